Source: an optimization exercise on an open RTL-to-GDS flow (aim: small area, a short achievable clock period and few clock cycles). Production flows keep margins and buffers that such runs may drop. At most, simulation tests tie the RTL to the original design; equivalence was not proved. The runs stand in the order in which they began. Some may have run side by side, so a run need not build on the results above it, and the first need not be the original design. Some runs may be left out. An edit can pass the tests and still lose a function that they never use. No functional check of the RTL was part of runs 3 to 9, 13 to 19 and 25. Power figures rest on the tool's default switching activity, not on a simulated workload.

==> design.v <==
module la_capture_ram #(
   parameter  int DATA_W = 18,
   parameter  int DEPTH  = 256,
   localparam int AW     = $clog2(DEPTH)
) (
   input  logic              clk_i,
   input  logic              we_i,
   input  logic [AW-1:0]     waddr_i,
   input  logic [DATA_W-1:0] wdata_i,
   input  logic              re_i,
   input  logic [AW-1:0]     raddr_i,
   output logic [DATA_W-1:0] rdata_o
);
   logic [DATA_W-1:0] mem [DEPTH];
   logic [DATA_W-1:0] rdata_q;
   always_ff @(posedge clk_i) begin
      if (we_i) begin
         mem[waddr_i] <= wdata_i;
      end
   end
   always_ff @(posedge clk_i) begin
      if (re_i) begin
         rdata_q <= mem[raddr_i];
      end
   end
   assign rdata_o = rdata_q;
endmodule
module la_capture #(
   parameter  int DATA_W = 18,
   parameter  int DEPTH  = 256,
   localparam int AW     = $clog2(DEPTH)
) (
   input  logic              clk_i,
   input  logic              rst_i,
   input  logic [DATA_W-1:0] data_i,
   input  logic              trig_i,
   input  logic [1:0]        trig_mode_i,
   input  logic [AW-1:0]     pretrig_i,
   input  logic              arm_i,
   input  logic [7:0]        trig_cnt_i,
   output logic              armed_o,
   output logic              triggered_o,
   output logic              done_o,
   output logic              rd_valid_o,
   input  logic              rd_ready_i,
   output logic [DATA_W-1:0] rd_data_o,
   output logic              rd_last_o
);
   localparam logic [AW:0] NUM_WORDS = (AW+1)'(DEPTH);
   localparam logic [AW:0] LAST_WORD = NUM_WORDS - (AW+1)'(1);
   localparam logic [2:0] ST_IDLE = 3'd0;
   localparam logic [2:0] ST_PRE  = 3'd1;
   localparam logic [2:0] ST_WAIT = 3'd2;
   localparam logic [2:0] ST_POST = 3'd3;
   localparam logic [2:0] ST_READ = 3'd4;
   localparam logic [1:0] TRIG_LEVEL_HIGH = 2'd0;
   localparam logic [1:0] TRIG_LEVEL_LOW  = 2'd1;
   localparam logic [1:0] TRIG_RISING     = 2'd2;
   localparam logic [1:0] TRIG_FALLING    = 2'd3;
   function automatic logic trigMatch(input logic [1:0] mode,
                                      input logic       cur,
                                      input logic       prev);
      case (mode)
         TRIG_LEVEL_HIGH: trigMatch = cur;
         TRIG_LEVEL_LOW:  trigMatch = ~cur;
         TRIG_RISING:     trigMatch = cur & ~prev;
         TRIG_FALLING:    trigMatch = ~cur & prev;
         default:         trigMatch = 1'b0;
      endcase
   endfunction
   logic [2:0]        state_q, state_d;
   logic [1:0]        mode_q, mode_d;
   logic [AW-1:0]     pretrig_q, pretrig_d;
   logic [AW-1:0]     wrPtr_q, wrPtr_d;
   logic [AW-1:0]     trigPtr_q, trigPtr_d;
   logic              trigPrev_q;
   logic              triggered_q, triggered_d;
   logic [AW:0]       rdCnt_q, rdCnt_d;
   logic              ramVld_q, ramVld_d;
   logic              ramLast_q, ramLast_d;
   logic              rdValid_q, rdValid_d;
   logic              rdLast_q, rdLast_d;
   logic [DATA_W-1:0] rdData_q, rdData_d;
   logic              capturing, wrEn, waitMatch, fire;
   logic [AW-1:0]     startPtr, lastPostPtr, ramAddr;
   logic              inRead, xfer, finalXfer, loadOut, slotFree, issue;
   logic [DATA_W-1:0] ramRdata;
   assign capturing   = (state_q == ST_PRE) || (state_q == ST_WAIT) || (state_q == ST_POST);
   assign wrEn        = capturing && !arm_i;
   assign waitMatch   = (state_q == ST_WAIT) && !arm_i && trigMatch(mode_q, trig_i, trigPrev_q);
   assign startPtr    = trigPtr_q - pretrig_q;
   assign lastPostPtr = startPtr - AW'(1);
   assign inRead    = (state_q == ST_READ);
   assign xfer      = rdValid_q && rd_ready_i;
   assign finalXfer = inRead && xfer && rdLast_q;
   assign loadOut   = inRead && ramVld_q && (!rdValid_q || rd_ready_i);
   assign slotFree  = !ramVld_q || loadOut;
   assign issue     = inRead && slotFree && (rdCnt_q < NUM_WORDS);
   assign ramAddr   = startPtr + rdCnt_q[AW-1:0];
   logic [7:0] trigCnt_q, matchCnt_q, trigTarget;
   assign trigTarget = (trigCnt_q == 8'd0) ? 8'd1 : trigCnt_q;
   assign fire       = waitMatch && ((matchCnt_q + 8'd1) >= trigTarget);
   always_ff @(posedge clk_i) begin
      if (rst_i) begin
         trigCnt_q  <= 8'd0;
         matchCnt_q <= 8'd0;
      end else if (arm_i) begin
         trigCnt_q  <= trig_cnt_i;
         matchCnt_q <= 8'd0;
      end else if (waitMatch) begin
         matchCnt_q <= matchCnt_q + 8'd1;
      end
   end
   la_capture_ram #(
      .DATA_W (DATA_W),
      .DEPTH  (DEPTH)
   ) u_ram (
      .clk_i   (clk_i),
      .we_i    (wrEn),
      .waddr_i (wrPtr_q),
      .wdata_i (data_i),
      .re_i    (issue),
      .raddr_i (ramAddr),
      .rdata_o (ramRdata)
   );
   always_ff @(posedge clk_i) begin
      if (rst_i) begin
         state_q <= ST_IDLE;
      end else begin
         state_q <= state_d;
      end
   end
   always_comb begin
      state_d = state_q;
      if (arm_i) begin
         state_d = (pretrig_i == '0) ? ST_WAIT : ST_PRE;
      end else begin
         case (state_q)
            ST_PRE:  if (wrPtr_q == pretrig_q - AW'(1)) state_d = ST_WAIT;
            ST_WAIT: if (fire) state_d = (&pretrig_q) ? ST_READ : ST_POST;
            ST_POST: if (wrPtr_q == lastPostPtr) state_d = ST_READ;
            ST_READ: if (finalXfer) state_d = ST_IDLE;
            default: ;
         endcase
      end
   end
   always_comb begin
      armed_o = capturing;
      done_o  = inRead;
   end
   always_comb begin
      mode_d      = mode_q;
      pretrig_d   = pretrig_q;
      wrPtr_d     = wrEn ? (wrPtr_q + AW'(1)) : wrPtr_q;
      trigPtr_d   = trigPtr_q;
      triggered_d = triggered_q;
      rdCnt_d     = rdCnt_q;
      ramVld_d    = ramVld_q;
      ramLast_d   = ramLast_q;
      rdValid_d   = rdValid_q;
      rdLast_d    = rdLast_q;
      rdData_d    = rdData_q;
      if (arm_i) begin
         mode_d      = trig_mode_i;
         pretrig_d   = pretrig_i;
         wrPtr_d     = '0;
         triggered_d = 1'b0;
         rdCnt_d     = '0;
         ramVld_d    = 1'b0;
         ramLast_d   = 1'b0;
         rdValid_d   = 1'b0;
         rdLast_d    = 1'b0;
      end else begin
         if (fire) begin
            trigPtr_d   = wrPtr_q;
            triggered_d = 1'b1;
         end
         if (issue) begin
            rdCnt_d   = rdCnt_q + (AW+1)'(1);
            ramLast_d = (rdCnt_q == LAST_WORD);
         end
         ramVld_d = issue || (ramVld_q && !loadOut);
         if (loadOut) begin
            rdData_d  = ramRdata;
            rdValid_d = 1'b1;
            rdLast_d  = ramLast_q;
         end else if (xfer) begin
            rdValid_d = 1'b0;
            rdLast_d  = 1'b0;
         end
         if (finalXfer) begin
            rdCnt_d  = '0;
            ramVld_d = 1'b0;
         end
      end
   end
   always_ff @(posedge clk_i) begin
      if (rst_i) begin
         mode_q      <= TRIG_LEVEL_HIGH;
         pretrig_q   <= '0;
         wrPtr_q     <= '0;
         trigPtr_q   <= '0;
         triggered_q <= 1'b0;
         rdCnt_q     <= '0;
         ramVld_q    <= 1'b0;
         ramLast_q   <= 1'b0;
         rdValid_q   <= 1'b0;
         rdLast_q    <= 1'b0;
         rdData_q    <= '0;
      end else begin
         mode_q      <= mode_d;
         pretrig_q   <= pretrig_d;
         wrPtr_q     <= wrPtr_d;
         trigPtr_q   <= trigPtr_d;
         triggered_q <= triggered_d;
         rdCnt_q     <= rdCnt_d;
         ramVld_q    <= ramVld_d;
         ramLast_q   <= ramLast_d;
         rdValid_q   <= rdValid_d;
         rdLast_q    <= rdLast_d;
         rdData_q    <= rdData_d;
      end
   end
   always_ff @(posedge clk_i) begin
      if (rst_i) begin
         trigPrev_q <= 1'b0;
      end else begin
         trigPrev_q <= trig_i;
      end
   end
   assign triggered_o = triggered_q;
   assign rd_valid_o  = rdValid_q;
   assign rd_data_o   = rdData_q;
   assign rd_last_o   = rdLast_q;
endmodule
==> run.sh <==
#!/bin/bash
# synth_recipe.tcl (not shown) runs the flow's synth.tcl, then flattens the netlist and writes it again
# the make line also repeats each setting of config.mk as NAME=value (left out here)
make -C /OpenROAD-flow-scripts/flow DESIGN_CONFIG=/design/flow/config.mk WORK_HOME=/design/flow/orfs CLKGATE_MAP_FILE= SYNTH_SCRIPT=/design/flow/synth_recipe.tcl finish
==> config.mk <==
export PLATFORM = sky130hd
export DESIGN_NAME = la_capture
export DESIGN_NICKNAME = la_capture
export VERILOG_FILES = /design/flow/design.v
export SDC_FILE = /design/flow/constraint.sdc
export NUM_CORES = 4
export LEC_CHECK = 0
export CAP_MARGIN = 20
export CORE_MARGIN = 2
export CORE_UTILIZATION = 45
export SLEW_MARGIN = 20
export SYNTH_MEMORY_MAX_BITS = 8192
==> constraint.sdc <==
create_clock -name core_clock -period 6.0 [get_ports {clk_i}]
set_input_delay 1.2000 -clock core_clock [delete_from_list [all_inputs] [get_ports {clk_i}]]
set_output_delay 1.2000 -clock core_clock [all_outputs]
set_load 0.01 [all_outputs]
==> results of run 1 <==
area by class of cell:
cell class	count	share of cell area, %
antenna	6	0.007232
clock buffer	554	5.796
clock inverter	303	1.516
inverter	28	0.05062
multi-input combinational	2676	19.04
sequential	4704	67.66
tap	5265	3.173
timing repair buffer	596	2.752
Yosys cell counts (all sizes together), types with 2 or more instances:
| master | number |
|---|---|
| a2111oi | 2 |
| a211o | 2 |
| a211oi | 5 |
| a21o | 7 |
| a21oi | 83 |
| a311oi | 2 |
| a31oi | 3 |
| and2 | 3 |
| and3 | 6 |
| buf | 180 |
| clkbuf | 244 |
| dfxtp | 78 |
| edfxtp | 4626 |
| fa | 2 |
| ha | 31 |
| inv | 28 |
| mux2i | 29 |
| mux4 | 1440 |
| nand2 | 274 |
| nand2b | 7 |
| nand3 | 97 |
| nand3b | 2 |
| nand4 | 10 |
| nor2 | 483 |
| nor2b | 9 |
| nor3 | 9 |
| nor4 | 20 |
| o211ai | 5 |
| o21ai | 17 |
| o21bai | 4 |
| o22ai | 35 |
| or2 | 4 |
| or3 | 5 |
| or4 | 2 |
| xnor2 | 32 |
| xor2 | 31 |
through the flow:
step                      setup slack, ns  area (um2)  power, mW  instances
after detailed placement           0.3895      192300      42.95      13270
final                              0.3367      207600      71.39      14130
after floorplan                     2.031      181100      40.14       7832
after global placement             0.3539      192300      42.90      13270
after global routing               0.1949      207600      73.31      14130
after CTS                          0.3887      207500      71.85      14120
per-layer routing:
metal	wire (um)	part of all wire, %	up-vias	global-route usage (%)
met2	227800	48	4274	36.68
li1	-	-	34460	-
met1	193400	40	47160	33.78
met3	44320	9.3	638	4.359
met5	55	0.012	-	0
met4	12570	2.6	8	5.680
registers in the layout, summed over array words and instances, names as in the netlist, 8 cells and up:
signal	flops
u_ram.mem	4608
rdData_q	18
u_ram.rdata_q	18
rdCnt_q	9
matchCnt_q	8
pretrig_q	8
trigCnt_q	8
trigPtr_q	8
wrPtr_q	8
worst min-delay path, delay by kind of cell, from the launching register on:
kind / cells / cell delay [ns]
AND/OR/NAND/NOR: 1 / 0.05
flip-flops: 1 / 0.31
AO/OA/AOI/OAI: 1 / 0.05
power by group:
group	internal (mW)	total, mW	leakage (nW)	switching [mW]
combinational	2.35	6.11	14.2	3.76
clock	16.8	29.1	7.42	12.3
sequential	36.1	36.1	42.2	0.0178
total	55.3	71.4	63.8	16.1
worst min path at each step:
| stage | startpoint | cells after the start | to | slack [ns] |
|---|---|---|---|---|
| global route | rdData_q[4] | 2 | rdData_q[4] | 0.48 |
| CTS | rdData_q[12] | 2 | rdData_q[12] | 0.47 |
| detailed placement | rdData_q[12] | 2 | rdData_q[12] | 0.46 |
| finish | rdData_q[4] | 2 | rdData_q[4] | 0.46 |
| floorplan | ramLast_q | 2 | rdLast_q | 0.44 |
| global placement | rdData_q[4] | 2 | rdData_q[4] | 0.45 |
placed cells by master, fill, tap and decap left out, types with 44 or more instances in the layout:
cell	Yosys	routed
sky130_fd_sc_hd__nor2_2	0	195
sky130_fd_sc_hd__bufinv_16	0	59
sky130_fd_sc_hd__edfxtp_1	4626	4626
sky130_fd_sc_hd__mux4_2	1440	1440
sky130_fd_sc_hd__buf_4	4	455
sky130_fd_sc_hd__clkinv_1	0	115
sky130_fd_sc_hd__clkbuf_16	0	468
sky130_fd_sc_hd__a21oi_1	83	83
sky130_fd_sc_hd__nand3_1	95	85
sky130_fd_sc_hd__nor2_1	483	276
sky130_fd_sc_hd__buf_12	0	75
sky130_fd_sc_hd__nand2_1	274	271
sky130_fd_sc_hd__dfxtp_1	78	78
sky130_fd_sc_hd__clkinv_2	0	92
sky130_fd_sc_hd__clkdlybuf4s50_1	0	44
sky130_fd_sc_hd__clkbuf_1	244	86
logic make-up after synthesis:
group	count (synthesis)
mux	1469
simple gates	935
buf+inv	452
xor+xnor	63
compound gates	175
fa+ha+maj	34
flops	4704
==> results.sh, run 1 <==
export IMPL_worst_setup_path_end_kind="register"
export IMPL_gp_routability_congestion=0.8592
export IMPL_finalWirelength_um=478100
export IMPL_post_synth_fa_ha_maj_area_fraction_pct=0.2425
export IMPL_io_buffers=63
export IMPL_cts_hold_buf=0
export IMPL_critical_path_cell_chain="ha_1, inv_1, fa_1, xor2_1, ha_1, a21o_1, a21oi_1, o21bai_1, maj3_2, xnor2_4, buf_12, buf_12, nor2_1, nor2_1, o22ai_1, nor4_1"
export IMPL_synth_top_cell_area_share_pct=76.70
export IMPL_yosysWarningCount=2
export IMPL_timing_rr_start="pretrig_q[0]"
export IMPL_num_vias=86540
export IMPL_io_pins=64
export IMPL_synth_largest_area_cell="sky130_fd_sc_hd__edfxtp_1"
export IMPL_clock_latency_on_the_worst_skew_pair_ns=1.03
export IMPL_clkTransAtPathRegs_ns=0.06
export IMPL_row_count=232
export IMPL_setup_viol_count_final=0
export IMPL_synth_compound_gate_area_share_pct=0.5893
export IMPL_number_of_antenna_violations_at_the_first_check_in_global_routing=22
export IMPL_postRouteAntennaNets=0
export IMPL_timing_critical_path_slowest_stage_cell="sky130_fd_sc_hd__nor2_1"
export IMPL_final_setup_tns_ns=0
export IMPL_crit_cells=16
export IMPL_critPathMaxFanout=58
export IMPL_vdd_ir_drop_worst_uv=263.7
export IMPL_grt_first_pass_wirelength_um=670400
export IMPL_worst_endpoint_required_ns=6.81
export IMPL_layout_drive_gt1_share_pct=32.73
export IMPL_number_of_enable_flip_flop_cells_after_synthesis=4626
export IMPL_drt_first_iter_violations=12160
export IMPL_worstPathArrival_ns=6.48
export IMPL_ctsRootBufferMaster="sky130_fd_sc_hd__clkbuf_16"
export IMPL_dp_wirelength_um=280600
export IMPL_nature_of_the_critical_path_startpoint="register"
export IMPL_cp_endpoint="u_ram.rdata_q[17]"
export IMPL_synthTopCellsByArea="sky130_fd_sc_hd__edfxtp_1 77%, sky130_fd_sc_hd__mux4_2 18%, sky130_fd_sc_hd__nor2_1 1.0%"
export IMPL_worst_path_buf_inv=3
export IMPL_worst_clock_skew_ns=0.08685
export IMPL_synth_comb_area_leader="multiplexers"
export IMPL_hold_class="register to register"
export IMPL_cellLeakagePower_nw=63.77
export IMPL_timing_final_max_slew_violations=0
export IMPL_r2r_worst_path_cells=16
export IMPL_grt_max_degree=177
export IMPL_die_width_um=638.4
export IMPL_rsz0062_at_grt="false"
export IMPL_clock_path_buffers=4
export IMPL_floorplan_initialDensity_pct=45.28
export IMPL_synth_seq_cells=4704
export IMPL_regToRegSetupSlack_ns=0.34
export IMPL_fin_hold_ws_ns=0.4625
export IMPL_timing_max_slew_rel_slack_pct=13.21
export IMPL_fin_util_pct=51.90
export IMPL_synthXorXnorAreaFrac_pct=0.3233
export IMPL_first_global_vias=86520
export IMPL_fillCellCount=30660
export IMPL_design_final_nets=8543
export IMPL_cts_resized=0
export IMPL_synth_distinct_cells=64
export IMPL_period_minus_slack_ns=5.663
export IMPL_r2r_end="u_ram.rdata_q[17]"
export IMPL_path_delay_family="adder cells"
export IMPL_syn_instance_count=7832
export IMPL_timing_setup_critical_path_class="register to register"
export IMPL_post_cts_setup_buffers=0
export IMPL_routed_via_density=6.124
export IMPL_ys_flop_type="sky130_fd_sc_hd__edfxtp_1"
export IMPL_share_of_the_yosys_chip_area_belonging_to_registers_pct=77.56
export IMPL_htree_levels=5
export IMPL_tritoncts="done"
export IMPL_sequential_area_um2=140500
export IMPL_cts_buffers=463
export IMPL_postSynthNetCount=7906
export IMPL_area_growth_synth_to_final_pct=14.63
export IMPL_synthesis_area_um2=181100
export IMPL_outcome="no timing/DRC/antenna violations"
export IMPL_drt_pass1_iter_count=8
export IMPL_async_reset_ff_share_pct=0
export IMPL_grt_remaining_overflow=0
export IMPL_remaining_drc_errors=0
export IMPL_fmax_mhz=176.6
export IMPL_post_route_period_util_pct=94.39
export IMPL_die_h_um=638.4
export IMPL_crit_start="pretrig_q[0]"
export IMPL_clkSinkCount=4704
export IMPL_synth_area_mux_share_pct=18.07
export IMPL_multiInputGateArea_um2=39540
export IMPL_tightestPinTransition_ns=1.302
export IMPL_count_of_max_cap_constraint_violations=0
export IMPL_total_routing_usage_gr_pct=23.24
export IMPL_synth_avg_cell_area_um2=23.13
export IMPL_mean_routed_wirelength_per_cell_um=33.83
export IMPL_cpPeakStageDelay_ns=0.71
export IMPL_power_per_cell_area_nw_per_um2=343.8
export IMPL_die_area_um2=407600
export IMPL_synth_simple_gate_area_share_pct=2.161
export IMPL_report_final_hold_viol_count=0
export IMPL_core_region_area_um2=400000
Testbench counts, summed over its fixed seeds: cycles 12,676.
==> inputs of run 2 (changes only) <==
==> design.v (replaced) <==
module la_capture_ram #(
   parameter  int DATA_W = 18,
   parameter  int DEPTH  = 256,
   parameter  int NTAP   = 8
) (
   input  logic                   clk_i,
   input  logic                   cap_i,
   input  logic [DATA_W-1:0]      wdata_i,
   output logic [NTAP*DATA_W-1:0] taps_o
);
   localparam int SPACE = DEPTH / NTAP;
   logic [DEPTH*DATA_W-1:0] ring_q;
   always_ff @(posedge clk_i) begin
      ring_q <= {ring_q[(DEPTH-1)*DATA_W-1:0],
                 cap_i ? wdata_i : ring_q[DEPTH*DATA_W-1 -: DATA_W]};
   end
   for (genvar k = 0; k < NTAP; k++) begin : g_tap
      assign taps_o[k*DATA_W +: DATA_W] = ring_q[(k*SPACE + SPACE - 2)*DATA_W +: DATA_W];
   end
endmodule
module la_capture #(
   parameter  int DATA_W = 18,
   parameter  int DEPTH  = 256,
   localparam int AW     = $clog2(DEPTH)
) (
   input  logic              clk_i,
   input  logic              rst_i,
   input  logic [DATA_W-1:0] data_i,
   input  logic              trig_i,
   input  logic [1:0]        trig_mode_i,
   input  logic [AW-1:0]     pretrig_i,
   input  logic              arm_i,
   input  logic [7:0]        trig_cnt_i,
   output logic              armed_o,
   output logic              triggered_o,
   output logic              done_o,
   output logic              rd_valid_o,
   input  logic              rd_ready_i,
   output logic [DATA_W-1:0] rd_data_o,
   output logic              rd_last_o
);
   localparam int NTAP = 8;
   localparam int TW   = $clog2(NTAP);
   localparam int SW   = AW - TW;           
   localparam logic [1:0] TRIG_LEVEL_HIGH = 2'd0;
   localparam logic [1:0] TRIG_LEVEL_LOW  = 2'd1;
   localparam logic [1:0] TRIG_RISING     = 2'd2;
   localparam logic [1:0] TRIG_FALLING    = 2'd3;
   function automatic logic trigMatch(input logic [1:0] mode,
                                      input logic       cur,
                                      input logic       prev);
      case (mode)
         TRIG_LEVEL_HIGH: trigMatch = cur;
         TRIG_LEVEL_LOW:  trigMatch = ~cur;
         TRIG_RISING:     trigMatch = cur & ~prev;
         TRIG_FALLING:    trigMatch = ~cur & prev;
         default:         trigMatch = 1'b0;
      endcase
   endfunction
   logic          armed_q, pre_q, wait_q, post_q, done_q;
   logic [1:0]    mode_q;
   logic [AW-1:0] pretrig_q;
   logic [AW-1:0] cnt_q;         
   logic          trigPrev_q;
   logic          triggered_q;
   logic          waitMatch, fire, preEnd, postEnd, capEnd;
   logic [7:0]    matchLeft_q;   
   assign fire = waitMatch && (matchLeft_q[7:1] == 7'd0);
   always_ff @(posedge clk_i) begin
      if (rst_i) begin
         matchLeft_q <= 8'd0;
      end else if (arm_i) begin
         matchLeft_q <= trig_cnt_i;
      end else if (waitMatch) begin
         matchLeft_q <= matchLeft_q - 8'd1;
      end
   end
   assign waitMatch = wait_q && !arm_i && trigMatch(mode_q, trig_i, trigPrev_q);
   assign preEnd    = pre_q && (cnt_q == AW'(1));
   assign postEnd   = post_q && (cnt_q == AW'(1));
   assign capEnd    = !arm_i && (postEnd || (fire && (&pretrig_q)));
   logic [AW-1:0]     lag_q;       
   logic [AW-1:0]     next_q;      
   logic              rdValid_q, rdLast_q;
   logic [DATA_W-1:0] rdData_q;
   logic [NTAP*DATA_W-1:0] taps;
   logic [DATA_W-1:0] tapWord;
   logic              canLoad, load, xfer;
   la_capture_ram #(
      .DATA_W (DATA_W),
      .DEPTH  (DEPTH),
      .NTAP   (NTAP)
   ) u_ram (
      .clk_i   (clk_i),
      .cap_i   (armed_q),
      .wdata_i (data_i),
      .taps_o  (taps)
   );
   assign tapWord = taps[lag_q[AW-1 -: TW]*DATA_W +: DATA_W];
   assign xfer    = rdValid_q && rd_ready_i;
   assign canLoad = done_q && !rdLast_q && (lag_q[SW-1:0] == '0);
   assign load    = canLoad && (!rdValid_q || rd_ready_i);
   always_ff @(posedge clk_i) begin
      if (rst_i) begin
         armed_q     <= 1'b0;
         pre_q       <= 1'b0;
         wait_q      <= 1'b0;
         post_q      <= 1'b0;
         done_q      <= 1'b0;
         triggered_q <= 1'b0;
         mode_q      <= TRIG_LEVEL_HIGH;
         pretrig_q   <= '0;
         cnt_q       <= '0;
      end else if (arm_i) begin
         armed_q     <= 1'b1;
         pre_q       <= (pretrig_i != '0);
         wait_q      <= (pretrig_i == '0);
         post_q      <= 1'b0;
         done_q      <= 1'b0;
         triggered_q <= 1'b0;
         mode_q      <= trig_mode_i;
         pretrig_q   <= pretrig_i;
         cnt_q       <= pretrig_i;
      end else begin
         if (pre_q) begin
            cnt_q <= cnt_q - AW'(1);
            if (preEnd) begin
               pre_q  <= 1'b0;
               wait_q <= 1'b1;
            end
         end
         if (fire) begin
            triggered_q <= 1'b1;
            wait_q      <= 1'b0;
            post_q      <= !(&pretrig_q);
            cnt_q       <= ~pretrig_q;
         end
         if (post_q) begin
            cnt_q <= cnt_q - AW'(1);
            if (postEnd) post_q <= 1'b0;
         end
         if (capEnd) begin
            armed_q <= 1'b0;
            done_q  <= 1'b1;
         end
         if (xfer && rdLast_q) begin
            done_q <= 1'b0;
         end
      end
   end
   always_ff @(posedge clk_i) begin
      if (rst_i) begin
         trigPrev_q <= 1'b0;
      end else begin
         trigPrev_q <= trig_i;
      end
   end
   always_ff @(posedge clk_i) begin
      if (rst_i || arm_i) begin
         rdValid_q <= 1'b0;
         rdLast_q  <= 1'b0;
      end else if (capEnd) begin
         rdValid_q <= 1'b1;
         rdLast_q  <= 1'b0;
      end else if (!rdValid_q || rd_ready_i) begin
         rdValid_q <= load;
         rdLast_q  <= load && (&next_q);
      end
   end
   always_ff @(posedge clk_i) begin
      if (!rdValid_q || rd_ready_i) begin
         rdData_q <= tapWord;
      end
   end
   always_ff @(posedge clk_i) begin
      if (!done_q) begin
         lag_q  <= AW'((NTAP-1) << SW);
         next_q <= AW'(1);
      end else begin
         lag_q <= load ? lag_q : lag_q + AW'(1);
         if (load) next_q <= next_q + AW'(1);
      end
   end
   assign armed_o     = armed_q;
   assign triggered_o = triggered_q;
   assign done_o      = done_q;
   assign rd_valid_o  = rdValid_q;
   assign rd_data_o   = rdData_q;
   assign rd_last_o   = rdLast_q;
endmodule
==> results.sh, run 2 <==
export IMPL_outcome="no timing/DRC/antenna violations"
export IMPL_post_cts_setup_buffers=0
export IMPL_fillCellCount=16680
export IMPL_mean_routed_wirelength_per_cell_um=12.85
export IMPL_report_final_hold_viol_count=0
export IMPL_clkTransAtPathRegs_ns=0.06
export IMPL_multiInputGateArea_um2=2681
export IMPL_synthTopCellsByArea="sky130_fd_sc_hd__dfxtp_1 97%, sky130_fd_sc_hd__mux4_2 0.84%, sky130_fd_sc_hd__edfxtp_1 0.56%"
export IMPL_grt_max_degree=39
export IMPL_die_h_um=467.4
export IMPL_ys_flop_type="sky130_fd_sc_hd__dfxtp_1"
export IMPL_path_delay_family="flip-flops"
export IMPL_worst_path_buf_inv=1
export IMPL_leading_cell_types_in_the_layout_fill_and_taps_excluded="4,655 x sky130_fd_sc_hd__dfxtp_1, 429 x sky130_fd_sc_hd__clkbuf_16, 99 x sky130_fd_sc_hd__clkbuf_8"
export IMPL_clock_path_buffers=4
export IMPL_drt_first_iter_violations=1411
export IMPL_yosys_top_cells_count="4,659 x sky130_fd_sc_hd__dfxtp_1, 36 x sky130_fd_sc_hd__mux2_2, 36 x sky130_fd_sc_hd__mux4_2"
export IMPL_yosysWarningCount=2
export IMPL_floorplan_initialDensity_pct=45.17
export IMPL_timing_max_slew_rel_slack_pct=34.57
export IMPL_count_of_max_cap_constraint_violations=0
export IMPL_power_sequential_fraction_pct=54.2
export IMPL_layout_drive_gt1_share_pct=13.30
export IMPL_gr_usage_met1_pct=14.80
export IMPL_swShare_pct=18.54
export IMPL_cpPeakStageDelay_ns=0.67
export IMPL_dp_wirelength_um=53820
export IMPL_number_of_enable_flip_flop_cells_after_synthesis=18
export IMPL_row_count=170
export IMPL_fin_hold_ws_ns=0.2617
export IMPL_net_switching_power_mw=10.81
export IMPL_nature_of_the_critical_path_startpoint="register"
export IMPL_cell_internal_pwr_mw=47.50
export IMPL_synth_top_cell_area_share_pct=96.50
export IMPL_crit_start="done_q"
export IMPL_timing_critical_path_slowest_stage_cell="sky130_fd_sc_hd__dfxtp_1"
export IMPL_design_final_nets=5526
export IMPL_total_routing_usage_gr_pct=10.41
export IMPL_synthesis_area_um2=96650
export IMPL_worst_setup_path_end_kind="output port"
export IMPL_clock_network_fraction_of_design_power_pct=45.6
export IMPL_met3_usage_pct=3.347
export IMPL_finalWirelength_um=111100
export IMPL_max_flop_register="u_ram.ring_q"
export IMPL_grt_first_pass_wirelength_um=182000
export IMPL_final_setup_tns_ns=0
export IMPL_power_mw=58.31
export IMPL_worst_clock_skew_ns=0.06485
export IMPL_clock_latency_on_the_worst_skew_pair_ns=0.96
export IMPL_die_width_um=467.4
export IMPL_remaining_drc_errors=0
export IMPL_preCtsSetupSlack_ns=2.173
export IMPL_syn_instance_count=5012
export IMPL_grtUsageMet2_pct=14.44
export IMPL_timing_rr_start="lag_q[5]"
export IMPL_tritoncts="done"
export IMPL_clkSinkCount=4677
export IMPL_share_comb_of_total_power_pct=0.2
export IMPL_core_region_area_um2=214000
export IMPL_grt_remaining_overflow=0
export IMPL_gr_peak_layer="met1"
export IMPL_synth_seq_cells=4677
export IMPL_vdd_ir_drop_worst_uv=324.1
export IMPL_cts_buffers=424
export IMPL_first_global_vias=34120
export IMPL_number_of_antenna_violations_at_the_first_check_in_global_routing=15
export IMPL_drt_pass1_iter_count=4
export IMPL_largest_register_ff_count=4608
export IMPL_hold_path_startpoint="u_ram.ring_q[1410]"
export IMPL_rsz0062_at_grt="false"
export IMPL_post_synth_top_count_cell="sky130_fd_sc_hd__dfxtp_1"
export IMPL_postSynthNetCount=5059
export IMPL_routed_via_density=3.847
export IMPL_timing_setup_critical_path_class="register to output port"
export IMPL_tightestPinTransition_ns=0.9784
export IMPL_synth_distinct_cells=50
export IMPL_sequential_area_um2=93820
export IMPL_cellLeakagePower_nw=46.21
export IMPL_htree_levels=5
export IMPL_gp_routability_congestion=0.6926
export IMPL_hold_class="register to register"
export IMPL_synth_avg_cell_area_um2=19.28
export IMPL_cts_resized=0
export IMPL_setup_viol_count_final=0
export IMPL_timing_final_max_slew_violations=0
export IMPL_postRouteAntennaNets=0
export IMPL_share_of_the_yosys_chip_area_belonging_to_registers_pct=97.06
export IMPL_largestRegisters="u_ram.ring_q (4608), rdData_q (18)"
export IMPL_critPathMaxFanout=19
export IMPL_area_growth_synth_to_final_pct=18.99
export IMPL_fin_util_pct=53.75
export IMPL_final_common_cell="sky130_fd_sc_hd__dfxtp_1"
export IMPL_post_route_period_util_pct=57.02
export IMPL_num_vias=33270
export IMPL_critical_path_cell_chain="clkdlybuf4s50_1"
export IMPL_worst_endpoint_required_ns=4.80
export IMPL_io_pins=64
export IMPL_post_route_worst_setup_slack_ns=2.579
export IMPL_fmax_mhz=292.3
export IMPL_io_buffers=63
export IMPL_period_minus_slack_ns=3.421
export IMPL_async_reset_ff_share_pct=0
export IMPL_worstPathArrival_ns=2.22
export IMPL_cts_hold_buf=0
export IMPL_power_per_cell_area_nw_per_um2=507.0
export IMPL_ctsRootBufferMaster="sky130_fd_sc_hd__clkbuf_16"
export IMPL_synth_largest_area_cell="sky130_fd_sc_hd__dfxtp_1"
export IMPL_die_area_um2=218500
==> run 2: final timing paths <==
check	end	slack, ns	depth (start not counted)
setup / recovery	done_o	2.58	1
setup reg to reg	rdData_q[14]	3.57	3
hold reg to reg	u_ram.ring_q[1428]	0.26	0
hold / removal	u_ram.ring_q[1428]	0.26	0
==> run 2: layer usage <==
layer,routed length (um),vias to the layer above
li1,-,16720
met1,56940,15630
met2,44450,574
met3,5995,340
met4,3699,8
met5,49,-
==> run 2: kinds of logic (layout without fill, tap and decap cells) <==
| family | Yosys count | count (layout) | synth area share, % |
|---|---|---|---|
| compound gates | 59 | 59 | 0.4156 |
| xor+xnor | 21 | 21 | 0.1903 |
| simple gates | 127 | 127 | 0.7159 |
| mux | 83 | 83 | 1.372 |
| flops | 4677 | 4677 | 97.06 |
| other cells | 0 | 4 | 0 |
| buf+inv | 39 | 832 | 0.1683 |
| fa+ha+maj | 6 | 6 | 0.07767 |
==> run 2: layout make-up <==
cell class / count / area share [%]
Multi-Input combinational cell: 296 / 2.331
Tap cell: 2838 / 3.088
Clock inverter: 151 / 1.619
Inverter: 12 / 0.03916
Sequential cell: 4677 / 81.58
Antenna cell: 4 / 0.008703
Clock buffer: 601 / 10.76
Timing Repair Buffer: 68 / 0.5809
==> run 2: per-stage QoR <==
| step | cells | area (um2) |
|---|---|---|
| 6_report | 8647 | 115000 |
| 5_1_grt | 8644 | 115000 |
| 4_1_cts | 8643 | 115000 |
| 3_5_place_dp | 7891 | 100800 |
| 3_3_place_gp | 7891 | 100800 |
| 2_1_floorplan | 5012 | 96650 |
==> run 2: power groups by stage <==
stage	Sequential (mW)	Clock, mW	Combinational, mW
3_3_place_gp	32.3	0	0.133
2_1_floorplan	32.2	0	0.0800
3_5_place_dp	32.3	0	0.138
5_1_grt	31.6	28.6	0.149
6_report	31.6	26.6	0.135
4_1_cts	31.6	27.4	0.139
Testbench counts for the RTL of run 2, summed over its fixed seeds: cycles 12,628.
==> inputs of run 3 (changes only) <==
--- a/design.v
+++ b/design.v
@@ -9,10 +9,11 @@
    output logic [NTAP*DATA_W-1:0] taps_o
 );
    localparam int SPACE = DEPTH / NTAP;
-   logic [DEPTH*DATA_W-1:0] ring_q;
+   localparam int SLOTS = DEPTH - 1;
+   logic [SLOTS*DATA_W-1:0] ring_q;
    always_ff @(posedge clk_i) begin
-      ring_q <= {ring_q[(DEPTH-1)*DATA_W-1:0],
-                 cap_i ? wdata_i : ring_q[DEPTH*DATA_W-1 -: DATA_W]};
+      ring_q <= {ring_q[(SLOTS-1)*DATA_W-1:0],
+                 cap_i ? wdata_i : ring_q[SLOTS*DATA_W-1 -: DATA_W]};
    end
    for (genvar k = 0; k < NTAP; k++) begin : g_tap
       assign taps_o[k*DATA_W +: DATA_W] = ring_q[(k*SPACE + SPACE - 2)*DATA_W +: DATA_W];
@@ -79,7 +80,7 @@
    assign preEnd    = pre_q && (cnt_q == AW'(1));
    assign postEnd   = post_q && (cnt_q == AW'(1));
    assign capEnd    = !arm_i && (postEnd || (fire && (&pretrig_q)));
-   logic [AW-1:0]     lag_q;       
+   logic [AW-1:0]     pos_q;       
    logic [AW-1:0]     next_q;      
    logic              rdValid_q, rdLast_q;
    logic [DATA_W-1:0] rdData_q;
@@ -96,9 +97,9 @@
       .wdata_i (data_i),
       .taps_o  (taps)
    );
-   assign tapWord = taps[lag_q[AW-1 -: TW]*DATA_W +: DATA_W];
+   assign tapWord = taps[pos_q[AW-1 -: TW]*DATA_W +: DATA_W];
    assign xfer    = rdValid_q && rd_ready_i;
-   assign canLoad = done_q && !rdLast_q && (lag_q[SW-1:0] == '0);
+   assign canLoad = done_q && !rdLast_q && (pos_q[SW-1:0] == SW'((1 << SW) - 2));
    assign load    = canLoad && (!rdValid_q || rd_ready_i);
    always_ff @(posedge clk_i) begin
       if (rst_i) begin
@@ -174,11 +175,12 @@
    end
    always_ff @(posedge clk_i) begin
       if (!done_q) begin
-         lag_q  <= AW'((NTAP-1) << SW);
+         pos_q  <= AW'(DEPTH - 2);
          next_q <= AW'(1);
+      end else if (load) begin
+         next_q <= next_q + AW'(1);
       end else begin
-         lag_q <= load ? lag_q : lag_q + AW'(1);
-         if (load) next_q <= next_q + AW'(1);
+         pos_q <= (pos_q == AW'(DEPTH - 2)) ? '0 : pos_q + AW'(1);
       end
    end
    assign armed_o     = armed_q;
--- a/config.mk
+++ b/config.mk
@@ -8,5 +8,6 @@
 export CAP_MARGIN = 20
 export CORE_MARGIN = 2
 export CORE_UTILIZATION = 45
+export CTS_BUF_LIST = sky130_fd_sc_hd__clkbuf_4 sky130_fd_sc_hd__clkbuf_8
+export SETUP_SLACK_MARGIN = 3.5
 export SLEW_MARGIN = 20
-export SYNTH_MEMORY_MAX_BITS = 8192
==> results.sh, run 3 <==
export IMPL_outcome="no timing/DRC/antenna violations"
export IMPL_final_setup_tns_ns=0
export IMPL_synth_avg_cell_area_um2=19.27
export IMPL_gp_routability_congestion=0.7203
export IMPL_total_routing_usage_gr_pct=10.35
export IMPL_rsz0062_at_grt="true"
export IMPL_die_area_um2=217700
export IMPL_postSynthNetCount=5045
export IMPL_area_growth_synth_to_final_pct=18.71
export IMPL_number_of_enable_flip_flop_cells_after_synthesis=18
export IMPL_period_minus_slack_ns=2.895
export IMPL_floorplan_initialDensity_pct=45.36
export IMPL_clock_latency_on_the_worst_skew_pair_ns=1.01
export IMPL_row_count=169
export IMPL_io_buffers=63
export IMPL_power_per_cell_area_nw_per_um2=493.8
export IMPL_cellLeakagePower_nw=46.41
export IMPL_ys_flop_type="sky130_fd_sc_hd__dfxtp_1"
export IMPL_path_delay_family="flip-flops"
export IMPL_routed_via_density=3.835
export IMPL_sequential_area_um2=93470
export IMPL_worst_endpoint_required_ns=4.80
export IMPL_whs_path_depth=0
export IMPL_power_mw=56.45
export IMPL_synthesis_area_um2=96290
export IMPL_timing_max_slew_rel_slack_pct=34.33
export IMPL_fmax_mhz=345.4
export IMPL_clock_network_fraction_of_design_power_pct=44.2
export IMPL_timing_setup_critical_path_class="register to output port"
export IMPL_cpPeakStageDelay_ns=0.52
export IMPL_synth_top_cell_area_share_pct=96.49
export IMPL_power_sequential_fraction_pct=55.6
export IMPL_grt_first_pass_wirelength_um=182600
export IMPL_leading_cell_types_in_the_layout_fill_and_taps_excluded="4,633 x sky130_fd_sc_hd__dfxtp_1, 833 x sky130_fd_sc_hd__clkbuf_8, 211 x sky130_fd_sc_hd__clkbuf_4"
export IMPL_multiInputGateArea_um2=2681
export IMPL_net_switching_power_mw=10.74
export IMPL_largest_register_ff_count=4590
export IMPL_clock_path_buffers=4
export IMPL_regToRegSetupSlack_ns=3.68
export IMPL_synth_largest_area_cell="sky130_fd_sc_hd__dfxtp_1"
export IMPL_hold_path_end="u_ram.ring_q[1048]"
export IMPL_worst_setup_path_end_kind="output port"
export IMPL_syn_instance_count=4998
export IMPL_post_route_period_util_pct=48.25
export IMPL_design_final_nets=5755
export IMPL_synth_distinct_cells=56
export IMPL_synth_seq_cells=4659
export IMPL_timing_rr_start="pos_q[5]"
export IMPL_cts_hold_buf=0
export IMPL_fillCellCount=16740
export IMPL_number_of_antenna_violations_at_the_first_check_in_global_routing=5
export IMPL_clkSinkCount=4659
export IMPL_final_common_cell="sky130_fd_sc_hd__dfxtp_1"
export IMPL_nature_of_the_critical_path_startpoint="register"
export IMPL_die_h_um=466.6
export IMPL_vdd_ir_drop_worst_uv=268.6
export IMPL_critPathMaxFanout=1
export IMPL_crit_start="rdData_q[11]"
export IMPL_async_reset_ff_share_pct=0
export IMPL_share_comb_of_total_power_pct=0.3
export IMPL_tritoncts="done"
export IMPL_tightestPinTransition_ns=0.9836
export IMPL_clkTransAtPathRegs_ns=0.06
export IMPL_postRouteAntennaNets=0
export IMPL_timing_critical_path_slowest_stage_cell="sky130_fd_sc_hd__edfxtp_1"
export IMPL_hold_path_startpoint="u_ram.ring_q[1030]"
export IMPL_io_pins=64
export IMPL_post_synth_top_count_cell="sky130_fd_sc_hd__dfxtp_1"
export IMPL_worst_clock_skew_ns=0.05138
export IMPL_cell_internal_pwr_mw=45.71
export IMPL_ctsRootBufferMaster="sky130_fd_sc_hd__clkbuf_8"
export IMPL_synthTopCellsByArea="sky130_fd_sc_hd__dfxtp_1 96%, sky130_fd_sc_hd__mux4_2 0.84%, sky130_fd_sc_hd__edfxtp_1 0.56%"
export IMPL_remaining_drc_errors=0
export IMPL_count_of_max_cap_constraint_violations=0
export IMPL_die_width_um=466.6
export IMPL_share_of_the_yosys_chip_area_belonging_to_registers_pct=97.05
export IMPL_worstPathArrival_ns=1.70
export IMPL_layout_drive_gt1_share_pct=20.33
export IMPL_setup_viol_count_final=0
export IMPL_drt_pass1_iter_count=5
export IMPL_grt_max_degree=41
export IMPL_hold_class="register to register"
export IMPL_grt_remaining_overflow=0
export IMPL_report_final_hold_viol_count=0
export IMPL_core_region_area_um2=212300
export IMPL_worst_path_buf_inv=1
export IMPL_cts_buffers=661
export IMPL_htree_levels=6
export IMPL_drt_first_iter_violations=1349
export IMPL_largestRegisters="u_ram.ring_q (4590), rdData_q (18)"
export IMPL_dp_wirelength_um=50450
export IMPL_num_vias=34490
export IMPL_first_global_vias=36330
export IMPL_r2r_end="rdData_q[12]"
export IMPL_yosysWarningCount=2
export IMPL_mean_routed_wirelength_per_cell_um=12.29
export IMPL_max_flop_register="u_ram.ring_q"
export IMPL_yosys_top_cells_count="4,641 x sky130_fd_sc_hd__dfxtp_1, 36 x sky130_fd_sc_hd__mux2_2, 36 x sky130_fd_sc_hd__mux4_2"
export IMPL_r2r_worst_path_cells=3
export IMPL_timing_final_max_slew_violations=0
export IMPL_swShare_pct=19.03
export IMPL_finalWirelength_um=110600
export IMPL_critical_path_cell_chain="buf_2"
==> run 3: timing repair <==
action	in CTS	in global routing
setup endpoints to repair	36	25
setup buffers	2	6
pin swaps	0	1
gates resized for setup	115	4
hold endpoints to repair	0	0
==> run 3: power groups by stage <==
stage                     Sequential [mW]  Clock [mW]  Combinational (mW)
final                                31.4        24.9               0.148
after global routing                 31.4        27.2               0.162
after CTS                            31.4        25.8               0.145
after detailed placement             32.1           0               0.144
after global placement               32.0           0               0.139
after floorplan                      32.0           0              0.0895
==> run 3: per-layer routing <==
layer / part of all wire, % / wire length [um] / global-route usage (%)
met1: 53 / 58240 / 14.83
met2: 38 / 42270 / 13.34
met3: 5.5 / 6027 / 3.702
met4: 3.6 / 4030 / 5.982
met5: 0 / 0 / 0
==> run 3: through the flow <==
| stage | util [%] | setup WS, ns | hold slack [ns] | cells | instance area [um2] |
|---|---|---|---|---|---|
| final | 53.84 | 3.105 | 0.2802 | 8993 | 114300 |
| after global routing | 53.84 | 2.956 | 0.2853 | 8992 | 114300 |
| after CTS | 53.81 | 2.939 | 0.2823 | 8983 | 114200 |
| after detailed placement | 47.28 | 2.459 | 0.3121 | 7858 | 100400 |
| after global placement | 47.28 | 2.534 | 0.3095 | 7858 | 100400 |
| after floorplan | - | 3.502 | 0.3096 | 4998 | 96300 |
==> run 3: kinds of logic (layout without fill, tap and decap cells) <==
group	after synthesis	count (layout)	synth area share [%]
xor+xnor	19	19	0.1728
simple gates	121	121	0.6276
compound gates	73	73	0.5691
buf+inv	42	1212	0.1767
fa+ha+maj	6	6	0.07796
other cells	0	4	0
mux	78	78	1.325
flops	4659	4659	97.05
==> run 3: worst max-delay path by stage <==
stage                          to  slack [ns]  cells past startpoint
detailed placement       cnt_q[2]        2.46                      6
finish              rd_data_o[11]        3.10                      1
floorplan                cnt_q[4]        3.50                      6
CTS                 rd_data_o[11]        2.94                      1
global route         rd_data_o[2]        2.96                      1
global placement         cnt_q[2]        2.53                      6
==> run 3: worst reg2reg max path, cell delays in order (launching register included) <==
cell and delay (ns):
sky130_fd_sc_hd__dfxtp_4 0.59, sky130_fd_sc_hd__buf_6 0.51, sky130_fd_sc_hd__mux4_2 0.67, sky130_fd_sc_hd__mux2_2 0.29
==> run 3: layout make-up <==
| cell class | count | area share, % |
|---|---|---|
| timing repair buffer | 75 | 0.5944 |
| multi-input combinational | 297 | 2.346 |
| antenna | 4 | 0.008757 |
| clock inverter | 79 | 0.7334 |
| inverter | 14 | 0.04597 |
| clock buffer | 1044 | 11.42 |
| tap | 2821 | 3.088 |
| sequential | 4659 | 81.77 |
==> inputs of run 4 (changes only) <==
--- a/config.mk
+++ b/config.mk
@@ -8,6 +8,5 @@
 export CAP_MARGIN = 20
 export CORE_MARGIN = 2
 export CORE_UTILIZATION = 45
-export CTS_BUF_LIST = sky130_fd_sc_hd__clkbuf_4 sky130_fd_sc_hd__clkbuf_8
 export SETUP_SLACK_MARGIN = 3.5
 export SLEW_MARGIN = 20
==> results.sh, run 4 <==
export IMPL_outcome="no timing/DRC/antenna violations"
export IMPL_worst_endpoint_required_ns=4.80
export IMPL_postSynthNetCount=5045
export IMPL_worst_path_buf_inv=1
export IMPL_io_buffers=63
export IMPL_row_count=169
export IMPL_period_minus_slack_ns=2.840
export IMPL_share_comb_of_total_power_pct=0.3
export IMPL_power_sequential_fraction_pct=53.5
export IMPL_count_of_max_cap_constraint_violations=0
export IMPL_area_growth_synth_to_final_pct=19.40
export IMPL_fin_hold_ws_ns=0.2757
export IMPL_clock_latency_on_the_worst_skew_pair_ns=0.94
export IMPL_number_of_enable_flip_flop_cells_after_synthesis=18
export IMPL_grt_max_degree=41
export IMPL_post_route_period_util_pct=47.33
export IMPL_critical_path_cell_chain="buf_2"
export IMPL_timing_critical_path_slowest_stage_cell="sky130_fd_sc_hd__edfxtp_1"
export IMPL_worst_clock_skew_ns=0.05124
export IMPL_die_area_um2=217700
export IMPL_timing_max_slew_rel_slack_pct=29.49
export IMPL_die_width_um=466.6
export IMPL_num_vias=33140
export IMPL_max_flop_register="u_ram.ring_q"
export IMPL_fmax_mhz=352.1
export IMPL_leading_cell_types_in_the_layout_fill_and_taps_excluded="4,633 x sky130_fd_sc_hd__dfxtp_1, 429 x sky130_fd_sc_hd__clkbuf_16, 83 x sky130_fd_sc_hd__clkbuf_8"
export IMPL_grt_first_pass_wirelength_um=177300
export IMPL_vdd_ir_drop_worst_uv=286.3
export IMPL_final_common_cell="sky130_fd_sc_hd__dfxtp_1"
export IMPL_synthesis_area_um2=96290
export IMPL_timing_final_max_slew_violations=0
export IMPL_mean_routed_wirelength_per_cell_um=12.46
export IMPL_net_switching_power_mw=10.79
export IMPL_share_of_the_yosys_chip_area_belonging_to_registers_pct=97.05
export IMPL_synth_seq_cells=4659
export IMPL_largestRegisters="u_ram.ring_q (4590), rdData_q (18)"
export IMPL_cts_hold_buf=0
export IMPL_synthTopCellsByArea="sky130_fd_sc_hd__dfxtp_1 96%, sky130_fd_sc_hd__mux4_2 0.84%, sky130_fd_sc_hd__edfxtp_1 0.56%"
export IMPL_finalWirelength_um=107400
export IMPL_clock_network_fraction_of_design_power_pct=46.3
export IMPL_largest_register_ff_count=4590
export IMPL_cell_internal_pwr_mw=47.86
export IMPL_nature_of_the_critical_path_startpoint="register"
export IMPL_ys_flop_type="sky130_fd_sc_hd__dfxtp_1"
export IMPL_clkSinkCount=4659
export IMPL_yosysWarningCount=2
export IMPL_clock_path_buffers=4
export IMPL_core_region_area_um2=212300
export IMPL_sequential_area_um2=93470
export IMPL_path_delay_family="flip-flops"
export IMPL_synth_top_cell_area_share_pct=96.49
export IMPL_floorplan_initialDensity_pct=45.36
export IMPL_worstPathArrival_ns=1.64
export IMPL_power_per_cell_area_nw_per_um2=510.2
export IMPL_first_global_vias=33860
export IMPL_cellLeakagePower_nw=46.23
export IMPL_total_routing_usage_gr_pct=10.06
export IMPL_yosys_top_cells_count="4,641 x sky130_fd_sc_hd__dfxtp_1, 36 x sky130_fd_sc_hd__mux2_2, 36 x sky130_fd_sc_hd__mux4_2"
export IMPL_grt_remaining_overflow=0
export IMPL_report_final_hold_viol_count=0
export IMPL_dp_wirelength_um=50450
export IMPL_rsz0062_at_grt="true"
export IMPL_syn_instance_count=4998
export IMPL_multiInputGateArea_um2=2688
export IMPL_setup_viol_count_final=0
export IMPL_fillCellCount=16440
export IMPL_remaining_drc_errors=0
export IMPL_gp_routability_congestion=0.7203
export IMPL_timing_setup_critical_path_class="register to output port"
export IMPL_drt_pass1_iter_count=5
export IMPL_io_pins=64
export IMPL_die_h_um=466.6
export IMPL_synth_largest_area_cell="sky130_fd_sc_hd__dfxtp_1"
export IMPL_ctsRootBufferMaster="sky130_fd_sc_hd__clkbuf_16"
export IMPL_tightestPinTransition_ns=1.056
export IMPL_clkTransAtPathRegs_ns=0.06
export IMPL_design_final_nets=5512
export IMPL_tritoncts="done"
export IMPL_number_of_antenna_violations_at_the_first_check_in_global_routing=4
export IMPL_drt_first_iter_violations=1650
export IMPL_layout_drive_gt1_share_pct=14.12
export IMPL_postRouteAntennaNets=0
export IMPL_routed_via_density=3.845
export IMPL_synth_avg_cell_area_um2=19.27
export IMPL_cpPeakStageDelay_ns=0.51
export IMPL_htree_levels=5
export IMPL_fin_util_pct=54.15
export IMPL_swShare_pct=18.40
export IMPL_final_setup_tns_ns=0
export IMPL_regToRegSetupSlack_ns=3.66
export IMPL_critPathMaxFanout=1
export IMPL_post_synth_top_count_cell="sky130_fd_sc_hd__dfxtp_1"
export IMPL_cts_buffers=417
export IMPL_async_reset_ff_share_pct=0
export IMPL_synth_distinct_cells=56
export IMPL_worst_setup_path_end_kind="output port"
export IMPL_hold_class="register to register"
==> run 4: cell count changes in the layout (fill, tap and decap cells not counted), sizes merged <==
cell | previous run | this run
clkbuf | 1044 | 576
clkinv | 40 | 88
bufinv | 14 | 56
inv | 18 | 23
clkinvlp | 21 | 19
buf | 36 | 37
diode | 4 | 3
==> run 4: worst reg2reg max path, stage by stage, from the launching register on <==
cell and delay (ns):
sky130_fd_sc_hd__dfxtp_4 0.60, sky130_fd_sc_hd__buf_6 0.53, sky130_fd_sc_hd__mux4_2 0.67, sky130_fd_sc_hd__mux2_2 0.29
==> run 4: cell families after synthesis <==
logic type | synth area share [%]
buffers and inverters | 0.1767
AO/OA/AOI/OAI | 0.5691
AND/OR/NAND/NOR | 0.6276
flip-flops | 97.05
XOR/XNOR | 0.1728
multiplexers | 1.325
adder cells (fa/ha/maj) | 0.07796
==> run 4: power groups by stage <==
stage / Combinational [mW] / Sequential, mW / Clock (mW)
floorplan: 0.0895 / 32.0 / 0
global placement: 0.139 / 32.0 / 0
detailed placement: 0.144 / 32.1 / 0
CTS: 0.145 / 31.4 / 27.9
global route: 0.164 / 31.4 / 29.2
finish: 0.150 / 31.4 / 27.1
==> run 4: final timing paths <==
check                                        from                 to  depth (start not counted)
worst max register to register           pos_q[5]        rdData_q[6]                          3
worst min-delay path            u_ram.ring_q[651]  u_ram.ring_q[669]                          0
worst max-delay path                 rdData_q[11]      rd_data_o[11]                          1
worst min register to register  u_ram.ring_q[651]  u_ram.ring_q[669]                          0
==> run 4: stage by stage <==
stage          cell area [um2]  std cells  total power, mW  worst slack [ns]
2_1_floorplan            96300       4998            32.10             3.502
3_3_place_gp            100400       7858            32.19             2.534
3_5_place_dp            100400       7858            32.19             2.459
4_1_cts                 114900       8608            59.42             3.054
5_1_grt                 115000       8617            60.73             3.072
6_report                115000       8618            58.66             3.160
==> run 4: area by class of cell <==
type	count	share of cell area, %
Sequential cell	4659	81.30
Multi-Input combinational cell	297	2.338
Timing Repair Buffer	76	0.5975
Inverter	14	0.04897
Clock inverter	172	2.097
Clock buffer	576	10.54
Tap cell	2821	3.070
Antenna cell	3	0.006530
==> run 4: metal layers <==
metal | GRT usage, % | up-vias | part of all wire (%)
met2 | 13.16 | 554 | 38
li1 | - | 16720 | -
met1 | 15.09 | 15530 | 54
met5 | 0 | - | 0
met4 | 4.982 | 0 | 3.6
met3 | 2.826 | 334 | 4.4
==> run 4: timing repair <==
item                                   in CTS  in global routing
pin swaps                                   1                  1
resized for setup                         114                  7
setup endpoints to repair                  37                 31
endpoints found under the hold margin       0                  0
setup buffers                               2                  7
==> inputs of run 5 (changes only) <==
--- a/config.mk
+++ b/config.mk
@@ -8,5 +8,7 @@
 export CAP_MARGIN = 20
 export CORE_MARGIN = 2
 export CORE_UTILIZATION = 45
-export SETUP_SLACK_MARGIN = 3.5
+export CTS_CLUSTER_DIAMETER = 100
+export CTS_CLUSTER_SIZE = 30
+export SETUP_SLACK_MARGIN = 4
 export SLEW_MARGIN = 20
==> results.sh, run 5 <==
export IMPL_synth_area_mux_share_pct=1.325
export IMPL_cpPeakStageDelay_ns=0.56
export IMPL_setup_viol_count_final=0
export IMPL_floorplan_initialDensity_pct=45.36
export IMPL_core_region_area_um2=212300
export IMPL_worstPathArrival_ns=1.59
export IMPL_tritoncts="done"
export IMPL_leading_cell_types_in_the_layout_fill_and_taps_excluded="4,630 x sky130_fd_sc_hd__dfxtp_1, 178 x sky130_fd_sc_hd__clkbuf_16, 37 x sky130_fd_sc_hd__clkdlybuf4s50_1"
export IMPL_cts_hold_buf=0
export IMPL_number_of_enable_flip_flop_cells_after_synthesis=18
export IMPL_post_route_period_util_pct=46.53
export IMPL_synth_seq_cells=4659
export IMPL_worst_endpoint_required_ns=4.80
export IMPL_path_delay_family="flip-flops"
export IMPL_power_mw=45.21
export IMPL_preCtsSetupSlack_ns=2.340
export IMPL_yosys_top_cells_count="4,641 x sky130_fd_sc_hd__dfxtp_1, 36 x sky130_fd_sc_hd__mux2_2, 36 x sky130_fd_sc_hd__mux4_2"
export IMPL_grt_max_degree=33
export IMPL_fin_hold_ws_ns=0.3151
export IMPL_sequential_area_um2=93480
export IMPL_num_vias=31070
export IMPL_die_area_um2=217700
export IMPL_largest_register_ff_count=4590
export IMPL_worst_setup_path_end_kind="output port"
export IMPL_max_flop_register="u_ram.ring_q"
export IMPL_io_buffers=63
export IMPL_power_per_cell_area_nw_per_um2=429.0
export IMPL_syn_instance_count=4998
export IMPL_die_width_um=466.6
export IMPL_cts_buffers=174
export IMPL_fillCellCount=17320
export IMPL_cellLeakagePower_nw=41.43
export IMPL_placedInstanceArea_um2=100500
export IMPL_timing_setup_critical_path_class="register to output port"
export IMPL_clock_path_buffers=3
export IMPL_synth_compound_gate_area_share_pct=0.5691
export IMPL_synthTopCellsByArea="sky130_fd_sc_hd__dfxtp_1 96%, sky130_fd_sc_hd__mux4_2 0.84%, sky130_fd_sc_hd__edfxtp_1 0.56%"
export IMPL_post_synth_top_count_cell="sky130_fd_sc_hd__dfxtp_1"
export IMPL_number_of_antenna_violations_at_the_first_check_in_global_routing=7
export IMPL_synth_simple_gate_area_share_pct=0.6276
export IMPL_tightestPinTransition_ns=0.6967
export IMPL_gp_routability_congestion=0.6946
export IMPL_clock_latency_on_the_worst_skew_pair_ns=0.83
export IMPL_postRouteAntennaNets=0
export IMPL_ctsRootBufferMaster="sky130_fd_sc_hd__clkbuf_16"
export IMPL_outcome="no timing/DRC/antenna violations"
export IMPL_nature_of_the_critical_path_startpoint="register"
export IMPL_hold_class="register to register"
export IMPL_placed_cells_incl_taps=7858
export IMPL_post_synth_fa_ha_maj_area_fraction_pct=0.07796
export IMPL_synth_top_cell_area_share_pct=96.49
export IMPL_synth_comb_area_leader="multiplexers"
export IMPL_mean_routed_wirelength_per_cell_um=12.64
export IMPL_worst_clock_skew_ns=0.02961
export IMPL_routed_via_density=3.843
export IMPL_remaining_drc_errors=0
export IMPL_synthXorXnorAreaFrac_pct=0.1728
export IMPL_critPathMaxFanout=1
export IMPL_synth_distinct_cells=56
export IMPL_synth_avg_cell_area_um2=19.27
export IMPL_first_global_vias=30640
export IMPL_postSynthNetCount=5045
export IMPL_area_growth_synth_to_final_pct=9.437
export IMPL_largestRegisters="u_ram.ring_q (4590), rdData_q (18)"
export IMPL_timing_final_max_slew_violations=0
export IMPL_count_of_max_cap_constraint_violations=0
export IMPL_drt_first_iter_violations=1611
export IMPL_stdcell_area_um2=105400
export IMPL_die_h_um=466.6
export IMPL_total_routing_usage_gr_pct=9.425
export IMPL_multiInputGateArea_um2=2835
export IMPL_worst_path_buf_inv=1
export IMPL_share_of_the_yosys_chip_area_belonging_to_registers_pct=97.05
export IMPL_fin_util_pct=49.64
export IMPL_grt_remaining_overflow=0
export IMPL_finalNonFillerCells=8084
export IMPL_final_common_cell="sky130_fd_sc_hd__dfxtp_1"
export IMPL_dp_wirelength_um=51230
export IMPL_io_pins=64
export IMPL_finalWirelength_um=102200
export IMPL_drt_pass1_iter_count=5
export IMPL_period_minus_slack_ns=2.792
export IMPL_fmax_mhz=358.2
export IMPL_timing_critical_path_slowest_stage_cell="sky130_fd_sc_hd__edfxtp_1"
export IMPL_report_final_hold_viol_count=0
export IMPL_grt_first_pass_wirelength_um=165000
export IMPL_ys_flop_type="sky130_fd_sc_hd__dfxtp_1"
export IMPL_critical_path_cell_chain="buf_2"
export IMPL_vdd_ir_drop_worst_uv=308.4
export IMPL_layout_drive_gt1_share_pct=6.730
export IMPL_clkSinkCount=4659
export IMPL_async_reset_ff_share_pct=0
export IMPL_htree_levels=4
export IMPL_post_route_worst_setup_slack_ns=3.208
export IMPL_final_setup_tns_ns=0
export IMPL_timing_max_slew_rel_slack_pct=53.12
export IMPL_design_final_nets=5277
export IMPL_synthesis_area_um2=96290
export IMPL_synth_largest_area_cell="sky130_fd_sc_hd__dfxtp_1"
export IMPL_row_count=169
export IMPL_clkTransAtPathRegs_ns=0.10
export IMPL_rsz0062_at_grt="true"
export IMPL_yosysWarningCount=2
[run 5: cell counts after synthesis]
Identical to the previous run, type by type.
[run 5: cell type report]
| cell class | instances | area share, % |
|---|---|---|
| diodes | 3 | 0.007124 |
| clock buffers | 197 | 4.274 |
| clock inverters | 9 | 0.1306 |
| inverters | 14 | 0.05343 |
| multi-input cells | 297 | 2.691 |
| flip-flops and latches | 4659 | 88.71 |
| well taps | 2821 | 3.350 |
| repair buffers | 84 | 0.7884 |
[run 5: worst paths after layout]
path / startpoint / to / slack [ns] / cells after the start
setup reg to reg: matchLeft_q[3] / cnt_q[4] / 3.98 / 6
hold reg to reg: u_ram.ring_q[849] / u_ram.ring_q[867] / 0.32 / 0
hold / removal: u_ram.ring_q[849] / u_ram.ring_q[867] / 0.32 / 0
setup / recovery: rdData_q[13] / rd_data_o[13] / 3.21 / 1
[run 5: cell families after synthesis]
| logic type | after synthesis |
|---|---|
| AND/OR/NAND/NOR | 121 |
| buffers and inverters | 42 |
| AO/OA/AOI/OAI | 73 |
| XOR/XNOR | 19 |
| flip-flops | 4659 |
| adder cells (fa/ha/maj) | 6 |
| multiplexers | 78 |
[run 5: where the power goes]
group	total, mW	leakage [nW]	internal [mW]	switching [mW]
sequential	31.3	37.8	31.2	0.0971
clock	13.7	2.27	5.42	8.29
combinational	0.161	1.38	0.0826	0.0787
total	45.2	41.4	36.7	8.46
[run 5: what timing repair did]
item	4_1_cts	5_1_grt
pin swaps	2	6
gates cloned	0	1
gates resized for setup	129	17
hold endpoints to repair	0	0
setup endpoints to repair	92	35
setup buffers	10	6
[run 5: routing by layer]
metal / GRT usage (%) / wire length (um)
met5: 0 / 0
met4: 3.295 / 2680
met3: 2.205 / 3715
met2: 12.37 / 38330
met1: 14.94 / 57430
==> inputs of run 6 (changes only) <==
--- a/config.mk
+++ b/config.mk
@@ -8,6 +8,7 @@
 export CAP_MARGIN = 20
 export CORE_MARGIN = 2
 export CORE_UTILIZATION = 45
+export CTS_BUF_LIST = sky130_fd_sc_hd__clkbuf_8 sky130_fd_sc_hd__clkbuf_16
 export CTS_CLUSTER_DIAMETER = 100
 export CTS_CLUSTER_SIZE = 30
 export SETUP_SLACK_MARGIN = 4
==> results.sh, run 6 <==
export IMPL_power_per_cell_area_nw_per_um2=428.7
export IMPL_leading_cell_types_in_the_layout_fill_and_taps_excluded="4,630 x sky130_fd_sc_hd__dfxtp_1, 178 x sky130_fd_sc_hd__clkbuf_16, 37 x sky130_fd_sc_hd__clkdlybuf4s50_1"
export IMPL_finalWirelength_um=102200
export IMPL_largest_register_ff_count=4590
export IMPL_clock_latency_on_the_worst_skew_pair_ns=0.83
export IMPL_path_delay_family="flip-flops"
export IMPL_yosys_top_cells_count="4,641 x sky130_fd_sc_hd__dfxtp_1, 36 x sky130_fd_sc_hd__mux2_2, 36 x sky130_fd_sc_hd__mux4_2"
export IMPL_clkSinkCount=4659
export IMPL_max_flop_register="u_ram.ring_q"
export IMPL_worstPathArrival_ns=1.59
export IMPL_dp_wirelength_um=51230
export IMPL_area_growth_synth_to_final_pct=9.437
export IMPL_post_synth_top_count_cell="sky130_fd_sc_hd__dfxtp_1"
export IMPL_async_reset_ff_share_pct=0
export IMPL_remaining_drc_errors=0
export IMPL_total_routing_usage_gr_pct=9.424
export IMPL_nature_of_the_critical_path_startpoint="register"
export IMPL_ys_flop_type="sky130_fd_sc_hd__dfxtp_1"
export IMPL_grt_remaining_overflow=0
export IMPL_htree_levels=4
export IMPL_synth_top_cell_area_share_pct=96.49
export IMPL_outcome="no timing/DRC/antenna violations"
export IMPL_drt_pass1_iter_count=5
export IMPL_power_mw=45.18
export IMPL_mean_routed_wirelength_per_cell_um=12.64
export IMPL_period_minus_slack_ns=2.792
export IMPL_synthTopCellsByArea="sky130_fd_sc_hd__dfxtp_1 96%, sky130_fd_sc_hd__mux4_2 0.84%, sky130_fd_sc_hd__edfxtp_1 0.56%"
export IMPL_critical_path_cell_chain="buf_2"
export IMPL_synth_largest_area_cell="sky130_fd_sc_hd__dfxtp_1"
export IMPL_worst_path_buf_inv=1
export IMPL_clock_path_buffers=3
export IMPL_number_of_enable_flip_flop_cells_after_synthesis=18
export IMPL_gp_routability_congestion=0.6946
export IMPL_worst_clock_skew_ns=0.03085
export IMPL_timing_final_max_slew_violations=0
export IMPL_die_width_um=466.6
export IMPL_first_global_vias=30650
export IMPL_setup_viol_count_final=0
export IMPL_drt_first_iter_violations=1615
export IMPL_whs_path_depth=0
export IMPL_worst_setup_path_end_kind="output port"
export IMPL_final_setup_tns_ns=0
export IMPL_clkTransAtPathRegs_ns=0.10
export IMPL_layout_drive_gt1_share_pct=6.730
export IMPL_tritoncts="done"
export IMPL_rsz0062_at_grt="true"
export IMPL_cts_buffers=174
export IMPL_cellLeakagePower_nw=41.51
export IMPL_hold_class="register to register"
export IMPL_critPathMaxFanout=1
export IMPL_timing_setup_critical_path_class="register to output port"
export IMPL_io_buffers=63
export IMPL_post_route_period_util_pct=46.54
export IMPL_floorplan_initialDensity_pct=45.36
export IMPL_vdd_ir_drop_worst_uv=308.7
export IMPL_share_of_the_yosys_chip_area_belonging_to_registers_pct=97.05
export IMPL_synth_distinct_cells=56
export IMPL_postSynthNetCount=5045
export IMPL_design_final_nets=5277
export IMPL_routed_via_density=3.844
export IMPL_syn_instance_count=4998
export IMPL_postRouteAntennaNets=0
export IMPL_number_of_antenna_violations_at_the_first_check_in_global_routing=7
export IMPL_final_common_cell="sky130_fd_sc_hd__dfxtp_1"
export IMPL_tightestPinTransition_ns=0.7025
export IMPL_grt_first_pass_wirelength_um=165000
export IMPL_count_of_max_cap_constraint_violations=0
export IMPL_synthesis_area_um2=96290
export IMPL_synth_avg_cell_area_um2=19.27
export IMPL_timing_critical_path_slowest_stage_cell="sky130_fd_sc_hd__edfxtp_1"
export IMPL_fmax_mhz=358.1
export IMPL_grt_max_degree=33
export IMPL_die_h_um=466.6
export IMPL_cpPeakStageDelay_ns=0.56
export IMPL_io_pins=64
export IMPL_synth_seq_cells=4659
export IMPL_r2r_worst_path_cells=6
export IMPL_largestRegisters="u_ram.ring_q (4590), rdData_q (18)"
export IMPL_ctsRootBufferMaster="sky130_fd_sc_hd__clkbuf_16"
export IMPL_num_vias=31070
export IMPL_report_final_hold_viol_count=0
export IMPL_crit_cells=1
export IMPL_row_count=169
export IMPL_yosysWarningCount=2
export IMPL_timing_max_slew_rel_slack_pct=52.73
export IMPL_cts_hold_buf=0
export IMPL_worst_endpoint_required_ns=4.80
export IMPL_core_region_area_um2=212300
export IMPL_die_area_um2=217700
[run 6: cell counts after synthesis]
Identical to the previous run, type by type.
[run 6: path summary, 6_finish.rpt]
path                                        start           endpoint  slack, ns
worst max register to register     matchLeft_q[3]           cnt_q[4]       3.98
worst min register to register  u_ram.ring_q[849]  u_ram.ring_q[867]       0.32
worst min-delay path            u_ram.ring_q[849]  u_ram.ring_q[867]       0.32
worst max-delay path                 rdData_q[13]      rd_data_o[13]       3.21
[run 6: cells by family after synthesis]
logic type | synth area share [%]
adders and majority gates | 0.07796
muxes | 1.325
xor gates and xnor gates | 0.1728
DFF | 97.05
buffers and inverters | 0.1767
AOI/OAI and AO/OA | 0.5691
and+or+nand+nor | 0.6276
[run 6: final cells by class]
type | count | area, um2
inverters | 14 | 56.30
flip-flops and latches | 4659 | 93480
multi-input cells | 297 | 2835
diodes | 3 | 7.507
repair buffers | 84 | 830.8
clock buffers | 177 | 4429
well taps | 2821 | 3530
fillers | 17320 | 106900
clock inverters | 29 | 212.7
[run 6: what timing repair did]
| item | 4_1_cts | 5_1_grt |
|---|---|---|
| endpoints found under the hold margin | 0 | 0 |
| cloned | 0 | 1 |
| pin swaps | 2 | 6 |
| endpoints found under the setup margin | 92 | 35 |
| setup buffers | 10 | 6 |
| gates resized for setup | 129 | 17 |
[run 6: metal layers]
layer / up-vias / share of wire (%) / track usage [%]
li1: 15920 / - / -
met1: 14630 / 56 / 14.94
met2: 322 / 37 / 12.37
met3: 202 / 3.7 / 2.205
met4: 0 / 2.6 / 3.295
met5: - / 0 / 0
[run 6: through the flow]
stage                     hold WS (ns)  setup WS [ns]  instances  area (um2)  util (%)
after CTS                       0.3169          3.115       8074      105200     49.57
final                           0.3151          3.208       8084      105400     49.64
after floorplan                 0.3096          3.524       4998       96440         -
after global routing            0.3211          3.113       8082      105400     49.63
after detailed placement        0.3121          2.340       7858      100500     47.33
after global placement          0.3096          2.336       7858      100500     47.33
[run 6: where the power goes]
part	internal, mW	switching [mW]
logic	0.0826	0.0787
registers	31.2	0.0971
clock network	5.38	8.29
total	36.7	8.47
[run 6: worst register-to-register path: cells and delay by family, from the launching register on]
| family | cells | cell delay, ns |
|---|---|---|
| mux | 1 | 0.26 |
| simple gates | 3 | 0.95 |
| compound gates | 1 | 0.12 |
| buf+inv | 1 | 0.18 |
| flops | 1 | 0.38 |
==> inputs of run 7 (changes only) <==
--- a/config.mk
+++ b/config.mk
@@ -7,9 +7,8 @@
 export LEC_CHECK = 0
 export CAP_MARGIN = 20
 export CORE_MARGIN = 2
-export CORE_UTILIZATION = 45
-export CTS_BUF_LIST = sky130_fd_sc_hd__clkbuf_8 sky130_fd_sc_hd__clkbuf_16
-export CTS_CLUSTER_DIAMETER = 100
+export CORE_UTILIZATION = 65
+export CTS_CLUSTER_DIAMETER = 60
 export CTS_CLUSTER_SIZE = 30
 export SETUP_SLACK_MARGIN = 4
 export SLEW_MARGIN = 20
==> results.sh, run 7 <==
export IMPL_crit_cells=1
export IMPL_period_minus_slack_ns=2.701
export IMPL_rsz0062_at_grt="true"
export IMPL_whs_path_depth=0
export IMPL_ys_flop_type="sky130_fd_sc_hd__dfxtp_1"
export IMPL_fmax_mhz=370.3
export IMPL_report_final_hold_viol_count=0
export IMPL_async_reset_ff_share_pct=0
export IMPL_drt_pass1_iter_count=4
export IMPL_critical_path_cell_chain="buf_2"
export IMPL_core_region_area_um2=147500
export IMPL_outcome="no timing/DRC/antenna violations"
export IMPL_placedInstanceArea_um2=99380
export IMPL_die_width_um=388.9
export IMPL_synth_largest_area_cell="sky130_fd_sc_hd__dfxtp_1"
export IMPL_mean_routed_wirelength_per_cell_um=13.84
export IMPL_htree_levels=4
export IMPL_synth_seq_cells=4659
export IMPL_grt_max_degree=33
export IMPL_setup_viol_count_final=0
export IMPL_num_vias=31110
export IMPL_layout_drive_gt1_share_pct=7.962
export IMPL_stdcell_area_um2=105300
export IMPL_vdd_ir_drop_worst_uv=320.1
export IMPL_synth_avg_cell_area_um2=19.27
export IMPL_die_area_um2=151200
export IMPL_timing_max_slew_rel_slack_pct=47.81
export IMPL_remaining_drc_errors=0
export IMPL_synth_simple_gate_area_share_pct=0.6276
export IMPL_placed_cells_incl_taps=6969
export IMPL_postSynthNetCount=5045
export IMPL_tritoncts="done"
export IMPL_post_route_period_util_pct=45.01
export IMPL_clkSinkCount=4659
export IMPL_largestRegisters="u_ram.ring_q (4590), rdData_q (18)"
export IMPL_io_pins=64
export IMPL_clock_path_buffers=3
export IMPL_worstPathArrival_ns=1.50
export IMPL_synth_compound_gate_area_share_pct=0.5691
export IMPL_power_per_cell_area_nw_per_um2=440.6
export IMPL_finalWirelength_um=100600
export IMPL_max_flop_register="u_ram.ring_q"
export IMPL_preCtsSetupSlack_ns=2.392
export IMPL_cellLeakagePower_nw=41.89
export IMPL_worst_clock_skew_ns=0.02411
export IMPL_largest_register_ff_count=4590
export IMPL_timing_final_max_slew_violations=0
export IMPL_synthXorXnorAreaFrac_pct=0.1728
export IMPL_clkTransAtPathRegs_ns=0.10
export IMPL_post_synth_top_count_cell="sky130_fd_sc_hd__dfxtp_1"
export IMPL_number_of_enable_flip_flop_cells_after_synthesis=18
export IMPL_postRouteAntennaNets=0
export IMPL_floorplan_initialDensity_pct=65.29
export IMPL_cts_hold_buf=0
export IMPL_hold_class="register to register"
export IMPL_critPathMaxFanout=1
export IMPL_leading_cell_types_in_the_layout_fill_and_taps_excluded="4,630 x sky130_fd_sc_hd__dfxtp_1, 192 x sky130_fd_sc_hd__clkbuf_16, 38 x sky130_fd_sc_hd__clkdlybuf4s50_1"
export IMPL_design_final_nets=5289
export IMPL_row_count=141
export IMPL_nature_of_the_critical_path_startpoint="register"
export IMPL_number_of_antenna_violations_at_the_first_check_in_global_routing=6
export IMPL_drt_first_iter_violations=1271
export IMPL_synth_comb_area_leader="multiplexers"
export IMPL_clock_latency_on_the_worst_skew_pair_ns=0.80
export IMPL_area_growth_synth_to_final_pct=9.340
export IMPL_total_routing_usage_gr_pct=13.47
export IMPL_final_common_cell="sky130_fd_sc_hd__dfxtp_1"
export IMPL_ctsRootBufferMaster="sky130_fd_sc_hd__clkbuf_16"
export IMPL_grt_first_pass_wirelength_um=162300
export IMPL_share_of_the_yosys_chip_area_belonging_to_registers_pct=97.05
export IMPL_synth_top_cell_area_share_pct=96.49
export IMPL_dp_wirelength_um=49970
export IMPL_worst_endpoint_required_ns=4.80
export IMPL_timing_critical_path_slowest_stage_cell="sky130_fd_sc_hd__edfxtp_1"
export IMPL_post_synth_fa_ha_maj_area_fraction_pct=0.07796
export IMPL_count_of_max_cap_constraint_violations=0
export IMPL_synth_distinct_cells=56
export IMPL_worst_path_buf_inv=1
export IMPL_cts_buffers=185
export IMPL_synth_area_mux_share_pct=1.325
export IMPL_path_delay_family="flip-flops"
export IMPL_worst_setup_path_end_kind="output port"
export IMPL_yosys_top_cells_count="4,641 x sky130_fd_sc_hd__dfxtp_1, 36 x sky130_fd_sc_hd__mux2_2, 36 x sky130_fd_sc_hd__mux4_2"
export IMPL_final_setup_tns_ns=0
export IMPL_post_route_worst_setup_slack_ns=3.299
export IMPL_tightestPinTransition_ns=0.7757
export IMPL_synthTopCellsByArea="sky130_fd_sc_hd__dfxtp_1 96%, sky130_fd_sc_hd__mux4_2 0.84%, sky130_fd_sc_hd__edfxtp_1 0.56%"
export IMPL_syn_instance_count=4998
export IMPL_first_global_vias=30000
export IMPL_io_buffers=63
export IMPL_die_h_um=388.9
export IMPL_timing_setup_critical_path_class="register to output port"
export IMPL_grt_remaining_overflow=0
export IMPL_fillCellCount=9341
export IMPL_synthesis_area_um2=96290
export IMPL_yosysWarningCount=2
export IMPL_gp_routability_congestion=0.7074
export IMPL_routed_via_density=4.279
export IMPL_cpPeakStageDelay_ns=0.50
export IMPL_finalNonFillerCells=7270
export IMPL_r2r_worst_path_cells=5
-- run 7: cell count changes in the layout (fill, tap and decap cells not counted), sizes merged, moves of 2 or more --
cell      delta
clkinvlp    +14
buf          -2
inv          -2
clkinv      +16
clkbuf      +45
bufinv       +4
-- run 7: what timing repair did --
| action | in CTS | in global routing |
|---|---|---|
| resized for setup | 123 | 22 |
| cloned | 1 | 1 |
| setup buffers | 10 | 4 |
| pin swaps | 2 | 6 |
| endpoints found under the setup margin | 83 | 37 |
-- run 7: cells by family (layout without fill, tap and decap cells) --
kind of cell	count (synthesis)	count (layout)
AO/OA/AOI/OAI	73	73
XOR/XNOR	19	19
adder cells (fa/ha/maj)	6	6
buffers and inverters	42	382
flip-flops	4659	4659
multiplexers	78	78
other	0	2
AND/OR/NAND/NOR	121	121
-- run 7: final timing paths --
check,slack [ns],to,from
max,3.30,rd_data_o[15],rdData_q[15]
min,0.32,u_ram.ring_q[3996],u_ram.ring_q[3978]
max reg2reg,4.01,cnt_q[2],matchLeft_q[6]
min reg2reg,0.32,u_ram.ring_q[3996],u_ram.ring_q[3978]
-- run 7: routing by layer --
layer / wire length [um] / up-vias / track usage, %
met5: 0 / - / 0
met4: 2520 / 0 / 4.278
met2: 38270 / 310 / 18.00
met1: 56370 / 14580 / 21.81
li1: - / 16020 / -
met3: 3425 / 194 / 2.944
-- run 7: stage by stage --
step	hold WS [ns]	util (%)	power, mW
5_1_grt	0.3195	71.38	47.99
6_report	0.3154	71.39	46.38
4_1_cts	0.3162	71.30	46.86
2_1_floorplan	0.3096	-	32.11
3_5_place_dp	0.3121	67.38	32.20
3_3_place_gp	0.3097	67.38	32.20
-- run 7: layout make-up --
class | count | area [um2] | share of cell area, %
Inverter | 14 | 58.81 | 0.05586
Clock inverter | 61 | 660.6 | 0.6275
Clock buffer | 222 | 4956 | 4.707
Tap cell | 1930 | 2415 | 2.294
Antenna cell | 2 | 5.005 | 0.004754
Sequential cell | 4659 | 93480 | 88.79
Timing Repair Buffer | 85 | 865.8 | 0.8224
Multi-Input combinational cell | 297 | 2846 | 2.704
-- run 7: report_power, final --
part | internal, mW | leakage [nW] | switching, mW
sequential | 31.2 | 37.8 | 0.0947
clock | 6.23 | 2.71 | 8.65
combinational | 0.0878 | 1.40 | 0.0772
==> inputs of run 8 (changes only) <==
--- a/design.v
+++ b/design.v
@@ -83,7 +83,7 @@
    logic [AW-1:0]     pos_q;       
    logic [AW-1:0]     next_q;      
    logic              rdValid_q, rdLast_q;
-   logic [DATA_W-1:0] rdData_q;
+   logic [DATA_W-1:0] rdData_q, rdHold_q;
    logic [NTAP*DATA_W-1:0] taps;
    logic [DATA_W-1:0] tapWord;
    logic              canLoad, load, xfer;
@@ -170,8 +170,11 @@
    end
    always_ff @(posedge clk_i) begin
       if (!rdValid_q || rd_ready_i) begin
-         rdData_q <= tapWord;
+         rdHold_q <= tapWord;
       end
+   end
+   always_ff @(posedge clk_i) begin
+      rdData_q <= (!rdValid_q || rd_ready_i) ? tapWord : rdHold_q;
    end
    always_ff @(posedge clk_i) begin
       if (!done_q) begin
==> results.sh, run 8 <==
export IMPL_outcome="no timing/DRC/antenna violations"
export IMPL_timing_critical_path_slowest_stage_cell="sky130_fd_sc_hd__edfxtp_1"
export IMPL_grt_first_pass_wirelength_um=163600
export IMPL_worst_path_buf_inv=1
export IMPL_timing_setup_critical_path_class="register to output port"
export IMPL_synth_distinct_cells=59
export IMPL_hold_class="register to register"
export IMPL_syn_instance_count=4997
export IMPL_routed_via_density=4.284
export IMPL_leading_cell_types_in_the_layout_fill_and_taps_excluded="4,629 x sky130_fd_sc_hd__dfxtp_1, 192 x sky130_fd_sc_hd__clkbuf_16, 37 x sky130_fd_sc_hd__clkdlybuf4s50_1"
export IMPL_r2r_end="cnt_q[5]"
export IMPL_cpPeakStageDelay_ns=0.49
export IMPL_clkTransAtPathRegs_ns=0.10
export IMPL_drt_pass1_iter_count=5
export IMPL_count_of_max_cap_constraint_violations=0
export IMPL_critPathMaxFanout=1
export IMPL_synth_seq_cells=4659
export IMPL_grt_max_degree=35
export IMPL_clock_path_buffers=3
export IMPL_share_of_the_yosys_chip_area_belonging_to_registers_pct=97.02
export IMPL_postSynthNetCount=5044
export IMPL_timing_rr_start="matchLeft_q[4]"
export IMPL_tritoncts="done"
export IMPL_largestRegisters="u_ram.ring_q (4590), rdHold_q (18)"
export IMPL_synthTopCellsByArea="sky130_fd_sc_hd__dfxtp_1 96%, sky130_fd_sc_hd__mux4_2 0.84%, sky130_fd_sc_hd__edfxtp_1 0.56%"
export IMPL_cp_endpoint="rd_data_o[3]"
export IMPL_first_global_vias=30230
export IMPL_yosys_top_cells_count="4,641 x sky130_fd_sc_hd__dfxtp_1, 36 x sky130_fd_sc_hd__mux2_2, 36 x sky130_fd_sc_hd__mux4_2"
export IMPL_postRouteAntennaNets=0
export IMPL_post_synth_top_count_cell="sky130_fd_sc_hd__dfxtp_1"
export IMPL_total_routing_usage_gr_pct=13.63
export IMPL_largest_register_ff_count=4590
export IMPL_remaining_drc_errors=0
export IMPL_nature_of_the_critical_path_startpoint="register"
export IMPL_crit_start="rdHold_q[3]"
export IMPL_die_width_um=389.0
export IMPL_number_of_enable_flip_flop_cells_after_synthesis=18
export IMPL_synth_avg_cell_area_um2=19.28
export IMPL_io_pins=64
export IMPL_cellLeakagePower_nw=42.08
export IMPL_period_minus_slack_ns=2.678
export IMPL_tightestPinTransition_ns=0.6527
export IMPL_row_count=141
export IMPL_final_common_cell="sky130_fd_sc_hd__dfxtp_1"
export IMPL_setup_viol_count_final=0
export IMPL_area_growth_synth_to_final_pct=9.483
export IMPL_die_area_um2=151300
export IMPL_core_region_area_um2=147500
export IMPL_rsz0062_at_grt="true"
export IMPL_design_final_nets=5297
export IMPL_drt_first_iter_violations=1281
export IMPL_num_vias=31160
export IMPL_ctsRootBufferMaster="sky130_fd_sc_hd__clkbuf_16"
export IMPL_timing_final_max_slew_violations=0
export IMPL_cts_buffers=184
export IMPL_ys_flop_type="sky130_fd_sc_hd__dfxtp_1"
export IMPL_worstPathArrival_ns=1.48
export IMPL_timing_max_slew_rel_slack_pct=56.49
export IMPL_r2r_worst_path_cells=6
export IMPL_fmax_mhz=373.4
export IMPL_worst_endpoint_required_ns=4.80
export IMPL_max_flop_register="u_ram.ring_q"
export IMPL_fin_hold_ws_ns=0.3182
export IMPL_htree_levels=4
export IMPL_layout_drive_gt1_share_pct=8.218
export IMPL_post_route_period_util_pct=44.63
export IMPL_power_per_cell_area_nw_per_um2=441.6
export IMPL_synthesis_area_um2=96320
export IMPL_floorplan_initialDensity_pct=65.31
export IMPL_synth_top_cell_area_share_pct=96.46
export IMPL_clkSinkCount=4659
export IMPL_clock_latency_on_the_worst_skew_pair_ns=0.81
export IMPL_yosysWarningCount=2
export IMPL_vdd_ir_drop_worst_uv=317.3
export IMPL_insertedDiodeCount=0
export IMPL_report_final_hold_viol_count=0
export IMPL_grt_remaining_overflow=0
export IMPL_mean_routed_wirelength_per_cell_um=13.99
export IMPL_worst_clock_skew_ns=0.02278
export IMPL_final_setup_tns_ns=0
export IMPL_gp_routability_congestion=0.7138
export IMPL_synth_largest_area_cell="sky130_fd_sc_hd__dfxtp_1"
export IMPL_worst_setup_path_end_kind="output port"
export IMPL_io_buffers=63
export IMPL_critical_path_cell_chain="buf_2"
export IMPL_number_of_antenna_violations_at_the_first_check_in_global_routing=3
export IMPL_crit_cells=1
export IMPL_dp_wirelength_um=49800
export IMPL_die_h_um=389.0
export IMPL_regToRegSetupSlack_ns=3.92
export IMPL_finalWirelength_um=101800
export IMPL_fillCellCount=9360
export IMPL_path_delay_family="flip-flops"
export IMPL_async_reset_ff_share_pct=0
run 8: changes by cell type after synthesis, sizes merged, moves of 5 or more:
cell    before  now
nand4        2    7
a31oi        6    1
clkbuf      16   24
nor2        35   26
run 8: through the flow:
step	cell area (um2)	instances	total power, mW	setup WS, ns	util [%]
5_1_grt	105500	7272	48.20	3.222	71.50
3_5_place_dp	99370	6963	32.29	2.282	67.38
4_1_cts	105300	7267	47.02	3.197	71.41
6_report	105500	7272	46.57	3.322	71.50
3_3_place_gp	99370	6963	32.29	2.369	67.38
2_1_floorplan	96470	4997	32.19	3.532	-
run 8: kinds of logic (layout without fill, tap and decap cells):
| logic type | count (synthesis) | count (layout) | synth area share, % |
|---|---|---|---|
| AO/OA/AOI/OAI | 74 | 74 | 0.5534 |
| XOR/XNOR | 19 | 19 | 0.1728 |
| adder cells (fa/ha/maj) | 6 | 6 | 0.07794 |
| buffers and inverters | 43 | 388 | 0.1819 |
| flip-flops | 4659 | 4659 | 97.02 |
| multiplexers | 77 | 77 | 1.315 |
| AND/OR/NAND/NOR | 119 | 119 | 0.6807 |
run 8: final cells by class:
type	instances	area [um2]	area share (%)
timing repair inverter	2	16.27	0.01542
clock buffer	220	4947	4.691
inverter	11	57.56	0.05458
clock inverter	58	688.2	0.6526
sequential	4659	93480	88.64
timing repair buffer	97	955.9	0.9065
multi-input combinational	295	2898	2.748
tap	1930	2415	2.290
run 8: where the power goes:
group	internal, mW	switching [mW]
registers	31.3	0.114
clock network	6.33	8.62
logic	0.0904	0.0827
run 8: repair_timing:
action                                 4_1_cts  5_1_grt
pin swaps                                   12        8
gates cloned                                 3        1
setup buffers                               23        4
endpoints found under the hold margin        0        0
setup endpoints to repair                   77       42
resized for setup                          146       25
hold buffers                                 0        0
run 8: worst min path at each step:
stage	startpoint	to	slack (ns)	cells past startpoint
6_report	u_ram.ring_q[2574]	u_ram.ring_q[2592]	0.32	0
5_1_grt	u_ram.ring_q[1466]	u_ram.ring_q[1484]	0.32	0
4_1_cts	u_ram.ring_q[1215]	u_ram.ring_q[1233]	0.31	0
3_5_place_dp	u_ram.ring_q[997]	u_ram.ring_q[1015]	0.31	0
3_3_place_gp	u_ram.ring_q[2]	u_ram.ring_q[20]	0.31	0
2_1_floorplan	u_ram.ring_q[982]	u_ram.ring_q[1000]	0.31	0
run 8: routing by layer:
layer  share of wire [%]  vias up  GRT usage (%)
met5                   0        -              0
met4                 2.7        0          4.679
met3                 3.7      205          2.944
met2                  38      323          18.00
met1                  56    14580          22.12
li1                    -    16050              -
run 8: worst register-to-register path, stage by stage (launching register included):
cell	delay (ns)
sky130_fd_sc_hd__dfxtp_2	0.35
sky130_fd_sc_hd__or4_4	0.56
sky130_fd_sc_hd__buf_6	0.16
sky130_fd_sc_hd__buf_4	0.14
sky130_fd_sc_hd__o41a_1	0.44
sky130_fd_sc_hd__a21oi_1	0.19
sky130_fd_sc_hd__a211oi_1	0.11
==> inputs of run 9 (changes only) <==
--- a/config.mk
+++ b/config.mk
@@ -7,7 +7,7 @@
 export LEC_CHECK = 0
 export CAP_MARGIN = 20
 export CORE_MARGIN = 2
-export CORE_UTILIZATION = 65
+export CORE_UTILIZATION = 55
 export CTS_CLUSTER_DIAMETER = 60
 export CTS_CLUSTER_SIZE = 30
 export SETUP_SLACK_MARGIN = 4
==> results.sh, run 9 <==
export IMPL_count_of_max_cap_constraint_violations=0
export IMPL_io_buffers=63
export IMPL_cts_hold_buf=0
export IMPL_synth_seq_cells=4659
export IMPL_async_reset_ff_share_pct=0
export IMPL_drt_first_iter_violations=1528
export IMPL_worst_clock_skew_ns=0.02536
export IMPL_gp_routability_congestion=0.7119
export IMPL_period_minus_slack_ns=2.739
export IMPL_postRouteAntennaNets=0
export IMPL_power_sequential_fraction_pct=66.0
export IMPL_timing_critical_path_slowest_stage_cell="sky130_fd_sc_hd__edfxtp_1"
export IMPL_synth_largest_area_cell="sky130_fd_sc_hd__dfxtp_1"
export IMPL_design_final_nets=5304
export IMPL_fillCellCount=12510
export IMPL_grt_max_degree=35
export IMPL_synthesis_area_um2=96320
export IMPL_largestRegisters="u_ram.ring_q (4590), rdHold_q (18)"
export IMPL_finalNonFillerCells=7702
export IMPL_dp_wirelength_um=48620
export IMPL_final_common_cell="sky130_fd_sc_hd__dfxtp_1"
export IMPL_finalWirelength_um=102100
export IMPL_max_flop_register="u_ram.ring_q"
export IMPL_rsz0062_at_grt="true"
export IMPL_clock_path_buffers=3
export IMPL_synthXorXnorAreaFrac_pct=0.1728
export IMPL_routed_via_density=4.065
export IMPL_postSynthNetCount=5044
export IMPL_hold_path_end="u_ram.ring_q[4209]"
export IMPL_sequential_area_um2=93480
export IMPL_remaining_drc_errors=0
export IMPL_synth_simple_gate_area_share_pct=0.6807
export IMPL_report_final_hold_viol_count=0
export IMPL_swShare_pct=19.22
export IMPL_fmax_mhz=365.1
export IMPL_ys_flop_type="sky130_fd_sc_hd__dfxtp_1"
export IMPL_clkTransAtPathRegs_ns=0.10
export IMPL_cell_internal_pwr_mw=38.48
export IMPL_largest_register_ff_count=4590
export IMPL_tightestPinTransition_ns=0.6854
export IMPL_synth_distinct_cells=59
export IMPL_share_of_the_yosys_chip_area_belonging_to_registers_pct=97.02
export IMPL_number_of_enable_flip_flop_cells_after_synthesis=18
export IMPL_path_delay_family="flip-flops"
export IMPL_die_area_um2=178500
export IMPL_critical_path_cell_chain="buf_6"
export IMPL_cellLeakagePower_nw=42.41
export IMPL_worstPathArrival_ns=1.54
export IMPL_htree_levels=4
export IMPL_vdd_ir_drop_worst_uv=311.0
export IMPL_synth_top_cell_area_share_pct=96.46
export IMPL_final_setup_tns_ns=0
export IMPL_post_route_period_util_pct=45.65
export IMPL_worst_path_buf_inv=1
export IMPL_post_synth_fa_ha_maj_area_fraction_pct=0.07794
export IMPL_mean_routed_wirelength_per_cell_um=13.25
export IMPL_critPathMaxFanout=1
export IMPL_synth_comb_area_leader="multiplexers"
export IMPL_area_growth_synth_to_final_pct=10.72
export IMPL_worst_setup_path_end_kind="output port"
export IMPL_timing_final_max_slew_violations=0
export IMPL_row_count=153
export IMPL_drt_pass1_iter_count=5
export IMPL_r2r_end="cnt_q[2]"
export IMPL_cpPeakStageDelay_ns=0.52
export IMPL_multiInputGateArea_um2=2883
export IMPL_total_routing_usage_gr_pct=11.64
export IMPL_setup_viol_count_final=0
export IMPL_net_switching_power_mw=9.152
export IMPL_share_comb_of_total_power_pct=0.3
export IMPL_leading_cell_types_in_the_layout_fill_and_taps_excluded="4,627 x sky130_fd_sc_hd__dfxtp_1, 203 x sky130_fd_sc_hd__clkbuf_16, 36 x sky130_fd_sc_hd__mux4_2, 36 x sky130_fd_sc_hd__mux2_2, 36 x sky130_fd_sc_hd__clkdlybuf4s50_1"
export IMPL_hold_path_startpoint="u_ram.ring_q[4191]"
export IMPL_num_vias=31310
export IMPL_post_synth_top_count_cell="sky130_fd_sc_hd__dfxtp_1"
export IMPL_power_per_cell_area_nw_per_um2=446.6
export IMPL_core_region_area_um2=174000
export IMPL_synth_area_mux_share_pct=1.315
export IMPL_timing_rr_start="matchLeft_q[6]"
export IMPL_synthTopCellsByArea="sky130_fd_sc_hd__dfxtp_1 96%, sky130_fd_sc_hd__mux4_2 0.84%, sky130_fd_sc_hd__edfxtp_1 0.56%"
export IMPL_outcome="no timing/DRC/antenna violations"
export IMPL_regToRegSetupSlack_ns=3.89
export IMPL_die_h_um=422.5
export IMPL_placed_cells_incl_taps=7356
export IMPL_synth_compound_gate_area_share_pct=0.5534
export IMPL_first_global_vias=30650
export IMPL_number_of_antenna_violations_at_the_first_check_in_global_routing=1
export IMPL_synth_avg_cell_area_um2=19.28
export IMPL_io_pins=64
export IMPL_tritoncts="done"
export IMPL_r2r_worst_path_cells=5
export IMPL_clock_latency_on_the_worst_skew_pair_ns=0.81
export IMPL_cts_buffers=194
export IMPL_hold_class="register to register"
export IMPL_syn_instance_count=4997
export IMPL_yosysWarningCount=2
export IMPL_yosys_top_cells_count="4,641 x sky130_fd_sc_hd__dfxtp_1, 36 x sky130_fd_sc_hd__mux2_2, 36 x sky130_fd_sc_hd__mux4_2"
export IMPL_timing_max_slew_rel_slack_pct=54.31
export IMPL_nature_of_the_critical_path_startpoint="register"
export IMPL_floorplan_initialDensity_pct=55.35
export IMPL_clock_network_fraction_of_design_power_pct=33.7
export IMPL_timing_setup_critical_path_class="register to output port"
export IMPL_grt_first_pass_wirelength_um=166100
export IMPL_ctsRootBufferMaster="sky130_fd_sc_hd__clkbuf_16"
export IMPL_grt_remaining_overflow=0
export IMPL_worst_endpoint_required_ns=4.80
export IMPL_die_width_um=422.5
export IMPL_clkSinkCount=4659
export IMPL_layout_drive_gt1_share_pct=8.984
export IMPL_whs_path_depth=0
export IMPL_power_mw=47.63
run 9: timing repair:
| item | in CTS | in global routing |
|---|---|---|
| setup endpoints to repair | 82 | 50 |
| pin swaps | 13 | 17 |
| setup buffers | 23 | 5 |
| hold endpoints to repair | 0 | 0 |
| cloned | 2 | 0 |
| gates resized for setup | 130 | 25 |
run 9: cell type report:
cell class	count	share of cell area (%)
inverter	11	0.05397
clock buffer	230	4.943
antenna	1	0.002346
timing repair inverter	2	0.01291
multi-input combinational	295	2.703
tap	2325	2.728
timing repair buffer	94	0.8353
clock inverter	85	1.072
sequential	4659	87.65
run 9: routing by layer:
| metal | wire length (um) | up-vias | track usage (%) |
|---|---|---|---|
| met4 | 2626 | 0 | 4.220 |
| met2 | 38750 | 331 | 15.48 |
| li1 | - | 16070 | - |
| met5 | 0 | - | 0 |
| met3 | 3851 | 207 | 2.664 |
| met1 | 56860 | 14700 | 18.43 |
run 9: stage by stage:
step                setup slack (ns)  hold WS (ns)  utilization, %  instance area [um2]
global placement               2.038        0.3097           57.38                99850
finish                         3.261        0.2985           61.29               106600
detailed placement             2.064        0.3121           57.38                99840
global route                   3.162        0.2890           61.29               106600
CTS                            3.138        0.2961           61.22               106500
floorplan                      3.532        0.3096               -                96470
run 9: cell families after synthesis:
group / after synthesis
AO/OA/AOI/OAI: 74
XOR/XNOR: 19
adder cells (fa/ha/maj): 6
buffers and inverters: 43
flip-flops: 4659
multiplexers: 77
AND/OR/NAND/NOR: 119
run 9: worst max-delay path by stage:
| stage | to | cells after the start | startpoint |
|---|---|---|---|
| after floorplan | cnt_q[3] | 7 | trig_i |
| after global placement | rdValid_q | 6 | arm_i |
| after detailed placement | rdValid_q | 6 | arm_i |
| after CTS | rd_data_o[15] | 1 | rdHold_q[15] |
| after global routing | rd_data_o[15] | 1 | rdHold_q[15] |
| final | rd_data_o[15] | 1 | rdHold_q[15] |
run 9: power by group through the flow:
stage	registers [mW]	clock network, mW	logic, mW
2_1_floorplan	32.1	0	0.0905
3_3_place_gp	32.2	0	0.140
3_5_place_dp	32.1	0	0.142
4_1_cts	31.4	16.6	0.154
5_1_grt	31.5	17.7	0.172
6_report	31.4	16.0	0.159
==> inputs of run 10 (changes only) <==
--- a/design.v
+++ b/design.v
@@ -169,7 +169,7 @@
       end
    end
    always_ff @(posedge clk_i) begin
-      if (!rdValid_q || rd_ready_i) begin
+      if (!done_q || load) begin
          rdHold_q <= tapWord;
       end
    end
--- a/config.mk
+++ b/config.mk
@@ -7,8 +7,8 @@
 export LEC_CHECK = 0
 export CAP_MARGIN = 20
 export CORE_MARGIN = 2
-export CORE_UTILIZATION = 55
+export CORE_UTILIZATION = 65
 export CTS_CLUSTER_DIAMETER = 60
 export CTS_CLUSTER_SIZE = 30
-export SETUP_SLACK_MARGIN = 4
+export SETUP_SLACK_MARGIN = 3.6
 export SLEW_MARGIN = 20
==> results.sh, run 10 <==
export IMPL_total_routing_usage_gr_pct=13.73
export IMPL_net_switching_power_mw=8.815
export IMPL_grt_max_degree=41
export IMPL_die_area_um2=152200
export IMPL_area_growth_synth_to_final_pct=9.170
export IMPL_die_width_um=390.2
export IMPL_outcome="no timing/DRC/antenna violations"
export IMPL_leading_cell_types_in_the_layout_fill_and_taps_excluded="4,633 x sky130_fd_sc_hd__dfxtp_1, 192 x sky130_fd_sc_hd__clkbuf_16, 75 x sky130_fd_sc_hd__nor2_1"
export IMPL_mean_routed_wirelength_per_cell_um=14.12
export IMPL_yosysWarningCount=2
export IMPL_clkSinkCount=4677
export IMPL_timing_critical_path_slowest_stage_cell="sky130_fd_sc_hd__dfxtp_4"
export IMPL_htree_levels=4
export IMPL_core_region_area_um2=147800
export IMPL_yosys_top_cells_count="4,659 x sky130_fd_sc_hd__dfxtp_1, 77 x sky130_fd_sc_hd__nor2_1, 36 x sky130_fd_sc_hd__mux2_2, 36 x sky130_fd_sc_hd__mux4_2, 29 x sky130_fd_sc_hd__nand2_1"
export IMPL_worst_endpoint_required_ns=4.80
export IMPL_cts_buffers=185
export IMPL_worst_clock_skew_ns=0.02657
export IMPL_postSynthNetCount=5120
export IMPL_worst_path_buf_inv=1
export IMPL_floorplan_initialDensity_pct=65.56
export IMPL_first_global_vias=30480
export IMPL_async_reset_ff_share_pct=0
export IMPL_share_of_the_yosys_chip_area_belonging_to_registers_pct=96.78
export IMPL_grt_first_pass_wirelength_um=165000
export IMPL_cellLeakagePower_nw=42.24
export IMPL_insertedDiodeCount=0
export IMPL_final_setup_tns_ns=0
export IMPL_io_buffers=63
export IMPL_remaining_drc_errors=0
export IMPL_tightestPinTransition_ns=0.8690
export IMPL_drt_first_iter_violations=1191
export IMPL_ctsRootBufferMaster="sky130_fd_sc_hd__clkbuf_16"
export IMPL_critPathMaxFanout=4
export IMPL_r2r_worst_path_cells=5
export IMPL_postRouteAntennaNets=0
export IMPL_whs_path_depth=0
export IMPL_hold_class="register to register"
export IMPL_worst_setup_path_end_kind="output port"
export IMPL_routed_via_density=4.317
export IMPL_dp_wirelength_um=53550
export IMPL_ys_flop_type="sky130_fd_sc_hd__dfxtp_1"
export IMPL_layout_drive_gt1_share_pct=7.904
export IMPL_hold_path_startpoint="u_ram.ring_q[3362]"
export IMPL_timing_max_slew_rel_slack_pct=42.07
export IMPL_synth_avg_cell_area_um2=19.11
export IMPL_power_sequential_fraction_pct=67.6
export IMPL_report_final_hold_viol_count=0
export IMPL_synthesis_area_um2=96930
export IMPL_max_flop_register="u_ram.ring_q"
export IMPL_timing_final_max_slew_violations=0
export IMPL_sequential_area_um2=93880
export IMPL_critical_path_cell_chain="buf_6"
export IMPL_synth_distinct_cells=57
export IMPL_row_count=141
export IMPL_setup_viol_count_final=0
export IMPL_vdd_ir_drop_worst_uv=355.8
export IMPL_drt_pass1_iter_count=4
export IMPL_power_per_cell_area_nw_per_um2=441.4
export IMPL_cell_internal_pwr_mw=37.90
export IMPL_regToRegSetupSlack_ns=3.73
export IMPL_final_common_cell="sky130_fd_sc_hd__dfxtp_1"
export IMPL_post_synth_top_count_cell="sky130_fd_sc_hd__dfxtp_1"
export IMPL_syn_instance_count=5073
export IMPL_clkTransAtPathRegs_ns=0.10
export IMPL_gp_routability_congestion=0.7201
export IMPL_rsz0062_at_grt="true"
export IMPL_synth_largest_area_cell="sky130_fd_sc_hd__dfxtp_1"
export IMPL_tritoncts="done"
export IMPL_post_route_period_util_pct=43.32
export IMPL_count_of_max_cap_constraint_violations=0
export IMPL_r2r_end="rdData_q[9]"
export IMPL_hold_path_end="u_ram.ring_q[3380]"
export IMPL_fillCellCount=9388
export IMPL_clock_latency_on_the_worst_skew_pair_ns=0.80
export IMPL_die_h_um=390.2
export IMPL_clock_network_fraction_of_design_power_pct=32.1
export IMPL_largest_register_ff_count=4590
export IMPL_nature_of_the_critical_path_startpoint="register"
export IMPL_clock_path_buffers=3
export IMPL_worstPathArrival_ns=1.40
export IMPL_synth_top_cell_area_share_pct=96.22
export IMPL_synth_seq_cells=4677
export IMPL_synthTopCellsByArea="sky130_fd_sc_hd__dfxtp_1 96%, sky130_fd_sc_hd__mux4_2 0.84%, sky130_fd_sc_hd__edfxtp_1 0.56%"
export IMPL_design_final_nets=5352
export IMPL_multiInputGateArea_um2=3039
export IMPL_largestRegisters="u_ram.ring_q (4590), rdData_q (18), rdHold_q (18)"
export IMPL_finalWirelength_um=103400
export IMPL_path_delay_family="flip-flops"
export IMPL_grt_remaining_overflow=0
export IMPL_cpPeakStageDelay_ns=0.46
export IMPL_swShare_pct=18.87
export IMPL_number_of_enable_flip_flop_cells_after_synthesis=18
export IMPL_number_of_antenna_violations_at_the_first_check_in_global_routing=6
export IMPL_fmax_mhz=384.7
export IMPL_share_comb_of_total_power_pct=0.3
export IMPL_num_vias=31600
export IMPL_period_minus_slack_ns=2.599
export IMPL_timing_setup_critical_path_class="register to output port"
export IMPL_io_pins=64
export IMPL_timing_rr_start="pos_q[5]"
export IMPL_fin_util_pct=71.58
-- run 10: cell types whose count changed in the layout (fill, tap and decap cells not counted), moves of 6 or more --
cell                        before   now
sky130_fd_sc_hd__nor2_1         24    75
sky130_fd_sc_hd__buf_2          16     1
sky130_fd_sc_hd__buf_6          11    24
sky130_fd_sc_hd__clkbuf_16     203   192
sky130_fd_sc_hd__dfxtp_4         4    15
sky130_fd_sc_hd__buf_4          22    12
sky130_fd_sc_hd__clkinv_2       15     7
sky130_fd_sc_hd__clkinv_4       13     5
sky130_fd_sc_hd__inv_8          14     6
sky130_fd_sc_hd__inv_6          11    18
sky130_fd_sc_hd__dfxtp_1      4627  4633
-- run 10: worst register-to-register path, cell delays in order, from the launching register on --
cell and delay, ns:
sky130_fd_sc_hd__dfxtp_4 0.47, sky130_fd_sc_hd__buf_6 0.56, sky130_fd_sc_hd__mux4_2 0.65, sky130_fd_sc_hd__mux2_2 0.33, sky130_fd_sc_hd__nor2_1 0.12, sky130_fd_sc_hd__nor2_1 0.05
-- run 10: final cells by class --
| cell class | count | share of cell area, % |
|---|---|---|
| multi-input cells | 352 | 2.872 |
| flip-flops and latches | 4677 | 88.72 |
| inverters | 11 | 0.04138 |
| repair buffers | 78 | 0.7331 |
| clock inverters | 59 | 0.6905 |
| well taps | 1930 | 2.282 |
| clock buffers | 213 | 4.662 |
-- run 10: worst max-delay path by stage --
stage	from	end	slack (ns)	cells past startpoint
after floorplan	trig_i	cnt_q[4]	3.43	7
after global placement	trig_i	cnt_q[0]	2.23	6
after detailed placement	trig_i	cnt_q[2]	2.17	6
after CTS	rdLast_q	rd_last_o	3.33	1
after global routing	rdLast_q	rd_last_o	3.33	1
final	rdLast_q	rd_last_o	3.40	1
-- run 10: through the flow --
step / power, mW / hold slack [ns] / cell area (um2) / setup WS, ns / std cells
2_1_floorplan: 32.32 / 0.3096 / 97000 / 3.432 / 5073
3_3_place_gp: 32.42 / 0.3095 / 99950 / 2.225 / 7040
3_5_place_dp: 32.42 / 0.3121 / 99950 / 2.170 / 7040
4_1_cts: 47.21 / 0.3093 / 105800 / 3.326 / 7318
5_1_grt: 48.36 / 0.3108 / 105800 / 3.326 / 7320
6_report: 46.71 / 0.3092 / 105800 / 3.401 / 7320
-- run 10: power by group through the flow --
stage	clock (mW)	combinational [mW]	sequential, mW
floorplan	0	0.0943	32.2
global placement	0	0.142	32.3
detailed placement	0	0.144	32.3
CTS	15.5	0.148	31.6
global route	16.6	0.161	31.6
finish	15.0	0.148	31.6
-- run 10: routing by layer --
| layer | track usage [%] | routed length, um | vias to the layer above |
|---|---|---|---|
| met2 | 18.34 | 39280 | 299 |
| met5 | 0 | 13 | - |
| li1 | - | - | 16200 |
| met3 | 3.086 | 3875 | 206 |
| met1 | 22.14 | 57640 | 14890 |
| met4 | 4.388 | 2562 | 2 |
-- run 10: timing repair --
action,in CTS,in global routing
pin swaps,1,0
setup endpoints to repair,94,37
resized for setup,172,5
hold buffers,0,0
setup buffers,6,2
-- run 10: cells by family after synthesis --
family	synth area share, %
compound gates	0.5564
xor+xnor	0.1988
fa+ha+maj	0.07745
buf+inv	0.1923
flops	96.78
mux	1.296
simple gates	0.8971
Testbench counts for the RTL of run 10, summed over its fixed seeds: cycles 12,628.
==> inputs of run 11 (changes only) <==
--- a/config.mk
+++ b/config.mk
@@ -10,5 +10,5 @@
 export CORE_UTILIZATION = 65
 export CTS_CLUSTER_DIAMETER = 60
 export CTS_CLUSTER_SIZE = 30
-export SETUP_SLACK_MARGIN = 3.6
+export SETUP_SLACK_MARGIN = 4
 export SLEW_MARGIN = 20
==> results.sh, run 11 <==
export IMPL_synthesis_area_um2=96930
export IMPL_multiInputGateArea_um2=3186
export IMPL_hold_class="register to register"
export IMPL_leading_cell_types_in_the_layout_fill_and_taps_excluded="4,629 x sky130_fd_sc_hd__dfxtp_1, 196 x sky130_fd_sc_hd__clkbuf_16, 75 x sky130_fd_sc_hd__nor2_1"
export IMPL_r2r_worst_path_cells=5
export IMPL_worst_path_buf_inv=1
export IMPL_clkSinkCount=4677
export IMPL_drt_pass1_iter_count=4
export IMPL_outcome="no timing/DRC/antenna violations"
export IMPL_grt_first_pass_wirelength_um=168500
export IMPL_setup_viol_count_final=0
export IMPL_ctsRootBufferMaster="sky130_fd_sc_hd__clkbuf_16"
export IMPL_final_common_cell="sky130_fd_sc_hd__dfxtp_1"
export IMPL_fin_hold_ws_ns=0.3132
export IMPL_routed_via_density=4.321
export IMPL_timing_critical_path_slowest_stage_cell="sky130_fd_sc_hd__dfxtp_4"
export IMPL_fillCellCount=9248
export IMPL_mean_routed_wirelength_per_cell_um=14.40
export IMPL_layout_drive_gt1_share_pct=8.750
export IMPL_critPathMaxFanout=2
export IMPL_clkTransAtPathRegs_ns=0.10
export IMPL_power_per_cell_area_nw_per_um2=440.5
export IMPL_fmax_mhz=388.9
export IMPL_number_of_enable_flip_flop_cells_after_synthesis=18
export IMPL_preCtsSetupSlack_ns=2.163
export IMPL_postSynthNetCount=5120
export IMPL_grt_remaining_overflow=0
export IMPL_share_of_the_yosys_chip_area_belonging_to_registers_pct=96.78
export IMPL_die_h_um=390.2
export IMPL_synth_top_cell_area_share_pct=96.22
export IMPL_post_route_worst_setup_slack_ns=3.429
export IMPL_yosys_top_cells_count="4,659 x sky130_fd_sc_hd__dfxtp_1, 77 x sky130_fd_sc_hd__nor2_1, 36 x sky130_fd_sc_hd__mux2_2, 36 x sky130_fd_sc_hd__mux4_2, 29 x sky130_fd_sc_hd__nand2_1"
export IMPL_postRouteAntennaNets=0
export IMPL_floorplan_initialDensity_pct=65.56
export IMPL_io_pins=64
export IMPL_timing_max_slew_rel_slack_pct=54.93
export IMPL_cpPeakStageDelay_ns=0.43
export IMPL_number_of_antenna_violations_at_the_first_check_in_global_routing=9
export IMPL_placedInstanceArea_um2=100000
export IMPL_ys_flop_type="sky130_fd_sc_hd__dfxtp_1"
export IMPL_final_setup_tns_ns=0
export IMPL_post_synth_top_count_cell="sky130_fd_sc_hd__dfxtp_1"
export IMPL_synth_seq_cells=4677
export IMPL_synth_largest_area_cell="sky130_fd_sc_hd__dfxtp_1"
export IMPL_largest_register_ff_count=4590
export IMPL_clock_path_buffers=3
export IMPL_crit_cells=1
export IMPL_tritoncts="done"
export IMPL_htree_levels=4
export IMPL_path_delay_family="flip-flops"
export IMPL_timing_final_max_slew_violations=0
export IMPL_remaining_drc_errors=0
export IMPL_report_final_hold_viol_count=0
export IMPL_sequential_area_um2=93890
export IMPL_async_reset_ff_share_pct=0
export IMPL_die_area_um2=152200
export IMPL_synthTopCellsByArea="sky130_fd_sc_hd__dfxtp_1 96%, sky130_fd_sc_hd__mux4_2 0.84%, sky130_fd_sc_hd__edfxtp_1 0.56%"
export IMPL_design_final_nets=5381
export IMPL_cts_buffers=186
export IMPL_io_buffers=63
export IMPL_rsz0062_at_grt="true"
export IMPL_grt_max_degree=35
export IMPL_max_flop_register="u_ram.ring_q"
export IMPL_clock_latency_on_the_worst_skew_pair_ns=0.81
export IMPL_post_route_period_util_pct=42.85
export IMPL_vdd_ir_drop_worst_uv=341.7
export IMPL_nature_of_the_critical_path_startpoint="register"
export IMPL_core_region_area_um2=147800
export IMPL_tightestPinTransition_ns=0.6761
export IMPL_worst_endpoint_required_ns=4.80
export IMPL_dp_wirelength_um=54590
export IMPL_drt_first_iter_violations=1174
export IMPL_stdcell_area_um2=106400
export IMPL_num_vias=31750
export IMPL_finalWirelength_um=105800
export IMPL_gp_routability_congestion=0.7266
export IMPL_count_of_max_cap_constraint_violations=0
export IMPL_timing_setup_critical_path_class="register to output port"
export IMPL_whs_path_depth=0
export IMPL_row_count=141
export IMPL_synth_avg_cell_area_um2=19.11
export IMPL_worst_setup_path_end_kind="output port"
export IMPL_area_growth_synth_to_final_pct=9.735
export IMPL_synth_distinct_cells=57
export IMPL_die_width_um=390.2
export IMPL_worst_clock_skew_ns=0.02161
export IMPL_first_global_vias=30920
export IMPL_largestRegisters="u_ram.ring_q (4590), rdData_q (18), rdHold_q (18)"
export IMPL_period_minus_slack_ns=2.571
export IMPL_total_routing_usage_gr_pct=14.08
export IMPL_critical_path_cell_chain="buf_6"
export IMPL_cellLeakagePower_nw=42.51
export IMPL_syn_instance_count=5073
export IMPL_yosysWarningCount=2
export IMPL_worstPathArrival_ns=1.37
run 11: cell types whose count changed in the layout (fill, tap and decap cells not counted), moves of 4 or more:
cell	change
sky130_fd_sc_hd__buf_12	+6
sky130_fd_sc_hd__buf_4	+20
sky130_fd_sc_hd__clkbuf_1	-5
sky130_fd_sc_hd__clkbuf_16	+4
sky130_fd_sc_hd__clkbuf_8	+4
sky130_fd_sc_hd__clkinv_8	-5
sky130_fd_sc_hd__dfxtp_1	-4
sky130_fd_sc_hd__nor3_4	+4
run 11: worst paths after layout:
path | slack (ns) | end | start
worst min register to register | 0.31 | u_ram.ring_q[1854] | u_ram.ring_q[1836]
worst max register to register | 3.93 | cnt_q[6] | matchLeft_q[6]
worst min-delay path | 0.31 | u_ram.ring_q[1854] | u_ram.ring_q[1836]
worst max-delay path | 3.43 | armed_o | armed_q
run 11: per-layer routing:
metal / routed length (um) / vias to the layer above / track usage [%] / share of wire, %
met5: 35 / - / 0 / 0.033
met4: 2652 / 6 / 4.493 / 2.5
met3: 4097 / 212 / 3.145 / 3.9
met2: 40540 / 329 / 19.03 / 38
met1: 58490 / 14930 / 22.52 / 55
li1: - / 16270 / - / -
run 11: logic make-up (layout without fill, tap and decap cells):
group,count (synthesis),count (layout),share of synthesized area [%]
buffers and inverters,44,386,0.1923
AND/OR/NAND/NOR,175,177,0.8971
flip-flops,4677,4677,96.78
AO/OA/AOI/OAI,73,73,0.5564
multiplexers,76,76,1.296
adder cells (fa/ha/maj),6,6,0.07745
other,0,1,0
XOR/XNOR,22,22,0.1988
run 11: layout make-up:
class                      count  area share (%)
tap                         1930           2.270
timing repair buffer         104           1.018
antenna                        1        0.002353
clock buffer                 214           4.719
sequential                  4677           88.27
clock inverter                57          0.6776
inverter                      11         0.04588
multi-input combinational    354           2.995
run 11: what timing repair did:
| action | in CTS | in global routing |
|---|---|---|
| pin swaps | 11 | 11 |
| hold buffers | 0 | 0 |
| setup buffers | 18 | 14 |
| resized for setup | 193 | 22 |
| setup endpoints to repair | 98 | 57 |
| cloned | 2 | 2 |
| endpoints found under the hold margin | 0 | 0 |
run 11: stage by stage:
stage,power [mW],utilization (%),std cells
after floorplan,32.32,-,5073
after global placement,32.42,67.64,7040
after detailed placement,32.42,67.64,7040
after CTS,47.33,71.78,7331
after global routing,48.49,71.94,7347
final,46.86,71.95,7348
run 11: where the power goes:
part | internal [mW] | switching, mW | total [mW]
logic | 0.0900 | 0.0808 | 0.171
registers | 31.4 | 0.117 | 31.6
clock network | 6.45 | 8.68 | 15.1
==> inputs of run 12 (changes only) <==
--- a/config.mk
+++ b/config.mk
@@ -7,7 +7,7 @@
 export LEC_CHECK = 0
 export CAP_MARGIN = 20
 export CORE_MARGIN = 2
-export CORE_UTILIZATION = 65
+export CORE_UTILIZATION = 80
 export CTS_CLUSTER_DIAMETER = 60
 export CTS_CLUSTER_SIZE = 30
 export SETUP_SLACK_MARGIN = 4
==> results.sh, run 12 <==
export IMPL_outcome="did not finish"
export IMPL_stop_stage="3_5_place_dp"
export IMPL_first_error="[ERROR DPL-0033] detailed placement checks failed during check placement."
export IMPL_synthTopCellsByArea="sky130_fd_sc_hd__dfxtp_1 96%, sky130_fd_sc_hd__mux4_2 0.84%, sky130_fd_sc_hd__edfxtp_1 0.56%"
export IMPL_synth_largest_area_cell="sky130_fd_sc_hd__dfxtp_1"
export IMPL_yosys_top_cells_count="4,659 x sky130_fd_sc_hd__dfxtp_1, 77 x sky130_fd_sc_hd__nor2_1, 36 x sky130_fd_sc_hd__mux2_2, 36 x sky130_fd_sc_hd__mux4_2, 29 x sky130_fd_sc_hd__nand2_1"
export IMPL_dp_wirelength_um=80350
export IMPL_synth_distinct_cells=57
export IMPL_floorplan_initialDensity_pct=80.69
export IMPL_die_h_um=352.1
export IMPL_ys_flop_type="sky130_fd_sc_hd__dfxtp_1"
export IMPL_post_synth_top_count_cell="sky130_fd_sc_hd__dfxtp_1"
export IMPL_die_width_um=352.1
export IMPL_yosysWarningCount=2
export IMPL_postSynthNetCount=5120
export IMPL_gp_routability_congestion=0.7532
export IMPL_async_reset_ff_share_pct=0
export IMPL_number_of_enable_flip_flop_cells_after_synthesis=18
export IMPL_io_pins=64
export IMPL_synth_seq_cells=4677
export IMPL_share_of_the_yosys_chip_area_belonging_to_registers_pct=96.78
export IMPL_synth_avg_cell_area_um2=19.11
export IMPL_syn_instance_count=5073
export IMPL_row_count=127
export IMPL_synthesis_area_um2=96930
export IMPL_io_buffers=63
export IMPL_synth_top_cell_area_share_pct=96.22
==> run 12: cell counts after synthesis <==
Identical to the previous run, type by type.
==> run 12: kinds of logic after synthesis <==
group	Yosys count	synth area share [%]
DFF	4677	96.78
and+or+nand+nor	175	0.8971
xor gates and xnor gates	22	0.1988
muxes	76	1.296
buffers and inverters	44	0.1923
adders and majority gates	6	0.07745
AOI/OAI and AO/OA	73	0.5564
==> run 12: worst max-delay path by stage <==
stage / end / slack (ns) / depth (start not counted)
floorplan: cnt_q[4] / 3.43 / 7
global placement: cnt_q[1] / 2.24 / 6
==> run 12: power by group through the flow <==
| stage | Combinational (mW) | Clock, mW | Sequential (mW) |
|---|---|---|---|
| 2_1_floorplan | 0.0948 | 0 | 32.2 |
| 3_3_place_gp | 0.141 | 0 | 32.3 |
==> run 12: metrics by stage <==
stage / setup WS [ns] / hold slack, ns / power (mW) / cell area (um2) / std cells
2_1_floorplan: 3.432 / 0.3096 / 32.32 / 97070 / 5073
3_3_place_gp: 2.239 / 0.3095 / 32.42 / 99590 / 6720
==> inputs of run 13 (changes only) <==
--- a/design.v
+++ b/design.v
@@ -60,7 +60,7 @@
    endfunction
    logic          armed_q, pre_q, wait_q, post_q, done_q;
    logic [1:0]    mode_q;
-   logic [AW-1:0] pretrig_q;
+   logic [AW-1:0] pretrig_q;     
    logic [AW-1:0] cnt_q;         
    logic          trigPrev_q;
    logic          triggered_q;
@@ -80,8 +80,7 @@
    assign preEnd    = pre_q && (cnt_q == AW'(1));
    assign postEnd   = post_q && (cnt_q == AW'(1));
    assign capEnd    = !arm_i && (postEnd || (fire && (&pretrig_q)));
-   logic [AW-1:0]     pos_q;       
-   logic [AW-1:0]     next_q;      
+   logic [TW-1:0]     tapSel;
    logic              rdValid_q, rdLast_q;
    logic [DATA_W-1:0] rdData_q, rdHold_q;
    logic [NTAP*DATA_W-1:0] taps;
@@ -97,9 +96,10 @@
       .wdata_i (data_i),
       .taps_o  (taps)
    );
-   assign tapWord = taps[pos_q[AW-1 -: TW]*DATA_W +: DATA_W];
+   assign tapSel  = pretrig_q[AW-1 -: TW] | {TW{!done_q}};
+   assign tapWord = taps[tapSel*DATA_W +: DATA_W];
    assign xfer    = rdValid_q && rd_ready_i;
-   assign canLoad = done_q && !rdLast_q && (pos_q[SW-1:0] == SW'((1 << SW) - 2));
+   assign canLoad = done_q && !rdLast_q && (pretrig_q[SW-1:0] == SW'((1 << SW) - 2));
    assign load    = canLoad && (!rdValid_q || rd_ready_i);
    always_ff @(posedge clk_i) begin
       if (rst_i) begin
@@ -141,8 +141,16 @@
             if (postEnd) post_q <= 1'b0;
          end
          if (capEnd) begin
-            armed_q <= 1'b0;
-            done_q  <= 1'b1;
+            armed_q   <= 1'b0;
+            done_q    <= 1'b1;
+            pretrig_q <= AW'(DEPTH - 2);
+         end
+         if (done_q) begin
+            if (load) begin
+               cnt_q <= cnt_q - AW'(1);
+            end else begin
+               pretrig_q <= (pretrig_q == AW'(DEPTH - 2)) ? '0 : pretrig_q + AW'(1);
+            end
          end
          if (xfer && rdLast_q) begin
             done_q <= 1'b0;
@@ -165,7 +173,7 @@
          rdLast_q  <= 1'b0;
       end else if (!rdValid_q || rd_ready_i) begin
          rdValid_q <= load;
-         rdLast_q  <= load && (&next_q);
+         rdLast_q  <= load && (cnt_q == AW'(2));
       end
    end
    always_ff @(posedge clk_i) begin
@@ -176,16 +184,6 @@
    always_ff @(posedge clk_i) begin
       rdData_q <= (!rdValid_q || rd_ready_i) ? tapWord : rdHold_q;
    end
-   always_ff @(posedge clk_i) begin
-      if (!done_q) begin
-         pos_q  <= AW'(DEPTH - 2);
-         next_q <= AW'(1);
-      end else if (load) begin
-         next_q <= next_q + AW'(1);
-      end else begin
-         pos_q <= (pos_q == AW'(DEPTH - 2)) ? '0 : pos_q + AW'(1);
-      end
-   end
    assign armed_o     = armed_q;
    assign triggered_o = triggered_q;
    assign done_o      = done_q;
--- a/config.mk
+++ b/config.mk
@@ -7,7 +7,7 @@
 export LEC_CHECK = 0
 export CAP_MARGIN = 20
 export CORE_MARGIN = 2
-export CORE_UTILIZATION = 80
+export CORE_UTILIZATION = 65
 export CTS_CLUSTER_DIAMETER = 60
 export CTS_CLUSTER_SIZE = 30
 export SETUP_SLACK_MARGIN = 4
==> results.sh, run 13 <==
export IMPL_die_area_um2=151500
export IMPL_io_buffers=63
export IMPL_layout_drive_gt1_share_pct=9.247
export IMPL_die_width_um=389.2
export IMPL_remaining_drc_errors=0
export IMPL_yosys_top_cells_count="4,643 x sky130_fd_sc_hd__dfxtp_1, 51 x sky130_fd_sc_hd__mux2_2, 36 x sky130_fd_sc_hd__a21oi_1"
export IMPL_synth_simple_gate_area_share_pct=0.6967
export IMPL_gp_routability_congestion=0.7755
export IMPL_setup_viol_count_final=0
export IMPL_power_per_cell_area_nw_per_um2=436.3
export IMPL_cellLeakagePower_nw=42.39
export IMPL_tritoncts="done"
export IMPL_sequential_area_um2=93550
export IMPL_timing_max_slew_rel_slack_pct=37.69
export IMPL_worst_clock_skew_ns=0.02270
export IMPL_ctsRootBufferMaster="sky130_fd_sc_hd__clkbuf_16"
export IMPL_number_of_antenna_violations_at_the_first_check_in_global_routing=12
export IMPL_first_global_vias=30570
export IMPL_power_sequential_fraction_pct=67.7
export IMPL_clock_network_fraction_of_design_power_pct=31.9
export IMPL_leading_cell_types_in_the_layout_fill_and_taps_excluded="4,617 x sky130_fd_sc_hd__dfxtp_1, 190 x sky130_fd_sc_hd__clkbuf_16, 44 x sky130_fd_sc_hd__buf_6"
export IMPL_gr_peak_layer="met1"
export IMPL_final_setup_tns_ns=0
export IMPL_synth_top_cell_area_share_pct=96.38
export IMPL_drt_first_iter_violations=1364
export IMPL_period_minus_slack_ns=2.538
export IMPL_power_mw=46.33
export IMPL_fin_util_pct=72.00
export IMPL_synth_comb_area_leader="multiplexers"
export IMPL_crit_start="triggered_q"
export IMPL_floorplan_initialDensity_pct=65.39
export IMPL_postRouteAntennaNets=0
export IMPL_tightestPinTransition_ns=0.9346
export IMPL_htree_levels=4
export IMPL_die_h_um=389.2
export IMPL_placed_cells_incl_taps=7008
export IMPL_preCtsSetupSlack_ns=1.459
export IMPL_post_route_period_util_pct=42.30
export IMPL_critical_path_cell_chain="buf_6"
export IMPL_ys_flop_type="sky130_fd_sc_hd__dfxtp_1"
export IMPL_clock_latency_on_the_worst_skew_pair_ns=0.82
export IMPL_clkTransAtPathRegs_ns=0.10
export IMPL_postSynthNetCount=5088
export IMPL_synthTopCellsByArea="sky130_fd_sc_hd__dfxtp_1 96%, sky130_fd_sc_hd__mux2_2 0.60%, sky130_fd_sc_hd__edfxtp_1 0.56%"
export IMPL_fillCellCount=9210
export IMPL_multiInputGateArea_um2=3167
export IMPL_report_final_hold_viol_count=0
export IMPL_nature_of_the_critical_path_startpoint="register"
export IMPL_outcome="no timing/DRC/antenna violations"
export IMPL_met3_usage_pct=3.348
export IMPL_fmax_mhz=394.0
export IMPL_drt_pass1_iter_count=5
export IMPL_routed_via_density=4.360
export IMPL_worst_endpoint_required_ns=4.80
export IMPL_post_route_worst_setup_slack_ns=3.462
export IMPL_post_synth_top_count_cell="sky130_fd_sc_hd__dfxtp_1"
export IMPL_grt_remaining_overflow=0
export IMPL_grt_max_degree=40
export IMPL_largest_register_ff_count=4590
export IMPL_synth_area_mux_share_pct=1.293
export IMPL_total_routing_usage_gr_pct=14.32
export IMPL_worstPathArrival_ns=1.34
export IMPL_share_comb_of_total_power_pct=0.4
export IMPL_finalNonFillerCells=7358
export IMPL_synthXorXnorAreaFrac_pct=0.09081
export IMPL_io_pins=64
export IMPL_hold_path_startpoint="u_ram.ring_q[2959]"
export IMPL_dp_wirelength_um=57650
export IMPL_timing_setup_critical_path_class="register to output port"
export IMPL_synthesis_area_um2=96440
export IMPL_cpPeakStageDelay_ns=0.41
export IMPL_design_final_nets=5376
export IMPL_final_common_cell="sky130_fd_sc_hd__dfxtp_1"
export IMPL_hold_class="register to register"
export IMPL_synth_largest_area_cell="sky130_fd_sc_hd__dfxtp_1"
export IMPL_post_synth_fa_ha_maj_area_fraction_pct=0.07784
export IMPL_timing_final_max_slew_violations=0
export IMPL_gr_usage_met1_pct=22.89
export IMPL_cts_buffers=184
export IMPL_clkSinkCount=4661
export IMPL_worst_setup_path_end_kind="output port"
export IMPL_area_growth_synth_to_final_pct=10.11
export IMPL_timing_rr_start="done_q"
export IMPL_synth_compound_gate_area_share_pct=0.6993
export IMPL_yosysWarningCount=2
export IMPL_finalWirelength_um=109200
export IMPL_swShare_pct=19.03
export IMPL_async_reset_ff_share_pct=0
export IMPL_synth_distinct_cells=57
export IMPL_max_flop_register="u_ram.ring_q"
export IMPL_synth_seq_cells=4661
export IMPL_row_count=141
export IMPL_num_vias=32080
export IMPL_grt_first_pass_wirelength_um=167600
export IMPL_synth_avg_cell_area_um2=19.13
export IMPL_cell_internal_pwr_mw=37.51
export IMPL_net_switching_power_mw=8.815
export IMPL_timing_critical_path_slowest_stage_cell="sky130_fd_sc_hd__dfxtp_4"
export IMPL_largestRegisters="u_ram.ring_q (4590), rdData_q (18), rdHold_q (18)"
export IMPL_core_region_area_um2=147500
export IMPL_worst_path_buf_inv=1
export IMPL_number_of_enable_flip_flop_cells_after_synthesis=18
export IMPL_clock_path_buffers=3
export IMPL_grtUsageMet2_pct=19.17
export IMPL_syn_instance_count=5041
export IMPL_count_of_max_cap_constraint_violations=0
export IMPL_vdd_ir_drop_worst_uv=324.1
export IMPL_mean_routed_wirelength_per_cell_um=14.84
export IMPL_rsz0062_at_grt="true"
export IMPL_share_of_the_yosys_chip_area_belonging_to_registers_pct=96.94
export IMPL_path_delay_family="flip-flops"
export IMPL_critPathMaxFanout=2
run 13: cell count changes after synthesis, sizes merged, moves of 12 or more:
| cell | before | now |
|---|---|---|
| a21oi | 24 | 36 |
| mux2 | 36 | 51 |
| mux2i | 4 | 20 |
| mux4 | 36 | 21 |
| nor2 | 78 | 31 |
| dfxtp | 4659 | 4643 |
| a221oi | 1 | 17 |
run 13: power by group through the flow:
stage               clock network, mW  logic (mW)  registers, mW
global placement                    0       0.163           32.1
detailed placement                  0       0.165           32.1
finish                           14.8       0.206           31.4
CTS                              15.2       0.194           31.4
floorplan                           0       0.100           32.0
global route                     16.3       0.220           31.4
run 13: what timing repair did:
| item | in CTS | in global routing |
|---|---|---|
| setup buffers | 45 | 16 |
| hold buffers | 0 | 0 |
| endpoints found under the setup margin | 105 | 79 |
| cloned | 4 | 0 |
| resized for setup | 250 | 50 |
| pin swaps | 8 | 19 |
run 13: final cells by class:
class	count	area share, %
Inverter	9	0.03888
Timing Repair Buffer	133	1.368
Antenna cell	10	0.02356
Clock buffer	216	4.654
Clock inverter	59	0.5620
Multi-Input combinational cell	339	2.982
Timing Repair inverter	1	0.007069
Tap cell	1930	2.274
Sequential cell	4661	88.09
run 13: logic make-up (layout without fill, tap and decap cells):
family | Yosys count | count (layout)
other cells | 0 | 10
buf+inv | 42 | 418
compound gates | 97 | 97
xor+xnor | 10 | 10
simple gates | 133 | 134
mux | 92 | 92
flops | 4661 | 4661
fa+ha+maj | 6 | 6
run 13: final timing paths:
path	end	slack [ns]	cells after the start
min reg2reg	u_ram.ring_q[2977]	0.31	0
min	u_ram.ring_q[2977]	0.31	0
max reg2reg	rdData_q[0]	3.57	10
max	triggered_o	3.46	1
run 13: per-layer routing:
| layer | routed length, um | share of wire, % |
|---|---|---|
| met5 | 27 | 0.025 |
| met4 | 2701 | 2.5 |
| met3 | 4683 | 4.3 |
| met2 | 41910 | 38 |
| met1 | 59850 | 55 |
run 13: metrics by stage:
stage,cell area (um2),hold WS (ns)
6_report,106200,0.3149
5_1_grt,106200,0.3242
4_1_cts,105800,0.3157
3_5_place_dp,99460,0.3121
3_3_place_gp,99460,0.3097
2_1_floorplan,96550,0.3096
==> inputs of run 14 (changes only) <==
--- a/config.mk
+++ b/config.mk
@@ -10,5 +10,4 @@
 export CORE_UTILIZATION = 65
 export CTS_CLUSTER_DIAMETER = 60
 export CTS_CLUSTER_SIZE = 30
-export SETUP_SLACK_MARGIN = 4
 export SLEW_MARGIN = 20
==> results.sh, run 14 <==
export IMPL_synth_avg_cell_area_um2=19.13
export IMPL_met3_usage_pct=2.969
export IMPL_nature_of_the_critical_path_startpoint="input pin"
export IMPL_routed_via_density=4.352
export IMPL_clkSinkCount=4661
export IMPL_die_width_um=389.2
export IMPL_timing_critical_path_slowest_stage_cell="sky130_fd_sc_hd__clkdlybuf4s50_1"
export IMPL_outcome="no timing/DRC/antenna violations"
export IMPL_floorplan_initialDensity_pct=65.39
export IMPL_synthesis_area_um2=96440
export IMPL_sequential_area_um2=93490
export IMPL_core_region_area_um2=147500
export IMPL_final_common_cell="sky130_fd_sc_hd__dfxtp_1"
export IMPL_cpPeakStageDelay_ns=0.85
export IMPL_die_area_um2=151500
export IMPL_grt_max_degree=40
export IMPL_ys_flop_type="sky130_fd_sc_hd__dfxtp_1"
export IMPL_ctsRootBufferMaster="sky130_fd_sc_hd__clkbuf_16"
export IMPL_net_switching_power_mw=8.774
export IMPL_hold_path_startpoint="u_ram.ring_q[1648]"
export IMPL_postRouteAntennaNets=0
export IMPL_cell_internal_pwr_mw=37.87
export IMPL_finalWirelength_um=104000
export IMPL_hold_class="register to register"
export IMPL_number_of_enable_flip_flop_cells_after_synthesis=18
export IMPL_share_comb_of_total_power_pct=0.4
export IMPL_max_flop_register="u_ram.ring_q"
export IMPL_total_routing_usage_gr_pct=13.77
export IMPL_tightestPinTransition_ns=1.134
export IMPL_critical_path_cell_chain="clkdlybuf4s50_1, nand2b_1, nor3_1, or4b_1, o21ai_4, a221oi_1, nor3_1"
export IMPL_tritoncts="done"
export IMPL_mean_routed_wirelength_per_cell_um=14.28
export IMPL_gp_routability_congestion=0.7272
export IMPL_fillCellCount=9357
export IMPL_count_of_max_cap_constraint_violations=0
export IMPL_cts_hold_buf=0
export IMPL_largestRegisters="u_ram.ring_q (4590), rdData_q (18), rdHold_q (18)"
export IMPL_grtUsageMet2_pct=17.55
export IMPL_worst_clock_skew_ns=0.02735
export IMPL_fin_hold_ws_ns=0.3184
export IMPL_swShare_pct=18.81
export IMPL_synth_seq_cells=4661
export IMPL_largest_register_ff_count=4590
export IMPL_remaining_drc_errors=0
export IMPL_clock_latency_on_the_worst_skew_pair_ns=0.81
export IMPL_synthTopCellsByArea="sky130_fd_sc_hd__dfxtp_1 96%, sky130_fd_sc_hd__mux2_2 0.60%, sky130_fd_sc_hd__edfxtp_1 0.56%"
export IMPL_clock_network_fraction_of_design_power_pct=32.4
export IMPL_power_sequential_fraction_pct=67.2
export IMPL_post_route_period_util_pct=58.00
export IMPL_vdd_ir_drop_worst_uv=305.8
export IMPL_number_of_antenna_violations_at_the_first_check_in_global_routing=9
export IMPL_cts_buffers=183
export IMPL_power_mw=46.65
export IMPL_die_h_um=389.2
export IMPL_setup_viol_count_final=0
export IMPL_share_of_the_yosys_chip_area_belonging_to_registers_pct=96.94
export IMPL_final_setup_tns_ns=0
export IMPL_dp_wirelength_um=54260
export IMPL_timing_final_max_slew_violations=0
export IMPL_worst_endpoint_required_ns=6.70
export IMPL_critPathMostFrequentCell="sky130_fd_sc_hd__nor3_1"
export IMPL_cellLeakagePower_nw=41.87
export IMPL_synth_largest_area_cell="sky130_fd_sc_hd__dfxtp_1"
export IMPL_clock_path_buffers=3
export IMPL_period_minus_slack_ns=3.480
export IMPL_drt_pass1_iter_count=5
export IMPL_grt_remaining_overflow=0
export IMPL_timing_setup_critical_path_class="input pin to register"
export IMPL_whs_path_depth=0
export IMPL_path_delay_family="simple AND/OR/NAND/NOR gates"
export IMPL_yosys_top_cells_count="4,643 x sky130_fd_sc_hd__dfxtp_1, 51 x sky130_fd_sc_hd__mux2_2, 36 x sky130_fd_sc_hd__a21oi_1"
export IMPL_design_final_nets=5312
export IMPL_worst_setup_path_end_kind="register"
export IMPL_worstPathArrival_ns=4.18
export IMPL_rsz0062_at_grt="false"
export IMPL_io_buffers=63
export IMPL_num_vias=31700
export IMPL_worst_path_buf_inv=1
export IMPL_async_reset_ff_share_pct=0
export IMPL_fmax_mhz=287.3
export IMPL_timing_max_slew_rel_slack_pct=24.41
export IMPL_postSynthNetCount=5088
export IMPL_drt_first_iter_violations=1445
export IMPL_timing_rr_start="pretrig_q[7]"
export IMPL_synth_top_cell_area_share_pct=96.38
export IMPL_critPathMaxFanout=22
export IMPL_report_final_hold_viol_count=0
export IMPL_r2r_end="rdData_q[3]"
export IMPL_post_cts_setup_buffers=0
export IMPL_htree_levels=4
export IMPL_io_pins=64
export IMPL_regToRegSetupSlack_ns=3.26
export IMPL_post_synth_top_count_cell="sky130_fd_sc_hd__dfxtp_1"
export IMPL_grt_first_pass_wirelength_um=163000
export IMPL_hold_path_end="u_ram.ring_q[1666]"
export IMPL_synth_distinct_cells=57
export IMPL_layout_drive_gt1_share_pct=6.634
export IMPL_cts_resized=0
export IMPL_yosysWarningCount=2
export IMPL_gr_usage_met1_pct=22.93
export IMPL_gr_peak_layer="met1"
export IMPL_clkTransAtPathRegs_ns=0.10
export IMPL_multiInputGateArea_um2=2778
export IMPL_row_count=141
export IMPL_leading_cell_types_in_the_layout_fill_and_taps_excluded="4,640 x sky130_fd_sc_hd__dfxtp_1, 191 x sky130_fd_sc_hd__clkbuf_16, 63 x sky130_fd_sc_hd__clkdlybuf4s50_1"
export IMPL_power_per_cell_area_nw_per_um2=443.5
export IMPL_area_growth_synth_to_final_pct=9.060
export IMPL_syn_instance_count=5041
export IMPL_r2r_worst_path_cells=7
export IMPL_first_global_vias=30090
[run 14: routing by layer]
metal,wire length (um),vias to the layer above
met5,0,-
met4,2652,0
met3,4255,220
met2,37620,407
met1,59480,14920
li1,-,16150
[run 14: layout make-up]
cell class / count / area share, %
diodes: 2 / 0.004758
clock buffers: 220 / 4.790
clock inverters: 51 / 0.6662
inverters: 9 / 0.03212
multi-input cells: 338 / 2.641
flip-flops and latches: 4661 / 88.89
well taps: 1930 / 2.296
repair buffers: 72 / 0.6828
[run 14: logic make-up (layout without fill, tap and decap cells)]
group           after synthesis  in the layout  share of synthesized area, %
xor+xnor                     10             10                       0.09082
other cells                   0              2                             0
simple gates                133            133                        0.6967
mux                          92             92                         1.293
buf+inv                      42            352                        0.2050
flops                      4661           4661                         96.94
fa+ha+maj                     6              6                       0.07784
compound gates               97             97                        0.6993
[run 14: stage by stage]
step / util, % / instance area (um2) / setup slack (ns) / cells
3_3_place_gp: 67.40 / 99410 / 1.851 / 7009
6_report: 71.32 / 105200 / 2.520 / 7283
5_1_grt: 71.31 / 105200 / 2.322 / 7281
2_1_floorplan: - / 96440 / 3.252 / 5041
3_5_place_dp: 67.42 / 99440 / 1.782 / 7010
4_1_cts: 71.31 / 105200 / 2.626 / 7281
[run 14: worst register-to-register path, delay by kind of cell (launching register included)]
family                 cells  cell delay [ns]
AOI/OAI and AO/OA          2             0.44
buffers and inverters      3             0.85
DFF                        1             0.79
muxes                      2             0.57
[run 14: power groups by stage]
stage          registers (mW)  logic [mW]  clock network [mW]
6_report                 31.4       0.165                15.1
3_3_place_gp             32.1       0.162                   0
4_1_cts                  31.4       0.165                15.6
3_5_place_dp             32.1       0.164                   0
5_1_grt                  31.4       0.180                16.6
2_1_floorplan            32.0      0.0977                   0
[run 14: how the worst max path moves through the flow]
stage          cells after the start            to   from
4_1_cts                            7  pretrig_q[7]  arm_i
2_1_floorplan                      8  pretrig_q[6]  arm_i
3_3_place_gp                       7  pretrig_q[7]  arm_i
3_5_place_dp                       7  pretrig_q[7]  arm_i
6_report                           7  pretrig_q[7]  arm_i
5_1_grt                            7  pretrig_q[7]  arm_i
==> inputs of run 15 (changes only) <==
--- a/config.mk
+++ b/config.mk
@@ -7,7 +7,8 @@
 export LEC_CHECK = 0
 export CAP_MARGIN = 20
 export CORE_MARGIN = 2
-export CORE_UTILIZATION = 65
+export CORE_UTILIZATION = 60
 export CTS_CLUSTER_DIAMETER = 60
 export CTS_CLUSTER_SIZE = 30
+export SETUP_SLACK_MARGIN = 4
 export SLEW_MARGIN = 20
==> results.sh, run 15 <==
export IMPL_count_of_max_cap_constraint_violations=0
export IMPL_setup_viol_count_final=0
export IMPL_ctsRootBufferMaster="sky130_fd_sc_hd__clkbuf_16"
export IMPL_r2r_worst_path_cells=6
export IMPL_post_synth_top_count_cell="sky130_fd_sc_hd__dfxtp_1"
export IMPL_timing_critical_path_slowest_stage_cell="sky130_fd_sc_hd__dfxtp_4"
export IMPL_hold_class="register to register"
export IMPL_number_of_enable_flip_flop_cells_after_synthesis=18
export IMPL_grt_first_pass_wirelength_um=171300
export IMPL_power_mw=47.26
export IMPL_finalWirelength_um=109400
export IMPL_yosysWarningCount=2
export IMPL_postRouteAntennaNets=0
export IMPL_yosys_top_cells_count="4,643 x sky130_fd_sc_hd__dfxtp_1, 51 x sky130_fd_sc_hd__mux2_2, 36 x sky130_fd_sc_hd__a21oi_1"
export IMPL_synth_top_cell_area_share_pct=96.38
export IMPL_grt_max_degree=40
export IMPL_clock_path_buffers=3
export IMPL_postSynthNetCount=5088
export IMPL_outcome="no timing/DRC/antenna violations"
export IMPL_hold_path_end="u_ram.ring_q[1685]"
export IMPL_row_count=147
export IMPL_fin_hold_ws_ns=0.3171
export IMPL_critPathMaxFanout=2
export IMPL_cellLeakagePower_nw=42.73
export IMPL_critical_path_cell_chain="buf_12, buf_6"
export IMPL_layout_drive_gt1_share_pct=10.02
export IMPL_timing_rr_start="pretrig_q[7]"
export IMPL_routed_via_density=4.266
export IMPL_clkSinkCount=4661
export IMPL_max_flop_register="u_ram.ring_q"
export IMPL_timing_final_max_slew_violations=0
export IMPL_vdd_ir_drop_worst_uv=361.9
export IMPL_htree_levels=4
export IMPL_synthesis_area_um2=96440
export IMPL_post_route_period_util_pct=43.65
export IMPL_report_final_hold_viol_count=0
export IMPL_worst_clock_skew_ns=0.01914
export IMPL_post_synth_fa_ha_maj_area_fraction_pct=0.07784
export IMPL_drt_pass1_iter_count=6
export IMPL_floorplan_initialDensity_pct=60.27
export IMPL_final_setup_tns_ns=0
export IMPL_period_minus_slack_ns=2.619
export IMPL_cpPeakStageDelay_ns=0.38
export IMPL_synth_largest_area_cell="sky130_fd_sc_hd__dfxtp_1"
export IMPL_synth_compound_gate_area_share_pct=0.6993
export IMPL_synth_simple_gate_area_share_pct=0.6967
export IMPL_number_of_antenna_violations_at_the_first_check_in_global_routing=10
export IMPL_cts_hold_buf=0
export IMPL_async_reset_ff_share_pct=0
export IMPL_mean_routed_wirelength_per_cell_um=14.52
export IMPL_remaining_drc_errors=0
export IMPL_io_buffers=63
export IMPL_synth_comb_area_leader="multiplexers"
export IMPL_cts_buffers=190
export IMPL_timing_max_slew_rel_slack_pct=52.50
export IMPL_grt_remaining_overflow=0
export IMPL_tritoncts="done"
export IMPL_whs_path_depth=0
export IMPL_die_width_um=404.9
export IMPL_leading_cell_types_in_the_layout_fill_and_taps_excluded="4,616 x sky130_fd_sc_hd__dfxtp_1, 195 x sky130_fd_sc_hd__clkbuf_16, 36 x sky130_fd_sc_hd__clkdlybuf4s50_1"
export IMPL_first_global_vias=30790
export IMPL_die_h_um=404.9
export IMPL_clkTransAtPathRegs_ns=0.10
export IMPL_worst_setup_path_end_kind="output port"
export IMPL_dp_wirelength_um=55950
export IMPL_synthTopCellsByArea="sky130_fd_sc_hd__dfxtp_1 96%, sky130_fd_sc_hd__mux2_2 0.60%, sky130_fd_sc_hd__edfxtp_1 0.56%"
export IMPL_num_vias=32130
export IMPL_worst_endpoint_required_ns=4.80
export IMPL_synth_avg_cell_area_um2=19.13
export IMPL_total_routing_usage_gr_pct=13.45
export IMPL_design_final_nets=5376
export IMPL_gp_routability_congestion=0.7225
export IMPL_syn_instance_count=5041
export IMPL_fmax_mhz=381.8
export IMPL_synth_distinct_cells=57
export IMPL_worstPathArrival_ns=1.42
export IMPL_ys_flop_type="sky130_fd_sc_hd__dfxtp_1"
export IMPL_share_of_the_yosys_chip_area_belonging_to_registers_pct=96.94
export IMPL_largestRegisters="u_ram.ring_q (4590), rdData_q (18), rdHold_q (18)"
export IMPL_r2r_end="rdData_q[4]"
export IMPL_regToRegSetupSlack_ns=3.81
export IMPL_hold_path_startpoint="u_ram.ring_q[1667]"
export IMPL_rsz0062_at_grt="true"
export IMPL_core_region_area_um2=160000
export IMPL_synth_area_mux_share_pct=1.293
export IMPL_largest_register_ff_count=4590
export IMPL_clock_latency_on_the_worst_skew_pair_ns=0.81
export IMPL_nature_of_the_critical_path_startpoint="register"
export IMPL_synth_seq_cells=4661
export IMPL_io_pins=64
export IMPL_power_per_cell_area_nw_per_um2=441.0
export IMPL_area_growth_synth_to_final_pct=11.11
export IMPL_tightestPinTransition_ns=0.7125
export IMPL_final_common_cell="sky130_fd_sc_hd__dfxtp_1"
export IMPL_synthXorXnorAreaFrac_pct=0.09081
export IMPL_die_area_um2=164000
export IMPL_timing_setup_critical_path_class="register to output port"
export IMPL_drt_first_iter_violations=1689
==> run 15: cell counts after synthesis <==
No cell type changed its count.
==> run 15: cell families after synthesis <==
logic type | after synthesis
multiplexers | 92
AND/OR/NAND/NOR | 133
buffers and inverters | 42
adder cells (fa/ha/maj) | 6
XOR/XNOR | 10
AO/OA/AOI/OAI | 97
flip-flops | 4661
==> run 15: report_power, final <==
| group | switching (mW) | internal, mW |
|---|---|---|
| sequential | 0.0971 | 31.3 |
| clock | 8.85 | 6.84 |
| combinational | 0.112 | 0.107 |
==> run 15: critical path, delay by kind of cell, from the launching register on <==
kind / cells / cell delay [ns]
flops: 1 / 0.38
buf+inv: 2 / 0.24
==> run 15: area by class of cell <==
cell class	count	area (um2)
Fill cell	10810	52860
Clock inverter	88	1115
Clock buffer	214	5001
Timing Repair Buffer	128	1499
Antenna cell	6	15.01
Multi-Input combinational cell	339	3322
Sequential cell	4661	93560
Tap cell	2086	2610
Inverter	9	41.29
==> run 15: per-layer routing <==
layer  wire length (um)  global-route usage, %
met1              60260                  21.58
met2              41150                  17.73
met3               5168                  3.276
met4               2797                  4.321
met5                  0                      0
==> run 15: worst max-delay path by stage <==
stage	slack, ns	from	end
final	3.38	done_q	done_o
after global placement	2.16	arm_i	cnt_q[4]
after detailed placement	2.14	rd_ready_i	rdHold_q[5]
after floorplan	3.31	arm_i	pretrig_q[6]
after CTS	3.31	done_q	done_o
after global routing	3.31	done_q	done_o
==> run 15: per-stage QoR <==
stage	instances	util, %	cell area [um2]	worst slack [ns]
final	7531	66.97	107200	3.381
after global routing	7525	66.96	107100	3.310
after CTS	7515	66.76	106800	3.313
after detailed placement	7166	62.29	99670	2.142
after global placement	7166	62.29	99670	2.156
after floorplan	5041	-	96550	3.309
==> run 15: repair_timing <==
item / in CTS / in global routing
gates resized for setup: 281 / 52
cloned: 4 / 0
endpoints found under the setup margin: 105 / 81
pin swaps: 20 / 30
setup buffers: 43 / 10
==> inputs of run 16 (changes only) <==
--- a/config.mk
+++ b/config.mk
@@ -7,8 +7,8 @@
 export LEC_CHECK = 0
 export CAP_MARGIN = 20
 export CORE_MARGIN = 2
-export CORE_UTILIZATION = 60
+export CORE_UTILIZATION = 65
 export CTS_CLUSTER_DIAMETER = 60
 export CTS_CLUSTER_SIZE = 30
-export SETUP_SLACK_MARGIN = 4
+export SETUP_SLACK_MARGIN = 5
 export SLEW_MARGIN = 20
==> results.sh, run 16 <==
export IMPL_final_common_cell="sky130_fd_sc_hd__dfxtp_1"
export IMPL_syn_instance_count=5041
export IMPL_die_area_um2=151500
export IMPL_nature_of_the_critical_path_startpoint="register"
export IMPL_timing_setup_critical_path_class="register to output port"
export IMPL_period_minus_slack_ns=2.527
export IMPL_clkSinkCount=4661
export IMPL_number_of_enable_flip_flop_cells_after_synthesis=18
export IMPL_placed_cells_incl_taps=7007
export IMPL_synth_seq_cells=4661
export IMPL_worstPathArrival_ns=1.33
export IMPL_synth_distinct_cells=57
export IMPL_grt_max_degree=40
export IMPL_first_global_vias=30670
export IMPL_hold_class="register to register"
export IMPL_largest_register_ff_count=4590
export IMPL_postRouteAntennaNets=0
export IMPL_ys_flop_type="sky130_fd_sc_hd__dfxtp_1"
export IMPL_cpPeakStageDelay_ns=0.42
export IMPL_power_sequential_fraction_pct=67.5
export IMPL_die_width_um=389.2
export IMPL_cell_internal_pwr_mw=37.66
export IMPL_post_route_period_util_pct=42.12
export IMPL_clock_path_buffers=3
export IMPL_dp_wirelength_um=58930
export IMPL_number_of_antenna_violations_at_the_first_check_in_global_routing=13
export IMPL_gp_routability_congestion=0.7443
export IMPL_rsz0062_at_grt="true"
export IMPL_routed_via_density=4.374
export IMPL_synthesis_area_um2=96440
export IMPL_remaining_drc_errors=0
export IMPL_finalNonFillerCells=7368
export IMPL_worst_clock_skew_ns=0.01803
export IMPL_critical_path_cell_chain="buf_6"
export IMPL_leading_cell_types_in_the_layout_fill_and_taps_excluded="4,608 x sky130_fd_sc_hd__dfxtp_1, 191 x sky130_fd_sc_hd__clkbuf_16, 55 x sky130_fd_sc_hd__buf_6"
export IMPL_vdd_ir_drop_worst_uv=333.1
export IMPL_htree_levels=4
export IMPL_timing_critical_path_slowest_stage_cell="sky130_fd_sc_hd__dfxtp_4"
export IMPL_post_synth_top_count_cell="sky130_fd_sc_hd__dfxtp_1"
export IMPL_synth_largest_area_cell="sky130_fd_sc_hd__dfxtp_1"
export IMPL_postSynthNetCount=5088
export IMPL_worst_path_buf_inv=1
export IMPL_yosys_top_cells_count="4,643 x sky130_fd_sc_hd__dfxtp_1, 51 x sky130_fd_sc_hd__mux2_2, 36 x sky130_fd_sc_hd__a21oi_1"
export IMPL_net_switching_power_mw=8.773
export IMPL_die_h_um=389.2
export IMPL_clock_network_fraction_of_design_power_pct=32.0
export IMPL_power_per_cell_area_nw_per_um2=434.4
export IMPL_drt_pass1_iter_count=6
export IMPL_tritoncts="done"
export IMPL_ctsRootBufferMaster="sky130_fd_sc_hd__clkbuf_16"
export IMPL_io_pins=64
export IMPL_grtUsageMet2_pct=18.89
export IMPL_share_comb_of_total_power_pct=0.5
export IMPL_share_of_the_yosys_chip_area_belonging_to_registers_pct=96.94
export IMPL_gr_usage_met1_pct=24.10
export IMPL_async_reset_ff_share_pct=0
export IMPL_cellLeakagePower_nw=42.69
export IMPL_synth_avg_cell_area_um2=19.13
export IMPL_row_count=141
export IMPL_count_of_max_cap_constraint_violations=0
export IMPL_max_flop_register="u_ram.ring_q"
export IMPL_layout_drive_gt1_share_pct=10.34
export IMPL_timing_max_slew_rel_slack_pct=49.98
export IMPL_critPathMaxFanout=1
export IMPL_io_buffers=63
export IMPL_final_setup_tns_ns=0
export IMPL_fmax_mhz=395.7
export IMPL_met3_usage_pct=3.126
export IMPL_swShare_pct=18.89
export IMPL_area_growth_synth_to_final_pct=10.83
export IMPL_report_final_hold_viol_count=0
export IMPL_tightestPinTransition_ns=0.7496
export IMPL_clkTransAtPathRegs_ns=0.10
export IMPL_drt_first_iter_violations=1438
export IMPL_fin_hold_ws_ns=0.3220
export IMPL_cts_hold_buf=0
export IMPL_gr_peak_layer="met1"
export IMPL_floorplan_initialDensity_pct=65.39
export IMPL_core_region_area_um2=147500
export IMPL_worst_endpoint_required_ns=4.80
export IMPL_outcome="no timing/DRC/antenna violations"
export IMPL_timing_final_max_slew_violations=0
export IMPL_largestRegisters="u_ram.ring_q (4590), rdData_q (18), rdHold_q (18)"
export IMPL_regToRegSetupSlack_ns=3.83
export IMPL_design_final_nets=5403
export IMPL_synth_top_cell_area_share_pct=96.38
export IMPL_setup_viol_count_final=0
export IMPL_num_vias=32230
export IMPL_path_delay_family="flip-flops"
export IMPL_clock_latency_on_the_worst_skew_pair_ns=0.79
export IMPL_finalWirelength_um=110800
export IMPL_synthTopCellsByArea="sky130_fd_sc_hd__dfxtp_1 96%, sky130_fd_sc_hd__mux2_2 0.60%, sky130_fd_sc_hd__edfxtp_1 0.56%"
export IMPL_grt_first_pass_wirelength_um=170300
export IMPL_worst_setup_path_end_kind="output port"
export IMPL_mean_routed_wirelength_per_cell_um=15.04
export IMPL_cts_buffers=184
export IMPL_total_routing_usage_gr_pct=14.60
export IMPL_yosysWarningCount=2
export IMPL_grt_remaining_overflow=0
[run 16: cell counts after synthesis]
Identical to the previous run, type by type.
[run 16: per-layer routing]
metal,vias up,share of wire (%)
met5,-,0.011
met4,2,2.7
met3,251,4.3
met2,470,37
met1,15210,56
li1,16290,-
[run 16: final timing paths]
| path | startpoint | end | depth (start not counted) |
|---|---|---|---|
| hold reg to reg | u_ram.ring_q[3558] | u_ram.ring_q[3576] | 0 |
| setup reg to reg | done_q | rdData_q[6] | 7 |
| setup / recovery | rdData_q[5] | rd_data_o[5] | 1 |
| hold / removal | u_ram.ring_q[3558] | u_ram.ring_q[3576] | 0 |
[run 16: cell families after synthesis]
family                   after synthesis  share of synthesized area (%)
AO/OA/AOI/OAI                         97                         0.6993
XOR/XNOR                              10                        0.09082
adder cells (fa/ha/maj)                6                        0.07784
buffers and inverters                 42                         0.2050
flip-flops                          4661                          96.94
multiplexers                          92                          1.293
AND/OR/NAND/NOR                      133                         0.6967
[run 16: layout make-up]
cell class / instances / area, um2
Sequential cell: 4661 / 93600
Fill cell: 9079 / 40600
Clock buffer: 219 / 5014
Multi-Input combinational cell: 340 / 3447
Tap cell: 1930 / 2415
Timing Repair Buffer: 159 / 1807
Clock inverter: 44 / 549.3
Inverter: 9 / 43.79
Antenna cell: 5 / 12.51
Timing Repair inverter: 1 / 7.507
[run 16: stage by stage]
step | power [mW] | setup WS, ns | util, % | area [um2]
floorplan | 32.13 | 3.309 | - | 96880
global placement | 32.23 | 1.758 | 67.59 | 99680
detailed placement | 32.24 | 1.651 | 67.61 | 99710
CTS | 46.86 | 3.387 | 72.21 | 106500
global route | 48.00 | 3.384 | 72.47 | 106900
finish | 46.43 | 3.473 | 72.48 | 106900
[run 16: repair_timing]
action / 4_1_cts / 5_1_grt
setup buffers: 68 / 20
endpoints found under the setup margin: 130 / 128
gates resized for setup: 303 / 46
pin swaps: 32 / 35
cloned: 4 / 1
[run 16: power by group through the flow]
stage	Combinational (mW)	Sequential [mW]	Clock, mW
global route	0.264	31.4	16.3
detailed placement	0.174	32.1	0
CTS	0.229	31.4	15.3
global placement	0.171	32.1	0
finish	0.250	31.3	14.8
floorplan	0.113	32.0	0
==> inputs of run 17 (changes only) <==
--- a/config.mk
+++ b/config.mk
@@ -10,5 +10,6 @@
 export CORE_UTILIZATION = 65
 export CTS_CLUSTER_DIAMETER = 60
 export CTS_CLUSTER_SIZE = 30
-export SETUP_SLACK_MARGIN = 5
+export GPL_TIMING_DRIVEN = 0
+export SETUP_SLACK_MARGIN = 4
 export SLEW_MARGIN = 20
==> results.sh, run 17 <==
export IMPL_clkSinkCount=4661
export IMPL_drt_first_iter_violations=1164
export IMPL_critPathMaxFanout=2
export IMPL_report_final_hold_viol_count=0
export IMPL_vdd_ir_drop_worst_uv=365.2
export IMPL_period_minus_slack_ns=2.541
export IMPL_design_final_nets=5384
export IMPL_post_synth_top_count_cell="sky130_fd_sc_hd__dfxtp_1"
export IMPL_ys_flop_type="sky130_fd_sc_hd__dfxtp_1"
export IMPL_floorplan_initialDensity_pct=65.39
export IMPL_mean_routed_wirelength_per_cell_um=14.92
export IMPL_fmax_mhz=393.5
export IMPL_yosys_top_cells_count="4,643 x sky130_fd_sc_hd__dfxtp_1, 51 x sky130_fd_sc_hd__mux2_2, 36 x sky130_fd_sc_hd__a21oi_1"
export IMPL_synthesis_area_um2=96440
export IMPL_synth_compound_gate_area_share_pct=0.6993
export IMPL_nature_of_the_critical_path_startpoint="register"
export IMPL_final_common_cell="sky130_fd_sc_hd__dfxtp_1"
export IMPL_die_width_um=389.2
export IMPL_num_vias=31900
export IMPL_grt_max_degree=32
export IMPL_synthXorXnorAreaFrac_pct=0.09081
export IMPL_cts_hold_buf=0
export IMPL_routed_via_density=4.328
export IMPL_synth_avg_cell_area_um2=19.13
export IMPL_layout_drive_gt1_share_pct=9.476
export IMPL_finalWirelength_um=110000
export IMPL_core_region_area_um2=147500
export IMPL_fin_util_pct=72.21
export IMPL_largest_register_ff_count=4590
export IMPL_drt_pass1_iter_count=5
export IMPL_clock_path_buffers=3
export IMPL_count_of_max_cap_constraint_violations=0
export IMPL_timing_critical_path_slowest_stage_cell="sky130_fd_sc_hd__dfxtp_4"
export IMPL_async_reset_ff_share_pct=0
export IMPL_leading_cell_types_in_the_layout_fill_and_taps_excluded="4,621 x sky130_fd_sc_hd__dfxtp_1, 192 x sky130_fd_sc_hd__clkbuf_16, 37 x sky130_fd_sc_hd__clkdlybuf4s50_1"
export IMPL_power_per_cell_area_nw_per_um2=439.5
export IMPL_fin_hold_ws_ns=0.3184
export IMPL_clock_latency_on_the_worst_skew_pair_ns=0.80
export IMPL_synth_comb_area_leader="multiplexers"
export IMPL_tightestPinTransition_ns=0.6458
export IMPL_synth_largest_area_cell="sky130_fd_sc_hd__dfxtp_1"
export IMPL_number_of_antenna_violations_at_the_first_check_in_global_routing=10
export IMPL_yosysWarningCount=2
export IMPL_worst_path_buf_inv=1
export IMPL_gp_routability_congestion=0.7457
export IMPL_synth_seq_cells=4661
export IMPL_synth_simple_gate_area_share_pct=0.6967
export IMPL_timing_max_slew_rel_slack_pct=56.94
export IMPL_post_route_worst_setup_slack_ns=3.459
export IMPL_fillCellCount=9232
export IMPL_clkTransAtPathRegs_ns=0.11
export IMPL_remaining_drc_errors=0
export IMPL_tritoncts="done"
export IMPL_post_route_period_util_pct=42.36
export IMPL_post_synth_fa_ha_maj_area_fraction_pct=0.07784
export IMPL_synthTopCellsByArea="sky130_fd_sc_hd__dfxtp_1 96%, sky130_fd_sc_hd__mux2_2 0.60%, sky130_fd_sc_hd__edfxtp_1 0.56%"
export IMPL_number_of_enable_flip_flop_cells_after_synthesis=18
export IMPL_synth_distinct_cells=57
export IMPL_max_flop_register="u_ram.ring_q"
export IMPL_cpPeakStageDelay_ns=0.42
export IMPL_worst_endpoint_required_ns=4.80
export IMPL_first_global_vias=30620
export IMPL_cts_buffers=186
export IMPL_final_setup_tns_ns=0
export IMPL_hold_class="register to register"
export IMPL_worst_clock_skew_ns=0.02144
export IMPL_largestRegisters="u_ram.ring_q (4590), rdData_q (18), rdHold_q (18)"
export IMPL_placedInstanceArea_um2=99650
export IMPL_synth_top_cell_area_share_pct=96.38
export IMPL_worst_setup_path_end_kind="output port"
export IMPL_grt_first_pass_wirelength_um=170900
export IMPL_ctsRootBufferMaster="sky130_fd_sc_hd__clkbuf_16"
export IMPL_total_routing_usage_gr_pct=14.60
export IMPL_postRouteAntennaNets=0
export IMPL_die_h_um=389.2
export IMPL_syn_instance_count=5041
export IMPL_grt_remaining_overflow=0
export IMPL_htree_levels=4
export IMPL_area_growth_synth_to_final_pct=10.42
export IMPL_preCtsSetupSlack_ns=1.937
export IMPL_path_delay_family="flip-flops"
export IMPL_postSynthNetCount=5088
export IMPL_rsz0062_at_grt="true"
export IMPL_share_of_the_yosys_chip_area_belonging_to_registers_pct=96.94
export IMPL_dp_wirelength_um=57620
export IMPL_cellLeakagePower_nw=42.53
export IMPL_timing_final_max_slew_violations=0
export IMPL_io_pins=64
export IMPL_critical_path_cell_chain="buf_6"
export IMPL_synth_area_mux_share_pct=1.293
export IMPL_stdcell_area_um2=106500
export IMPL_outcome="no timing/DRC/antenna violations"
export IMPL_worstPathArrival_ns=1.34
export IMPL_die_area_um2=151500
export IMPL_timing_setup_critical_path_class="register to output port"
export IMPL_setup_viol_count_final=0
export IMPL_row_count=141
export IMPL_io_buffers=63
[run 17: kinds of logic after synthesis]
| logic type | after synthesis |
|---|---|
| compound gates | 97 |
| xor+xnor | 10 |
| fa+ha+maj | 6 |
| buf+inv | 42 |
| flops | 4661 |
| mux | 92 |
| simple gates | 133 |
[run 17: worst paths after layout]
kind / startpoint / end / slack [ns] / cells after the start
max: triggered_q / triggered_o / 3.46 / 1
max reg2reg: done_q / rdData_q[10] / 3.63 / 8
min reg2reg: u_ram.ring_q[3273] / u_ram.ring_q[3291] / 0.32 / 0
min: u_ram.ring_q[3273] / u_ram.ring_q[3291] / 0.32 / 0
[run 17: worst reg2reg max path, stage by stage (launching register included)]
cell                      delay, ns
sky130_fd_sc_hd__dfxtp_4       0.39
sky130_fd_sc_hd__buf_4         0.11
sky130_fd_sc_hd__buf_6         0.12
sky130_fd_sc_hd__nor2b_4       0.17
sky130_fd_sc_hd__buf_12        0.14
sky130_fd_sc_hd__buf_16        0.18
sky130_fd_sc_hd__mux4_2        0.59
sky130_fd_sc_hd__mux2_4        0.30
sky130_fd_sc_hd__mux2_4        0.27
[run 17: per-layer routing]
metal	wire (um)	track usage, %
met3	4014	2.914
met5	0	0
met2	42020	19.73
met1	61140	23.60
met4	2780	4.665
[run 17: per-stage QoR]
step / std cells / power, mW
6_report: 7371 / 46.80
5_1_grt: 7365 / 48.38
3_5_place_dp: 7036 / 32.26
3_3_place_gp: 7034 / 32.25
4_1_cts: 7354 / 47.25
2_1_floorplan: 5041 / 32.12
[run 17: timing repair]
| item | in CTS | in global routing |
|---|---|---|
| setup buffers | 29 | 11 |
| setup endpoints to repair | 109 | 86 |
| pin swaps | 10 | 25 |
| resized for setup | 241 | 62 |
| gates cloned | 3 | 0 |
[run 17: power by group]
part,internal (mW),total (mW),switching (mW)
clock,6.53,15.2,8.71
sequential,31.3,31.3,0.0937
combinational,0.101,0.221,0.119
[run 17: final cells by class]
| class | count | area (um2) | area share [%] |
|---|---|---|---|
| inverters | 9 | 41.29 | 0.03877 |
| plain buffers | 33 | 350.3 | 0.3290 |
| repair buffers | 107 | 1117 | 1.049 |
| flip-flops and latches | 4661 | 93540 | 87.83 |
| well taps | 1930 | 2415 | 2.267 |
| multi-input cells | 338 | 3189 | 2.995 |
| repair inverters | 1 | 7.507 | 0.007049 |
| clock inverters | 71 | 850.8 | 0.7989 |
| diodes | 6 | 15.01 | 0.01410 |
| clock buffers | 215 | 4970 | 4.667 |
==> inputs of run 18 (changes only) <==
--- a/config.mk
+++ b/config.mk
@@ -8,8 +8,7 @@
 export CAP_MARGIN = 20
 export CORE_MARGIN = 2
 export CORE_UTILIZATION = 65
-export CTS_CLUSTER_DIAMETER = 60
-export CTS_CLUSTER_SIZE = 30
-export GPL_TIMING_DRIVEN = 0
+export CTS_CLUSTER_DIAMETER = 65
+export CTS_CLUSTER_SIZE = 32
 export SETUP_SLACK_MARGIN = 4
 export SLEW_MARGIN = 20
==> results.sh, run 18 <==
export IMPL_clock_latency_on_the_worst_skew_pair_ns=0.81
export IMPL_number_of_antenna_violations_at_the_first_check_in_global_routing=10
export IMPL_report_final_hold_viol_count=0
export IMPL_cts_hold_buf=0
export IMPL_fillCellCount=9299
export IMPL_largestRegisters="u_ram.ring_q (4590), rdData_q (18), rdHold_q (18)"
export IMPL_count_of_max_cap_constraint_violations=0
export IMPL_ctsRootBufferMaster="sky130_fd_sc_hd__clkbuf_16"
export IMPL_path_delay_family="flip-flops"
export IMPL_htree_levels=4
export IMPL_placed_cells_incl_taps=7008
export IMPL_die_width_um=389.2
export IMPL_die_area_um2=151500
export IMPL_grt_first_pass_wirelength_um=166700
export IMPL_preCtsSetupSlack_ns=1.459
export IMPL_rsz0062_at_grt="true"
export IMPL_worst_path_buf_inv=1
export IMPL_num_vias=31830
export IMPL_vdd_ir_drop_worst_uv=324.2
export IMPL_grt_max_degree=40
export IMPL_swShare_pct=18.78
export IMPL_synth_distinct_cells=57
export IMPL_clock_path_buffers=3
export IMPL_post_route_worst_setup_slack_ns=3.464
export IMPL_cell_internal_pwr_mw=37.00
export IMPL_r2r_end="rdData_q[4]"
export IMPL_period_minus_slack_ns=2.536
export IMPL_post_synth_top_count_cell="sky130_fd_sc_hd__dfxtp_1"
export IMPL_area_growth_synth_to_final_pct=9.356
export IMPL_yosysWarningCount=2
export IMPL_timing_rr_start="done_q"
export IMPL_setup_viol_count_final=0
export IMPL_largest_register_ff_count=4590
export IMPL_finalWirelength_um=108400
export IMPL_hold_path_end="u_ram.ring_q[4210]"
export IMPL_r2r_worst_path_cells=7
export IMPL_die_h_um=389.2
export IMPL_gp_routability_congestion=0.7755
export IMPL_tightestPinTransition_ns=0.9227
export IMPL_mean_routed_wirelength_per_cell_um=14.84
export IMPL_hold_path_startpoint="u_ram.ring_q[4192]"
export IMPL_synth_largest_area_cell="sky130_fd_sc_hd__dfxtp_1"
export IMPL_synth_top_cell_area_share_pct=96.38
export IMPL_drt_pass1_iter_count=7
export IMPL_power_mw=45.55
export IMPL_outcome="no timing/DRC/antenna violations"
export IMPL_worst_endpoint_required_ns=4.80
export IMPL_drt_first_iter_violations=1134
export IMPL_timing_setup_critical_path_class="register to output port"
export IMPL_row_count=141
export IMPL_tritoncts="done"
export IMPL_worst_clock_skew_ns=0.02597
export IMPL_first_global_vias=30410
export IMPL_grt_remaining_overflow=0
export IMPL_routed_via_density=4.358
export IMPL_cpPeakStageDelay_ns=0.42
export IMPL_net_switching_power_mw=8.557
export IMPL_finalNonFillerCells=7304
export IMPL_layout_drive_gt1_share_pct=8.352
export IMPL_total_routing_usage_gr_pct=14.23
export IMPL_cts_buffers=169
export IMPL_io_buffers=63
export IMPL_clkTransAtPathRegs_ns=0.10
export IMPL_clock_network_fraction_of_design_power_pct=30.7
export IMPL_final_common_cell="sky130_fd_sc_hd__dfxtp_1"
export IMPL_floorplan_initialDensity_pct=65.39
export IMPL_share_of_the_yosys_chip_area_belonging_to_registers_pct=96.94
export IMPL_yosys_top_cells_count="4,643 x sky130_fd_sc_hd__dfxtp_1, 51 x sky130_fd_sc_hd__mux2_2, 36 x sky130_fd_sc_hd__a21oi_1"
export IMPL_cellLeakagePower_nw=42.07
export IMPL_synthesis_area_um2=96440
export IMPL_clkSinkCount=4661
export IMPL_number_of_enable_flip_flop_cells_after_synthesis=18
export IMPL_share_comb_of_total_power_pct=0.4
export IMPL_power_sequential_fraction_pct=68.8
export IMPL_critPathMaxFanout=2
export IMPL_dp_wirelength_um=57650
export IMPL_worstPathArrival_ns=1.34
export IMPL_max_flop_register="u_ram.ring_q"
export IMPL_io_pins=64
export IMPL_syn_instance_count=5041
export IMPL_post_route_period_util_pct=42.27
export IMPL_timing_critical_path_slowest_stage_cell="sky130_fd_sc_hd__dfxtp_4"
export IMPL_nature_of_the_critical_path_startpoint="register"
export IMPL_timing_max_slew_rel_slack_pct=38.49
export IMPL_hold_class="register to register"
export IMPL_fmax_mhz=394.3
export IMPL_async_reset_ff_share_pct=0
export IMPL_whs_path_depth=0
export IMPL_final_setup_tns_ns=0
export IMPL_design_final_nets=5354
export IMPL_postSynthNetCount=5088
export IMPL_critical_path_cell_chain="buf_6"
export IMPL_fin_util_pct=71.51
export IMPL_synthTopCellsByArea="sky130_fd_sc_hd__dfxtp_1 96%, sky130_fd_sc_hd__mux2_2 0.60%, sky130_fd_sc_hd__edfxtp_1 0.56%"
export IMPL_timing_final_max_slew_violations=0
export IMPL_postRouteAntennaNets=0
export IMPL_ys_flop_type="sky130_fd_sc_hd__dfxtp_1"
export IMPL_power_per_cell_area_nw_per_um2=431.9
export IMPL_core_region_area_um2=147500
export IMPL_regToRegSetupSlack_ns=3.83
export IMPL_leading_cell_types_in_the_layout_fill_and_taps_excluded="4,616 x sky130_fd_sc_hd__dfxtp_1, 176 x sky130_fd_sc_hd__clkbuf_16, 39 x sky130_fd_sc_hd__buf_6"
export IMPL_worst_setup_path_end_kind="output port"
export IMPL_synth_seq_cells=4661
export IMPL_remaining_drc_errors=0
export IMPL_synth_avg_cell_area_um2=19.13
-- run 18: changes by cell type in the layout (fill, tap and decap cells not counted), sizes merged, moves of 2 or more --
cell	previous run	this run
buf	84	86
bufinv	10	3
clkbuf	233	199
clkinv	24	11
clkinvlp	15	4
diode	6	10
inv	32	23
-- run 18: repair_timing --
item / CTS / global route
pin swaps: 11 / 19
setup buffers: 37 / 17
endpoints found under the setup margin: 105 / 88
gates resized for setup: 243 / 46
gates cloned: 4 / 0
-- run 18: through the flow --
| stage | cell area [um2] | hold slack (ns) |
|---|---|---|
| CTS | 105100 | 0.3109 |
| finish | 105500 | 0.3096 |
| floorplan | 96550 | 0.3096 |
| global route | 105400 | 0.3093 |
| detailed placement | 99460 | 0.3121 |
| global placement | 99460 | 0.3097 |
-- run 18: logic make-up after synthesis --
logic type,synth area share [%]
compound gates,0.6993
simple gates,0.6967
fa+ha+maj,0.07784
buf+inv,0.2050
mux,1.293
flops,96.94
xor+xnor,0.09082
-- run 18: layout make-up --
| cell class | count | area [um2] | share of cell area, % |
|---|---|---|---|
| clock inverter | 31 | 384.1 | 0.3642 |
| timing repair inverter | 1 | 7.507 | 0.007118 |
| multi-input combinational | 339 | 3164 | 3.000 |
| inverter | 9 | 41.29 | 0.03915 |
| timing repair buffer | 126 | 1346 | 1.277 |
| clock buffer | 197 | 4533 | 4.298 |
| tap | 1930 | 2415 | 2.290 |
| antenna | 10 | 25.02 | 0.02373 |
| sequential | 4661 | 93550 | 88.70 |
-- run 18: power by group through the flow --
stage          clock [mW]  combinational, mW  sequential [mW]
2_1_floorplan           0              0.100             32.0
3_3_place_gp            0              0.163             32.1
3_5_place_dp            0              0.165             32.1
4_1_cts              14.4              0.188             31.4
5_1_grt              15.5              0.216             31.4
6_report             14.0              0.203             31.4
-- run 18: routing by layer --
| metal | share of wire, % | GRT usage [%] |
|---|---|---|
| met1 | 55 | 22.58 |
| met2 | 39 | 19.24 |
| met3 | 3.9 | 3.331 |
| met4 | 2.6 | 4.665 |
| met5 | 0.010 | 0 |
-- run 18: how the worst max path moves through the flow --
| stage | startpoint | to | slack, ns | cells past startpoint |
|---|---|---|---|---|
| 6_report | triggered_q | triggered_o | 3.46 | 1 |
| 5_1_grt | triggered_q | triggered_o | 3.40 | 1 |
| 4_1_cts | rdData_q[10] | rd_data_o[10] | 3.40 | 1 |
| 3_5_place_dp | rd_ready_i | pretrig_q[0] | 1.46 | 7 |
| 3_3_place_gp | rd_ready_i | pretrig_q[0] | 1.54 | 7 |
| 2_1_floorplan | arm_i | pretrig_q[6] | 3.31 | 8 |
==> inputs of run 19 (changes only) <==
--- a/config.mk
+++ b/config.mk
@@ -8,7 +8,7 @@
 export CAP_MARGIN = 20
 export CORE_MARGIN = 2
 export CORE_UTILIZATION = 65
-export CTS_CLUSTER_DIAMETER = 65
-export CTS_CLUSTER_SIZE = 32
+export CTS_CLUSTER_DIAMETER = 70
+export CTS_CLUSTER_SIZE = 36
 export SETUP_SLACK_MARGIN = 4
 export SLEW_MARGIN = 20
==> results.sh, run 19 <==
export IMPL_critical_path_cell_chain="buf_6"
export IMPL_cellLeakagePower_nw=41.78
export IMPL_mean_routed_wirelength_per_cell_um=14.79
export IMPL_report_final_hold_viol_count=0
export IMPL_layout_drive_gt1_share_pct=7.874
export IMPL_synth_avg_cell_area_um2=19.13
export IMPL_power_mw=44.85
export IMPL_first_global_vias=30240
export IMPL_async_reset_ff_share_pct=0
export IMPL_cpPeakStageDelay_ns=0.42
export IMPL_final_setup_tns_ns=0
export IMPL_dp_wirelength_um=57650
export IMPL_synth_seq_cells=4661
export IMPL_clkSinkCount=4661
export IMPL_worst_setup_path_end_kind="output port"
export IMPL_outcome="no timing/DRC/antenna violations"
export IMPL_ys_flop_type="sky130_fd_sc_hd__dfxtp_1"
export IMPL_regToRegSetupSlack_ns=3.82
export IMPL_max_flop_register="u_ram.ring_q"
export IMPL_synthTopCellsByArea="sky130_fd_sc_hd__dfxtp_1 96%, sky130_fd_sc_hd__mux2_2 0.60%, sky130_fd_sc_hd__edfxtp_1 0.56%"
export IMPL_synthesis_area_um2=96440
export IMPL_fmax_mhz=393.7
export IMPL_timing_max_slew_rel_slack_pct=38.28
export IMPL_grt_remaining_overflow=0
export IMPL_die_area_um2=151500
export IMPL_clock_path_buffers=3
export IMPL_remaining_drc_errors=0
export IMPL_yosys_top_cells_count="4,643 x sky130_fd_sc_hd__dfxtp_1, 51 x sky130_fd_sc_hd__mux2_2, 36 x sky130_fd_sc_hd__a21oi_1"
export IMPL_core_region_area_um2=147500
export IMPL_ctsRootBufferMaster="sky130_fd_sc_hd__clkbuf_16"
export IMPL_die_h_um=389.2
export IMPL_area_growth_synth_to_final_pct=8.772
export IMPL_cts_buffers=151
export IMPL_final_common_cell="sky130_fd_sc_hd__dfxtp_1"
export IMPL_drt_first_iter_violations=1287
export IMPL_finalWirelength_um=107600
export IMPL_postRouteAntennaNets=0
export IMPL_worst_path_buf_inv=1
export IMPL_design_final_nets=5334
export IMPL_num_vias=31650
export IMPL_gp_routability_congestion=0.7755
export IMPL_grt_max_degree=40
export IMPL_count_of_max_cap_constraint_violations=0
export IMPL_io_buffers=63
export IMPL_leading_cell_types_in_the_layout_fill_and_taps_excluded="4,615 x sky130_fd_sc_hd__dfxtp_1, 156 x sky130_fd_sc_hd__clkbuf_16, 36 x sky130_fd_sc_hd__clkdlybuf4s50_1, 36 x sky130_fd_sc_hd__buf_6, 35 x sky130_fd_sc_hd__buf_4"
export IMPL_worstPathArrival_ns=1.34
export IMPL_floorplan_initialDensity_pct=65.39
export IMPL_clock_latency_on_the_worst_skew_pair_ns=0.80
export IMPL_synth_distinct_cells=57
export IMPL_yosysWarningCount=2
export IMPL_period_minus_slack_ns=2.540
export IMPL_postSynthNetCount=5088
export IMPL_die_width_um=389.2
export IMPL_power_per_cell_area_nw_per_um2=427.5
export IMPL_routed_via_density=4.353
export IMPL_drt_pass1_iter_count=5
export IMPL_tritoncts="done"
export IMPL_worst_endpoint_required_ns=4.80
export IMPL_timing_critical_path_slowest_stage_cell="sky130_fd_sc_hd__dfxtp_4"
export IMPL_vdd_ir_drop_worst_uv=349.0
export IMPL_grt_first_pass_wirelength_um=165900
export IMPL_critPathMaxFanout=2
export IMPL_clkTransAtPathRegs_ns=0.12
export IMPL_htree_levels=4
export IMPL_io_pins=64
export IMPL_nature_of_the_critical_path_startpoint="register"
export IMPL_post_route_period_util_pct=42.33
export IMPL_path_delay_family="flip-flops"
export IMPL_timing_setup_critical_path_class="register to output port"
export IMPL_syn_instance_count=5041
export IMPL_number_of_enable_flip_flop_cells_after_synthesis=18
export IMPL_placedInstanceArea_um2=99460
export IMPL_worst_clock_skew_ns=0.03151
export IMPL_largest_register_ff_count=4590
export IMPL_largestRegisters="u_ram.ring_q (4590), rdData_q (18), rdHold_q (18)"
export IMPL_setup_viol_count_final=0
export IMPL_synth_largest_area_cell="sky130_fd_sc_hd__dfxtp_1"
export IMPL_tightestPinTransition_ns=0.9258
export IMPL_fillCellCount=9362
export IMPL_number_of_antenna_violations_at_the_first_check_in_global_routing=10
export IMPL_post_synth_top_count_cell="sky130_fd_sc_hd__dfxtp_1"
export IMPL_synth_top_cell_area_share_pct=96.38
export IMPL_stdcell_area_um2=104900
export IMPL_row_count=141
export IMPL_timing_final_max_slew_violations=0
export IMPL_rsz0062_at_grt="true"
export IMPL_share_of_the_yosys_chip_area_belonging_to_registers_pct=96.94
export IMPL_total_routing_usage_gr_pct=14.15
export IMPL_hold_class="register to register"
==> run 19: cell counts after synthesis <==
Identical to the previous run, type by type.
==> run 19: through the flow <==
stage,utilization [%],hold slack [ns],worst slack [ns],instances
2_1_floorplan,-,0.3096,3.309,5041
3_3_place_gp,67.44,0.3097,1.539,7008
3_5_place_dp,67.44,0.3121,1.459,7008
4_1_cts,70.90,0.3083,3.391,7253
5_1_grt,71.12,0.3130,3.396,7264
6_report,71.13,0.3102,3.460,7271
==> run 19: logic make-up after synthesis <==
family,after synthesis,share of synthesized area [%]
AND/OR/NAND/NOR,133,0.6967
adder cells (fa/ha/maj),6,0.07784
flip-flops,4661,96.94
XOR/XNOR,10,0.09082
AO/OA/AOI/OAI,97,0.6993
buffers and inverters,42,0.2050
multiplexers,92,1.293
==> run 19: final cells by class <==
cell class	count	area (um2)	share of cell area [%]
Tap cell	1930	2415	2.302
Clock inverter	26	351.6	0.3352
Timing Repair Buffer	124	1323	1.261
Clock buffer	174	4011	3.824
Antenna cell	7	17.52	0.01670
Multi-Input combinational cell	339	3183	3.034
Timing Repair inverter	1	7.507	0.007156
Inverter	9	41.29	0.03936
Sequential cell	4661	93550	89.18
==> run 19: power by group <==
part           switching [mW]  leakage (nW)  internal [mW]  total, mW
registers               0.100          37.8           31.3       31.4
logic                   0.103          1.84         0.0980      0.201
clock network            8.23          2.14           5.05       13.3
==> run 19: what timing repair did <==
item                       in CTS  in global routing
hold endpoints to repair        0                  0
setup endpoints to repair     105                 73
gates cloned                    4                  0
pin swaps                       9                 22
setup buffers                  41                 11
hold buffers                    0                  0
resized for setup             241                 55
==> run 19: path summary, 6_finish.rpt <==
check | startpoint | cells after the start | endpoint
max | triggered_q | 1 | triggered_o
min reg2reg | u_ram.ring_q[2876] | 0 | u_ram.ring_q[2894]
min | u_ram.ring_q[2876] | 0 | u_ram.ring_q[2894]
max reg2reg | done_q | 7 | rdData_q[0]
==> run 19: routing by layer <==
metal	GRT usage [%]	share of wire, %	vias up
met1	22.53	55	14980
met2	19.24	39	369
met3	3.071	3.9	186
met5	0	0.011	-
met4	4.679	2.4	2
li1	-	-	16110
==> inputs of run 20 (changes only) <==
--- a/design.v
+++ b/design.v
@@ -68,9 +68,7 @@
    logic [7:0]    matchLeft_q;   
    assign fire = waitMatch && (matchLeft_q[7:1] == 7'd0);
    always_ff @(posedge clk_i) begin
-      if (rst_i) begin
-         matchLeft_q <= 8'd0;
-      end else if (arm_i) begin
+      if (arm_i) begin
          matchLeft_q <= trig_cnt_i;
       end else if (waitMatch) begin
          matchLeft_q <= matchLeft_q - 8'd1;
@@ -109,9 +107,6 @@
          post_q      <= 1'b0;
          done_q      <= 1'b0;
          triggered_q <= 1'b0;
-         mode_q      <= TRIG_LEVEL_HIGH;
-         pretrig_q   <= '0;
-         cnt_q       <= '0;
       end else if (arm_i) begin
          armed_q     <= 1'b1;
          pre_q       <= (pretrig_i != '0);
@@ -119,30 +114,41 @@
          post_q      <= 1'b0;
          done_q      <= 1'b0;
          triggered_q <= 1'b0;
-         mode_q      <= trig_mode_i;
-         pretrig_q   <= pretrig_i;
-         cnt_q       <= pretrig_i;
       end else begin
-         if (pre_q) begin
-            cnt_q <= cnt_q - AW'(1);
-            if (preEnd) begin
-               pre_q  <= 1'b0;
-               wait_q <= 1'b1;
-            end
+         if (preEnd) begin
+            pre_q  <= 1'b0;
+            wait_q <= 1'b1;
          end
          if (fire) begin
             triggered_q <= 1'b1;
             wait_q      <= 1'b0;
             post_q      <= !(&pretrig_q);
-            cnt_q       <= ~pretrig_q;
          end
-         if (post_q) begin
-            cnt_q <= cnt_q - AW'(1);
-            if (postEnd) post_q <= 1'b0;
+         if (postEnd) begin
+            post_q <= 1'b0;
          end
          if (capEnd) begin
-            armed_q   <= 1'b0;
-            done_q    <= 1'b1;
+            armed_q <= 1'b0;
+            done_q  <= 1'b1;
+         end
+         if (xfer && rdLast_q) begin
+            done_q <= 1'b0;
+         end
+      end
+   end
+   always_ff @(posedge clk_i) begin
+      if (arm_i) begin
+         mode_q    <= trig_mode_i;
+         pretrig_q <= pretrig_i;
+         cnt_q     <= pretrig_i;
+      end else begin
+         if (pre_q || post_q) begin
+            cnt_q <= cnt_q - AW'(1);
+         end
+         if (fire) begin
+            cnt_q <= ~pretrig_q;
+         end
+         if (capEnd) begin
             pretrig_q <= AW'(DEPTH - 2);
          end
          if (done_q) begin
@@ -152,17 +158,10 @@
                pretrig_q <= (pretrig_q == AW'(DEPTH - 2)) ? '0 : pretrig_q + AW'(1);
             end
          end
-         if (xfer && rdLast_q) begin
-            done_q <= 1'b0;
-         end
       end
    end
    always_ff @(posedge clk_i) begin
-      if (rst_i) begin
-         trigPrev_q <= 1'b0;
-      end else begin
-         trigPrev_q <= trig_i;
-      end
+      trigPrev_q <= trig_i;
    end
    always_ff @(posedge clk_i) begin
       if (rst_i || arm_i) begin
==> results.sh, run 20 <==
export IMPL_outcome="no timing/DRC/antenna violations"
export IMPL_synthTopCellsByArea="sky130_fd_sc_hd__dfxtp_1 96%, sky130_fd_sc_hd__edfxtp_1 0.87%, sky130_fd_sc_hd__mux4_2 0.84%"
export IMPL_r2r_worst_path_cells=5
export IMPL_io_buffers=63
export IMPL_hold_path_startpoint="u_ram.ring_q[4222]"
export IMPL_synth_seq_cells=4661
export IMPL_worst_clock_skew_ns=0.02914
export IMPL_hold_class="register to register"
export IMPL_cell_internal_pwr_mw=36.36
export IMPL_number_of_antenna_violations_at_the_first_check_in_global_routing=9
export IMPL_remaining_drc_errors=0
export IMPL_yosysWarningCount=2
export IMPL_area_growth_synth_to_final_pct=9.001
export IMPL_nature_of_the_critical_path_startpoint="register"
export IMPL_synth_distinct_cells=63
export IMPL_layout_drive_gt1_share_pct=8.377
export IMPL_post_synth_top_count_cell="sky130_fd_sc_hd__dfxtp_1"
export IMPL_mean_routed_wirelength_per_cell_um=14.95
export IMPL_whs_path_depth=0
export IMPL_total_routing_usage_gr_pct=14.44
export IMPL_worstPathArrival_ns=1.31
export IMPL_timing_critical_path_slowest_stage_cell="sky130_fd_sc_hd__dfxtp_4"
export IMPL_grt_remaining_overflow=0
export IMPL_io_pins=64
export IMPL_clkSinkCount=4661
export IMPL_timing_setup_critical_path_class="register to output port"
export IMPL_cellLeakagePower_nw=41.91
export IMPL_final_common_cell="sky130_fd_sc_hd__dfxtp_1"
export IMPL_r2r_end="cnt_q[2]"
export IMPL_timing_final_max_slew_violations=0
export IMPL_rsz0062_at_grt="true"
export IMPL_num_vias=31710
export IMPL_grt_first_pass_wirelength_um=169700
export IMPL_synth_area_mux_share_pct=1.283
export IMPL_synth_largest_area_cell="sky130_fd_sc_hd__dfxtp_1"
export IMPL_regToRegSetupSlack_ns=3.70
export IMPL_synth_top_cell_area_share_pct=96.08
export IMPL_multiInputGateArea_um2=3259
export IMPL_dp_wirelength_um=54260
export IMPL_die_area_um2=151600
export IMPL_net_switching_power_mw=8.440
export IMPL_synthXorXnorAreaFrac_pct=0.1089
export IMPL_gp_routability_congestion=0.7476
export IMPL_timing_rr_start="matchLeft_q[4]"
export IMPL_report_final_hold_viol_count=0
export IMPL_cpPeakStageDelay_ns=0.41
export IMPL_worst_setup_path_end_kind="output port"
export IMPL_die_width_um=389.4
export IMPL_drt_first_iter_violations=1372
export IMPL_finalWirelength_um=108800
export IMPL_leading_cell_types_in_the_layout_fill_and_taps_excluded="4,606 x sky130_fd_sc_hd__dfxtp_1, 157 x sky130_fd_sc_hd__clkbuf_16, 54 x sky130_fd_sc_hd__nor2_1"
export IMPL_synthesis_area_um2=96530
export IMPL_syn_instance_count=5036
export IMPL_synth_simple_gate_area_share_pct=0.8736
export IMPL_synth_compound_gate_area_share_pct=0.5496
export IMPL_power_sequential_fraction_pct=70.1
export IMPL_die_h_um=389.4
export IMPL_count_of_max_cap_constraint_violations=0
export IMPL_cts_hold_buf=0
export IMPL_path_delay_family="flip-flops"
export IMPL_drt_pass1_iter_count=6
export IMPL_setup_viol_count_final=0
export IMPL_row_count=141
export IMPL_worst_path_buf_inv=1
export IMPL_synth_comb_area_leader="multiplexers"
export IMPL_clock_latency_on_the_worst_skew_pair_ns=0.82
export IMPL_clkTransAtPathRegs_ns=0.12
export IMPL_critPathMaxFanout=1
export IMPL_grt_max_degree=38
export IMPL_clock_path_buffers=3
export IMPL_tightestPinTransition_ns=0.7079
export IMPL_sequential_area_um2=93640
export IMPL_critical_path_cell_chain="buf_6"
export IMPL_htree_levels=4
export IMPL_largest_register_ff_count=4590
export IMPL_vdd_ir_drop_worst_uv=390.3
export IMPL_hold_path_end="u_ram.ring_q[4240]"
export IMPL_core_region_area_um2=147700
export IMPL_share_of_the_yosys_chip_area_belonging_to_registers_pct=96.95
export IMPL_tritoncts="done"
export IMPL_fin_util_pct=71.26
export IMPL_ctsRootBufferMaster="sky130_fd_sc_hd__clkbuf_16"
export IMPL_largestRegisters="u_ram.ring_q (4590), rdData_q (18), rdHold_q (18)"
export IMPL_period_minus_slack_ns=2.513
export IMPL_ys_flop_type="sky130_fd_sc_hd__dfxtp_1"
export IMPL_postRouteAntennaNets=0
export IMPL_yosys_top_cells_count="4,633 x sky130_fd_sc_hd__dfxtp_1, 72 x sky130_fd_sc_hd__nor2_1, 37 x sky130_fd_sc_hd__mux2_2"
export IMPL_power_per_cell_area_nw_per_um2=425.8
export IMPL_max_flop_register="u_ram.ring_q"
export IMPL_post_synth_fa_ha_maj_area_fraction_pct=0.07777
export IMPL_first_global_vias=30540
export IMPL_async_reset_ff_share_pct=0
export IMPL_power_mw=44.80
export IMPL_share_comb_of_total_power_pct=0.4
export IMPL_postSynthNetCount=5083
export IMPL_post_route_period_util_pct=41.88
export IMPL_cts_buffers=151
export IMPL_floorplan_initialDensity_pct=65.37
export IMPL_design_final_nets=5336
export IMPL_finalNonFillerCells=7276
export IMPL_number_of_enable_flip_flop_cells_after_synthesis=28
export IMPL_clock_network_fraction_of_design_power_pct=29.5
export IMPL_worst_endpoint_required_ns=4.80
export IMPL_timing_max_slew_rel_slack_pct=52.80
export IMPL_synth_avg_cell_area_um2=19.17
export IMPL_fmax_mhz=397.9
export IMPL_fillCellCount=9423
export IMPL_swShare_pct=18.84
export IMPL_routed_via_density=4.359
export IMPL_placed_cells_incl_taps=7009
export IMPL_final_setup_tns_ns=0
==> run 20: worst max path at each step <==
| stage | from | slack [ns] | to | cells after the start |
|---|---|---|---|---|
| after detailed placement | rd_ready_i | 2.32 | pretrig_q[3] | 7 |
| after floorplan | trig_i | 3.65 | cnt_q[2] | 5 |
| after CTS | rdData_q[17] | 3.40 | rd_data_o[17] | 1 |
| after global placement | rd_ready_i | 2.31 | pretrig_q[3] | 7 |
| after global routing | rdData_q[13] | 3.41 | rd_data_o[13] | 1 |
| final | rdData_q[13] | 3.49 | rd_data_o[13] | 1 |
==> run 20: through the flow <==
stage          cell area, um2  hold slack [ns]  setup slack, ns
6_report               105200           0.3039            3.487
5_1_grt                105200           0.2952            3.413
4_1_cts                104900           0.2981            3.403
3_5_place_dp            99700           0.3121            2.320
3_3_place_gp            99700           0.3097            2.307
2_1_floorplan           96710           0.3096            3.654
==> run 20: area by class of cell <==
| class | instances | area share (%) |
|---|---|---|
| Sequential cell | 4661 | 89.00 |
| Clock buffer | 175 | 3.827 |
| Multi-Input combinational cell | 338 | 3.098 |
| Tap cell | 1930 | 2.295 |
| Timing Repair Buffer | 125 | 1.406 |
| Clock inverter | 25 | 0.2913 |
| Inverter | 11 | 0.05470 |
| Antenna cell | 10 | 0.02378 |
| Timing Repair inverter | 1 | 0.008324 |
==> run 20: kinds of logic after synthesis <==
family          count (synthesis)
buf+inv                        38
fa+ha+maj                       6
flops                        4661
compound gates                 78
xor+xnor                       12
simple gates                  167
mux                            74
==> run 20: repair_timing <==
| item | in CTS | in global routing |
|---|---|---|
| endpoints found under the setup margin | 111 | 97 |
| cloned | 5 | 0 |
| setup buffers | 43 | 9 |
| pin swaps | 21 | 22 |
| hold endpoints to repair | 0 | 0 |
| resized for setup | 240 | 44 |
==> run 20: power by group through the flow <==
| stage | registers (mW) | clock network (mW) | logic (mW) |
|---|---|---|---|
| floorplan | 32.0 | 0 | 0.103 |
| global placement | 32.1 | 0 | 0.169 |
| detailed placement | 32.1 | 0 | 0.172 |
| CTS | 31.4 | 13.6 | 0.189 |
| global route | 31.4 | 14.7 | 0.210 |
| finish | 31.4 | 13.2 | 0.197 |
==> run 20: metal layers <==
| metal | wire, um | global-route usage (%) |
|---|---|---|
| met1 | 59730 | 23.10 |
| met2 | 42460 | 19.59 |
| met3 | 3973 | 2.952 |
| met4 | 2610 | 4.884 |
| met5 | 0 | 0 |
Testbench counts for the RTL of run 20, summed over its fixed seeds: cycles 12,628.
==> inputs of run 21 (changes only) <==
--- a/config.mk
+++ b/config.mk
@@ -8,7 +8,7 @@
 export CAP_MARGIN = 20
 export CORE_MARGIN = 2
 export CORE_UTILIZATION = 65
-export CTS_CLUSTER_DIAMETER = 70
-export CTS_CLUSTER_SIZE = 36
+export CTS_CLUSTER_DIAMETER = 65
+export CTS_CLUSTER_SIZE = 32
 export SETUP_SLACK_MARGIN = 4
 export SLEW_MARGIN = 20
==> results.sh, run 21 <==
export IMPL_power_per_cell_area_nw_per_um2=431.8
export IMPL_remaining_drc_errors=0
export IMPL_timing_setup_critical_path_class="register to output port"
export IMPL_setup_viol_count_final=0
export IMPL_worst_endpoint_required_ns=4.80
export IMPL_design_final_nets=5358
export IMPL_timing_critical_path_slowest_stage_cell="sky130_fd_sc_hd__dfxtp_4"
export IMPL_die_width_um=389.4
export IMPL_drt_first_iter_violations=1394
export IMPL_outcome="no timing/DRC/antenna violations"
export IMPL_finalWirelength_um=109000
export IMPL_fmax_mhz=400.7
export IMPL_cellLeakagePower_nw=42.29
export IMPL_preCtsSetupSlack_ns=2.320
export IMPL_hold_class="register to register"
export IMPL_number_of_antenna_violations_at_the_first_check_in_global_routing=10
export IMPL_io_pins=64
export IMPL_synth_comb_area_leader="multiplexers"
export IMPL_grt_first_pass_wirelength_um=169500
export IMPL_number_of_enable_flip_flop_cells_after_synthesis=28
export IMPL_clkSinkCount=4661
export IMPL_synth_distinct_cells=63
export IMPL_synth_avg_cell_area_um2=19.17
export IMPL_synthXorXnorAreaFrac_pct=0.1089
export IMPL_grt_remaining_overflow=0
export IMPL_num_vias=31880
export IMPL_yosysWarningCount=2
export IMPL_period_minus_slack_ns=2.496
export IMPL_total_routing_usage_gr_pct=14.45
export IMPL_leading_cell_types_in_the_layout_fill_and_taps_excluded="4,607 x sky130_fd_sc_hd__dfxtp_1, 178 x sky130_fd_sc_hd__clkbuf_16, 55 x sky130_fd_sc_hd__nor2_1"
export IMPL_count_of_max_cap_constraint_violations=0
export IMPL_row_count=141
export IMPL_final_common_cell="sky130_fd_sc_hd__dfxtp_1"
export IMPL_synthesis_area_um2=96530
export IMPL_yosys_top_cells_count="4,633 x sky130_fd_sc_hd__dfxtp_1, 72 x sky130_fd_sc_hd__nor2_1, 37 x sky130_fd_sc_hd__mux2_2"
export IMPL_drt_pass1_iter_count=5
export IMPL_worstPathArrival_ns=1.30
export IMPL_rsz0062_at_grt="true"
export IMPL_htree_levels=4
export IMPL_first_global_vias=30620
export IMPL_ctsRootBufferMaster="sky130_fd_sc_hd__clkbuf_16"
export IMPL_clock_path_buffers=3
export IMPL_cts_buffers=169
export IMPL_nature_of_the_critical_path_startpoint="register"
export IMPL_synthTopCellsByArea="sky130_fd_sc_hd__dfxtp_1 96%, sky130_fd_sc_hd__edfxtp_1 0.87%, sky130_fd_sc_hd__mux4_2 0.84%"
export IMPL_timing_max_slew_rel_slack_pct=53.14
export IMPL_clock_latency_on_the_worst_skew_pair_ns=0.80
export IMPL_synth_seq_cells=4661
export IMPL_die_h_um=389.4
export IMPL_largestRegisters="u_ram.ring_q (4590), rdData_q (18), rdHold_q (18)"
export IMPL_worst_clock_skew_ns=0.02013
export IMPL_final_setup_tns_ns=0
export IMPL_synth_largest_area_cell="sky130_fd_sc_hd__dfxtp_1"
export IMPL_vdd_ir_drop_worst_uv=398.6
export IMPL_worst_setup_path_end_kind="output port"
export IMPL_post_route_worst_setup_slack_ns=3.504
export IMPL_max_flop_register="u_ram.ring_q"
export IMPL_tritoncts="done"
export IMPL_post_synth_top_count_cell="sky130_fd_sc_hd__dfxtp_1"
export IMPL_share_of_the_yosys_chip_area_belonging_to_registers_pct=96.95
export IMPL_worst_path_buf_inv=1
export IMPL_tightestPinTransition_ns=0.7029
export IMPL_synth_simple_gate_area_share_pct=0.8736
export IMPL_async_reset_ff_share_pct=0
export IMPL_cts_hold_buf=0
export IMPL_critPathMaxFanout=1
export IMPL_mean_routed_wirelength_per_cell_um=14.90
export IMPL_synth_top_cell_area_share_pct=96.08
export IMPL_synth_compound_gate_area_share_pct=0.5496
export IMPL_post_synth_fa_ha_maj_area_fraction_pct=0.07777
export IMPL_layout_drive_gt1_share_pct=8.773
export IMPL_die_area_um2=151600
export IMPL_syn_instance_count=5036
export IMPL_core_region_area_um2=147700
export IMPL_synth_area_mux_share_pct=1.283
export IMPL_area_growth_synth_to_final_pct=9.717
export IMPL_routed_via_density=4.360
export IMPL_grt_max_degree=34
export IMPL_floorplan_initialDensity_pct=65.37
export IMPL_ys_flop_type="sky130_fd_sc_hd__dfxtp_1"
export IMPL_postSynthNetCount=5083
export IMPL_clkTransAtPathRegs_ns=0.11
export IMPL_post_route_period_util_pct=41.59
export IMPL_dp_wirelength_um=54260
export IMPL_cpPeakStageDelay_ns=0.40
export IMPL_timing_final_max_slew_violations=0
export IMPL_critical_path_cell_chain="buf_6"
export IMPL_postRouteAntennaNets=0
export IMPL_io_buffers=63
export IMPL_gp_routability_congestion=0.7476
export IMPL_path_delay_family="flip-flops"
export IMPL_report_final_hold_viol_count=0
export IMPL_largest_register_ff_count=4590
## run 21: worst paths after layout
path | from | endpoint | slack [ns] | cells past startpoint
setup / recovery | rdData_q[13] | rd_data_o[13] | 3.50 | 1
hold / removal | u_ram.ring_q[980] | u_ram.ring_q[998] | 0.32 | 0
setup reg to reg | matchLeft_q[4] | rdValid_q | 3.71 | 6
hold reg to reg | u_ram.ring_q[980] | u_ram.ring_q[998] | 0.32 | 0
## run 21: cell families after synthesis
logic type      after synthesis
flops                      4661
fa+ha+maj                     6
mux                          74
compound gates               78
buf+inv                      38
simple gates                167
xor+xnor                     12
## run 21: through the flow
stage	power [mW]	util (%)	hold slack, ns	instance area (um2)	cells
finish	45.73	71.73	0.3174	105900	7311
global route	47.34	71.71	0.3258	105900	7301
CTS	46.23	71.47	0.3233	105500	7285
detailed placement	32.26	67.52	0.3121	99700	7009
global placement	32.26	67.52	0.3097	99700	7009
floorplan	32.15	-	0.3096	96710	5036
## run 21: final cells by class
| type | instances | area, um2 |
|---|---|---|
| Sequential cell | 4661 | 93640 |
| Fill cell | 9311 | 41750 |
| Clock buffer | 194 | 4533 |
| Multi-Input combinational cell | 338 | 3224 |
| Tap cell | 1930 | 2415 |
| Timing Repair Buffer | 129 | 1495 |
| Clock inverter | 35 | 501.7 |
| Inverter | 11 | 57.56 |
| Antenna cell | 12 | 30.03 |
| Timing Repair inverter | 1 | 16.27 |
## run 21: routing by layer
metal	wire length [um]	GRT usage [%]
met5	0	0
met3	4306	2.935
met4	3093	5.067
met1	58600	22.89
met2	42960	19.77
## run 21: where the power goes
group | internal, mW | total (mW) | switching, mW
clock | 5.82 | 14.2 | 8.34
combinational | 0.0948 | 0.192 | 0.0974
sequential | 31.3 | 31.4 | 0.105
## run 21: what timing repair did
item,in CTS,in global routing
endpoints found under the setup margin,111,85
cloned,6,1
gates resized for setup,220,54
setup buffers,41,13
pin swaps,21,16
==> inputs of run 22 (changes only) <==
--- a/config.mk
+++ b/config.mk
@@ -10,5 +10,5 @@
 export CORE_UTILIZATION = 65
 export CTS_CLUSTER_DIAMETER = 65
 export CTS_CLUSTER_SIZE = 32
-export SETUP_SLACK_MARGIN = 4
+export SETUP_SLACK_MARGIN = 3.6
 export SLEW_MARGIN = 20
==> results.sh, run 22 <==
export IMPL_ys_flop_type="sky130_fd_sc_hd__dfxtp_1"
export IMPL_mean_routed_wirelength_per_cell_um=14.80
export IMPL_clock_latency_on_the_worst_skew_pair_ns=0.80
export IMPL_gp_routability_congestion=0.7721
export IMPL_syn_instance_count=5036
export IMPL_cts_buffers=167
export IMPL_clock_path_buffers=3
export IMPL_whs_path_depth=0
export IMPL_first_global_vias=30730
export IMPL_die_area_um2=151600
export IMPL_leading_cell_types_in_the_layout_fill_and_taps_excluded="4,608 x sky130_fd_sc_hd__dfxtp_1, 172 x sky130_fd_sc_hd__clkbuf_16, 72 x sky130_fd_sc_hd__nor2_1"
export IMPL_rsz0062_at_grt="true"
export IMPL_largest_register_ff_count=4590
export IMPL_critical_path_cell_chain="buf_12, buf_8"
export IMPL_htree_levels=4
export IMPL_clkTransAtPathRegs_ns=0.11
export IMPL_die_h_um=389.4
export IMPL_core_region_area_um2=147700
export IMPL_power_per_cell_area_nw_per_um2=431.7
export IMPL_ctsRootBufferMaster="sky130_fd_sc_hd__clkbuf_16"
export IMPL_timing_critical_path_slowest_stage_cell="sky130_fd_sc_hd__dfxtp_4"
export IMPL_number_of_enable_flip_flop_cells_after_synthesis=28
export IMPL_synth_top_cell_area_share_pct=96.08
export IMPL_power_mw=45.22
export IMPL_io_pins=64
export IMPL_hold_path_end="u_ram.ring_q[2062]"
export IMPL_cpPeakStageDelay_ns=0.37
export IMPL_grt_max_degree=43
export IMPL_timing_final_max_slew_violations=0
export IMPL_dp_wirelength_um=54750
export IMPL_critPathMaxFanout=2
export IMPL_worst_endpoint_required_ns=4.80
export IMPL_design_final_nets=5321
export IMPL_synth_distinct_cells=63
export IMPL_row_count=141
export IMPL_postRouteAntennaNets=0
export IMPL_vdd_ir_drop_worst_uv=329.3
export IMPL_synth_largest_area_cell="sky130_fd_sc_hd__dfxtp_1"
export IMPL_worst_setup_path_end_kind="output port"
export IMPL_hold_class="register to register"
export IMPL_timing_rr_start="done_q"
export IMPL_remaining_drc_errors=0
export IMPL_final_common_cell="sky130_fd_sc_hd__dfxtp_1"
export IMPL_post_route_period_util_pct=43.45
export IMPL_synthTopCellsByArea="sky130_fd_sc_hd__dfxtp_1 96%, sky130_fd_sc_hd__edfxtp_1 0.87%, sky130_fd_sc_hd__mux4_2 0.84%"
export IMPL_nature_of_the_critical_path_startpoint="register"
export IMPL_r2r_worst_path_cells=8
export IMPL_number_of_antenna_violations_at_the_first_check_in_global_routing=7
export IMPL_count_of_max_cap_constraint_violations=0
export IMPL_share_of_the_yosys_chip_area_belonging_to_registers_pct=96.95
export IMPL_drt_first_iter_violations=1459
export IMPL_fin_util_pct=70.94
export IMPL_synthesis_area_um2=96530
export IMPL_clkSinkCount=4661
export IMPL_area_growth_synth_to_final_pct=8.507
export IMPL_report_final_hold_viol_count=0
export IMPL_worst_clock_skew_ns=0.02790
export IMPL_drt_pass1_iter_count=5
export IMPL_r2r_end="rdData_q[10]"
export IMPL_cellLeakagePower_nw=41.75
export IMPL_path_delay_family="flip-flops"
export IMPL_worst_path_buf_inv=2
export IMPL_async_reset_ff_share_pct=0
export IMPL_timing_max_slew_rel_slack_pct=52.60
export IMPL_postSynthNetCount=5083
export IMPL_regToRegSetupSlack_ns=3.61
export IMPL_hold_path_startpoint="u_ram.ring_q[2044]"
export IMPL_die_width_um=389.4
export IMPL_cts_hold_buf=0
export IMPL_yosysWarningCount=2
export IMPL_grt_first_pass_wirelength_um=168400
export IMPL_outcome="no timing/DRC/antenna violations"
export IMPL_setup_viol_count_final=0
export IMPL_period_minus_slack_ns=2.607
export IMPL_synth_avg_cell_area_um2=19.17
export IMPL_num_vias=31650
export IMPL_grt_remaining_overflow=0
export IMPL_tightestPinTransition_ns=0.7044
export IMPL_post_synth_top_count_cell="sky130_fd_sc_hd__dfxtp_1"
export IMPL_total_routing_usage_gr_pct=14.24
export IMPL_layout_drive_gt1_share_pct=7.139
export IMPL_io_buffers=63
export IMPL_finalWirelength_um=107400
export IMPL_largestRegisters="u_ram.ring_q (4590), rdData_q (18), rdHold_q (18)"
export IMPL_routed_via_density=4.362
export IMPL_synth_seq_cells=4661
export IMPL_max_flop_register="u_ram.ring_q"
export IMPL_timing_setup_critical_path_class="register to output port"
export IMPL_final_setup_tns_ns=0
export IMPL_floorplan_initialDensity_pct=65.37
export IMPL_yosys_top_cells_count="4,633 x sky130_fd_sc_hd__dfxtp_1, 72 x sky130_fd_sc_hd__nor2_1, 37 x sky130_fd_sc_hd__mux2_2"
export IMPL_fmax_mhz=383.6
export IMPL_worstPathArrival_ns=1.41
export IMPL_tritoncts="done"
run 22: kinds of logic (layout without fill, tap and decap cells):
family,count (synthesis),after routing,synth area share (%)
flops,4661,4661,96.95
simple gates,167,168,0.8736
compound gates,78,78,0.5496
mux,74,74,1.283
buf+inv,38,324,0.1555
xor+xnor,12,12,0.1089
fa+ha+maj,6,6,0.07777
other cells,0,3,0
run 22: what timing repair did:
item,4_1_cts,5_1_grt
setup buffers,15,5
resized for setup,178,12
pin swaps,2,3
gates cloned,3,2
endpoints found under the setup margin,93,65
run 22: worst max-delay path by stage:
stage | from | endpoint | slack [ns] | depth (start not counted)
floorplan | trig_i | cnt_q[3] | 3.57 | 5
detailed placement | rd_ready_i | pretrig_q[7] | 1.89 | 7
finish | done_q | done_o | 3.39 | 2
CTS | done_q | done_o | 3.32 | 2
global route | done_q | done_o | 3.31 | 2
global placement | rd_ready_i | pretrig_q[3] | 1.98 | 7
run 22: power breakdown:
part | total [mW] | switching, mW | internal [mW]
logic | 0.174 | 0.0917 | 0.0825
clock network | 13.7 | 8.28 | 5.39
registers | 31.4 | 0.104 | 31.3
total | 45.2 | 8.47 | 36.7
run 22: final cells by class:
class	instances	area, um2
Timing Repair Buffer	94	1036
Multi-Input combinational cell	338	2902
Sequential cell	4661	93640
Clock buffer	191	4363
Fill cell	9393	42920
Tap cell	1930	2415
Clock inverter	27	317.8
Inverter	11	57.56
Antenna cell	3	7.507
Timing Repair inverter	1	8.758
run 22: worst register-to-register path: cells and delay by family (launching register included):
kind	cells	cell delay (ns)
buf+inv	3	0.59
flops	1	0.38
mux	2	0.82
simple gates	3	0.50
run 22: metal layers:
metal  GRT usage, %  vias to the layer above  routed length, um
li1               -                    16080                  -
met4          4.531                        0               2864
met3          3.097                      211               4335
met1          23.13                    14960              60010
met5              0                        -                  0
met2          18.93                      403              40200
run 22: through the flow:
step                hold WS [ns]  instance area [um2]  instances  worst slack (ns)
detailed placement        0.3121                99600       7010             1.890
global placement          0.3095                99600       7010             1.983
global route              0.3017               104700       7253             3.312
floorplan                 0.3096                96570       5036             3.573
finish                    0.3039               104700       7256             3.393
CTS                       0.3071               104600       7246             3.320
==> inputs of run 23 (changes only) <==
--- a/config.mk
+++ b/config.mk
@@ -10,5 +10,6 @@
 export CORE_UTILIZATION = 65
 export CTS_CLUSTER_DIAMETER = 65
 export CTS_CLUSTER_SIZE = 32
-export SETUP_SLACK_MARGIN = 3.6
+export SETUP_SLACK_MARGIN = 4
 export SLEW_MARGIN = 20
+export TNS_END_PERCENT = 20
==> results.sh, run 23 <==
export IMPL_synth_compound_gate_area_share_pct=0.5496
export IMPL_design_final_nets=5327
export IMPL_area_growth_synth_to_final_pct=9.028
export IMPL_power_per_cell_area_nw_per_um2=433.4
export IMPL_yosysWarningCount=2
export IMPL_layout_drive_gt1_share_pct=7.620
export IMPL_die_area_um2=151600
export IMPL_floorplan_initialDensity_pct=65.37
export IMPL_largestRegisters="u_ram.ring_q (4590), rdData_q (18), rdHold_q (18)"
export IMPL_io_pins=64
export IMPL_leading_cell_types_in_the_layout_fill_and_taps_excluded="4,609 x sky130_fd_sc_hd__dfxtp_1, 177 x sky130_fd_sc_hd__clkbuf_16, 70 x sky130_fd_sc_hd__nor2_1"
export IMPL_synth_largest_area_cell="sky130_fd_sc_hd__dfxtp_1"
export IMPL_vdd_ir_drop_worst_uv=344.0
export IMPL_dp_wirelength_um=55130
export IMPL_grt_max_degree=43
export IMPL_fin_util_pct=71.28
export IMPL_async_reset_ff_share_pct=0
export IMPL_synthXorXnorAreaFrac_pct=0.1089
export IMPL_placedInstanceArea_um2=99690
export IMPL_syn_instance_count=5036
export IMPL_multiInputGateArea_um2=2979
export IMPL_regToRegSetupSlack_ns=3.61
export IMPL_synthTopCellsByArea="sky130_fd_sc_hd__dfxtp_1 96%, sky130_fd_sc_hd__edfxtp_1 0.87%, sky130_fd_sc_hd__mux4_2 0.84%"
export IMPL_die_h_um=389.4
export IMPL_postRouteAntennaNets=0
export IMPL_share_of_the_yosys_chip_area_belonging_to_registers_pct=96.95
export IMPL_io_buffers=63
export IMPL_postSynthNetCount=5083
export IMPL_yosys_top_cells_count="4,633 x sky130_fd_sc_hd__dfxtp_1, 72 x sky130_fd_sc_hd__nor2_1, 37 x sky130_fd_sc_hd__mux2_2"
export IMPL_fillCellCount=9404
export IMPL_path_delay_family="flip-flops"
export IMPL_cts_buffers=169
export IMPL_hold_path_startpoint="u_ram.ring_q[1722]"
export IMPL_num_vias=31640
export IMPL_synth_simple_gate_area_share_pct=0.8736
export IMPL_remaining_drc_errors=0
export IMPL_first_global_vias=30490
export IMPL_drt_pass1_iter_count=5
export IMPL_number_of_antenna_violations_at_the_first_check_in_global_routing=14
export IMPL_worst_clock_skew_ns=0.02561
export IMPL_r2r_worst_path_cells=5
export IMPL_post_synth_top_count_cell="sky130_fd_sc_hd__dfxtp_1"
export IMPL_max_flop_register="u_ram.ring_q"
export IMPL_clock_path_buffers=3
export IMPL_htree_levels=4
export IMPL_synth_top_cell_area_share_pct=96.08
export IMPL_grt_remaining_overflow=0
export IMPL_hold_class="register to register"
export IMPL_largest_register_ff_count=4590
export IMPL_synth_comb_area_leader="multiplexers"
export IMPL_timing_setup_critical_path_class="register to output port"
export IMPL_critPathMaxFanout=1
export IMPL_final_common_cell="sky130_fd_sc_hd__dfxtp_1"
export IMPL_synth_distinct_cells=63
export IMPL_outcome="no timing/DRC/antenna violations"
export IMPL_sequential_area_um2=93630
export IMPL_drt_first_iter_violations=1337
export IMPL_synthesis_area_um2=96530
export IMPL_routed_via_density=4.345
export IMPL_stdcell_area_um2=105200
export IMPL_timing_critical_path_slowest_stage_cell="sky130_fd_sc_hd__dfxtp_4"
export IMPL_period_minus_slack_ns=2.502
export IMPL_critical_path_cell_chain="buf_6"
export IMPL_worstPathArrival_ns=1.30
export IMPL_timing_max_slew_rel_slack_pct=32.64
export IMPL_grt_first_pass_wirelength_um=167900
export IMPL_r2r_end="rdValid_q"
export IMPL_post_route_period_util_pct=41.70
export IMPL_setup_viol_count_final=0
export IMPL_timing_final_max_slew_violations=0
export IMPL_cellLeakagePower_nw=41.97
export IMPL_final_setup_tns_ns=0
export IMPL_clkSinkCount=4661
export IMPL_synth_avg_cell_area_um2=19.17
export IMPL_ys_flop_type="sky130_fd_sc_hd__dfxtp_1"
export IMPL_row_count=141
export IMPL_number_of_enable_flip_flop_cells_after_synthesis=28
export IMPL_cpPeakStageDelay_ns=0.40
export IMPL_total_routing_usage_gr_pct=14.25
export IMPL_post_synth_fa_ha_maj_area_fraction_pct=0.07777
export IMPL_worst_path_buf_inv=1
export IMPL_timing_rr_start="matchLeft_q[4]"
export IMPL_tightestPinTransition_ns=1.007
export IMPL_tritoncts="done"
export IMPL_nature_of_the_critical_path_startpoint="register"
export IMPL_gp_routability_congestion=0.7380
export IMPL_core_region_area_um2=147700
export IMPL_hold_path_end="u_ram.ring_q[1740]"
export IMPL_synth_seq_cells=4661
export IMPL_finalWirelength_um=106900
export IMPL_mean_routed_wirelength_per_cell_um=14.68
export IMPL_synth_area_mux_share_pct=1.283
export IMPL_report_final_hold_viol_count=0
export IMPL_die_width_um=389.4
export IMPL_fmax_mhz=399.7
export IMPL_worst_setup_path_end_kind="output port"
export IMPL_whs_path_depth=0
export IMPL_clock_latency_on_the_worst_skew_pair_ns=0.79
export IMPL_worst_endpoint_required_ns=4.80
export IMPL_ctsRootBufferMaster="sky130_fd_sc_hd__clkbuf_16"
export IMPL_clkTransAtPathRegs_ns=0.11
export IMPL_count_of_max_cap_constraint_violations=0
export IMPL_rsz0062_at_grt="true"
==> run 23: cell count changes in the layout (fill, tap and decap cells not counted), moves of 3 or more <==
| cell | delta |
|---|---|
| sky130_fd_sc_hd__clkbuf_8 | +7 |
| sky130_fd_sc_hd__clkbuf_16 | +5 |
| sky130_fd_sc_hd__clkbuf_1 | -3 |
| sky130_fd_sc_hd__nor3_2 | +3 |
| sky130_fd_sc_hd__buf_4 | -3 |
| sky130_fd_sc_hd__buf_16 | +4 |
| sky130_fd_sc_hd__buf_2 | +3 |
| sky130_fd_sc_hd__diode_2 | +9 |
| sky130_fd_sc_hd__buf_12 | +3 |
==> run 23: cell families (layout without fill, tap and decap cells) <==
family          Yosys count  in the layout
flops                  4661           4661
simple gates            167            168
compound gates           78             78
mux                      74             74
buf+inv                  38            342
xor+xnor                 12             12
fa+ha+maj                 6              6
other cells               0             12
==> run 23: routing by layer <==
metal | wire length [um] | vias to the layer above | global-route usage [%] | part of all wire (%)
li1 | - | 16120 | - | -
met1 | 58980 | 14950 | 22.83 | 55
met2 | 41280 | 386 | 19.55 | 39
met3 | 3997 | 190 | 2.875 | 3.7
met4 | 2659 | 0 | 4.299 | 2.5
met5 | 0 | - | 0 | 0
==> run 23: area by class of cell <==
cell class	count	area share [%]
Clock buffer	201	4.369
Clock inverter	31	0.3733
Tap cell	1930	2.294
Inverter	11	0.05469
Timing Repair Buffer	99	1.084
Multi-Input combinational cell	338	2.831
Sequential cell	4661	88.97
Antenna cell	12	0.02853
==> run 23: where the power goes <==
group | internal, mW | switching (mW)
logic | 0.0880 | 0.0906
clock network | 5.70 | 8.35
registers | 31.3 | 0.104
total | 37.1 | 8.55
==> run 23: worst max path at each step <==
stage / start / to / slack (ns) / depth (start not counted)
4_1_cts: rdData_q[2] / rd_data_o[2] / 3.39 / 1
3_3_place_gp: rd_ready_i / cnt_q[2] / 2.27 / 6
2_1_floorplan: trig_i / cnt_q[2] / 3.65 / 5
6_report: rdData_q[2] / rd_data_o[2] / 3.50 / 1
3_5_place_dp: rd_ready_i / pretrig_q[3] / 2.34 / 7
5_1_grt: rdData_q[2] / rd_data_o[2] / 3.41 / 1
==> run 23: timing repair <==
action	4_1_cts	5_1_grt
hold endpoints to repair	0	0
gates resized for setup	142	43
pin swaps	2	0
hold buffers	0	0
setup endpoints to repair	110	111
setup buffers	24	4
cloned	2	1
==> run 23: worst reg2reg max path, delay by kind of cell, from the launching register on <==
kind / cells / cell delay, ns
AND/OR/NAND/NOR: 4 / 1.75
AO/OA/AOI/OAI: 1 / 0.13
flip-flops: 1 / 0.44
==> run 23: metrics by stage <==
step	power [mW]	hold WS [ns]	cells	setup WS (ns)
2_1_floorplan	32.15	0.3096	5036	3.652
3_3_place_gp	32.26	0.3096	7007	2.267
3_5_place_dp	32.26	0.3121	7008	2.338
4_1_cts	46.06	0.3082	7266	3.391
5_1_grt	47.21	0.3182	7274	3.407
6_report	45.62	0.3131	7283	3.498
==> inputs of run 24 (changes only) <==
--- a/config.mk
+++ b/config.mk
@@ -5,6 +5,7 @@
 export SDC_FILE = /design/flow/constraint.sdc
 export NUM_CORES = 4
 export LEC_CHECK = 0
+export ABC_AREA = 1
 export CAP_MARGIN = 20
 export CORE_MARGIN = 2
 export CORE_UTILIZATION = 65
@@ -12,4 +13,3 @@
 export CTS_CLUSTER_SIZE = 32
 export SETUP_SLACK_MARGIN = 4
 export SLEW_MARGIN = 20
-export TNS_END_PERCENT = 20
==> results.sh, run 24 <==
export IMPL_largestRegisters="u_ram.ring_q (4590), rdData_q (18), rdHold_q (18)"
export IMPL_synthesis_area_um2=96550
export IMPL_row_count=141
export IMPL_tightestPinTransition_ns=0.5405
export IMPL_hold_class="register to register"
export IMPL_fin_util_pct=70.89
export IMPL_synth_seq_cells=4661
export IMPL_worstPathArrival_ns=1.39
export IMPL_grt_remaining_overflow=0
export IMPL_postRouteAntennaNets=0
export IMPL_yosysWarningCount=2
export IMPL_largest_register_ff_count=4590
export IMPL_layout_drive_gt1_share_pct=5.823
export IMPL_fmax_mhz=386.7
export IMPL_core_region_area_um2=147700
export IMPL_yosys_top_cells_count="4,633 x sky130_fd_sc_hd__dfxtp_1, 142 x sky130_fd_sc_hd__nand2_1, 130 x sky130_fd_sc_hd__nor2_1"
export IMPL_clock_path_buffers=3
export IMPL_fillCellCount=9593
export IMPL_timing_rr_start="done_q"
export IMPL_ctsRootBufferMaster="sky130_fd_sc_hd__clkbuf_16"
export IMPL_worst_clock_skew_ns=0.02778
export IMPL_cts_buffers=166
export IMPL_swShare_pct=18.65
export IMPL_num_vias=32630
export IMPL_outcome="no timing/DRC/antenna violations"
export IMPL_finalWirelength_um=115300
export IMPL_worst_setup_path_end_kind="output port"
export IMPL_total_routing_usage_gr_pct=15.06
export IMPL_number_of_antenna_violations_at_the_first_check_in_global_routing=18
export IMPL_share_of_the_yosys_chip_area_belonging_to_registers_pct=96.93
export IMPL_die_width_um=389.4
export IMPL_cp_endpoint="armed_o"
export IMPL_final_setup_tns_ns=0
export IMPL_count_of_max_cap_constraint_violations=0
export IMPL_synthTopCellsByArea="sky130_fd_sc_hd__dfxtp_1 96%, sky130_fd_sc_hd__edfxtp_1 0.87%, sky130_fd_sc_hd__nand2_1 0.55%"
export IMPL_drt_pass1_iter_count=5
export IMPL_worst_endpoint_required_ns=4.80
export IMPL_leading_cell_types_in_the_layout_fill_and_taps_excluded="4,608 x sky130_fd_sc_hd__dfxtp_1, 172 x sky130_fd_sc_hd__clkbuf_16, 139 x sky130_fd_sc_hd__nand2_1"
export IMPL_r2r_end="rdHold_q[5]"
export IMPL_area_growth_synth_to_final_pct=8.414
export IMPL_remaining_drc_errors=0
export IMPL_floorplan_initialDensity_pct=65.39
export IMPL_nature_of_the_critical_path_startpoint="register"
export IMPL_grt_first_pass_wirelength_um=175400
export IMPL_tritoncts="done"
export IMPL_htree_levels=4
export IMPL_timing_setup_critical_path_class="register to output port"
export IMPL_rsz0062_at_grt="true"
export IMPL_first_global_vias=31500
export IMPL_die_h_um=389.4
export IMPL_io_buffers=63
export IMPL_report_final_hold_viol_count=0
export IMPL_vdd_ir_drop_worst_uv=361.7
export IMPL_grt_max_degree=73
export IMPL_dp_wirelength_um=62130
export IMPL_cellLeakagePower_nw=42.02
export IMPL_drt_first_iter_violations=1518
export IMPL_crit_start="armed_q"
export IMPL_final_common_cell="sky130_fd_sc_hd__dfxtp_1"
export IMPL_critPathMaxFanout=2
export IMPL_clock_latency_on_the_worst_skew_pair_ns=0.79
export IMPL_ys_flop_type="sky130_fd_sc_hd__dfxtp_1"
export IMPL_timing_final_max_slew_violations=0
export IMPL_regToRegSetupSlack_ns=4.05
export IMPL_mean_routed_wirelength_per_cell_um=15.44
export IMPL_routed_via_density=4.370
export IMPL_period_minus_slack_ns=2.586
export IMPL_syn_instance_count=5265
export IMPL_synth_top_cell_area_share_pct=96.06
export IMPL_power_per_cell_area_nw_per_um2=431.4
export IMPL_r2r_worst_path_cells=10
export IMPL_design_final_nets=5536
export IMPL_postSynthNetCount=5312
export IMPL_clkSinkCount=4661
export IMPL_setup_viol_count_final=0
export IMPL_clkTransAtPathRegs_ns=0.11
export IMPL_number_of_enable_flip_flop_cells_after_synthesis=28
export IMPL_post_route_period_util_pct=43.10
export IMPL_clock_network_fraction_of_design_power_pct=30.1
export IMPL_hold_path_startpoint="u_ram.ring_q[1083]"
export IMPL_timing_max_slew_rel_slack_pct=63.96
export IMPL_die_area_um2=151600
export IMPL_cell_internal_pwr_mw=36.74
export IMPL_synth_avg_cell_area_um2=18.34
export IMPL_io_pins=64
export IMPL_synth_largest_area_cell="sky130_fd_sc_hd__dfxtp_1"
export IMPL_gp_routability_congestion=0.7810
export IMPL_post_synth_top_count_cell="sky130_fd_sc_hd__dfxtp_1"
export IMPL_synth_distinct_cells=40
export IMPL_async_reset_ff_share_pct=0
export IMPL_power_sequential_fraction_pct=69.5
export IMPL_max_flop_register="u_ram.ring_q"
export IMPL_share_comb_of_total_power_pct=0.4
export IMPL_net_switching_power_mw=8.423
==> run 24: changes by cell type after synthesis, moves of 23 or more <==
| cell | delta |
|---|---|
| sky130_fd_sc_hd__mux4_2 | -36 |
| sky130_fd_sc_hd__o22ai_1 | +34 |
| sky130_fd_sc_hd__o21ai_1 | +38 |
| sky130_fd_sc_hd__inv_1 | +23 |
| sky130_fd_sc_hd__nor2_1 | +58 |
| sky130_fd_sc_hd__nand2_1 | +122 |
| sky130_fd_sc_hd__o21ai_0 | +43 |
==> run 24: kinds of logic (layout without fill, tap and decap cells) <==
group,Yosys count,after routing,share of synthesized area [%]
DFF,4661,4661,96.93
and+or+nand+nor,317,317,1.337
AOI/OAI and AO/OA,174,174,1.002
buffers and inverters,78,343,0.3421
muxes,18,18,0.2099
xor gates and xnor gates,11,11,0.09979
adders and majority gates,6,6,0.07775
other,0,6,0
==> run 24: layer usage <==
metal,GRT usage (%),up-vias,routed length [um]
met3,3.186,219,4660
li1,-,16670,-
met2,20.23,422,43800
met1,24.10,15310,63300
met5,0,-,41
met4,5.307,8,3469
==> run 24: final cells by class <==
| cell class | count | area [um2] | share of cell area (%) |
|---|---|---|---|
| flip-flops and latches | 4661 | 93650 | 89.47 |
| clock buffers | 194 | 4394 | 4.198 |
| multi-input cells | 526 | 2730 | 2.608 |
| well taps | 1930 | 2415 | 2.307 |
| repair buffers | 91 | 1072 | 1.024 |
| clock inverters | 15 | 198.9 | 0.1901 |
| inverters | 41 | 186.4 | 0.1781 |
| diodes | 6 | 15.01 | 0.01434 |
| repair inverters | 2 | 13.76 | 0.01315 |
==> run 24: timing repair <==
action | CTS | global route
resized for setup | 193 | 29
endpoints found under the setup margin | 111 | 58
gates cloned | 5 | 6
hold buffers | 0 | 0
pin swaps | 3 | 8
setup buffers | 8 | 5
==> run 24: how the worst min path moves through the flow <==
stage	cells after the start	end	slack, ns
2_1_floorplan	0	u_ram.ring_q[1000]	0.31
3_3_place_gp	0	u_ram.ring_q[93]	0.31
3_5_place_dp	0	u_ram.ring_q[1153]	0.31
4_1_cts	0	u_ram.ring_q[2414]	0.32
5_1_grt	0	u_ram.ring_q[3164]	0.32
6_report	0	u_ram.ring_q[1101]	0.32
==> run 24: per-stage QoR <==
stage | total power, mW | worst slack (ns) | hold WS, ns | instances | area, um2
floorplan | 32.13 | 3.873 | 0.3096 | 5265 | 96610
global placement | 32.24 | 2.515 | 0.3095 | 7227 | 99520
detailed placement | 32.24 | 2.425 | 0.3121 | 7227 | 99520
CTS | 45.59 | 3.328 | 0.3167 | 7449 | 104500
global route | 46.71 | 3.327 | 0.3182 | 7462 | 104700
finish | 45.16 | 3.414 | 0.3200 | 7466 | 104700
==> run 24: critical path: stages (launching register included) <==
cell                      delay, ns
sky130_fd_sc_hd__dfxtp_4       0.37
sky130_fd_sc_hd__buf_12        0.13
sky130_fd_sc_hd__buf_6         0.11
==> run 24: power groups by stage <==
stage	clock network (mW)	registers (mW)	logic, mW
after floorplan	0	32.0	0.0884
after global placement	0	32.1	0.143
after detailed placement	0	32.1	0.144
after CTS	14.0	31.4	0.160
after global routing	15.1	31.4	0.179
final	13.6	31.4	0.161
==> inputs of run 25 (changes only) <==
--- a/design.v
+++ b/design.v
@@ -183,10 +183,18 @@
    always_ff @(posedge clk_i) begin
       rdData_q <= (!rdValid_q || rd_ready_i) ? tapWord : rdHold_q;
    end
-   assign armed_o     = armed_q;
+   logic armedOut_q, doneOut_q, rdValidOut_q, rdLastOut_q;
+   always_ff @(posedge clk_i) begin
+      armedOut_q   <= !rst_i && (arm_i || (armedOut_q && !capEnd));
+      doneOut_q    <= !rst_i && !arm_i && (capEnd || (doneOut_q && !(xfer && rdLast_q)));
+      rdValidOut_q <= !rst_i && !arm_i && (capEnd || load || (rdValid_q && !rd_ready_i));
+      rdLastOut_q  <= !rst_i && !arm_i && !capEnd &&
+                      ((load && (cnt_q == AW'(2))) || (rdLast_q && rdValid_q && !rd_ready_i));
+   end
+   assign armed_o     = armedOut_q;
    assign triggered_o = triggered_q;
-   assign done_o      = done_q;
-   assign rd_valid_o  = rdValid_q;
+   assign done_o      = doneOut_q;
+   assign rd_valid_o  = rdValidOut_q;
    assign rd_data_o   = rdData_q;
-   assign rd_last_o   = rdLast_q;
+   assign rd_last_o   = rdLastOut_q;
 endmodule
--- a/config.mk
+++ b/config.mk
@@ -5,7 +5,6 @@
 export SDC_FILE = /design/flow/constraint.sdc
 export NUM_CORES = 4
 export LEC_CHECK = 0
-export ABC_AREA = 1
 export CAP_MARGIN = 20
 export CORE_MARGIN = 2
 export CORE_UTILIZATION = 65
==> results.sh, run 25 <==
export IMPL_final_setup_tns_ns=0
export IMPL_regToRegSetupSlack_ns=3.88
export IMPL_leading_cell_types_in_the_layout_fill_and_taps_excluded="4,607 x sky130_fd_sc_hd__dfxtp_1, 177 x sky130_fd_sc_hd__clkbuf_16, 58 x sky130_fd_sc_hd__nor2_1"
export IMPL_clock_latency_on_the_worst_skew_pair_ns=0.80
export IMPL_postRouteAntennaNets=0
export IMPL_synth_avg_cell_area_um2=19.16
export IMPL_setup_viol_count_final=0
export IMPL_power_per_cell_area_nw_per_um2=431.8
export IMPL_core_region_area_um2=147700
export IMPL_layout_drive_gt1_share_pct=8.796
export IMPL_synth_top_cell_area_share_pct=96.05
export IMPL_post_synth_top_count_cell="sky130_fd_sc_hd__dfxtp_1"
export IMPL_design_final_nets=5354
export IMPL_syn_instance_count=5044
export IMPL_timing_max_slew_rel_slack_pct=46.11
export IMPL_critPathMaxFanout=2
export IMPL_worst_clock_skew_ns=0.02114
export IMPL_grt_remaining_overflow=0
export IMPL_final_common_cell="sky130_fd_sc_hd__dfxtp_1"
export IMPL_number_of_enable_flip_flop_cells_after_synthesis=28
export IMPL_critical_path_cell_chain="buf_6"
export IMPL_nature_of_the_critical_path_startpoint="register"
export IMPL_worst_path_buf_inv=1
export IMPL_gp_routability_congestion=0.7296
export IMPL_synth_seq_cells=4665
export IMPL_tightestPinTransition_ns=0.8083
export IMPL_worst_endpoint_required_ns=4.80
export IMPL_yosys_top_cells_count="4,637 x sky130_fd_sc_hd__dfxtp_1, 79 x sky130_fd_sc_hd__nor2_1, 37 x sky130_fd_sc_hd__mux2_2"
export IMPL_total_routing_usage_gr_pct=14.48
export IMPL_clkTransAtPathRegs_ns=0.10
export IMPL_stdcell_area_um2=105700
export IMPL_cellLeakagePower_nw=42.15
export IMPL_routed_via_density=4.357
export IMPL_io_buffers=63
export IMPL_period_minus_slack_ns=2.529
export IMPL_largestRegisters="u_ram.ring_q (4590), rdData_q (18), rdHold_q (18)"
export IMPL_grt_max_degree=45
export IMPL_ys_flop_type="sky130_fd_sc_hd__dfxtp_1"
export IMPL_vdd_ir_drop_worst_uv=310.0
export IMPL_max_flop_register="u_ram.ring_q"
export IMPL_post_route_period_util_pct=42.15
export IMPL_synthTopCellsByArea="sky130_fd_sc_hd__dfxtp_1 96%, sky130_fd_sc_hd__edfxtp_1 0.87%, sky130_fd_sc_hd__mux4_2 0.84%"
export IMPL_tritoncts="done"
export IMPL_postSynthNetCount=5091
export IMPL_mean_routed_wirelength_per_cell_um=14.92
export IMPL_floorplan_initialDensity_pct=65.45
export IMPL_cpPeakStageDelay_ns=0.42
export IMPL_placedInstanceArea_um2=99700
export IMPL_hold_class="register to register"
export IMPL_number_of_antenna_violations_at_the_first_check_in_global_routing=8
export IMPL_synth_largest_area_cell="sky130_fd_sc_hd__dfxtp_1"
export IMPL_yosysWarningCount=2
export IMPL_largest_register_ff_count=4590
export IMPL_num_vias=31820
export IMPL_cts_buffers=168
export IMPL_clkSinkCount=4665
export IMPL_synth_distinct_cells=60
export IMPL_worstPathArrival_ns=1.33
export IMPL_drt_pass1_iter_count=5
export IMPL_dp_wirelength_um=57670
export IMPL_die_width_um=389.6
export IMPL_outcome="no timing/DRC/antenna violations"
export IMPL_share_of_the_yosys_chip_area_belonging_to_registers_pct=96.92
export IMPL_first_global_vias=30780
export IMPL_report_final_hold_viol_count=0
export IMPL_htree_levels=4
export IMPL_cts_hold_buf=0
export IMPL_synthesis_area_um2=96650
export IMPL_rsz0062_at_grt="true"
export IMPL_grt_first_pass_wirelength_um=170100
export IMPL_timing_final_max_slew_violations=0
export IMPL_timing_critical_path_slowest_stage_cell="sky130_fd_sc_hd__dfxtp_4"
export IMPL_drt_first_iter_violations=1280
export IMPL_finalWirelength_um=108900
export IMPL_io_pins=64
export IMPL_timing_setup_critical_path_class="register to output port"
export IMPL_fillCellCount=9341
export IMPL_clock_path_buffers=3
export IMPL_die_h_um=389.6
export IMPL_ctsRootBufferMaster="sky130_fd_sc_hd__clkbuf_16"
export IMPL_remaining_drc_errors=0
export IMPL_die_area_um2=151800
export IMPL_area_growth_synth_to_final_pct=9.335
export IMPL_row_count=141
export IMPL_count_of_max_cap_constraint_violations=0
export IMPL_fmax_mhz=395.4
export IMPL_worst_setup_path_end_kind="output port"
export IMPL_async_reset_ff_share_pct=0
export IMPL_path_delay_family="flip-flops"
## run 25: changes by cell type after synthesis, sizes merged, moves of 19 or more
| cell | change |
|---|---|
| o21ai | -83 |
| o22ai | -35 |
| and2 | +19 |
| mux2 | +19 |
| nor2 | -56 |
| mux4 | +36 |
| inv | -28 |
| nand2 | -122 |
## run 25: per-layer routing
metal / share of wire [%] / up-vias / global-route usage, % / wire length (um)
met3: 3.8 / 197 / 3.009 / 4123
met2: 39 / 382 / 19.74 / 42190
met5: 0 / - / 0 / 0
li1: - / 16150 / - / -
met4: 2.6 / 0 / 4.390 / 2830
met1: 55 / 15090 / 23.24 / 59800
## run 25: power by group
| group | internal, mW | switching [mW] |
|---|---|---|
| clock | 5.73 | 8.30 |
| sequential | 31.3 | 0.112 |
| combinational | 0.0937 | 0.0945 |
| total | 37.1 | 8.51 |
## run 25: worst paths after layout
path / startpoint / to / cells past startpoint
min reg2reg: u_ram.ring_q[3545] / u_ram.ring_q[3563] / 0
min: u_ram.ring_q[3545] / u_ram.ring_q[3563] / 0
max reg2reg: matchLeft_q[5] / pretrig_q[4] / 7
max: armedOut_q / armed_o / 1
## run 25: logic make-up after synthesis
| group | after synthesis | share of synthesized area, % |
|---|---|---|
| xor gates and xnor gates | 15 | 0.1359 |
| adders and majority gates | 6 | 0.07767 |
| AOI/OAI and AO/OA | 65 | 0.4868 |
| DFF | 4665 | 96.92 |
| buffers and inverters | 42 | 0.1955 |
| and+or+nand+nor | 178 | 0.9166 |
| muxes | 73 | 1.270 |
## run 25: area by class of cell
class,count,area (um2),area share [%]
antenna,7,17.52,0.01658
clock buffer,198,4518,4.276
clock inverter,31,424.2,0.4014
inverter,12,71.32,0.06749
multi-input combinational,338,3193,3.022
sequential,4665,93740,88.71
tap,1930,2415,2.285
timing repair buffer,121,1281,1.212
timing repair inverter,1,8.758,0.008288
## run 25: repair_timing
action,CTS,global route
resized for setup,239,53
setup endpoints to repair,112,92
pin swaps,12,21
cloned,4,0
setup buffers,39,11
## run 25: metrics by stage
stage / total power, mW / cells / hold WS, ns / setup slack, ns / utilization, %
3_5_place_dp: 32.29 / 7013 / 0.3121 / 2.065 / 67.52
4_1_cts: 46.09 / 7285 / 0.3148 / 3.408 / 71.37
6_report: 45.63 / 7303 / 0.3185 / 3.471 / 71.56
3_3_place_gp: 32.29 / 7013 / 0.3095 / 2.085 / 67.51
5_1_grt: 47.22 / 7296 / 0.3188 / 3.406 / 71.55
2_1_floorplan: 32.18 / 5044 / 0.3096 / 3.433 / -
==> inputs of run 26 (changes only) <==
--- a/design.v
+++ b/design.v
@@ -183,18 +183,10 @@
    always_ff @(posedge clk_i) begin
       rdData_q <= (!rdValid_q || rd_ready_i) ? tapWord : rdHold_q;
    end
-   logic armedOut_q, doneOut_q, rdValidOut_q, rdLastOut_q;
-   always_ff @(posedge clk_i) begin
-      armedOut_q   <= !rst_i && (arm_i || (armedOut_q && !capEnd));
-      doneOut_q    <= !rst_i && !arm_i && (capEnd || (doneOut_q && !(xfer && rdLast_q)));
-      rdValidOut_q <= !rst_i && !arm_i && (capEnd || load || (rdValid_q && !rd_ready_i));
-      rdLastOut_q  <= !rst_i && !arm_i && !capEnd &&
-                      ((load && (cnt_q == AW'(2))) || (rdLast_q && rdValid_q && !rd_ready_i));
-   end
-   assign armed_o     = armedOut_q;
+   assign armed_o     = armed_q;
    assign triggered_o = triggered_q;
-   assign done_o      = doneOut_q;
-   assign rd_valid_o  = rdValidOut_q;
+   assign done_o      = done_q;
+   assign rd_valid_o  = rdValid_q;
    assign rd_data_o   = rdData_q;
-   assign rd_last_o   = rdLastOut_q;
+   assign rd_last_o   = rdLast_q;
 endmodule
--- a/config.mk
+++ b/config.mk
@@ -8,7 +8,7 @@
 export CAP_MARGIN = 20
 export CORE_MARGIN = 2
 export CORE_UTILIZATION = 65
-export CTS_CLUSTER_DIAMETER = 65
-export CTS_CLUSTER_SIZE = 32
+export CTS_CLUSTER_DIAMETER = 68
+export CTS_CLUSTER_SIZE = 34
 export SETUP_SLACK_MARGIN = 4
 export SLEW_MARGIN = 20
==> results.sh, run 26 <==
export IMPL_floorplan_initialDensity_pct=65.37
export IMPL_net_switching_power_mw=8.506
export IMPL_multiInputGateArea_um2=3274
export IMPL_die_area_um2=151600
export IMPL_synth_area_mux_share_pct=1.283
export IMPL_worstPathArrival_ns=1.30
export IMPL_finalWirelength_um=108400
export IMPL_report_final_hold_viol_count=0
export IMPL_synth_simple_gate_area_share_pct=0.8736
export IMPL_synthXorXnorAreaFrac_pct=0.1089
export IMPL_power_sequential_fraction_pct=69.8
export IMPL_number_of_enable_flip_flop_cells_after_synthesis=28
export IMPL_worst_clock_skew_ns=0.02273
export IMPL_cellLeakagePower_nw=42.03
export IMPL_dp_wirelength_um=54260
export IMPL_core_region_area_um2=147700
export IMPL_share_of_the_yosys_chip_area_belonging_to_registers_pct=96.95
export IMPL_share_comb_of_total_power_pct=0.4
export IMPL_io_pins=64
export IMPL_tightestPinTransition_ns=0.7012
export IMPL_worst_endpoint_required_ns=4.80
export IMPL_hold_class="register to register"
export IMPL_area_growth_synth_to_final_pct=9.140
export IMPL_clock_latency_on_the_worst_skew_pair_ns=0.79
export IMPL_count_of_max_cap_constraint_violations=0
export IMPL_outcome="no timing/DRC/antenna violations"
export IMPL_worst_path_buf_inv=1
export IMPL_critical_path_cell_chain="buf_6"
export IMPL_max_flop_register="u_ram.ring_q"
export IMPL_fmax_mhz=400.4
export IMPL_synth_avg_cell_area_um2=19.17
export IMPL_leading_cell_types_in_the_layout_fill_and_taps_excluded="4,606 x sky130_fd_sc_hd__dfxtp_1, 159 x sky130_fd_sc_hd__clkbuf_16, 54 x sky130_fd_sc_hd__nor2_1"
export IMPL_mean_routed_wirelength_per_cell_um=14.88
export IMPL_largest_register_ff_count=4590
export IMPL_postSynthNetCount=5083
export IMPL_yosys_top_cells_count="4,633 x sky130_fd_sc_hd__dfxtp_1, 72 x sky130_fd_sc_hd__nor2_1, 37 x sky130_fd_sc_hd__mux2_2"
export IMPL_post_synth_top_count_cell="sky130_fd_sc_hd__dfxtp_1"
export IMPL_cell_internal_pwr_mw=36.49
export IMPL_synth_comb_area_leader="multiplexers"
export IMPL_final_setup_tns_ns=0
export IMPL_cts_buffers=159
export IMPL_remaining_drc_errors=0
export IMPL_swShare_pct=18.91
export IMPL_rsz0062_at_grt="true"
export IMPL_synthesis_area_um2=96530
export IMPL_final_common_cell="sky130_fd_sc_hd__dfxtp_1"
export IMPL_sequential_area_um2=93640
export IMPL_clkSinkCount=4661
export IMPL_clock_network_fraction_of_design_power_pct=29.8
export IMPL_worst_setup_path_end_kind="output port"
export IMPL_path_delay_family="flip-flops"
export IMPL_synth_distinct_cells=63
export IMPL_yosysWarningCount=2
export IMPL_die_width_um=389.4
export IMPL_grt_first_pass_wirelength_um=168100
export IMPL_period_minus_slack_ns=2.498
export IMPL_die_h_um=389.4
export IMPL_timing_critical_path_slowest_stage_cell="sky130_fd_sc_hd__dfxtp_4"
export IMPL_design_final_nets=5344
export IMPL_power_per_cell_area_nw_per_um2=427.0
export IMPL_layout_drive_gt1_share_pct=8.625
export IMPL_postRouteAntennaNets=0
export IMPL_timing_max_slew_rel_slack_pct=53.26
export IMPL_drt_first_iter_violations=1462
export IMPL_synth_largest_area_cell="sky130_fd_sc_hd__dfxtp_1"
export IMPL_htree_levels=4
export IMPL_synth_seq_cells=4661
export IMPL_first_global_vias=30490
export IMPL_grt_max_degree=36
export IMPL_fin_hold_ws_ns=0.3108
export IMPL_io_buffers=63
export IMPL_critPathMaxFanout=1
export IMPL_total_routing_usage_gr_pct=14.34
export IMPL_synthTopCellsByArea="sky130_fd_sc_hd__dfxtp_1 96%, sky130_fd_sc_hd__edfxtp_1 0.87%, sky130_fd_sc_hd__mux4_2 0.84%"
export IMPL_num_vias=31530
export IMPL_row_count=141
export IMPL_cpPeakStageDelay_ns=0.39
export IMPL_tritoncts="done"
export IMPL_clock_path_buffers=3
export IMPL_syn_instance_count=5036
export IMPL_vdd_ir_drop_worst_uv=344.2
export IMPL_setup_viol_count_final=0
export IMPL_post_synth_fa_ha_maj_area_fraction_pct=0.07777
export IMPL_timing_final_max_slew_violations=0
export IMPL_synth_compound_gate_area_share_pct=0.5496
export IMPL_drt_pass1_iter_count=5
export IMPL_ctsRootBufferMaster="sky130_fd_sc_hd__clkbuf_16"
export IMPL_async_reset_ff_share_pct=0
export IMPL_timing_setup_critical_path_class="register to output port"
export IMPL_largestRegisters="u_ram.ring_q (4590), rdData_q (18), rdHold_q (18)"
export IMPL_routed_via_density=4.328
export IMPL_post_route_period_util_pct=41.63
export IMPL_nature_of_the_critical_path_startpoint="register"
export IMPL_clkTransAtPathRegs_ns=0.11
export IMPL_gp_routability_congestion=0.7476
export IMPL_number_of_antenna_violations_at_the_first_check_in_global_routing=9
export IMPL_synth_top_cell_area_share_pct=96.08
export IMPL_ys_flop_type="sky130_fd_sc_hd__dfxtp_1"
export IMPL_grt_remaining_overflow=0
export IMPL_fillCellCount=9399
==> run 26: changes by cell type after synthesis, moves of 3 or more <==
cell	delta
sky130_fd_sc_hd__a211oi_1	-3
sky130_fd_sc_hd__a21oi_1	+4
sky130_fd_sc_hd__buf_2	-6
sky130_fd_sc_hd__clkbuf_1	+4
sky130_fd_sc_hd__dfxtp_1	-4
sky130_fd_sc_hd__nand2_1	-3
sky130_fd_sc_hd__nor2_1	-7
sky130_fd_sc_hd__o21ai_1	+3
sky130_fd_sc_hd__or2_2	-3
sky130_fd_sc_hd__xor2_1	-3
==> run 26: layout make-up <==
cell class,count,area share (%)
tap,1930,2.292
multi-input combinational,338,3.108
inverter,11,0.05463
antenna,9,0.02138
timing repair inverter,1,0.008313
clock inverter,34,0.3860
timing repair buffer,125,1.385
sequential,4661,88.88
clock buffer,175,3.862
==> run 26: final timing paths <==
kind,startpoint,endpoint,slack (ns),cells after the start
min reg2reg,u_ram.ring_q[4186],u_ram.ring_q[4204],0.31,0
max,rdData_q[13],rd_data_o[13],3.50,1
max reg2reg,matchLeft_q[4],cnt_q[2],3.62,6
min,u_ram.ring_q[4186],u_ram.ring_q[4204],0.31,0
==> run 26: what timing repair did <==
item,in CTS,in global routing
cloned,5,0
endpoints found under the setup margin,111,101
pin swaps,21,17
hold buffers,0,0
setup buffers,44,8
hold endpoints to repair,0,0
gates resized for setup,234,55
==> run 26: power by group through the flow <==
stage	Clock (mW)	Combinational, mW	Sequential, mW
3_5_place_dp	0	0.172	32.1
3_3_place_gp	0	0.169	32.1
4_1_cts	13.8	0.188	31.4
5_1_grt	14.9	0.205	31.4
2_1_floorplan	0	0.103	32.0
6_report	13.4	0.191	31.4
==> run 26: cell families after synthesis <==
logic type,after synthesis
fa+ha+maj,6
buf+inv,38
xor+xnor,12
compound gates,78
mux,74
flops,4661
simple gates,167
==> run 26: through the flow <==
step | area [um2] | std cells | power, mW | setup WS (ns) | util [%]
after floorplan | 96710 | 5036 | 32.15 | 3.654 | -
after global placement | 99700 | 7009 | 32.26 | 2.307 | 67.52
after CTS | 105100 | 7267 | 45.43 | 3.421 | 71.16
after global routing | 105300 | 7275 | 46.51 | 3.419 | 71.33
after detailed placement | 99700 | 7009 | 32.26 | 2.320 | 67.52
final | 105400 | 7284 | 44.99 | 3.502 | 71.35
==> run 26: metal layers <==
| metal | up-vias | wire length [um] | GRT usage, % |
|---|---|---|---|
| met1 | 14850 | 59380 | 22.70 |
| li1 | 16120 | - | - |
| met4 | 0 | 2835 | 5.004 |
| met3 | 189 | 4035 | 3.046 |
| met5 | - | 0 | 0 |
| met2 | 372 | 42100 | 19.55 |
Testbench counts for the RTL of run 26, summed over its fixed seeds: cycles 12,628.
==> inputs of run 27 (changes only) <==
--- a/config.mk
+++ b/config.mk
@@ -7,8 +7,8 @@
 export LEC_CHECK = 0
 export CAP_MARGIN = 20
 export CORE_MARGIN = 2
-export CORE_UTILIZATION = 65
-export CTS_CLUSTER_DIAMETER = 68
-export CTS_CLUSTER_SIZE = 34
+export CORE_UTILIZATION = 68
+export CTS_CLUSTER_DIAMETER = 65
+export CTS_CLUSTER_SIZE = 32
 export SETUP_SLACK_MARGIN = 4
 export SLEW_MARGIN = 20
==> results.sh, run 27 <==
export IMPL_critPathMaxFanout=1
export IMPL_postRouteAntennaNets=0
export IMPL_period_minus_slack_ns=2.511
export IMPL_number_of_enable_flip_flop_cells_after_synthesis=28
export IMPL_yosys_top_cells_count="4,633 x sky130_fd_sc_hd__dfxtp_1, 72 x sky130_fd_sc_hd__nor2_1, 37 x sky130_fd_sc_hd__mux2_2"
export IMPL_post_synth_top_count_cell="sky130_fd_sc_hd__dfxtp_1"
export IMPL_ctsRootBufferMaster="sky130_fd_sc_hd__clkbuf_16"
export IMPL_num_vias=31690
export IMPL_layout_drive_gt1_share_pct=8.126
export IMPL_synthTopCellsByArea="sky130_fd_sc_hd__dfxtp_1 96%, sky130_fd_sc_hd__edfxtp_1 0.87%, sky130_fd_sc_hd__mux4_2 0.84%"
export IMPL_power_sequential_fraction_pct=69.5
export IMPL_swShare_pct=18.59
export IMPL_finalNonFillerCells=7234
export IMPL_io_pins=64
export IMPL_sequential_area_um2=93640
export IMPL_grt_max_degree=34
export IMPL_worst_setup_path_end_kind="output port"
export IMPL_leading_cell_types_in_the_layout_fill_and_taps_excluded="4,606 x sky130_fd_sc_hd__dfxtp_1, 176 x sky130_fd_sc_hd__clkbuf_16, 65 x sky130_fd_sc_hd__nor2_1"
export IMPL_hold_class="register to register"
export IMPL_count_of_max_cap_constraint_violations=0
export IMPL_fin_util_pct=74.48
export IMPL_final_setup_tns_ns=0
export IMPL_share_comb_of_total_power_pct=0.4
export IMPL_ys_flop_type="sky130_fd_sc_hd__dfxtp_1"
export IMPL_async_reset_ff_share_pct=0
export IMPL_yosysWarningCount=2
export IMPL_design_final_nets=5347
export IMPL_die_h_um=380.8
export IMPL_critical_path_cell_chain="buf_6"
export IMPL_timing_critical_path_slowest_stage_cell="sky130_fd_sc_hd__dfxtp_4"
export IMPL_worst_endpoint_required_ns=4.80
export IMPL_multiInputGateArea_um2=3144
export IMPL_post_route_period_util_pct=41.84
export IMPL_io_buffers=63
export IMPL_tritoncts="done"
export IMPL_number_of_antenna_violations_at_the_first_check_in_global_routing=16
export IMPL_placedInstanceArea_um2=99640
export IMPL_net_switching_power_mw=8.392
export IMPL_dp_wirelength_um=55280
export IMPL_grt_remaining_overflow=0
export IMPL_synth_distinct_cells=63
export IMPL_cellLeakagePower_nw=41.97
export IMPL_fillCellCount=8549
export IMPL_row_count=138
export IMPL_htree_levels=4
export IMPL_die_area_um2=145000
export IMPL_timing_final_max_slew_violations=0
export IMPL_rsz0062_at_grt="true"
export IMPL_report_final_hold_viol_count=0
export IMPL_worstPathArrival_ns=1.31
export IMPL_postSynthNetCount=5083
export IMPL_cpPeakStageDelay_ns=0.41
export IMPL_final_common_cell="sky130_fd_sc_hd__dfxtp_1"
export IMPL_synth_largest_area_cell="sky130_fd_sc_hd__dfxtp_1"
export IMPL_largest_register_ff_count=4590
export IMPL_wl_met3_um=3948
export IMPL_syn_instance_count=5036
export IMPL_synth_avg_cell_area_um2=19.17
export IMPL_finalWirelength_um=109000
export IMPL_timing_setup_critical_path_class="register to output port"
export IMPL_synth_seq_cells=4661
export IMPL_synth_top_cell_area_share_pct=96.08
export IMPL_post_route_worst_setup_slack_ns=3.489
export IMPL_mean_routed_wirelength_per_cell_um=15.06
export IMPL_drt_first_iter_violations=1596
export IMPL_worst_path_buf_inv=1
export IMPL_synthesis_area_um2=96530
export IMPL_routed_wl_met2_um=42400
export IMPL_gp_routability_congestion=0.7479
export IMPL_path_delay_family="flip-flops"
export IMPL_grt_first_pass_wirelength_um=170400
export IMPL_outcome="no timing/DRC/antenna violations"
export IMPL_core_region_area_um2=141200
export IMPL_placed_cells_incl_taps=6968
export IMPL_total_routing_usage_gr_pct=15.07
export IMPL_worst_clock_skew_ns=0.02147
export IMPL_timing_max_slew_rel_slack_pct=54.71
export IMPL_power_per_cell_area_nw_per_um2=429.2
export IMPL_area_growth_synth_to_final_pct=8.979
export IMPL_routed_via_density=4.380
export IMPL_topRoutingLayerUsed="met5"
export IMPL_drt_pass1_iter_count=5
export IMPL_cell_internal_pwr_mw=36.76
export IMPL_vdd_ir_drop_worst_uv=381.8
export IMPL_tightestPinTransition_ns=0.6793
export IMPL_clock_latency_on_the_worst_skew_pair_ns=0.79
export IMPL_fmax_mhz=398.3
export IMPL_clock_path_buffers=3
export IMPL_share_of_the_yosys_chip_area_belonging_to_registers_pct=96.95
export IMPL_remaining_drc_errors=0
export IMPL_route_layer_met1_wl_um=59540
export IMPL_clkTransAtPathRegs_ns=0.11
export IMPL_preCtsSetupSlack_ns=2.369
export IMPL_clkSinkCount=4661
export IMPL_die_width_um=380.8
export IMPL_nature_of_the_critical_path_startpoint="register"
export IMPL_max_flop_register="u_ram.ring_q"
export IMPL_floorplan_initialDensity_pct=68.35
export IMPL_stdcell_area_um2=105200
export IMPL_cts_buffers=166
export IMPL_clock_network_fraction_of_design_power_pct=30.0
export IMPL_setup_viol_count_final=0
export IMPL_largestRegisters="u_ram.ring_q (4590), rdData_q (18), rdHold_q (18)"
export IMPL_first_global_vias=30840
run 27: cell count changes in the layout (fill, tap and decap cells not counted), sizes merged:
| cell | before | now |
|---|---|---|
| clkinvlp | 1 | 3 |
| clkbuf | 176 | 197 |
| bufinv | 2 | 0 |
| clkinv | 14 | 6 |
| buf | 84 | 79 |
| diode | 9 | 3 |
| inv | 29 | 16 |
| clkdlybuf4s15 | 0 | 1 |
run 27: power by group through the flow:
stage	sequential, mW	clock [mW]	combinational, mW
6_report	31.4	13.6	0.191
5_1_grt	31.4	15.0	0.204
4_1_cts	31.4	14.0	0.178
3_5_place_dp	32.1	0	0.159
3_3_place_gp	32.1	0	0.156
2_1_floorplan	32.0	0	0.103
run 27: what timing repair did:
action | 4_1_cts | 5_1_grt
pin swaps | 15 | 12
gates resized for setup | 202 | 38
hold buffers | 0 | 0
endpoints found under the setup margin | 111 | 97
setup buffers | 35 | 13
cloned | 5 | 1
run 27: routing by layer:
metal	vias to the layer above	global-route usage (%)
met3	209	2.941
met5	-	0
met1	14940	24.26
met2	409	20.45
li1	16130	-
met4	2	5.131
run 27: worst paths after layout:
path	cells past startpoint	end	slack (ns)	start
max	1	rd_data_o[17]	3.49	rdData_q[17]
max reg2reg	5	cnt_q[2]	3.73	matchLeft_q[5]
min reg2reg	0	u_ram.ring_q[2274]	0.31	u_ram.ring_q[2256]
min	0	u_ram.ring_q[2274]	0.31	u_ram.ring_q[2256]
run 27: area by class of cell:
type	count	share of cell area [%]
well taps	1890	2.248
diodes	3	0.007136
repair inverters	1	0.01070
repair buffers	121	1.300
inverters	11	0.05471
clock buffers	196	4.257
clock inverters	13	0.1213
multi-input cells	338	2.989
flip-flops and latches	4661	89.01
run 27: cells by family (layout without fill, tap and decap cells):
family	Yosys count	count (layout)	share of synthesized area (%)
DFF	4661	4661	96.95
AOI/OAI and AO/OA	78	78	0.5496
xor gates and xnor gates	12	12	0.1089
and+or+nand+nor	167	168	0.8736
buffers and inverters	38	342	0.1555
other	0	3	0
adders and majority gates	6	6	0.07777
muxes	74	74	1.283
run 27: stage by stage:
step | hold slack [ns] | total power, mW
after floorplan | 0.3096 | 32.15
after global placement | 0.3095 | 32.25
after detailed placement | 0.3121 | 32.26
after CTS | 0.3218 | 45.54
after global routing | 0.3243 | 46.65
final | 0.3144 | 45.15
==> inputs of run 28 (changes only) <==
--- a/config.mk
+++ b/config.mk
@@ -7,8 +7,9 @@
 export LEC_CHECK = 0
 export CAP_MARGIN = 20
 export CORE_MARGIN = 2
-export CORE_UTILIZATION = 68
+export CORE_UTILIZATION = 65
 export CTS_CLUSTER_DIAMETER = 65
 export CTS_CLUSTER_SIZE = 32
+export GPL_ROUTABILITY_DRIVEN = 0
 export SETUP_SLACK_MARGIN = 4
 export SLEW_MARGIN = 20
==> results.sh, run 28 <==
export IMPL_r2r_worst_path_cells=6
export IMPL_area_growth_synth_to_final_pct=9.717
export IMPL_placedInstanceArea_um2=99700
export IMPL_synthesis_area_um2=96530
export IMPL_number_of_enable_flip_flop_cells_after_synthesis=28
export IMPL_worst_setup_path_end_kind="output port"
export IMPL_grtUsageMet2_pct=19.77
export IMPL_crit_cells=1
export IMPL_max_flop_register="u_ram.ring_q"
export IMPL_core_region_area_um2=147700
export IMPL_io_buffers=63
export IMPL_setup_viol_count_final=0
export IMPL_remaining_drc_errors=0
export IMPL_cellLeakagePower_nw=42.29
export IMPL_met3_usage_pct=2.935
export IMPL_drt_first_iter_violations=1394
export IMPL_nature_of_the_critical_path_startpoint="register"
export IMPL_fmax_mhz=400.7
export IMPL_row_count=141
export IMPL_hold_class="register to register"
export IMPL_cpPeakStageDelay_ns=0.40
export IMPL_layout_drive_gt1_share_pct=8.773
export IMPL_synth_distinct_cells=63
export IMPL_power_per_cell_area_nw_per_um2=431.8
export IMPL_critPathMaxFanout=1
export IMPL_timing_rr_start="matchLeft_q[4]"
export IMPL_synthTopCellsByArea="sky130_fd_sc_hd__dfxtp_1 96%, sky130_fd_sc_hd__edfxtp_1 0.87%, sky130_fd_sc_hd__mux4_2 0.84%"
export IMPL_cp_endpoint="rd_data_o[13]"
export IMPL_cts_buffers=169
export IMPL_routed_via_density=4.360
export IMPL_dp_wirelength_um=54260
export IMPL_ctsRootBufferMaster="sky130_fd_sc_hd__clkbuf_16"
export IMPL_post_route_period_util_pct=41.59
export IMPL_share_of_the_yosys_chip_area_belonging_to_registers_pct=96.95
export IMPL_yosys_top_cells_count="4,633 x sky130_fd_sc_hd__dfxtp_1, 72 x sky130_fd_sc_hd__nor2_1, 37 x sky130_fd_sc_hd__mux2_2"
export IMPL_largest_register_ff_count=4590
export IMPL_async_reset_ff_share_pct=0
export IMPL_vdd_ir_drop_worst_uv=398.6
export IMPL_worstPathArrival_ns=1.30
export IMPL_critical_path_cell_chain="buf_6"
export IMPL_clock_latency_on_the_worst_skew_pair_ns=0.80
export IMPL_post_synth_top_count_cell="sky130_fd_sc_hd__dfxtp_1"
export IMPL_final_common_cell="sky130_fd_sc_hd__dfxtp_1"
export IMPL_number_of_antenna_violations_at_the_first_check_in_global_routing=10
export IMPL_syn_instance_count=5036
export IMPL_ys_flop_type="sky130_fd_sc_hd__dfxtp_1"
export IMPL_clkTransAtPathRegs_ns=0.11
export IMPL_grt_max_degree=34
export IMPL_path_delay_family="flip-flops"
export IMPL_worst_path_buf_inv=1
export IMPL_yosysWarningCount=2
export IMPL_outcome="no timing/DRC/antenna violations"
export IMPL_io_pins=64
export IMPL_crit_start="rdData_q[13]"
export IMPL_report_final_hold_viol_count=0
export IMPL_clock_path_buffers=3
export IMPL_r2r_end="rdValid_q"
export IMPL_timing_final_max_slew_violations=0
export IMPL_die_width_um=389.4
export IMPL_gr_peak_layer="met1"
export IMPL_total_routing_usage_gr_pct=14.45
export IMPL_fin_util_pct=71.73
export IMPL_period_minus_slack_ns=2.496
export IMPL_timing_max_slew_rel_slack_pct=53.14
export IMPL_clkSinkCount=4661
export IMPL_postRouteAntennaNets=0
export IMPL_gr_usage_met1_pct=22.89
export IMPL_timing_setup_critical_path_class="register to output port"
export IMPL_synth_seq_cells=4661
export IMPL_tightestPinTransition_ns=0.7029
export IMPL_rsz0062_at_grt="true"
export IMPL_design_final_nets=5358
export IMPL_drt_pass1_iter_count=5
export IMPL_tritoncts="done"
export IMPL_worst_clock_skew_ns=0.02013
export IMPL_power_mw=45.73
export IMPL_stdcell_area_um2=105900
export IMPL_postSynthNetCount=5083
export IMPL_regToRegSetupSlack_ns=3.71
export IMPL_die_h_um=389.4
export IMPL_leading_cell_types_in_the_layout_fill_and_taps_excluded="4,607 x sky130_fd_sc_hd__dfxtp_1, 178 x sky130_fd_sc_hd__clkbuf_16, 55 x sky130_fd_sc_hd__nor2_1"
export IMPL_num_vias=31880
export IMPL_count_of_max_cap_constraint_violations=0
export IMPL_mean_routed_wirelength_per_cell_um=14.90
export IMPL_final_setup_tns_ns=0
export IMPL_finalWirelength_um=109000
export IMPL_timing_critical_path_slowest_stage_cell="sky130_fd_sc_hd__dfxtp_4"
export IMPL_htree_levels=4
export IMPL_first_global_vias=30620
export IMPL_synth_avg_cell_area_um2=19.17
export IMPL_synth_largest_area_cell="sky130_fd_sc_hd__dfxtp_1"
export IMPL_grt_remaining_overflow=0
export IMPL_largestRegisters="u_ram.ring_q (4590), rdData_q (18), rdHold_q (18)"
export IMPL_die_area_um2=151600
export IMPL_synth_top_cell_area_share_pct=96.08
export IMPL_floorplan_initialDensity_pct=65.37
export IMPL_grt_first_pass_wirelength_um=169500
export IMPL_worst_endpoint_required_ns=4.80
## run 28: cell counts after synthesis
No cell type changed its count.
## run 28: layer usage
metal	up-vias	routed length (um)
li1	16180	-
met1	15050	58600
met2	425	42960
met3	221	4306
met4	0	3093
met5	-	0
## run 28: worst register-to-register path, delay by kind of cell (launching register included)
kind | cells | cell delay, ns
DFF | 1 | 0.41
buffers and inverters | 1 | 0.17
AOI/OAI and AO/OA | 1 | 0.13
and+or+nand+nor | 4 | 1.53
## run 28: how the worst min path moves through the flow
stage                             startpoint                  to  slack (ns)  depth (start not counted)
final                      u_ram.ring_q[980]   u_ram.ring_q[998]        0.32                          0
after global routing      u_ram.ring_q[2589]  u_ram.ring_q[2607]        0.33                          0
after CTS                 u_ram.ring_q[2589]  u_ram.ring_q[2607]        0.32                          0
after detailed placement  u_ram.ring_q[1108]  u_ram.ring_q[1126]        0.31                          0
after global placement    u_ram.ring_q[3875]  u_ram.ring_q[3893]        0.31                          0
after floorplan            u_ram.ring_q[982]  u_ram.ring_q[1000]        0.31                          0
## run 28: per-stage QoR
| step | setup WS, ns | std cells | hold slack (ns) |
|---|---|---|---|
| floorplan | 3.654 | 5036 | 0.3096 |
| global placement | 2.307 | 7009 | 0.3097 |
| detailed placement | 2.320 | 7009 | 0.3121 |
| CTS | 3.415 | 7285 | 0.3233 |
| global route | 3.429 | 7301 | 0.3258 |
| finish | 3.504 | 7311 | 0.3174 |
## run 28: repair_timing
action | in CTS | in global routing
endpoints found under the setup margin | 111 | 85
gates resized for setup | 220 | 54
hold buffers | 0 | 0
setup buffers | 41 | 13
pin swaps | 21 | 16
gates cloned | 6 | 1
## run 28: kinds of logic after synthesis
group | after synthesis | synth area share, %
flip-flops | 4661 | 96.95
AND/OR/NAND/NOR | 167 | 0.8736
AO/OA/AOI/OAI | 78 | 0.5496
multiplexers | 74 | 1.283
buffers and inverters | 38 | 0.1555
XOR/XNOR | 12 | 0.1089
adder cells (fa/ha/maj) | 6 | 0.07777
## run 28: report_power, final
group          switching [mW]  internal (mW)
Combinational          0.0974         0.0948
Sequential              0.105           31.3
Clock                    8.34           5.82
## run 28: layout make-up
cell class | instances | area (um2)
Sequential cell | 4661 | 93640
Fill cell | 9311 | 41750
Clock buffer | 194 | 4533
Multi-Input combinational cell | 338 | 3224
Tap cell | 1930 | 2415
Timing Repair Buffer | 129 | 1495
Clock inverter | 35 | 501.7
Inverter | 11 | 57.56
Antenna cell | 12 | 30.03
Timing Repair inverter | 1 | 16.27
==> inputs of run 29 (changes only) <==
--- a/config.mk
+++ b/config.mk
@@ -10,6 +10,6 @@
 export CORE_UTILIZATION = 65
 export CTS_CLUSTER_DIAMETER = 65
 export CTS_CLUSTER_SIZE = 32
-export GPL_ROUTABILITY_DRIVEN = 0
+export PLACE_DENSITY = 0.7
 export SETUP_SLACK_MARGIN = 4
 export SLEW_MARGIN = 20
==> results.sh, run 29 <==
export IMPL_mean_routed_wirelength_per_cell_um=15.42
export IMPL_grt_remaining_overflow=0
export IMPL_syn_instance_count=5036
export IMPL_async_reset_ff_share_pct=0
export IMPL_fillCellCount=8994
export IMPL_count_of_max_cap_constraint_violations=0
export IMPL_timing_final_max_slew_violations=0
export IMPL_worst_path_buf_inv=1
export IMPL_worst_endpoint_required_ns=4.80
export IMPL_timing_setup_critical_path_class="register to output port"
export IMPL_synth_top_cell_area_share_pct=96.08
export IMPL_vdd_ir_drop_worst_uv=358.8
export IMPL_synth_seq_cells=4661
export IMPL_dp_wirelength_um=56810
export IMPL_io_buffers=63
export IMPL_first_global_vias=31280
export IMPL_fin_util_pct=71.24
export IMPL_synth_compound_gate_area_share_pct=0.5496
export IMPL_synth_avg_cell_area_um2=19.17
export IMPL_io_pins=64
export IMPL_timing_critical_path_slowest_stage_cell="sky130_fd_sc_hd__dfxtp_4"
export IMPL_synth_comb_area_leader="multiplexers"
export IMPL_die_area_um2=151600
export IMPL_finalWirelength_um=112000
export IMPL_die_width_um=389.4
export IMPL_multiInputGateArea_um2=3095
export IMPL_yosysWarningCount=2
export IMPL_hold_class="register to register"
export IMPL_clkSinkCount=4661
export IMPL_routed_via_density=4.348
export IMPL_fmax_mhz=393.7
export IMPL_clkTransAtPathRegs_ns=0.11
export IMPL_setup_viol_count_final=0
export IMPL_path_delay_family="flip-flops"
export IMPL_nature_of_the_critical_path_startpoint="register"
export IMPL_number_of_enable_flip_flop_cells_after_synthesis=28
export IMPL_rsz0062_at_grt="true"
export IMPL_synth_simple_gate_area_share_pct=0.8736
export IMPL_post_synth_fa_ha_maj_area_fraction_pct=0.07777
export IMPL_remaining_drc_errors=0
export IMPL_cts_buffers=168
export IMPL_row_count=141
export IMPL_synthXorXnorAreaFrac_pct=0.1089
export IMPL_synth_largest_area_cell="sky130_fd_sc_hd__dfxtp_1"
export IMPL_sequential_area_um2=93650
export IMPL_yosys_top_cells_count="4,633 x sky130_fd_sc_hd__dfxtp_1, 72 x sky130_fd_sc_hd__nor2_1, 37 x sky130_fd_sc_hd__mux2_2"
export IMPL_grt_first_pass_wirelength_um=174100
export IMPL_cpPeakStageDelay_ns=0.43
export IMPL_report_final_hold_viol_count=0
export IMPL_gp_routability_congestion=0.7468
export IMPL_tightestPinTransition_ns=0.6861
export IMPL_power_per_cell_area_nw_per_um2=430.5
export IMPL_floorplan_initialDensity_pct=65.37
export IMPL_final_setup_tns_ns=0
export IMPL_number_of_antenna_violations_at_the_first_check_in_global_routing=8
export IMPL_critical_path_cell_chain="buf_6"
export IMPL_final_common_cell="sky130_fd_sc_hd__dfxtp_1"
export IMPL_leading_cell_types_in_the_layout_fill_and_taps_excluded="4,606 x sky130_fd_sc_hd__dfxtp_1, 173 x sky130_fd_sc_hd__clkbuf_16, 66 x sky130_fd_sc_hd__nor2_1"
export IMPL_design_final_nets=5338
export IMPL_area_growth_synth_to_final_pct=8.974
export IMPL_outcome="no timing/DRC/antenna violations"
export IMPL_tritoncts="done"
export IMPL_synthesis_area_um2=96530
export IMPL_total_routing_usage_gr_pct=14.89
export IMPL_worstPathArrival_ns=1.34
export IMPL_synthTopCellsByArea="sky130_fd_sc_hd__dfxtp_1 96%, sky130_fd_sc_hd__edfxtp_1 0.87%, sky130_fd_sc_hd__mux4_2 0.84%"
export IMPL_share_of_the_yosys_chip_area_belonging_to_registers_pct=96.95
export IMPL_clock_latency_on_the_worst_skew_pair_ns=0.79
export IMPL_drt_first_iter_violations=1442
export IMPL_htree_levels=4
export IMPL_critPathMaxFanout=1
export IMPL_synth_area_mux_share_pct=1.283
export IMPL_cts_hold_buf=0
export IMPL_postSynthNetCount=5083
export IMPL_layout_drive_gt1_share_pct=7.935
export IMPL_ys_flop_type="sky130_fd_sc_hd__dfxtp_1"
export IMPL_drt_pass1_iter_count=6
export IMPL_grt_max_degree=34
export IMPL_postRouteAntennaNets=0
export IMPL_core_region_area_um2=147700
export IMPL_synth_distinct_cells=63
export IMPL_max_flop_register="u_ram.ring_q"
export IMPL_timing_max_slew_rel_slack_pct=54.26
export IMPL_post_synth_top_count_cell="sky130_fd_sc_hd__dfxtp_1"
export IMPL_worst_setup_path_end_kind="output port"
export IMPL_period_minus_slack_ns=2.540
export IMPL_worst_clock_skew_ns=0.02313
export IMPL_largest_register_ff_count=4590
export IMPL_ctsRootBufferMaster="sky130_fd_sc_hd__clkbuf_16"
export IMPL_post_route_period_util_pct=42.33
export IMPL_largestRegisters="u_ram.ring_q (4590), rdData_q (18), rdHold_q (18)"
export IMPL_num_vias=31590
export IMPL_cellLeakagePower_nw=41.93
export IMPL_die_h_um=389.4
export IMPL_clock_path_buffers=3
## run 29: cell counts after synthesis
No cell type changed its count.
## run 29: final cells by class
type                       instances  area share, %
antenna                            3       0.007136
clock buffer                     193          4.244
clock inverter                    17         0.1998
inverter                          11        0.05471
multi-input combinational        338          2.943
sequential                      4661          89.02
tap                             1930          2.296
timing repair buffer             110          1.226
timing repair inverter             1       0.008326
## run 29: cells by family (layout without fill, tap and decap cells)
logic type	after synthesis	count (layout)
and+or+nand+nor	167	168
muxes	74	74
adders and majority gates	6	6
xor gates and xnor gates	12	12
buffers and inverters	38	332
other	0	3
DFF	4661	4661
AOI/OAI and AO/OA	78	78
## run 29: final timing paths
kind	from	to	slack (ns)	depth (start not counted)
worst max-delay path	rdData_q[9]	rd_data_o[9]	3.46	1
worst max register to register	matchLeft_q[5]	pretrig_q[5]	3.68	7
worst min-delay path	u_ram.ring_q[298]	u_ram.ring_q[316]	0.31	0
worst min register to register	u_ram.ring_q[298]	u_ram.ring_q[316]	0.31	0
## run 29: routing by layer
layer,vias to the layer above,GRT usage [%],share of wire (%)
li1,16110,-,-
met1,14800,23.50,54
met2,440,20.65,39
met3,229,2.888,3.8
met4,2,5.067,2.9
met5,-,0,0.012
## run 29: what timing repair did
| item | 4_1_cts | 5_1_grt |
|---|---|---|
| setup endpoints to repair | 110 | 108 |
| gates resized for setup | 199 | 29 |
| gates cloned | 7 | 0 |
| pin swaps | 21 | 7 |
| setup buffers | 34 | 2 |
## run 29: per-stage QoR
stage / std cells / hold WS (ns) / total power [mW] / setup slack (ns) / cell area (um2)
after floorplan: 5036 / 0.3096 / 32.15 / 3.654 / 96710
after global placement: 7008 / 0.3095 / 32.25 / 2.360 / 99690
after detailed placement: 7008 / 0.3121 / 32.27 / 2.321 / 99690
after CTS: 7259 / 0.3180 / 45.66 / 3.390 / 105000
after global routing: 7262 / 0.3219 / 46.78 / 3.399 / 105200
final: 7264 / 0.3140 / 45.28 / 3.460 / 105200
## run 29: power breakdown
group	switching, mW	internal, mW	total [mW]
clock network	8.29	5.41	13.7
logic	0.0994	0.0965	0.196
registers	0.109	31.3	31.4
total	8.50	36.8	45.3
==> inputs of run 30 (changes only) <==
--- a/config.mk
+++ b/config.mk
@@ -5,11 +5,10 @@
 export SDC_FILE = /design/flow/constraint.sdc
 export NUM_CORES = 4
 export LEC_CHECK = 0
-export CAP_MARGIN = 20
+export CAP_MARGIN = 5
 export CORE_MARGIN = 2
 export CORE_UTILIZATION = 65
 export CTS_CLUSTER_DIAMETER = 65
 export CTS_CLUSTER_SIZE = 32
-export PLACE_DENSITY = 0.7
 export SETUP_SLACK_MARGIN = 4
-export SLEW_MARGIN = 20
+export SLEW_MARGIN = 5
==> results.sh, run 30 <==
export IMPL_outcome="no timing/DRC/antenna violations"
export IMPL_worst_endpoint_required_ns=4.80
export IMPL_routed_via_density=4.360
export IMPL_remaining_drc_errors=0
export IMPL_clkSinkCount=4661
export IMPL_synth_area_mux_share_pct=1.283
export IMPL_syn_instance_count=5036
export IMPL_synth_distinct_cells=63
export IMPL_preCtsSetupSlack_ns=2.320
export IMPL_rsz0062_at_grt="true"
export IMPL_synthesis_area_um2=96530
export IMPL_hold_class="register to register"
export IMPL_fmax_mhz=400.7
export IMPL_design_final_nets=5358
export IMPL_yosys_top_cells_count="4,633 x sky130_fd_sc_hd__dfxtp_1, 72 x sky130_fd_sc_hd__nor2_1, 37 x sky130_fd_sc_hd__mux2_2"
export IMPL_stdcell_area_um2=105900
export IMPL_io_pins=64
export IMPL_core_region_area_um2=147700
export IMPL_floorplan_initialDensity_pct=65.37
export IMPL_die_area_um2=151600
export IMPL_report_final_hold_viol_count=0
export IMPL_grt_max_degree=34
export IMPL_ctsRootBufferMaster="sky130_fd_sc_hd__clkbuf_16"
export IMPL_cts_buffers=169
export IMPL_grt_remaining_overflow=0
export IMPL_final_setup_tns_ns=0
export IMPL_post_route_period_util_pct=41.59
export IMPL_yosysWarningCount=2
export IMPL_critical_path_cell_chain="buf_6"
export IMPL_timing_critical_path_slowest_stage_cell="sky130_fd_sc_hd__dfxtp_4"
export IMPL_fillCellCount=9311
export IMPL_async_reset_ff_share_pct=0
export IMPL_finalWirelength_um=109000
export IMPL_vdd_ir_drop_worst_uv=398.6
export IMPL_htree_levels=4
export IMPL_grt_first_pass_wirelength_um=169500
export IMPL_largest_register_ff_count=4590
export IMPL_post_route_worst_setup_slack_ns=3.504
export IMPL_mean_routed_wirelength_per_cell_um=14.90
export IMPL_nature_of_the_critical_path_startpoint="register"
export IMPL_power_per_cell_area_nw_per_um2=431.8
export IMPL_share_of_the_yosys_chip_area_belonging_to_registers_pct=96.95
export IMPL_worst_clock_skew_ns=0.02013
export IMPL_tritoncts="done"
export IMPL_layout_drive_gt1_share_pct=8.773
export IMPL_synth_compound_gate_area_share_pct=0.5496
export IMPL_synth_simple_gate_area_share_pct=0.8736
export IMPL_cellLeakagePower_nw=42.29
export IMPL_synthTopCellsByArea="sky130_fd_sc_hd__dfxtp_1 96%, sky130_fd_sc_hd__edfxtp_1 0.87%, sky130_fd_sc_hd__mux4_2 0.84%"
export IMPL_synth_comb_area_leader="multiplexers"
export IMPL_total_routing_usage_gr_pct=14.45
export IMPL_postSynthNetCount=5083
export IMPL_critPathMaxFanout=1
export IMPL_path_delay_family="flip-flops"
export IMPL_postRouteAntennaNets=0
export IMPL_die_h_um=389.4
export IMPL_worstPathArrival_ns=1.30
export IMPL_period_minus_slack_ns=2.496
export IMPL_tightestPinTransition_ns=0.7029
export IMPL_io_buffers=63
export IMPL_synth_largest_area_cell="sky130_fd_sc_hd__dfxtp_1"
export IMPL_count_of_max_cap_constraint_violations=0
export IMPL_synthXorXnorAreaFrac_pct=0.1089
export IMPL_num_vias=31880
export IMPL_timing_final_max_slew_violations=0
export IMPL_dp_wirelength_um=54260
export IMPL_timing_setup_critical_path_class="register to output port"
export IMPL_worst_setup_path_end_kind="output port"
export IMPL_post_synth_top_count_cell="sky130_fd_sc_hd__dfxtp_1"
export IMPL_leading_cell_types_in_the_layout_fill_and_taps_excluded="4,607 x sky130_fd_sc_hd__dfxtp_1, 178 x sky130_fd_sc_hd__clkbuf_16, 55 x sky130_fd_sc_hd__nor2_1"
export IMPL_drt_pass1_iter_count=5
export IMPL_clock_path_buffers=3
export IMPL_die_width_um=389.4
export IMPL_final_common_cell="sky130_fd_sc_hd__dfxtp_1"
export IMPL_clock_latency_on_the_worst_skew_pair_ns=0.80
export IMPL_worst_path_buf_inv=1
export IMPL_clkTransAtPathRegs_ns=0.11
export IMPL_synth_avg_cell_area_um2=19.17
export IMPL_placedInstanceArea_um2=99700
export IMPL_number_of_antenna_violations_at_the_first_check_in_global_routing=10
export IMPL_synth_seq_cells=4661
export IMPL_gp_routability_congestion=0.7476
export IMPL_drt_first_iter_violations=1394
export IMPL_area_growth_synth_to_final_pct=9.717
export IMPL_max_flop_register="u_ram.ring_q"
export IMPL_first_global_vias=30620
export IMPL_cpPeakStageDelay_ns=0.40
export IMPL_row_count=141
export IMPL_setup_viol_count_final=0
export IMPL_ys_flop_type="sky130_fd_sc_hd__dfxtp_1"
export IMPL_timing_max_slew_rel_slack_pct=53.14
export IMPL_fin_util_pct=71.73
export IMPL_largestRegisters="u_ram.ring_q (4590), rdData_q (18), rdHold_q (18)"
export IMPL_number_of_enable_flip_flop_cells_after_synthesis=28
export IMPL_synth_top_cell_area_share_pct=96.08
export IMPL_fin_hold_ws_ns=0.3174
export IMPL_post_synth_fa_ha_maj_area_fraction_pct=0.07777
[run 30: repair_timing]
item / in CTS / in global routing
gates cloned: 6 / 1
hold buffers: 0 / 0
setup buffers: 41 / 13
setup endpoints to repair: 111 / 85
pin swaps: 21 / 16
resized for setup: 220 / 54
[run 30: cells by family (layout without fill, tap and decap cells)]
kind of cell               Yosys count  after routing
AOI/OAI and AO/OA                   78             78
xor gates and xnor gates            12             12
adders and majority gates            6              6
buffers and inverters               38            370
DFF                               4661           4661
muxes                               74             74
other                                0             12
and+or+nand+nor                    167            168
[run 30: worst paths after layout]
kind                        to  cells after the start  slack (ns)              start
max              rd_data_o[13]                      1        3.50       rdData_q[13]
min          u_ram.ring_q[998]                      0        0.32  u_ram.ring_q[980]
max reg2reg          rdValid_q                      6        3.71     matchLeft_q[4]
min reg2reg  u_ram.ring_q[998]                      0        0.32  u_ram.ring_q[980]
[run 30: area by class of cell]
cell class / count / area [um2] / share of cell area, %
diodes: 12 / 30.03 / 0.02835
clock buffers: 194 / 4533 / 4.280
clock inverters: 35 / 501.7 / 0.4737
inverters: 11 / 57.56 / 0.05434
multi-input cells: 338 / 3224 / 3.044
flip-flops and latches: 4661 / 93640 / 88.41
well taps: 1930 / 2415 / 2.280
repair buffers: 129 / 1495 / 1.412
repair inverters: 1 / 16.27 / 0.01536
[run 30: layer usage]
| layer | wire length [um] | vias to the layer above | global-route usage (%) |
|---|---|---|---|
| met1 | 58600 | 15050 | 22.89 |
| met2 | 42960 | 425 | 19.77 |
| met5 | 0 | - | 0 |
| li1 | - | 16180 | - |
| met3 | 4306 | 221 | 2.935 |
| met4 | 3093 | 0 | 5.067 |
[run 30: through the flow]
stage | cells | power (mW)
after CTS | 7285 | 46.23
after floorplan | 5036 | 32.15
final | 7311 | 45.73
after global placement | 7009 | 32.26
after detailed placement | 7009 | 32.26
after global routing | 7301 | 47.34
[run 30: report_power, final]
part | total, mW | internal (mW) | switching [mW]
Sequential | 31.4 | 31.3 | 0.105
Combinational | 0.192 | 0.0948 | 0.0974
Clock | 14.2 | 5.82 | 8.34
Total | 45.7 | 37.2 | 8.54

-- re-timing with driven ports --
The flow's constraints put no driver on any port. The routed layouts listed below were extracted and timed again, unchanged, in two steps. Step 1 sets driving cells, clkbuf_16 on the clock port and buf_2 on the other inputs (assumed; they add their load-dependent delay and slew). Step 2 moves the port delays by t, midway between the first and last clock arrival at a register: inputs arrive t later, outputs are due t later. That takes back most of the time a late clock gives input paths. a / b / c = ideal ports / drivers / drivers and shift; a / b = the first two.
run	shift t [ns]	setup slack, ns	hold slack, ns
run 1	1.106	0.337 / 0.337 / 0.337	0.463 / 0.463 / 0.463
run 2	1.001	2.579 / 2.494 / 2.239	0.262 / 0.262 / 0.262
run 3	1.063	3.105 / 3.028 / 2.629	0.280 / 0.280 / 0.280
run 4	0.988	3.160 / 3.079 / 2.666	0.276 / 0.276 / 0.276
run 5	0.889	3.208 / 3.129 / 3.083	0.315 / 0.315 / 0.315
run 6	0.890	3.208 / 3.128 / 3.086	0.315 / 0.315 / 0.315
run 7	0.868	3.299 / 3.225 / 3.147	0.315 / 0.315 / 0.315
run 8	0.867	3.322 / 3.249 / 3.211	0.318 / 0.318 / 0.318
run 9	0.894	3.261 / 3.180 / 3.127	0.298 / 0.298 / 0.298
run 10	0.862	3.401 / 3.327 / 2.657	0.309 / 0.309 / 0.309
run 11	0.872	3.429 / 3.355 / 2.918	0.313 / 0.313 / 0.313
run 13	0.884	3.462 / 3.387 / 2.948	0.315 / 0.315 / 0.315
run 14	0.870	2.520 / 2.566 / 1.696	0.318 / 0.318 / 0.318
run 15	0.873	3.381 / 3.305 / 2.993	0.317 / 0.317 / 0.317
run 16	0.859	3.473 / 3.400 / 2.899	0.322 / 0.322 / 0.322
run 17	0.864	3.459 / 3.386 / 3.005	0.318 / 0.318 / 0.318
run 18	0.871	3.464 / 3.389 / 2.918	0.310 / 0.310 / 0.310
run 19	0.863	3.460 / 3.385 / 2.977	0.310 / 0.310 / 0.310
run 20	0.877	3.487 / 3.408 / 2.859	0.304 / 0.304 / 0.304
run 21	0.867	3.504 / 3.430 / 2.933	0.317 / 0.317 / 0.317
run 22	0.862	3.393 / 3.319 / 2.815	0.304 / 0.304 / 0.304
run 23	0.863	3.498 / 3.416 / 2.794	0.313 / 0.313 / 0.313
run 24	0.852	3.414 / 3.340 / 3.111	0.320 / 0.320 / 0.320
run 25	0.865	3.471 / 3.394 / 3.063	0.319 / 0.319 / 0.319
run 26	0.861	3.502 / 3.429 / 2.896	0.311 / 0.311 / 0.311
run 27	0.847	3.489 / 3.416 / 2.973	0.314 / 0.314 / 0.314
run 28	0.867	3.504 / 3.430 / 2.933	0.317 / 0.317 / 0.317
run 29	0.855	3.460 / 3.386 / 2.963	0.314 / 0.314 / 0.314
run 30	0.867	3.504 / 3.430 / 2.933	0.317 / 0.317 / 0.317
After both steps setup and hold are still met in every run listed. The setup slack of run 14, which loses most, moves by +0.046 ns with the drivers and by -0.824 ns with both steps.
